What follows belongs to an exercise in optimizing a design on an open flow for small area; a production flow would make more cautious choices.
At most, simulation tests tie the RTL to the original design; equivalence was not proved.
The runs stand in the order in which they began. Some may have run side by side, so a run need not build on the results above it, and the first need not be the original design.
The series may have gaps, and a smaller design here may also do less where the tests do not look.
For runs 1, 2, 9 and 10, only the layout was checked, not whether the RTL still works.
Power is estimated from default activity; no workload was simulated.

==> design/flow/design.v <==
`default_nettype none
package adc_cfg_pkg;
  localparam int SAMPLE_W          = 8;   
  localparam int NUM_CH            = 4;   
  localparam int SAMPLES_PER_FRAME = 4;   
  localparam int SLOT_W            = 2;   
  localparam int FIFO_DEPTH = 8;                     
  localparam int FIFO_AW    = $clog2(FIFO_DEPTH);    
  localparam int FIFO_CNT_W = FIFO_AW + 1;           
  localparam bit EXTRA_REG = 1'b1;
endpackage
`default_nettype wire
`default_nettype none
package adc_frame_pkg;
  localparam int FRM_SAMPLE_W = 8;
  localparam int FRM_SAMPLES  = 4;
  typedef logic [FRM_SAMPLE_W-1:0] sample_t;
  typedef struct packed {
    sample_t di_d;
    sample_t di;
    sample_t dq_d;
    sample_t dq;
  } lane_word_t;
  typedef logic [FRM_SAMPLES-1:0][FRM_SAMPLE_W-1:0] channel_frame_t;
  typedef struct packed {
    channel_frame_t di_d;
    channel_frame_t di;
    channel_frame_t dq_d;
    channel_frame_t dq;
  } sample_frame_t;
  typedef struct packed {
    logic [FRM_SAMPLES-1:0] sync;         
    logic [1:0]                   outofrange;   
  } frame_status_t;
  typedef struct packed {
    frame_status_t status;
    sample_frame_t samples;
  } adc_frame_t;
endpackage
`default_nettype wire
`timescale 1ns/1ps
`default_nettype none
import adc_cfg_pkg::*;
import adc_frame_pkg::*;
module sample_deserializer (
  input  logic                           adc_clk,
  input  logic                           dcm_reset,
  input  adc_frame_pkg::lane_word_t      lane,
  output logic [adc_cfg_pkg::SLOT_W-1:0] slot,
  output adc_frame_pkg::sample_frame_t   frame,
  output logic                           frame_done
);
  logic [NUM_CH-1:0][SAMPLE_W-1:0]                    lane_s;
  logic [NUM_CH-1:0][SAMPLES_PER_FRAME-1:0][SAMPLE_W-1:0] gather_q;
  logic [NUM_CH-1:0][SAMPLES_PER_FRAME-1:0][SAMPLE_W-1:0] gather_d;
  logic                        last_slot;
  assign lane_s    = lane;
  assign last_slot = (slot == SLOT_W'(SAMPLES_PER_FRAME - 1));
  always_comb begin
    gather_d = gather_q;
    for (int ch = 0; ch < NUM_CH; ch++) begin
      gather_d[ch][slot] = lane_s[ch];
    end
  end
  always_ff @(posedge adc_clk) begin
    gather_q <= gather_d;
    if (last_slot) begin
      frame <= gather_d;   
    end
  end
  always_ff @(posedge adc_clk) begin
    if (dcm_reset) begin
      slot       <= '0;   
      frame_done <= 1'b0;
    end else begin
      if (last_slot) begin
        slot <= '0;
      end else begin
        slot <= slot + 1'b1;
      end
      frame_done <= last_slot;   
    end
  end
endmodule
`default_nettype wire
`timescale 1ns/1ps
`default_nettype none
import adc_cfg_pkg::*;
import adc_frame_pkg::*;
module frame_builder (
  input  logic                           adc_clk,
  input  logic                           dcm_reset,
  input  logic                           sync,
  input  logic                           overrange,
  input  logic [adc_cfg_pkg::SLOT_W-1:0] slot,
  input  adc_frame_pkg::sample_frame_t   frame,
  input  logic                           frame_done,
  output adc_frame_pkg::adc_frame_t      wr_frame,
  output logic                           wr_valid
);
  adc_frame_pkg::frame_status_t status_q;      
  adc_frame_pkg::adc_frame_t    frame_word;    
  logic          second_half;   
  assign second_half = slot[SLOT_W-1];
  always_ff @(posedge adc_clk) begin
    if (dcm_reset) begin
      status_q <= '0;
    end else begin
      status_q.sync[slot] <= sync;
      if (slot == '0) begin
        status_q.sync[SAMPLES_PER_FRAME-1:1] <= '0;
        status_q.outofrange                  <= {1'b0, overrange};
      end else if (slot == SLOT_W'(SAMPLES_PER_FRAME / 2)) begin
        status_q.outofrange[1] <= overrange;   
      end else begin
        status_q.outofrange[second_half] <= status_q.outofrange[second_half] | overrange;
      end
    end
  end
  assign frame_word.status  = status_q;
  assign frame_word.samples = frame;
  generate
    if (EXTRA_REG) begin : g_extra_reg
      always_ff @(posedge adc_clk) begin
        if (dcm_reset) begin
          wr_valid <= 1'b0;
        end else begin
          wr_valid <= frame_done;
        end
      end
      always_ff @(posedge adc_clk) begin
        if (frame_done) begin
          wr_frame <= frame_word;
        end
      end
    end else begin : g_bypass
      assign wr_frame = frame_word;   
      assign wr_valid = frame_done;
    end
  endgenerate
endmodule
`default_nettype wire
`timescale 1ns/1ps
`default_nettype none
import adc_cfg_pkg::*;
import adc_frame_pkg::*;
module frame_fifo (
  input  logic                      adc_clk,
  input  logic                      dcm_reset,
  input  adc_frame_pkg::adc_frame_t wr_frame,
  input  logic                      wr_valid,
  input  logic                      out_ready,
  output adc_frame_pkg::adc_frame_t out_frame,
  output logic                      out_valid,
  output logic                      overflow
);
  logic [133:0] mem [0:FIFO_DEPTH-1];   
  logic [FIFO_AW-1:0]    wr_ptr;
  logic [FIFO_AW-1:0]    rd_ptr;
  logic [FIFO_CNT_W-1:0] count;     
  logic                  full;
  logic                  wr_en;
  logic                  pop;
  logic                  mem_has;   
  logic                  load;      
  assign full    = (count == FIFO_CNT_W'(FIFO_DEPTH));
  assign wr_en   = wr_valid && !full;   
  assign pop     = out_valid && out_ready;
  assign mem_has = (count > FIFO_CNT_W'(out_valid));
  assign load    = mem_has && (!out_valid || pop);
  always_ff @(posedge adc_clk) begin
    if (wr_en) begin
      mem[wr_ptr] <= wr_frame;
    end
    if (load) begin
      out_frame <= mem[rd_ptr];   
    end
  end
  always_ff @(posedge adc_clk) begin
    if (dcm_reset) begin
      wr_ptr    <= '0;
      rd_ptr    <= '0;
      count     <= '0;
      out_valid <= 1'b0;
      overflow  <= 1'b0;
    end else begin
      if (wr_en) begin
        wr_ptr <= wr_ptr + 1'b1;   
      end
      if (load) begin
        rd_ptr <= rd_ptr + 1'b1;
      end
      count <= count + FIFO_CNT_W'(wr_en) - FIFO_CNT_W'(pop);
      if (load) begin
        out_valid <= 1'b1;
      end else if (pop) begin
        out_valid <= 1'b0;
      end
      if (wr_valid && full) begin
        overflow <= 1'b1;
      end
    end
  end
endmodule
`default_nettype wire
`timescale 1ns/1ps
`default_nettype none
import adc_cfg_pkg::*;
import adc_frame_pkg::*;
module adc_capture_top (
  input  logic         adc_clk,
  input  logic         dcm_reset,
  input  logic [31:0]  lane,
  input  logic         sync,
  input  logic         overrange,
  input  logic         out_ready,
  output logic [133:0] out_frame,
  output logic         out_valid,
  output logic         overflow
);
  logic [SLOT_W-1:0]           slot;         
  adc_frame_pkg::sample_frame_t frame;       
  logic                        frame_done;
  adc_frame_pkg::adc_frame_t   wr_frame;     
  logic                        wr_valid;
  sample_deserializer u_deser (
    .adc_clk    (adc_clk),
    .dcm_reset  (dcm_reset),
    .lane       (lane),
    .slot       (slot),
    .frame      (frame),
    .frame_done (frame_done)
  );
  frame_builder u_build (
    .adc_clk    (adc_clk),
    .dcm_reset  (dcm_reset),
    .sync       (sync),
    .overrange  (overrange),
    .slot       (slot),
    .frame      (frame),
    .frame_done (frame_done),
    .wr_frame   (wr_frame),
    .wr_valid   (wr_valid)
  );
  frame_fifo u_fifo (
    .adc_clk   (adc_clk),
    .dcm_reset (dcm_reset),
    .wr_frame  (wr_frame),
    .wr_valid  (wr_valid),
    .out_ready (out_ready),
    .out_frame (out_frame),
    .out_valid (out_valid),
    .overflow  (overflow)
  );
endmodule
`default_nettype wire
==> design/flow/run.sh <==
#!/bin/bash
# synth_recipe.tcl (not shown) runs the flow's synth.tcl, then flattens the netlist and writes it again
# the make line also repeats each setting of config.mk as NAME=value (left out here)
make -C /OpenROAD-flow-scripts/flow DESIGN_CONFIG=/design/flow/config.mk WORK_HOME=/design/flow/orfs CLKGATE_MAP_FILE= SYNTH_SCRIPT=/design/flow/synth_recipe.tcl finish
==> design/flow/config.mk <==
export PLATFORM = sky130hd
export DESIGN_NAME = adc_capture_top
export DESIGN_NICKNAME = adc_capture_top
export VERILOG_FILES = /design/flow/design.v
export SDC_FILE = /design/flow/constraint.sdc
export NUM_CORES = 4
export LEC_CHECK = 0
export CAP_MARGIN = 20
export CORE_MARGIN = 2
export CORE_UTILIZATION = 40
export PLACE_DENSITY = 0.6
export SLEW_MARGIN = 20
==> design/flow/constraint.sdc <==
create_clock -name core_clock -period 5.0 [get_ports {adc_clk}]
set_input_delay 1.0000 -clock core_clock [delete_from_list [all_inputs] [get_ports {adc_clk}]]
set_output_delay 1.0000 -clock core_clock [all_outputs]
set_load 0.01 [all_outputs]
==> flow_metrics.py, run 1 <==
metrics = {
    "outcome": {
        "outcome": "complete, no violations",
    },
    "sta": {
        "period_minus_slack_ns": 3.157,
        "hold_violations": 0,
        "fin_skew_ns": 0.01839,
        "setup_violations": 0,
        "holdWs_ns": 0.4135,
        "report.final.slew_viol_count": 0,
        "finalCritPeriodShare": 0.6315,
        "fmax_mhz": 316.7,
        "rsz0062_at_grt": "false",
        "relSlewSlack": 0.3090,
        "worst_pin_slew_ns": 1.033,
        "setup_slack_ns": 1.843,
    },
    "setup_path": {
        "required_ns": 5.55,
        "start_kind": "flip-flop",
        "crit_type": "flip-flop to flip-flop",
        "worstPathArrival_ns": 3.71,
        "critPathMaxFanout": 24,
        "endpoint_kind": "flip-flop",
    },
    "detailed_routing": {
        "drtIter0Drc": 2555,
        "routed_wl_mm": 125.1,
        "firstDrtPassIters": 6,
        "wire_per_inst_um": 25.82,
        "post_drt_via_cell_ratio": 5.272,
        "ant_nets": 0,
        "vias": 25560,
        "drc": 0,
    },
    "clock_network": {
        "path_clk_slew_ns": 0.06,
        "cts-resized-gates": 0,
        "cts-root-buf": "clkbuf_16",
        "h-tree-depth": 4,
        "post-cts-setup-buffer-count": 0,
        "cts_max_path_buffers": 3,
        "cts_tree": "built",
        "cts_made_buffers": 160,
        "clkLatencyLatePin_ns": 0.77,
        "clock_sinks": 1618,
        "hold_buffers": 0,
    },
    "placed_design": {
        "place_congestion": 0.7550,
        "dp_hpwl_mm": 68.76,
        "port_buffers": 172,
        "place_ws_ns": 1.668,
    },
    "die": {
        "die_area_um2": 147500,
        "fp.dieH_um": 384.0,
        "io_pins": 173,
        "initial_utilization": 0.4025,
        "die_w_um": 384.0,
        "fp.coreArea_um2": 143500,
        "rows": 139,
    },
    "flow_run": {
        "drv_cap": 0,
    },
    "global_routing": {
        "grt_pass1_vias": 26570,
        "grt_max_degree": 113,
        "grt_pass1_wl_mm": 181.6,
        "grt_overflow": 0,
        "grt_usage": 0.1698,
        "antenna_found_initial": 15,
    },
    "power_and_ir_drop": {
        "irDropWorstVdd_v": 0.0006334,
        "power_leakage_nw": 21.03,
        "powerDensity_nw_per_um2": 522.7,
    },
    "synthesis": {
        "ys_seq_elements": 1618,
        "synth_nets": 2600,
        "syn_area_um2": 57760,
        "synth.distinct_cells": 43,
        "synth_edf_count": 1468,
        "synthFlopType": "edfxtp_1",
        "ys_async_sr_fraction": 0,
        "ys_seq_area_frac": 0.8152,
        "ys.warnings.count": 3,
        "synthCells": 2544,
        "syn_area_per_cell_um2": 22.70,
    },
    "layout": {
        "final_common_cell": "edfxtp_1",
        "area_delta_synth_final_pct": 16.47,
        "final_nets": 2868,
        "drive_gt1_frac": 0.2454,
        "final_cell_mix": "1468 x edfxtp_1, 268 x mux4_2, 172 x clkdlybuf4s50_1",
    },
    "worst_hold_path": {
        "hp-class": "flip-flop to flip-flop",
    },
}
[worst max-delay path, cell delays in order (launching register included)]
cell and delay (ns):
dfxtp_1 0.76, inv_1 0.29, ha_1 0.55, nor3_4 0.85, a21oi_1 0.17, o21ai_0 0.31
[where the power goes]
group	internal (mW)	switching, mW	total, mW
clock network	7.06	4.93	12.0
registers	16.4	0.539	16.9
logic	3.10	3.16	6.26
total	26.5	8.63	35.2
[final cells by class]
class / count / area, µm²
clock inverter: 85 / 895.9
sequential: 1618 / 47100
antenna: 2 / 5.005
fill: 11660 / 76210
timing repair buffer: 215 / 2315
multi-input combinational: 793 / 10110
clock buffer: 207 / 4377
inverter: 24 / 90.09
tap: 1903 / 2381
[cell usage after synthesis (4+ instances only)]
library cell / count / share of area
a21oi_1: 27 / 0.0023
a222oi_1: 8 / 0.0014
a22o_1: 25 / 0.0038
a22oi_1: 10 / 0.0013
a32oi_1: 16 / 0.0024
buf_1: 13 / 0.00084
buf_2: 27 / 0.0023
buf_6: 22 / 0.0043
clkbuf_1: 46 / 0.0030
dfxtp_1: 150 / 0.052
edfxtp_1: 1468 / 0.76
ha_1: 18 / 0.0039
inv_1: 22 / 0.0014
mux2_2: 145 / 0.028
mux2i_1: 17 / 0.0029
mux4_2: 268 / 0.10
nand2_1: 87 / 0.0057
nand2b_1: 4 / 0.00043
nor2_1: 41 / 0.0027
nor2b_1: 11 / 0.0012
nor3_1: 6 / 0.00052
o21ai_0: 61 / 0.0053
o21ai_1: 23 / 0.0020
[metrics by stage]
step | cell area (µm²) | power [mW] | setup TNS, ns | std cells | util
CTS | 67260 | 35.67 | 0 | 4845 | 0.4688
global route | 67270 | 36.58 | 0 | 4846 | 0.4688
finish | 67270 | 35.16 | 0 | 4847 | 0.4689
floorplan | 57790 | 20.94 | -1357.66 | 2544 | -
detailed placement | 61990 | 23.61 | 0 | 4553 | 0.4320
global placement | 61970 | 23.46 | 0 | 4552 | 0.4319
[state kept, by name, indices dropped and copies added (netlist names), named ones only]
register / cells
u_deser.frame: 128
u_fifo.rd_ptr: 3
u_fifo.count: 4
u_build.wr_valid: 1
u_build.wr_frame: 134
u_deser.gather_q: 128
u_fifo.out_valid: 1
u_fifo.mem: 1072
u_fifo.wr_ptr: 3
u_deser.slot: 2
u_deser.frame_done: 1
u_fifo.overflow: 1
u_fifo.out_frame: 134
u_build.status_q: 4
[cells by family after synthesis]
kind of cell	share of synthesized area
XOR/XNOR	0.0001517
flip-flops	0.8152
buffers and inverters	0.01215
multiplexers	0.1357
AND/OR/NAND/NOR	0.01276
AO/OA/AOI/OAI	0.01976
adder cells (fa/ha/maj)	0.004246
[worst paths after layout]
| path | startpoint | end | slack (ns) | cells after the start |
|---|---|---|---|---|
| setup / recovery | u_deser.slot[0] | u_deser.frame[66] | 1.84 | 5 |
| hold / removal | u_deser.frame[106] | u_build.wr_frame[106] | 0.41 | 0 |
| setup reg to reg | u_deser.slot[0] | u_deser.frame[66] | 1.84 | 5 |
| hold reg to reg | u_deser.frame[106] | u_build.wr_frame[106] | 0.41 | 0 |
[layer usage]
| metal | share of wire | vias to the layer above | global-route usage | routed length [µm] |
|---|---|---|---|---|
| met1 | 0.42 | 13590 | 0.2299 | 52690 |
| met2 | 0.49 | 735 | 0.2772 | 61830 |
| li1 | - | 11000 | - | - |
| met5 | 0.00073 | - | 0 | 91 |
| met3 | 0.062 | 209 | 0.03677 | 7756 |
| met4 | 0.022 | 16 | 0.04909 | 2753 |
==> run 2, diff against run 1 <==
==> design/flow/design.v (replaced) <==
`default_nettype none
package adc_cfg_pkg;
  localparam int SAMPLE_W          = 8;   
  localparam int NUM_CH            = 4;   
  localparam int SAMPLES_PER_FRAME = 4;   
  localparam int SLOT_W            = 2;   
  localparam int FIFO_DEPTH = 8;                     
  localparam int FIFO_AW    = $clog2(FIFO_DEPTH);    
  localparam int FIFO_CNT_W = FIFO_AW + 1;           
  localparam bit EXTRA_REG = 1'b1;
endpackage
`default_nettype wire
`default_nettype none
package adc_frame_pkg;
  localparam int FRM_SAMPLE_W = 8;
  localparam int FRM_SAMPLES  = 4;
  typedef logic [FRM_SAMPLE_W-1:0] sample_t;
  typedef struct packed {
    sample_t di_d;
    sample_t di;
    sample_t dq_d;
    sample_t dq;
  } lane_word_t;
  typedef logic [FRM_SAMPLES-1:0][FRM_SAMPLE_W-1:0] channel_frame_t;
  typedef struct packed {
    channel_frame_t di_d;
    channel_frame_t di;
    channel_frame_t dq_d;
    channel_frame_t dq;
  } sample_frame_t;
  typedef struct packed {
    logic [FRM_SAMPLES-1:0] sync;         
    logic [1:0]                   outofrange;   
  } frame_status_t;
  typedef struct packed {
    frame_status_t status;
    sample_frame_t samples;
  } adc_frame_t;
endpackage
`default_nettype wire
`timescale 1ns/1ps
`default_nettype none
module adc_capture_top (
  input  logic         adc_clk,
  input  logic         dcm_reset,
  input  logic [31:0]  lane,
  input  logic         sync,
  input  logic         overrange,
  input  logic         out_ready,
  output logic [133:0] out_frame,
  output logic         out_valid,
  output logic         overflow
);
  logic [33:0] d1, d2, d3, d4;
  always_ff @(posedge adc_clk) begin
    d1 <= {sync, overrange, lane};
    d2 <= d1;
    d3 <= d2;
    d4 <= d3;
  end
  logic [133:0] wdata;
  assign wdata = {d1[33], d2[33], d3[33], d4[33],
                  d1[32] | d2[32], d3[32] | d4[32],
                  d1[31:24], d2[31:24], d3[31:24], d4[31:24],
                  d1[23:16], d2[23:16], d3[23:16], d4[23:16],
                  d1[15:8],  d2[15:8],  d3[15:8],  d4[15:8],
                  d1[7:0],   d2[7:0],   d3[7:0],   d4[7:0]};
  logic [1:0] slot;
  logic       frame_done;   
  logic       wr_valid;     
  always_ff @(posedge adc_clk) begin
    if (dcm_reset) begin
      slot       <= '0;
      frame_done <= 1'b0;
      wr_valid   <= 1'b0;
    end else begin
      slot       <= slot + 1'b1;
      frame_done <= (slot == 2'd3);
      wr_valid   <= frame_done;
    end
  end
  logic [133:0] mem [0:7];
  logic [2:0]   wr_ptr;
  logic [2:0]   rd_ptr;
  logic [3:0]   count;      
  logic         full;
  logic         pop;
  logic         we;         
  logic         store;      
  logic         load;
  assign full  = count[3];
  assign pop   = out_valid & out_ready;
  assign we    = frame_done & ~(full & ~pop);
  assign store = wr_valid & ~full;
  assign load  = (count > {3'b000, out_valid}) & (~out_valid | pop);
  always_ff @(posedge adc_clk) begin
    if (we) begin
      mem[wr_ptr] <= wdata;
    end
  end
  logic [7:0] rd_sel;
  always_comb begin
    out_frame = '0;
    for (int i = 0; i < 8; i++) begin
      rd_sel[i] = (rd_ptr == 3'(i));
      out_frame = out_frame | ({134{rd_sel[i]}} & mem[i]);
    end
  end
  always_ff @(posedge adc_clk) begin
    if (dcm_reset) begin
      wr_ptr    <= '0;
      rd_ptr    <= '0;
      count     <= '0;
      out_valid <= 1'b0;
      overflow  <= 1'b0;
    end else begin
      if (we) begin
        wr_ptr <= wr_ptr + 1'b1;
      end
      if (pop) begin
        rd_ptr <= rd_ptr + 1'b1;
      end
      count <= count + {3'b000, store} - {3'b000, pop};
      if (load) begin
        out_valid <= 1'b1;
      end else if (pop) begin
        out_valid <= 1'b0;
      end
      if (wr_valid & full) begin
        overflow <= 1'b1;
      end
    end
  end
endmodule
`default_nettype wire
==> run 2 against run 1 <==
Sequential power shrank 33%. Power shrank 33%. Hold slack lost 0.072 ns. Critical path type is now flip-flop to output port. Still clean. Largest power group unchanged. Register-to-register slack gained 0.55 ns. Clock-buffer cell count shrank 52.
==> flow_metrics.py, run 2 <==
metrics = {
    "outcome": {
        "outcome": "complete, no violations",
    },
    "die": {
        "io_pins": 173,
        "rows": 118,
        "die_area_um2": 107800,
        "fp.coreArea_um2": 103900,
        "fp.dieH_um": 328.3,
        "initial_utilization": 0.4048,
        "die_w_um": 328.3,
    },
    "synthesis": {
        "synth_nets": 2270,
        "yosysMostFrequentCell": "edfxtp_1",
        "ys.warnings.count": 1,
        "yosys-top-cells-count": "1072 x edfxtp_1, 180 x a222oi_1, 152 x dfxtp_1",
        "yosys.area.top_type": "edfxtp_1",
        "ys_seq_area_frac": 0.8375,
        "synthFlopType": "edfxtp_1",
        "netlist.area_leader.share": 0.7651,
        "syn_area_um2": 42070,
        "synthCells": 2217,
        "synth.distinct_cells": 40,
        "syn_area_per_cell_um2": 18.98,
        "synthTopCellsByArea": "edfxtp_1 77%, dfxtp_1 7.2%, a222oi_1 4.3%, a22oi_1 1.6%, a22o_1 1.4%",
        "ys_seq_elements": 1224,
        "synth_edf_count": 1072,
        "ys_async_sr_fraction": 0,
    },
    "clock_network": {
        "cts_made_buffers": 118,
        "post-cts-setup-buffer-count": 0,
        "path_clk_slew_ns": 0.06,
        "h-tree-depth": 3,
        "cts-root-buf": "clkbuf_16",
        "clock_sinks": 1224,
        "cts_max_path_buffers": 3,
        "clkLatencyLatePin_ns": 0.72,
        "hold_buffers": 0,
        "cts_tree": "built",
        "cts-resized-gates": 0,
    },
    "layout": {
        "fin_area_um2": 49940,
        "final_nets": 2467,
        "final_common_cell": "edfxtp_1",
        "area_delta_synth_final_pct": 18.70,
        "regMostFlops": "mem",
        "largest_register_ffs": 1072,
        "final_cell_mix": "1072 x edfxtp_1, 180 x a222oi_1, 166 x clkdlybuf4s50_1",
        "drive_gt1_frac": 0.1167,
    },
    "detailed_routing": {
        "vias": 22080,
        "wire_per_inst_um": 25.92,
        "drtIter0Drc": 2802,
        "routed_wl_mm": 101.1,
        "firstDrtPassIters": 9,
        "drc": 0,
        "post_drt_via_cell_ratio": 5.660,
        "ant_nets": 0,
    },
    "global_routing": {
        "grt_usage": 0.1853,
        "grt_pass1_vias": 22780,
        "grt_max_degree": 131,
        "grt_pass1_wl_mm": 148.8,
        "grt_overflow": 0,
        "antenna_found_initial": 0,
    },
    "setup_path": {
        "endpoint_kind": "output port",
        "worstPathArrival_ns": 3.82,
        "crit_type": "flip-flop to output port",
        "endpoint": "out_frame[6]",
        "start_kind": "flip-flop",
        "critPathMaxFanout": 40,
        "r2r-end": "mem[1][103]",
        "cp-startpoint": "rd_ptr[0]",
        "required_ns": 4.00,
        "reg2regPathDepth": 4,
        "ff2ff_setup_slack_ns": 2.39,
        "r2r_start": "out_valid",
    },
    "sta": {
        "hold_violations": 0,
        "period_minus_slack_ns": 4.818,
        "rsz0062_at_grt": "false",
        "worst_pin_slew_ns": 0.9505,
        "fin_skew_ns": 0.03140,
        "holdWs_ns": 0.3417,
        "report.final.slew_viol_count": 0,
        "setup_slack_ns": 0.1824,
        "finalCritPeriodShare": 0.9635,
        "setup_violations": 0,
        "relSlewSlack": 0.3663,
        "fmax_mhz": 207.6,
    },
    "placed_design": {
        "place_ws_ns": 0.8924,
        "placed_cell_area_um2": 45800,
        "port_buffers": 172,
        "place_congestion": 0.7040,
        "dp_hpwl_mm": 50.77,
    },
    "worst_hold_path": {
        "hp-class": "flip-flop to flip-flop",
    },
    "flow_run": {
        "drv_cap": 0,
    },
    "power_and_ir_drop": {
        "power_leakage_nw": 15.76,
        "irDropWorstVdd_v": 0.0003007,
        "powerDensity_nw_per_um2": 473.3,
    },
}
## run 2: how the worst min path moves through the flow
| stage | from | end | slack, ns | cells past startpoint |
|---|---|---|---|---|
| 2_1_floorplan | d1[32] | d2[32] | 0.32 | 0 |
| 3_3_place_gp | d3[32] | d4[32] | 0.33 | 0 |
| 3_5_place_dp | d3[32] | d4[32] | 0.33 | 0 |
| 4_1_cts | d3[32] | d4[32] | 0.34 | 0 |
| 5_1_grt | d3[32] | d4[32] | 0.36 | 0 |
| 6_report | d3[32] | d4[32] | 0.34 | 0 |
## run 2: final cells by class
type / count / area, µm²
Tap cell: 1380 / 1727
Inverter: 13 / 48.80
Fill cell: 8545 / 54000
Multi-Input combinational cell: 832 / 6261
Timing Repair Buffer: 225 / 2530
Antenna cell: 1 / 2.502
Clock buffer: 155 / 3253
Sequential cell: 1224 / 35240
Clock inverter: 70 / 880.8
## run 2: cell families after synthesis
family / Yosys count / synth area share
DFF: 1224 / 0.8375
AOI/OAI and AO/OA: 564 / 0.1083
and+or+nand+nor: 232 / 0.02677
buffers and inverters: 162 / 0.01772
muxes: 17 / 0.004431
adders and majority gates: 16 / 0.004937
xor gates and xnor gates: 2 / 0.0004164
## run 2: through the flow
| stage | util | TNS (ns) | std cells | power, mW |
|---|---|---|---|---|
| 2_1_floorplan | - | -255.33 | 2217 | 12.98 |
| 3_3_place_gp | 0.4406 | 0 | 3673 | 14.61 |
| 3_5_place_dp | 0.4406 | 0 | 3673 | 14.64 |
| 4_1_cts | 0.4804 | 0 | 3898 | 23.88 |
| 5_1_grt | 0.4805 | 0 | 3899 | 24.45 |
| 6_report | 0.4805 | 0 | 3900 | 23.64 |
## run 2: metal layers
metal | up-vias | track usage | wire length (µm)
met4 | 0 | 0.05271 | 2513
met2 | 785 | 0.3133 | 49970
li1 | 9680 | - | -
met3 | 141 | 0.03534 | 6851
met5 | - | 0 | 0
met1 | 11470 | 0.2442 | 41750
## run 2: worst max-delay path, stage by stage, from the launching register on
cell,delay [ns]
dfxtp_1,0.35
inv_1,0.21
ha_4,0.59
buf_4,0.59
a221oi_1,0.18
o211ai_1,0.50
clkdlybuf4s50_1,0.64
## run 2: power by group
group          switching [mW]  internal, mW  leakage, nW
Sequential              0.159          11.2         10.9
Combinational            1.69          1.33         2.83
Clock                    3.80          5.45         2.02
==> run 3, diff against run 2 <==
--- a/design/flow/design.v
+++ b/design/flow/design.v
@@ -82,5 +82,4 @@
   logic [133:0] mem [0:7];
   logic [2:0]   wr_ptr;
-  logic [2:0]   rd_ptr;
   logic [3:0]   count;      
   logic         full;
@@ -103,5 +102,4 @@
     out_frame = '0;
     for (int i = 0; i < 8; i++) begin
-      rd_sel[i] = (rd_ptr == 3'(i));
       out_frame = out_frame | ({134{rd_sel[i]}} & mem[i]);
     end
@@ -110,5 +108,5 @@
     if (dcm_reset) begin
       wr_ptr    <= '0;
-      rd_ptr    <= '0;
+      rd_sel    <= 8'd1;
       count     <= '0;
       out_valid <= 1'b0;
@@ -119,5 +117,5 @@
       end
       if (pop) begin
-        rd_ptr <= rd_ptr + 1'b1;
+        rd_sel <= {rd_sel[6:0], rd_sel[7]};
       end
       count <= count + {3'b000, store} - {3'b000, pop};
--- a/design/flow/config.mk
+++ b/design/flow/config.mk
@@ -8,5 +8,6 @@
 export CAP_MARGIN = 20
 export CORE_MARGIN = 2
-export CORE_UTILIZATION = 40
-export PLACE_DENSITY = 0.6
+export CORE_UTILIZATION = 60
+export CTS_BUF_LIST = sky130_fd_sc_hd__clkbuf_4
+export PLACE_DENSITY = 0.75
 export SLEW_MARGIN = 20
==> run 3 against run 2 <==
Still clean. Clock-buffer cell count rose by 317. Combinational power fell by about 60%. Critical path type unchanged. Sequential share of layout area rose by 2.9 points. Flip-flop and latch count rose by 5. Power fell by 12%. First-iteration DRC count fell by 21%.
==> flow_metrics.py, run 3 <==
metrics = {
    "detailed_routing": {
        "met1_length_mm": 35.55,
        "vias": 22780,
        "ant_nets": 0,
        "drc": 0,
        "firstDrtPassIters": 5,
        "wl_met3_mm": 9.341,
        "highest_layer": "met4",
        "drtIter0Drc": 2212,
        "wl_met2_mm": 45.28,
        "routed_wl_mm": 92.30,
        "post_drt_via_cell_ratio": 6.267,
        "wire_per_inst_um": 25.39,
    },
    "synthesis": {
        "ys_seq_elements": 1229,
        "ys_async_sr_fraction": 0,
        "synthCells": 2114,
        "netlist.area_leader.share": 0.7761,
        "ys.warnings.count": 1,
        "synth_nets": 2161,
        "ys_seq_area_frac": 0.8519,
        "yosys.area.top_type": "edfxtp_1",
        "syn_area_per_cell_um2": 19.62,
        "syn_area_um2": 41480,
        "synth_edf_count": 1072,
        "yosys-top-cells-count": "1072 x edfxtp_1, 535 x a22oi_1, 157 x dfxtp_1",
        "yosysMostFrequentCell": "edfxtp_1",
        "synth.distinct_cells": 33,
        "synthFlopType": "edfxtp_1",
        "synthTopCellsByArea": "edfxtp_1 78%, a22oi_1 9.7%, dfxtp_1 7.6%, nand4_1 2.0%, buf_2 0.84%",
    },
    "sta": {
        "worst_pin_slew_ns": 0.9889,
        "hold_violations": 0,
        "setup_violations": 0,
        "fmax_mhz": 220.2,
        "fin_skew_ns": 0.07409,
        "finalCritPeriodShare": 0.9084,
        "rsz0062_at_grt": "false",
        "period_minus_slack_ns": 4.542,
        "setup_tns_ns": 0,
        "relSlewSlack": 0.3407,
        "report.final.slew_viol_count": 0,
    },
    "clock_network": {
        "h-tree-depth": 5,
        "cts_max_path_buffers": 4,
        "cts-resized-gates": 0,
        "clock_sinks": 1229,
        "clkLatencyLatePin_ns": 1.15,
        "cts_tree": "built",
        "cts-root-buf": "clkbuf_4",
        "post-cts-setup-buffer-count": 0,
        "path_clk_slew_ns": 0.07,
        "cts_made_buffers": 309,
        "hold_buffers": 0,
    },
    "setup_path": {
        "crit_path_cell_trace": "buf_4 -> a22oi_1 -> nand4_1 -> clkdlybuf4s50_1",
        "critPathMaxStageDelay_ns": 0.82,
        "crit_type": "flip-flop to output port",
        "required_ns": 4.00,
        "critPathMaxFanout": 46,
        "critical-path-slowest-cell": "dfxtp_4",
        "endpoint_kind": "output port",
        "start_kind": "flip-flop",
        "worstPathArrival_ns": 3.54,
    },
    "placed_design": {
        "place_congestion": 0.7703,
        "place_inst": 3091,
        "port_buffers": 172,
        "placed_cell_area_um2": 44220,
        "dp_hpwl_mm": 44.19,
    },
    "global_routing": {
        "grt_usage": 0.2624,
        "grt_max_degree": 135,
        "antenna_found_initial": 3,
        "grt_pass1_wl_mm": 137.6,
        "grt_overflow": 0,
        "grt_pass1_vias": 23760,
    },
    "die": {
        "die_w_um": 266.9,
        "fp.coreArea_um2": 68470,
        "initial_utilization": 0.6058,
        "die_area_um2": 71250,
        "fp.dieH_um": 266.9,
        "rows": 96,
        "io_pins": 173,
    },
    "layout": {
        "stdcell_count": 3635,
        "final_nets": 2567,
        "area_delta_synth_final_pct": 16.07,
        "final_cell_mix": "1072 x edfxtp_1, 535 x a22oi_1, 472 x clkbuf_4",
        "final_common_cell": "edfxtp_1",
        "fin_area_um2": 48150,
        "largest_register_ffs": 1072,
        "n_fill_cell": 4078,
        "register_area_um2": 35360,
        "regMostFlops": "mem",
        "multi_input_area_um2": 5444,
        "drive_gt1_frac": 0.2014,
    },
    "power_and_ir_drop": {
        "irDropWorstVdd_v": 0.0002344,
        "powerDensity_nw_per_um2": 433.9,
        "power_leakage_nw": 15.39,
    },
    "flow_run": {
        "drv_cap": 0,
    },
    "worst_hold_path": {
        "hp-class": "input port to flip-flop",
    },
    "outcome": {
        "outcome": "complete, no violations",
    },
}
==> run 3: cell count changes in the layout (fill, tap and decap cells not counted), sizes merged, moves of 72 or more <==
| cell | delta |
|---|---|
| a222oi | -180 |
| a22oi | +447 |
| clkbuf | +317 |
| nand2 | -93 |
| nand4 | +134 |
| o21ai | -72 |
==> run 3: stage by stage <==
| stage | power, mW | utilization | hold WS [ns] | setup slack [ns] |
|---|---|---|---|---|
| 4_1_cts | 21.06 | 0.7031 | 0.1851 | 0.3866 |
| 2_1_floorplan | 12.17 | - | 0.3231 | -0.3910 |
| 3_3_place_gp | 12.85 | 0.6459 | 0.3290 | 1.439 |
| 6_report | 20.89 | 0.7032 | 0.2952 | 0.4578 |
| 5_1_grt | 21.69 | 0.7032 | 0.2265 | 0.3331 |
| 3_5_place_dp | 12.88 | 0.6459 | 0.3323 | 1.442 |
==> run 3: final timing paths <==
check	from	to	slack (ns)	cells past startpoint
max	rd_sel[0]	out_frame[111]	0.46	4
min reg2reg	d2[32]	d3[32]	0.35	0
min	lane[16]	d1[16]	0.30	1
max reg2reg	out_valid	mem[1][2]	2.54	4
==> run 3: worst max-delay path, delay by kind of cell, from the launching register on <==
| kind | cells | cell delay (ns) |
|---|---|---|
| simple gates | 1 | 0.20 |
| buf+inv | 2 | 1.20 |
| flops | 1 | 0.82 |
| compound gates | 1 | 0.19 |
==> run 3: layout make-up <==
| class | count | share of cell area |
|---|---|---|
| clock buffer | 472 | 0.07360 |
| clock inverter | 70 | 0.007822 |
| multi-input combinational | 753 | 0.1131 |
| timing repair buffer | 217 | 0.04719 |
| sequential | 1229 | 0.7345 |
| inverter | 10 | 0.0007796 |
| antenna | 2 | 0.0001040 |
| tap | 882 | 0.02292 |
==> run 3: metal layers <==
| metal | track usage | vias up |
|---|---|---|
| li1 | - | 9859 |
| met1 | 0.3568 | 11430 |
| met2 | 0.4165 | 1323 |
| met3 | 0.06412 | 168 |
| met4 | 0.1004 | 0 |
| met5 | 0 | - |
==> run 3: cell families after synthesis <==
| kind of cell | share of synthesized area |
|---|---|
| flip-flops | 0.8519 |
| AO/OA/AOI/OAI | 0.1004 |
| AND/OR/NAND/NOR | 0.02579 |
| buffers and inverters | 0.01858 |
| adder cells (fa/ha/maj) | 0.003198 |
| XOR/XNOR | 0.0002112 |
==> run 3: power breakdown <==
group,leakage [nW],internal [mW],total [mW],switching [mW]
sequential,11.0,11.2,11.4,0.211
clock,2.35,4.50,8.23,3.73
combinational,2.08,0.576,1.22,0.642
total,15.4,16.3,20.9,4.58
==> run 4, diff against run 3 <==
--- a/design/flow/config.mk
+++ b/design/flow/config.mk
@@ -8,6 +8,5 @@
 export CAP_MARGIN = 20
 export CORE_MARGIN = 2
-export CORE_UTILIZATION = 60
-export CTS_BUF_LIST = sky130_fd_sc_hd__clkbuf_4
-export PLACE_DENSITY = 0.75
+export CORE_UTILIZATION = 40
+export PLACE_DENSITY = 0.6
 export SLEW_MARGIN = 20
==> run 4 against run 3 <==
Still clean. Synthesized cell count unchanged. Power increased by 2.4%. Non-clock buffer count increased by 12. Clock skew decreased by 0.046 ns. Sequential power about the same. Global-route usage decreased by 7.9 points. Setup slack improved by 0.25 ns. Highest routed layer unchanged.
==> flow_metrics.py, run 4 <==
metrics = {
    "detailed_routing": {
        "routed_wl_mm": 98.83,
        "drc": 0,
        "wire_per_inst_um": 25.87,
        "ant_nets": 0,
        "drtIter0Drc": 1883,
        "vias": 21360,
        "post_drt_via_cell_ratio": 5.591,
        "firstDrtPassIters": 5,
    },
    "die": {
        "die_w_um": 326.0,
        "rows": 118,
        "fp.coreArea_um2": 103200,
        "initial_utilization": 0.4019,
        "io_pins": 173,
        "die_area_um2": 106300,
        "fp.dieH_um": 326.0,
    },
    "power_and_ir_drop": {
        "p_seq_frac": 0.536,
        "p_comb_frac": 0.058,
        "p_int_mw": 16.89,
        "power.total_mw": 21.40,
        "power_leakage_nw": 15.01,
        "clkPwrFrac": 0.406,
        "powerDensity_nw_per_um2": 438.0,
        "switching_share": 0.2105,
        "irDropWorstVdd_v": 0.0002579,
        "p_sw_mw": 4.504,
    },
    "sta": {
        "worst_pin_slew_ns": 1.044,
        "fin_skew_ns": 0.02820,
        "holdWs_ns": 0.3488,
        "period_minus_slack_ns": 4.295,
        "relSlewSlack": 0.3038,
        "hold_violations": 0,
        "setup_slack_ns": 0.7046,
        "report.final.slew_viol_count": 0,
        "rsz0062_at_grt": "false",
        "finalCritPeriodShare": 0.8591,
        "setup_violations": 0,
        "fmax_mhz": 232.8,
    },
    "setup_path": {
        "critPathMaxFanout": 48,
        "critPathMaxStageDelay_ns": 1.05,
        "critical-path-slowest-cell": "dfxtp_4",
        "crit_path_cell_trace": "buf_4 -> a22oi_1 -> nand4_1 -> clkdlybuf4s50_1",
        "worst-path-buf-inv": 2,
        "crit_type": "flip-flop to output port",
        "worstPathArrival_ns": 3.30,
        "start_kind": "flip-flop",
        "crit_family": "flip-flops",
        "endpoint_kind": "output port",
        "required_ns": 4.00,
    },
    "flow_run": {
        "drv_cap": 0,
    },
    "placed_design": {
        "port_buffers": 172,
        "place_congestion": 0.7271,
        "place_ws_ns": 1.267,
        "dp_hpwl_mm": 50.16,
    },
    "clock_network": {
        "cts_max_path_buffers": 3,
        "cts-root-buf": "clkbuf_16",
        "hold_buffers": 0,
        "cts_made_buffers": 115,
        "cts-resized-gates": 0,
        "clkLatencyLatePin_ns": 0.69,
        "h-tree-depth": 3,
        "clock_sinks": 1229,
        "path_clk_slew_ns": 0.06,
        "post-cts-setup-buffer-count": 0,
        "cts_tree": "built",
    },
    "synthesis": {
        "synthTopCellsByArea": "edfxtp_1 78%, a22oi_1 9.7%, dfxtp_1 7.6%, nand4_1 2.0%, buf_2 0.84%",
        "syn_area_per_cell_um2": 19.62,
        "yosysMostFrequentCell": "edfxtp_1",
        "synthFlopType": "edfxtp_1",
        "synth_nets": 2161,
        "synthCells": 2114,
        "synth.distinct_cells": 33,
        "ys_async_sr_fraction": 0,
        "yosys.area.top_type": "edfxtp_1",
        "netlist.area_leader.share": 0.7761,
        "ys.warnings.count": 1,
        "yosys-top-cells-count": "1072 x edfxtp_1, 535 x a22oi_1, 157 x dfxtp_1",
        "synth_edf_count": 1072,
        "ys_seq_elements": 1229,
        "syn_area_um2": 41480,
        "ys_seq_area_frac": 0.8519,
    },
    "layout": {
        "multi_input_area_um2": 5444,
        "final_nets": 2385,
        "final_cell_mix": "1072 x edfxtp_1, 535 x a22oi_1, 172 x clkdlybuf4s50_1",
        "drive_gt1_frac": 0.1045,
        "n_fill_cell": 8380,
        "antenna_cells": 0,
        "area_delta_synth_final_pct": 17.78,
        "largest_register_ffs": 1072,
        "final_common_cell": "edfxtp_1",
        "register_area_um2": 35360,
        "regMostFlops": "mem",
    },
    "worst_hold_path": {
        "hp-class": "flip-flop to flip-flop",
    },
    "global_routing": {
        "antenna_found_initial": 3,
        "grt_pass1_vias": 22050,
        "grt_max_degree": 91,
        "grt_overflow": 0,
        "grt_pass1_wl_mm": 145.3,
        "grt_usage": 0.1830,
    },
    "outcome": {
        "outcome": "complete, no violations",
    },
}
[run 4: changes by cell type in the layout (fill, tap and decap cells not counted), sizes merged, moves of 3 or more]
cell	delta
clkinv	-23
bufinv	+6
clkinvlp	+4
inv	-3
clkbuf	-307
buf	+12
[run 4: per-stage QoR]
step | TNS [ns] | util | cell area [µm²] | cells
6_report | 0 | 0.4734 | 48850 | 3820
5_1_grt | 0 | 0.4734 | 48850 | 3820
4_1_cts | 0 | 0.4734 | 48850 | 3820
3_5_place_dp | 0 | 0.4363 | 45020 | 3601
3_3_place_gp | 0 | 0.4363 | 45020 | 3601
2_1_floorplan | -132.43 | - | 41540 | 2114
[run 4: cells by family (layout without fill, tap and decap cells)]
family / after synthesis / count (layout) / share of synthesized area
flops: 1229 / 1229 / 0.8519
compound gates: 559 / 559 / 0.1004
simple gates: 183 / 183 / 0.02579
buf+inv: 132 / 458 / 0.01858
fa+ha+maj: 10 / 10 / 0.003198
xor+xnor: 1 / 1 / 0.0002112
[run 4: worst paths after layout]
| check | start | slack [ns] | end | depth (start not counted) |
|---|---|---|---|---|
| worst max-delay path | rd_sel[6] | 0.70 | out_frame[98] | 4 |
| worst min-delay path | d2[32] | 0.35 | d3[32] | 0 |
| worst max register to register | out_valid | 2.44 | mem[1][119] | 4 |
| worst min register to register | d2[32] | 0.35 | d3[32] | 0 |
[run 4: power by group through the flow]
stage / sequential, mW / clock [mW] / combinational [mW]
4_1_cts: 11.5 / 8.86 / 1.26
3_5_place_dp: 11.7 / 0 / 1.25
3_3_place_gp: 11.7 / 0 / 1.25
5_1_grt: 11.5 / 9.28 / 1.33
2_1_floorplan: 11.6 / 0 / 0.618
6_report: 11.5 / 8.68 / 1.24
[run 4: metal layers]
layer | GRT usage | vias to the layer above | wire length (µm) | part of all wire
met4 | 0.05350 | 0 | 2135 | 0.022
met3 | 0.02832 | 126 | 5758 | 0.058
met5 | 0 | - | 0 | 0
li1 | - | 9298 | - | -
met2 | 0.2933 | 696 | 46880 | 0.47
met1 | 0.2597 | 11240 | 44050 | 0.45
[run 4: final cells by class]
cell class | instances | area share
flip-flops and latches | 1229 | 0.7239
well taps | 1380 | 0.03534
clock buffers | 165 | 0.06713
clock inverters | 54 | 0.01127
repair buffers | 229 | 0.05015
inverters | 10 | 0.0007684
multi-input cells | 753 | 0.1114
==> run 5, diff against run 4 <==
--- a/design/flow/config.mk
+++ b/design/flow/config.mk
@@ -9,4 +9,6 @@
 export CORE_MARGIN = 2
 export CORE_UTILIZATION = 40
+export CTS_CLUSTER_DIAMETER = 80
+export CTS_CLUSTER_SIZE = 25
 export PLACE_DENSITY = 0.6
 export SLEW_MARGIN = 20
==> run 5 against run 4 <==
Synthesized cell count unchanged. First-iteration DRC count up 5.6%. Hold slack better by 0.0027 ns. Clock-buffer cell count down 66. Sequential power about the same. Clock skew up 0.0021 ns. Register-to-register slack worse by 0.03 ns. Power down 15%. Global-route usage down 0.34 points. Area after synthesis unchanged. Combinational power about the same. Critical path depth unchanged.
==> flow_metrics.py, run 5 <==
metrics = {
    "outcome": {
        "outcome": "complete, no violations",
    },
    "sta": {
        "finalCritPeriodShare": 0.8338,
        "fin_skew_ns": 0.03026,
        "rsz0062_at_grt": "false",
        "setup_tns_ns": 0,
        "report.final.slew_viol_count": 0,
        "setup_violations": 0,
        "period_minus_slack_ns": 4.169,
        "setup_slack_ns": 0.8309,
        "fmax_mhz": 239.9,
        "hold_violations": 0,
        "worst_pin_slew_ns": 1.016,
        "relSlewSlack": 0.3230,
    },
    "clock_network": {
        "post-cts-setup-buffer-count": 0,
        "hold_buffers": 0,
        "clkLatencyLatePin_ns": 0.66,
        "cts-root-buf": "clkbuf_16",
        "path_clk_slew_ns": 0.10,
        "clock_sinks": 1229,
        "h-tree-depth": 2,
        "cts_max_path_buffers": 3,
        "cts-resized-gates": 0,
        "cts_tree": "built",
        "cts_made_buffers": 57,
    },
    "layout": {
        "area_delta_synth_final_pct": 12.81,
        "drive_gt1_frac": 0.06441,
        "largest_register_ffs": 1072,
        "n_fill_cell": 8604,
        "regMostFlops": "mem",
        "register_area_um2": 35360,
        "final_common_cell": "edfxtp_1",
        "utilization": 0.4534,
        "final_nets": 2327,
        "multi_input_area_um2": 5444,
        "final_cell_mix": "1072 x edfxtp_1, 535 x a22oi_1, 172 x clkdlybuf4s50_1",
        "antenna_cells": 0,
    },
    "setup_path": {
        "critPathMaxStageDelay_ns": 1.04,
        "start_kind": "flip-flop",
        "reg2regPathDepth": 4,
        "critical-path-slowest-cell": "dfxtp_4",
        "r2r_start": "out_valid",
        "ff2ff_setup_slack_ns": 2.41,
        "crit_path_cell_trace": "buf_4 -> a22oi_1 -> nand4_1 -> clkdlybuf4s50_1",
        "endpoint_kind": "output port",
        "worstPathArrival_ns": 3.17,
        "critPathMaxFanout": 48,
        "crit_type": "flip-flop to output port",
        "required_ns": 4.00,
        "r2r-end": "mem[1][108]",
    },
    "synthesis": {
        "ys.warnings.count": 1,
        "ys_async_sr_fraction": 0,
        "synthTopCellsByArea": "edfxtp_1 78%, a22oi_1 9.7%, dfxtp_1 7.6%, nand4_1 2.0%, buf_2 0.84%",
        "yosysMostFrequentCell": "edfxtp_1",
        "syn_area_um2": 41480,
        "synthCells": 2114,
        "synth_edf_count": 1072,
        "yosys.area.top_type": "edfxtp_1",
        "ys_seq_area_frac": 0.8519,
        "synth.distinct_cells": 33,
        "syn_area_per_cell_um2": 19.62,
        "netlist.area_leader.share": 0.7761,
        "synthFlopType": "edfxtp_1",
        "synth_nets": 2161,
        "ys_seq_elements": 1229,
        "yosys-top-cells-count": "1072 x edfxtp_1, 535 x a22oi_1, 157 x dfxtp_1",
    },
    "worst_hold_path": {
        "hp-class": "flip-flop to flip-flop",
        "hold-path-cell-count": 0,
        "min-delay-start": "d3[32]",
        "holdPathEnd": "d4[32]",
    },
    "die": {
        "fp.dieH_um": 326.0,
        "die_w_um": 326.0,
        "io_pins": 173,
        "fp.coreArea_um2": 103200,
        "rows": 118,
        "initial_utilization": 0.4019,
        "die_area_um2": 106300,
    },
    "power_and_ir_drop": {
        "p_int_mw": 14.18,
        "p_sw_mw": 3.916,
        "p_seq_frac": 0.633,
        "power_leakage_nw": 13.97,
        "power.total_mw": 18.09,
        "p_comb_frac": 0.068,
        "powerDensity_nw_per_um2": 386.7,
        "switching_share": 0.2165,
        "irDropWorstVdd_v": 0.0002737,
        "clkPwrFrac": 0.298,
    },
    "detailed_routing": {
        "vias": 20970,
        "post_drt_via_cell_ratio": 5.655,
        "wire_per_inst_um": 26.25,
        "drc": 0,
        "highest_layer": "met4",
        "drtIter0Drc": 1988,
        "wl_met2_mm": 46.28,
        "wl_met3_mm": 5.490,
        "ant_nets": 0,
        "firstDrtPassIters": 4,
        "routed_wl_mm": 97.35,
        "met1_length_mm": 43.64,
    },
    "placed_design": {
        "place_congestion": 0.7271,
        "port_buffers": 172,
        "place_ws_ns": 1.267,
        "dp_hpwl_mm": 50.16,
    },
    "global_routing": {
        "antenna_found_initial": 4,
        "grt_pass1_wl_mm": 143.0,
        "grt_max_degree": 91,
        "grt_usage": 0.1795,
        "grt_pass1_vias": 21600,
        "grt_overflow": 0,
    },
    "flow_run": {
        "drv_cap": 0,
    },
}
[run 5: logic make-up after synthesis]
group,Yosys count,synth area share
fa+ha+maj,10,0.003198
compound gates,559,0.1004
xor+xnor,1,0.0002112
flops,1229,0.8519
simple gates,183,0.02579
buf+inv,132,0.01858
[run 5: cell type report]
type | instances | share of cell area
Sequential cell | 1229 | 0.7558
Tap cell | 1380 | 0.03690
Timing Repair Buffer | 229 | 0.05236
Multi-Input combinational cell | 753 | 0.1163
Clock inverter | 9 | 0.003022
Inverter | 10 | 0.0008022
Clock buffer | 99 | 0.03476
[run 5: power by group through the flow]
| stage | Clock, mW | Sequential (mW) | Combinational, mW |
|---|---|---|---|
| 2_1_floorplan | 0 | 11.6 | 0.618 |
| 3_3_place_gp | 0 | 11.7 | 1.25 |
| 5_1_grt | 5.92 | 11.5 | 1.33 |
| 6_report | 5.40 | 11.5 | 1.24 |
| 4_1_cts | 5.55 | 11.5 | 1.26 |
| 3_5_place_dp | 0 | 11.7 | 1.25 |
[run 5: worst max-delay path by stage]
stage	startpoint	end	slack [ns]	cells after the start
floorplan	out_ready	mem[2][0]	-0.39	3
global placement	out_ready	mem[1][128]	1.28	5
detailed placement	out_ready	mem[1][129]	1.27	5
CTS	rd_sel[6]	out_frame[98]	0.77	4
global route	rd_sel[6]	out_frame[98]	0.64	4
finish	rd_sel[6]	out_frame[98]	0.83	4
[run 5: metrics by stage]
stage                     instances  hold slack, ns  instance area (µm²)
final                          3709          0.3515                46790
after global routing           3709          0.3615                46790
after CTS                      3709          0.3546                46790
after detailed placement       3601          0.3351                45020
after global placement         3601          0.3311                45020
after floorplan                2114          0.3231                41540
[run 5: metal layers]
| metal | track usage | up-vias |
|---|---|---|
| met5 | 0 | - |
| met4 | 0.04047 | 0 |
| met3 | 0.02990 | 108 |
| met2 | 0.2898 | 640 |
| met1 | 0.2566 | 11120 |
| li1 | - | 9102 |
[run 5: worst max-delay path: cells and delay by family, from the launching register on]
| kind | cells | cell delay (ns) |
|---|---|---|
| AO/OA/AOI/OAI | 1 | 0.10 |
| buffers and inverters | 2 | 1.01 |
| flip-flops | 1 | 1.04 |
| AND/OR/NAND/NOR | 1 | 0.36 |
==> run 6, diff against run 5 <==
==> design/flow/flow/run.sh (new file) <==
#!/bin/bash
# Standard ORFS layout (standard.sh), with smaller port buffers and a
# clock tree built from larger sink clusters without dummy loads.
set -euo pipefail
cd "$(dirname "$0")/.."
bash standard.sh \
  "BUFFER_PORTS_ARGS=-buffer_cell sky130_fd_sc_hd__buf_1" \
  "CTS_ARGS=-sink_clustering_enable -repair_clock_nets -sink_clustering_size 25 -sink_clustering_max_diameter 80 -dont_use_dummy_load" \
  finish > flow_make.log 2>&1
==> design/flow/standard.sh (new file) <==
#!/bin/bash
# synth_recipe.tcl (not shown) runs the flow's synth.tcl, then flattens the netlist and writes it again
# the make line also repeats each setting of config.mk as NAME=value (left out here)
make -C /OpenROAD-flow-scripts/flow DESIGN_CONFIG=/design/flow/config.mk WORK_HOME=/design/flow/orfs CLKGATE_MAP_FILE= SYNTH_SCRIPT=/design/flow/synth_recipe.tcl "${@:-finish}"
--- a/design/flow/config.mk
+++ b/design/flow/config.mk
@@ -9,6 +9,4 @@
 export CORE_MARGIN = 2
 export CORE_UTILIZATION = 40
-export CTS_CLUSTER_DIAMETER = 80
-export CTS_CLUSTER_SIZE = 25
 export PLACE_DENSITY = 0.6
 export SLEW_MARGIN = 20
removed: design/flow/run.sh
==> run 6 against run 5 <==
Still clean. Sequential share of layout area increased by 2.7 points. Setup slack improved by 0.37 ns. Power decreased by 4.5%. Highest routed layer is now met5.
==> flow_metrics.py, run 6 <==
metrics = {
    "detailed_routing": {
        "drtIter0Drc": 1681,
        "vias": 20760,
        "ant_nets": 0,
        "wire_per_inst_um": 26.28,
        "post_drt_via_cell_ratio": 5.699,
        "firstDrtPassIters": 7,
        "drc": 0,
        "routed_wl_mm": 95.71,
    },
    "setup_path": {
        "reg2regPathDepth": 4,
        "crit_type": "flip-flop to output port",
        "crit_path_cell_trace": "buf_4 -> a22oi_1 -> nand4_1 -> buf_1",
        "crit_family": "flip-flops",
        "critPathMaxStageDelay_ns": 1.02,
        "critPathMaxFanout": 57,
        "worst-path-buf-inv": 2,
        "endpoint_kind": "output port",
        "r2r_start": "out_valid",
        "start_kind": "flip-flop",
        "critical-path-slowest-cell": "dfxtp_4",
        "worstPathArrival_ns": 2.80,
        "ff2ff_setup_slack_ns": 2.49,
        "r2r-end": "mem[1][11]",
        "required_ns": 4.00,
    },
    "placed_design": {
        "dp_hpwl_mm": 47.57,
        "place_ws_ns": 1.674,
        "place_congestion": 0.7155,
        "port_buffers": 172,
    },
    "clock_network": {
        "cts_max_path_buffers": 3,
        "hold_buffers": 0,
        "post-cts-setup-buffer-count": 0,
        "clock_sinks": 1229,
        "path_clk_slew_ns": 0.10,
        "cts_tree": "built",
        "clkLatencyLatePin_ns": 0.69,
        "cts-root-buf": "clkbuf_16",
        "cts-resized-gates": 0,
        "cts_made_buffers": 56,
        "h-tree-depth": 2,
    },
    "flow_run": {
        "drv_cap": 0,
    },
    "die": {
        "die_area_um2": 106300,
        "die_w_um": 326.0,
        "initial_utilization": 0.4019,
        "fp.dieH_um": 326.0,
        "rows": 118,
        "io_pins": 173,
        "fp.coreArea_um2": 103200,
    },
    "global_routing": {
        "grt_pass1_wl_mm": 139.4,
        "grt_max_degree": 96,
        "grt_usage": 0.1750,
        "grt_overflow": 0,
        "antenna_found_initial": 4,
        "grt_pass1_vias": 21010,
    },
    "outcome": {
        "outcome": "complete, no violations",
    },
    "power_and_ir_drop": {
        "power_leakage_nw": 13.26,
        "p_seq_frac": 0.663,
        "clkPwrFrac": 0.279,
        "power.total_mw": 17.28,
        "irDropWorstVdd_v": 0.0002539,
        "p_comb_frac": 0.058,
        "p_int_mw": 13.56,
        "p_sw_mw": 3.719,
        "switching_share": 0.2152,
        "powerDensity_nw_per_um2": 382.3,
    },
    "layout": {
        "final_common_cell": "edfxtp_1",
        "final_nets": 2310,
        "final_cell_mix": "1072 x edfxtp_1, 535 x a22oi_1, 172 x buf_1",
        "n_fill_cell": 8728,
        "drive_gt1_frac": 0.05396,
        "register_area_um2": 35360,
        "regMostFlops": "mem",
        "area_delta_synth_final_pct": 8.983,
        "largest_register_ffs": 1072,
        "multi_input_area_um2": 5444,
    },
    "synthesis": {
        "netlist.area_leader.share": 0.7761,
        "ys_async_sr_fraction": 0,
        "ys_seq_area_frac": 0.8519,
        "synth.distinct_cells": 33,
        "yosys-top-cells-count": "1072 x edfxtp_1, 535 x a22oi_1, 157 x dfxtp_1",
        "synthCells": 2114,
        "synth_edf_count": 1072,
        "syn_area_per_cell_um2": 19.62,
        "yosysMostFrequentCell": "edfxtp_1",
        "yosys.area.top_type": "edfxtp_1",
        "synthTopCellsByArea": "edfxtp_1 78%, a22oi_1 9.7%, dfxtp_1 7.6%, nand4_1 2.0%, buf_2 0.84%",
        "ys_seq_elements": 1229,
        "ys.warnings.count": 1,
        "syn_area_um2": 41480,
        "synth_nets": 2161,
        "synthFlopType": "edfxtp_1",
    },
    "worst_hold_path": {
        "holdPathEnd": "d3[32]",
        "hp-class": "flip-flop to flip-flop",
        "hold-path-cell-count": 0,
        "min-delay-start": "d2[32]",
    },
    "sta": {
        "fmax_mhz": 263.3,
        "setup_violations": 0,
        "setup_slack_ns": 1.201,
        "report.final.slew_viol_count": 0,
        "setup_tns_ns": 0,
        "hold_violations": 0,
        "period_minus_slack_ns": 3.799,
        "rsz0062_at_grt": "false",
        "finalCritPeriodShare": 0.7597,
        "worst_pin_slew_ns": 1.024,
        "fin_skew_ns": 0.1003,
        "relSlewSlack": 0.3170,
    },
}
==> run 6: logic make-up (layout without fill, tap and decap cells) <==
logic type,Yosys count,in the layout,share of synthesized area
AOI/OAI and AO/OA,559,559,0.1004
adders and majority gates,10,10,0.003198
DFF,1229,1229,0.8519
other,0,1,0
xor gates and xnor gates,1,1,0.0002112
buffers and inverters,132,279,0.01858
and+or+nand+nor,183,183,0.02579
==> run 6: worst max path at each step <==
stage,start,endpoint,slack [ns],cells past startpoint
after global placement,out_ready,mem[1][7],1.65,5
after detailed placement,out_ready,mem[1][7],1.67,5
final,rd_sel[0],out_frame[6],1.20,4
after floorplan,out_ready,mem[2][0],-0.39,3
after global routing,rd_sel[0],out_frame[6],1.11,4
after CTS,rd_sel[0],out_frame[6],1.16,4
==> run 6: worst register-to-register path, delay by kind of cell (launching register included) <==
| family | cells | cell delay, ns |
|---|---|---|
| compound gates | 1 | 0.22 |
| buf+inv | 1 | 0.70 |
| flops | 1 | 0.53 |
| simple gates | 2 | 0.59 |
==> run 6: metrics by stage <==
| stage | cells | cell area [µm²] | utilization | hold WS, ns |
|---|---|---|---|---|
| after floorplan | 2114 | 41540 | - | 0.3231 |
| after global placement | 3585 | 43800 | 0.4244 | 0.3295 |
| after detailed placement | 3585 | 43800 | 0.4244 | 0.3333 |
| after CTS | 3641 | 45200 | 0.4380 | 0.3526 |
| after global routing | 3641 | 45200 | 0.4380 | 0.3637 |
| final | 3642 | 45200 | 0.4380 | 0.3517 |
==> run 6: power by group through the flow <==
stage | Sequential [mW] | Clock (mW) | Combinational, mW
5_1_grt | 11.5 | 5.25 | 1.08
3_3_place_gp | 11.7 | 0 | 1.01
6_report | 11.5 | 4.83 | 0.995
4_1_cts | 11.5 | 4.94 | 1.02
3_5_place_dp | 11.7 | 0 | 1.01
2_1_floorplan | 11.6 | 0 | 0.618
==> run 6: final cells by class <==
type                    count  share of cell area
diodes                      1          0.00005536
inverters                  10           0.0008304
well taps                1380             0.03820
repair buffers            213             0.02718
clock buffers              56             0.03100
flip-flops and latches   1229              0.7823
multi-input cells         753              0.1204
==> run 6: metal layers <==
metal | share of wire | routed length, µm | global-route usage | vias to the layer above
met5 | 0.00044 | 42 | 0 | -
met4 | 0.022 | 2153 | 0.04147 | 6
met3 | 0.058 | 5505 | 0.02777 | 119
met2 | 0.49 | 46490 | 0.2903 | 677
met1 | 0.43 | 41520 | 0.2431 | 10940
li1 | - | - | - | 9012
==> run 7, diff against run 6 <==
--- a/design/flow/design.v
+++ b/design/flow/design.v
@@ -80,6 +80,9 @@
     end
   end
-  logic [133:0] mem [0:7];
-  logic [2:0]   wr_ptr;
+  logic [133:0] mem [0:5];
+  logic [133:0] next_q;     
+  logic         next_v;
+  logic [5:0]   wr_sel;     
+  logic [5:0]   rd_sel;     
   logic [3:0]   count;      
   logic         full;
@@ -87,26 +90,39 @@
   logic         we;         
   logic         store;      
-  logic         load;
-  assign full  = count[3];
-  assign pop   = out_valid & out_ready;
-  assign we    = frame_done & ~(full & ~pop);
-  assign store = wr_valid & ~full;
-  assign load  = (count > {3'b000, out_valid}) & (~out_valid | pop);
-  always_ff @(posedge adc_clk) begin
-    if (we) begin
-      mem[wr_ptr] <= wdata;
+  logic         load;       
+  logic         mem_has;    
+  logic         fetch;      
+  logic [133:0] rd_data;
+  assign full    = count[3];
+  assign pop     = out_valid & out_ready;
+  assign we      = frame_done & ~(full & ~pop);
+  assign store   = wr_valid & ~full;
+  assign load    = (count > {3'b000, out_valid}) & (~out_valid | pop);
+  assign mem_has = (count + {3'b000, store}) > ({3'b000, out_valid} + {3'b000, next_v});
+  assign fetch   = mem_has & (~next_v | load);
+  always_comb begin
+    rd_data = '0;
+    for (int i = 0; i < 6; i++) begin
+      rd_data = rd_data | ({134{rd_sel[i]}} & mem[i]);
     end
   end
-  logic [7:0] rd_sel;
-  always_comb begin
-    out_frame = '0;
-    for (int i = 0; i < 8; i++) begin
-      out_frame = out_frame | ({134{rd_sel[i]}} & mem[i]);
+  always_ff @(posedge adc_clk) begin
+    for (int i = 0; i < 6; i++) begin
+      if (we && wr_sel[i]) begin
+        mem[i] <= wdata;
+      end
+    end
+    if (fetch) begin
+      next_q <= rd_data;
+    end
+    if (load) begin
+      out_frame <= next_q;
     end
   end
   always_ff @(posedge adc_clk) begin
     if (dcm_reset) begin
-      wr_ptr    <= '0;
-      rd_sel    <= 8'd1;
+      wr_sel    <= 6'd1;
+      rd_sel    <= 6'd1;
+      next_v    <= 1'b0;
       count     <= '0;
       out_valid <= 1'b0;
@@ -114,10 +130,11 @@
     end else begin
       if (we) begin
-        wr_ptr <= wr_ptr + 1'b1;
+        wr_sel <= {wr_sel[4:0], wr_sel[5]};
       end
-      if (pop) begin
-        rd_sel <= {rd_sel[6:0], rd_sel[7]};
+      if (fetch) begin
+        rd_sel <= {rd_sel[4:0], rd_sel[5]};
       end
-      count <= count + {3'b000, store} - {3'b000, pop};
+      next_v <= fetch | (next_v & ~load);
+      count  <= count + {3'b000, store} - {3'b000, pop};
       if (load) begin
         out_valid <= 1'b1;
==> design/flow/flow/run.sh (replaced) <==
#!/bin/bash
# The standard synthesis unchanged, then the standard ORFS layout with smaller port
# buffers, a clock tree of clkbuf_16 over larger sink clusters without dummy loads, and
# no large signal buffers for the resizer.
set -euo pipefail
cd "$(dirname "$0")/.."
bash standard.sh synth > flow_synth.log 2>&1
bash standard.sh \
  "DONT_USE_CELLS=sky130_fd_sc_hd__probe_p_8 sky130_fd_sc_hd__probec_p_8 sky130_fd_sc_hd__lpflow_bleeder_1 sky130_fd_sc_hd__lpflow_clkbufkapwr_1 sky130_fd_sc_hd__lpflow_clkbufkapwr_16 sky130_fd_sc_hd__lpflow_clkbufkapwr_2 sky130_fd_sc_hd__lpflow_clkbufkapwr_4 sky130_fd_sc_hd__lpflow_clkbufkapwr_8 sky130_fd_sc_hd__lpflow_clkinvkapwr_1 sky130_fd_sc_hd__lpflow_clkinvkapwr_16 sky130_fd_sc_hd__lpflow_clkinvkapwr_2 sky130_fd_sc_hd__lpflow_clkinvkapwr_4 sky130_fd_sc_hd__lpflow_clkinvkapwr_8 sky130_fd_sc_hd__lpflow_decapkapwr_12 sky130_fd_sc_hd__lpflow_decapkapwr_3 sky130_fd_sc_hd__lpflow_decapkapwr_4 sky130_fd_sc_hd__lpflow_decapkapwr_6 sky130_fd_sc_hd__lpflow_decapkapwr_8 sky130_fd_sc_hd__lpflow_inputiso0n_1 sky130_fd_sc_hd__lpflow_inputiso0p_1 sky130_fd_sc_hd__lpflow_inputiso1n_1 sky130_fd_sc_hd__lpflow_inputiso1p_1 sky130_fd_sc_hd__lpflow_inputisolatch_1 sky130_fd_sc_hd__lpflow_isobufsrc_1 sky130_fd_sc_hd__lpflow_isobufsrc_16 sky130_fd_sc_hd__lpflow_isobufsrc_2 sky130_fd_sc_hd__lpflow_isobufsrc_4 sky130_fd_sc_hd__lpflow_isobufsrc_8 sky130_fd_sc_hd__lpflow_isobufsrckapwr_16 sky130_fd_sc_hd__lpflow_lsbuf_lh_hl_isowell_tap_1 sky130_fd_sc_hd__lpflow_lsbuf_lh_hl_isowell_tap_2 sky130_fd_sc_hd__lpflow_lsbuf_lh_hl_isowell_tap_4 sky130_fd_sc_hd__lpflow_lsbuf_lh_isowell_4 sky130_fd_sc_hd__lpflow_lsbuf_lh_isowell_tap_1 sky130_fd_sc_hd__lpflow_lsbuf_lh_isowell_tap_2 sky130_fd_sc_hd__lpflow_lsbuf_lh_isowell_tap_4  sky130_fd_sc_hd__buf_8 sky130_fd_sc_hd__buf_12 sky130_fd_sc_hd__buf_16" \
  "BUFFER_PORTS_ARGS=-buffer_cell sky130_fd_sc_hd__buf_1" \
  "CTS_ARGS=-sink_clustering_enable -repair_clock_nets -sink_clustering_size 25 -sink_clustering_max_diameter 80 -dont_use_dummy_load -buf_list sky130_fd_sc_hd__clkbuf_16" \
  finish > flow_layout.log 2>&1
--- a/design/flow/config.mk
+++ b/design/flow/config.mk
@@ -8,5 +8,5 @@
 export CAP_MARGIN = 20
 export CORE_MARGIN = 2
-export CORE_UTILIZATION = 40
-export PLACE_DENSITY = 0.6
+export CORE_UTILIZATION = 50
+export PLACE_DENSITY = 0.7
 export SLEW_MARGIN = 20
==> run 7 against run 6 <==
Routed wire length shrank 17%. Power increased by 30%. Critical path depth up 5. Clock-buffer cell count grew 2. Register-to-register slack got worse by 0.99 ns. Via count down 9.6%. Still clean.
==> flow_metrics.py, run 7 <==
metrics = {
    "outcome": {
        "outcome": "complete, no violations",
    },
    "placed_design": {
        "port_buffers": 172,
        "place_congestion": 0.8149,
        "dp_hpwl_mm": 46.75,
    },
    "worst_hold_path": {
        "hp-class": "flip-flop to flip-flop",
    },
    "synthesis": {
        "yosys.area.top_type": "edfxtp_1",
        "ys.warnings.count": 2,
        "ys_seq_elements": 1231,
        "synth_nets": 1985,
        "ys_async_sr_fraction": 0,
        "yosys-top-cells-count": "1072 x edfxtp_1, 402 x a22oi_1, 159 x dfxtp_1",
        "yosysMostFrequentCell": "edfxtp_1",
        "synthTopCellsByArea": "edfxtp_1 80%, dfxtp_1 7.9%, a22oi_1 7.5%, nand3_1 1.7%, clkbuf_1 0.51%",
        "synth.distinct_cells": 31,
        "synthFlopType": "edfxtp_1",
        "synth_edf_count": 1072,
        "ys_seq_area_frac": 0.8819,
        "synthCells": 1939,
        "syn_area_um2": 40110,
        "syn_area_per_cell_um2": 20.69,
        "netlist.area_leader.share": 0.8025,
    },
    "sta": {
        "hold_violations": 0,
        "setup_violations": 0,
        "setup_tns_ns": 0,
        "worst_pin_slew_ns": 1.021,
        "rsz0062_at_grt": "false",
        "period_minus_slack_ns": 3.499,
        "fin_skew_ns": 0.07024,
        "report.final.slew_viol_count": 0,
        "fmax_mhz": 285.8,
        "relSlewSlack": 0.3192,
        "finalCritPeriodShare": 0.6999,
    },
    "setup_path": {
        "crit_type": "flip-flop to flip-flop",
        "cp_common_cell": "ha_1",
        "worstPathArrival_ns": 3.76,
        "required_ns": 5.26,
        "critical-path-slowest-cell": "buf_2",
        "crit_path_cell_trace": "nor2b_1 -> ha_1 -> ha_1 -> ha_1 -> and2b_2 -> o21ai_0 -> a32oi_4 -> buf_2 -> buf_2",
        "critPathMaxFanout": 23,
        "endpoint_kind": "flip-flop",
        "critPathMaxStageDelay_ns": 0.58,
        "crit_family": "buffers and inverters",
        "worst-path-buf-inv": 2,
        "start_kind": "flip-flop",
    },
    "clock_network": {
        "clock_sinks": 1231,
        "cts-resized-gates": 0,
        "cts-root-buf": "clkbuf_16",
        "path_clk_slew_ns": 0.09,
        "cts_max_path_buffers": 3,
        "h-tree-depth": 2,
        "cts_tree": "built",
        "hold_buffers": 0,
        "post-cts-setup-buffer-count": 0,
        "cts_made_buffers": 58,
        "clkLatencyLatePin_ns": 0.65,
    },
    "global_routing": {
        "grt_overflow": 0,
        "grt_pass1_wl_mm": 118.5,
        "grt_pass1_vias": 18870,
        "grt_usage": 0.1899,
        "antenna_found_initial": 2,
        "grt_max_degree": 76,
    },
    "die": {
        "die_w_um": 287.2,
        "fp.coreArea_um2": 79260,
        "die_area_um2": 82510,
        "io_pins": 173,
        "fp.dieH_um": 287.2,
        "initial_utilization": 0.5061,
        "rows": 103,
    },
    "layout": {
        "largestRegisters": "mem: 804 flops, next_q: 134 flops, out_frame: 134 flops",
        "drive_gt1_frac": 0.07388,
        "largest_register_ffs": 804,
        "area_delta_synth_final_pct": 8.438,
        "regMostFlops": "mem",
        "antenna_cells": 0,
        "final_nets": 2200,
        "final_common_cell": "edfxtp_1",
        "final_cell_mix": "1072 x edfxtp_1, 402 x a22oi_1, 172 x buf_1",
    },
    "detailed_routing": {
        "highest_layer": "met4",
        "wl_met3_mm": 5.601,
        "ant_nets": 0,
        "routed_wl_mm": 79.01,
        "post_drt_via_cell_ratio": 5.861,
        "vias": 18770,
        "drtIter0Drc": 1970,
        "firstDrtPassIters": 6,
        "wl_met2_mm": 38.30,
        "drc": 0,
        "wire_per_inst_um": 24.68,
        "met1_length_mm": 33.22,
    },
    "flow_run": {
        "drv_cap": 0,
    },
    "power_and_ir_drop": {
        "power.total_mw": 22.47,
        "power_leakage_nw": 13.65,
        "irDropWorstVdd_v": 0.0005358,
        "powerDensity_nw_per_um2": 516.6,
    },
}
## run 7: changes by cell type in the layout (fill, tap and decap cells not counted), moves of 13 or more
cell / previous run / this run
nand2_1: 19 / 3
buf_4: 19 / 0
buf_2: 0 / 76
a22oi_1: 535 / 402
buf_12: 22 / 0
nand4_1: 134 / 0
a21oi_1: 15 / 2
nand3_1: 3 / 135
## run 7: final timing paths
path,startpoint,end,slack (ns),depth (start not counted)
hold reg to reg,d2[32],d3[32],0.32,0
setup / recovery,count[3],next_q[103],1.50,9
hold / removal,d2[32],d3[32],0.32,0
setup reg to reg,count[3],next_q[103],1.50,9
## run 7: power by group
group	internal (mW)	switching [mW]
combinational	0.935	2.64
sequential	13.4	0.679
clock	2.06	2.80
total	16.3	6.12
## run 7: layout make-up
| cell class | count | area, µm² |
|---|---|---|
| Multi-Input combinational cell | 609 | 4282 |
| Clock buffer | 58 | 1451 |
| Sequential cell | 1231 | 35400 |
| Fill cell | 5928 | 35760 |
| Tap cell | 1050 | 1314 |
| Timing Repair Buffer | 248 | 1026 |
| Inverter | 6 | 27.53 |
## run 7: metal layers
metal  vias up  GRT usage
li1       8248          -
met4         0    0.04870
met3       105    0.03214
met1      9700     0.2691
met2       714     0.3094
met5         -          0
## run 7: worst reg2reg max path: cells and delay by family (launching register included)
kind	cells	cell delay [ns]
buf+inv	2	1.18
fa+ha+maj	3	0.82
flops	1	0.48
compound gates	2	0.43
simple gates	2	0.23
## run 7: cells by family (layout without fill, tap and decap cells)
group / count (synthesis) / in the layout / share of synthesized area
xor gates and xnor gates: 4 / 4 / 0.001061
muxes: 11 / 11 / 0.002745
AOI/OAI and AO/OA: 409 / 409 / 0.07711
adders and majority gates: 9 / 9 / 0.002807
and+or+nand+nor: 176 / 176 / 0.02265
buffers and inverters: 99 / 312 / 0.01176
DFF: 1231 / 1231 / 0.8819
## run 7: metrics by stage
step / instance area, µm² / setup slack, ns / std cells / utilization / hold WS, ns
2_1_floorplan: 40120 / 0.05417 / 1939 / - / 0.3231
5_1_grt: 43500 / 1.307 / 3202 / 0.5488 / 0.3331
3_5_place_dp: 42050 / 1.476 / 3144 / 0.5305 / 0.3323
3_3_place_gp: 42050 / 1.523 / 3144 / 0.5305 / 0.3264
4_1_cts: 43500 / 1.493 / 3202 / 0.5488 / 0.3273
6_report: 43500 / 1.501 / 3202 / 0.5488 / 0.3230
==> run 8, diff against run 7 <==
==> design/flow/flow/run.sh (replaced) <==
#!/bin/bash
# The standard synthesis unchanged, then the standard ORFS layout with smaller port
# buffers, a clock tree of clkbuf_8 over larger sink clusters without dummy loads, and
# no large signal buffers for the resizer.
set -euo pipefail
cd "$(dirname "$0")/.."
bash standard.sh synth > flow_synth.log 2>&1
bash standard.sh \
  "DONT_USE_CELLS=sky130_fd_sc_hd__probe_p_8 sky130_fd_sc_hd__probec_p_8 sky130_fd_sc_hd__lpflow_bleeder_1 sky130_fd_sc_hd__lpflow_clkbufkapwr_1 sky130_fd_sc_hd__lpflow_clkbufkapwr_16 sky130_fd_sc_hd__lpflow_clkbufkapwr_2 sky130_fd_sc_hd__lpflow_clkbufkapwr_4 sky130_fd_sc_hd__lpflow_clkbufkapwr_8 sky130_fd_sc_hd__lpflow_clkinvkapwr_1 sky130_fd_sc_hd__lpflow_clkinvkapwr_16 sky130_fd_sc_hd__lpflow_clkinvkapwr_2 sky130_fd_sc_hd__lpflow_clkinvkapwr_4 sky130_fd_sc_hd__lpflow_clkinvkapwr_8 sky130_fd_sc_hd__lpflow_decapkapwr_12 sky130_fd_sc_hd__lpflow_decapkapwr_3 sky130_fd_sc_hd__lpflow_decapkapwr_4 sky130_fd_sc_hd__lpflow_decapkapwr_6 sky130_fd_sc_hd__lpflow_decapkapwr_8 sky130_fd_sc_hd__lpflow_inputiso0n_1 sky130_fd_sc_hd__lpflow_inputiso0p_1 sky130_fd_sc_hd__lpflow_inputiso1n_1 sky130_fd_sc_hd__lpflow_inputiso1p_1 sky130_fd_sc_hd__lpflow_inputisolatch_1 sky130_fd_sc_hd__lpflow_isobufsrc_1 sky130_fd_sc_hd__lpflow_isobufsrc_16 sky130_fd_sc_hd__lpflow_isobufsrc_2 sky130_fd_sc_hd__lpflow_isobufsrc_4 sky130_fd_sc_hd__lpflow_isobufsrc_8 sky130_fd_sc_hd__lpflow_isobufsrckapwr_16 sky130_fd_sc_hd__lpflow_lsbuf_lh_hl_isowell_tap_1 sky130_fd_sc_hd__lpflow_lsbuf_lh_hl_isowell_tap_2 sky130_fd_sc_hd__lpflow_lsbuf_lh_hl_isowell_tap_4 sky130_fd_sc_hd__lpflow_lsbuf_lh_isowell_4 sky130_fd_sc_hd__lpflow_lsbuf_lh_isowell_tap_1 sky130_fd_sc_hd__lpflow_lsbuf_lh_isowell_tap_2 sky130_fd_sc_hd__lpflow_lsbuf_lh_isowell_tap_4  sky130_fd_sc_hd__buf_8 sky130_fd_sc_hd__buf_12 sky130_fd_sc_hd__buf_16" \
  "BUFFER_PORTS_ARGS=-buffer_cell sky130_fd_sc_hd__buf_1" \
  "CTS_ARGS=-sink_clustering_enable -repair_clock_nets -sink_clustering_size 16 -sink_clustering_max_diameter 60 -dont_use_dummy_load -buf_list sky130_fd_sc_hd__clkbuf_8" \
  finish > flow_layout.log 2>&1
==> run 8 against run 7 <==
Clock power fell by 8.6%. Final cell count increased by 1.1%. Synthesized cell count did not move. Global-route usage grew 0.20 points. Die area unchanged. Highest routed layer unchanged.
==> flow_metrics.py, run 8 <==
metrics = {
    "outcome": {
        "outcome": "complete, no violations",
    },
    "sta": {
        "setup_slack_ns": 1.454,
        "rsz0062_at_grt": "false",
        "fin_skew_ns": 0.09734,
        "finalCritPeriodShare": 0.7093,
        "fmax_mhz": 282.0,
        "setup_violations": 0,
        "hold_violations": 0,
        "setup_tns_ns": 0,
        "worst_pin_slew_ns": 1.022,
        "report.final.slew_viol_count": 0,
        "period_minus_slack_ns": 3.546,
        "relSlewSlack": 0.3187,
    },
    "synthesis": {
        "synth_nets": 1985,
        "synth.distinct_cells": 31,
        "synth_edf_count": 1072,
        "ys_async_sr_fraction": 0,
        "syn_area_per_cell_um2": 20.69,
        "ys.warnings.count": 2,
        "syn_area_um2": 40110,
        "yosys-top-cells-count": "1072 x edfxtp_1, 402 x a22oi_1, 159 x dfxtp_1",
        "synthCells": 1939,
        "synthTopCellsByArea": "edfxtp_1 80%, dfxtp_1 7.9%, a22oi_1 7.5%, nand3_1 1.7%, clkbuf_1 0.51%",
        "yosys.area.top_type": "edfxtp_1",
        "yosysMostFrequentCell": "edfxtp_1",
        "synthFlopType": "edfxtp_1",
        "netlist.area_leader.share": 0.8025,
        "ys_seq_elements": 1231,
        "ys_seq_area_frac": 0.8819,
    },
    "setup_path": {
        "r2r_start": "count[3]",
        "start_kind": "flip-flop",
        "ff2ff_setup_slack_ns": 1.45,
        "endpoint": "next_q[103]",
        "r2r-end": "next_q[103]",
        "critPathMaxFanout": 23,
        "cp_common_cell": "ha_1",
        "critPathMaxStageDelay_ns": 0.58,
        "crit_path_cell_trace": "nor2b_1 -> ha_1 -> ha_1 -> ha_1 -> and2b_2 -> o21ai_0 -> a32oi_4 -> buf_2 -> buf_2",
        "reg2regPathDepth": 9,
        "crit_type": "flip-flop to flip-flop",
        "required_ns": 5.32,
        "worstPathArrival_ns": 3.86,
        "cp-startpoint": "count[3]",
        "critical-path-slowest-cell": "buf_2",
        "endpoint_kind": "flip-flop",
    },
    "global_routing": {
        "grt_max_degree": 76,
        "grt_pass1_wl_mm": 119.0,
        "grt_overflow": 0,
        "antenna_found_initial": 3,
        "grt_usage": 0.1919,
        "grt_pass1_vias": 19040,
    },
    "power_and_ir_drop": {
        "powerDensity_nw_per_um2": 509.0,
        "power_leakage_nw": 13.60,
        "p_seq_frac": 0.636,
        "irDropWorstVdd_v": 0.0005415,
        "p_sw_mw": 6.112,
        "p_comb_frac": 0.162,
        "p_int_mw": 15.93,
        "switching_share": 0.2772,
        "clkPwrFrac": 0.202,
    },
    "layout": {
        "final_cell_mix": "1072 x edfxtp_1, 402 x a22oi_1, 172 x buf_1",
        "n_fill_cell": 5973,
        "regMostFlops": "mem",
        "final_nets": 2234,
        "largest_register_ffs": 804,
        "stdcell_count": 3237,
        "largestRegisters": "mem: 804 flops, next_q: 134 flops, out_frame: 134 flops",
        "fin_area_um2": 43310,
        "final_common_cell": "edfxtp_1",
        "register_area_um2": 35400,
        "multi_input_area_um2": 4282,
        "area_delta_synth_final_pct": 7.982,
        "drive_gt1_frac": 0.08829,
        "utilization": 0.5465,
    },
    "worst_hold_path": {
        "min-delay-start": "d2[32]",
        "hold-path-cell-count": 0,
        "hp-class": "flip-flop to flip-flop",
    },
    "clock_network": {
        "cts-resized-gates": 0,
        "path_clk_slew_ns": 0.10,
        "h-tree-depth": 3,
        "cts_max_path_buffers": 3,
        "post-cts-setup-buffer-count": 0,
        "cts_tree": "built",
        "clock_sinks": 1231,
        "hold_buffers": 0,
        "cts_made_buffers": 92,
        "cts-root-buf": "clkbuf_8",
        "clkLatencyLatePin_ns": 0.70,
    },
    "die": {
        "fp.dieH_um": 287.2,
        "initial_utilization": 0.5061,
        "die_area_um2": 82510,
        "die_w_um": 287.2,
        "rows": 103,
        "fp.coreArea_um2": 79260,
        "io_pins": 173,
    },
    "placed_design": {
        "placed_cell_area_um2": 42050,
        "place_congestion": 0.8149,
        "place_ws_ns": 1.476,
        "port_buffers": 172,
        "place_inst": 3144,
        "dp_hpwl_mm": 46.75,
    },
    "detailed_routing": {
        "post_drt_via_cell_ratio": 5.810,
        "ant_nets": 0,
        "drc": 0,
        "drtIter0Drc": 1820,
        "vias": 18810,
        "routed_wl_mm": 79.38,
        "wire_per_inst_um": 24.52,
        "firstDrtPassIters": 5,
    },
    "flow_run": {
        "drv_cap": 0,
    },
}
-- run 8: logic make-up (layout without fill, tap and decap cells) --
family                   count (synthesis)  after routing  share of synthesized area
flip-flops                            1231           1231                     0.8819
AO/OA/AOI/OAI                          409            409                    0.07711
AND/OR/NAND/NOR                        176            176                    0.02265
buffers and inverters                   99            346                    0.01176
multiplexers                            11             11                   0.002745
adder cells (fa/ha/maj)                  9              9                   0.002807
XOR/XNOR                                 4              4                   0.001061
other                                    0              1                          0
-- run 8: how the worst min path moves through the flow --
stage | end | slack (ns)
6_report | d3[32] | 0.28
5_1_grt | d3[32] | 0.29
4_1_cts | d3[32] | 0.28
3_5_place_dp | d4[32] | 0.33
3_3_place_gp | d3[32] | 0.33
2_1_floorplan | d2[32] | 0.32
-- run 8: area by class of cell --
type | count | share of cell area
Clock buffer | 92 | 0.02923
Multi-Input combinational cell | 609 | 0.09885
Tap cell | 1050 | 0.03033
Inverter | 6 | 0.0006355
Timing Repair Buffer | 248 | 0.02369
Antenna cell | 1 | 0.00005777
Sequential cell | 1231 | 0.8172
-- run 8: critical path: cells and delay by family, from the launching register on --
family	cells	cell delay (ns)
AOI/OAI and AO/OA	2	0.43
adders and majority gates	3	0.82
buffers and inverters	2	1.14
DFF	1	0.50
and+or+nand+nor	2	0.23
-- run 8: power groups by stage --
stage	clock network, mW	logic [mW]	registers [mW]
after floorplan	0	1.79	14.4
after global placement	0	3.55	14.3
after detailed placement	0	3.63	14.3
after CTS	4.60	3.65	14.1
after global routing	4.93	3.92	14.2
final	4.45	3.57	14.0
-- run 8: per-stage QoR --
step / hold slack [ns] / power (mW)
2_1_floorplan: 0.3231 / 16.17
3_3_place_gp: 0.3264 / 17.81
3_5_place_dp: 0.3323 / 17.90
4_1_cts: 0.2838 / 22.31
5_1_grt: 0.2900 / 23.04
6_report: 0.2808 / 22.05
-- run 8: per-layer routing --
layer  GRT usage  routed length (µm)  up-vias
met1      0.2698               32890     9638
li1            -                   -     8304
met5           0                   0        -
met4     0.06523                2044        0
met2      0.3064               38370      753
met3     0.03389                6079      111
==> run 9, diff against run 8 <==
--- a/design/flow/design.v
+++ b/design/flow/design.v
@@ -83,6 +83,6 @@
   logic [133:0] next_q;     
   logic         next_v;
-  logic [5:0]   wr_sel;     
-  logic [5:0]   rd_sel;     
+  logic [2:0]   wr_ptr;     
+  logic [2:0]   rd_ptr;     
   logic [3:0]   count;      
   logic         full;
@@ -104,10 +104,10 @@
     rd_data = '0;
     for (int i = 0; i < 6; i++) begin
-      rd_data = rd_data | ({134{rd_sel[i]}} & mem[i]);
+      rd_data = rd_data | ({134{rd_ptr == 3'(i)}} & mem[i]);
     end
   end
   always_ff @(posedge adc_clk) begin
     for (int i = 0; i < 6; i++) begin
-      if (we && wr_sel[i]) begin
+      if (we && wr_ptr == 3'(i)) begin
         mem[i] <= wdata;
       end
@@ -122,6 +122,6 @@
   always_ff @(posedge adc_clk) begin
     if (dcm_reset) begin
-      wr_sel    <= 6'd1;
-      rd_sel    <= 6'd1;
+      wr_ptr    <= '0;
+      rd_ptr    <= '0;
       next_v    <= 1'b0;
       count     <= '0;
@@ -130,8 +130,8 @@
     end else begin
       if (we) begin
-        wr_sel <= {wr_sel[4:0], wr_sel[5]};
+        wr_ptr <= (wr_ptr == 3'd5) ? 3'd0 : wr_ptr + 1'b1;
       end
       if (fetch) begin
-        rd_sel <= {rd_sel[4:0], rd_sel[5]};
+        rd_ptr <= (rd_ptr == 3'd5) ? 3'd0 : rd_ptr + 1'b1;
       end
       next_v <= fetch | (next_v & ~load);
==> run 9 against run 8 <==
Critical endpoint is now next_q[107]. Critical path type unchanged. Fmax up 8.1%. Register-to-register slack gained 0.27 ns. Sequential share of layout area shrank 0.59 points. Critical path depth shrank 3. Via count grew 0.54%. Still clean on timing, DRC and antenna. Cell area increased by 0.32%.
==> flow_metrics.py, run 9 <==
metrics = {
    "outcome": {
        "outcome": "complete, no violations",
    },
    "setup_path": {
        "worst-path-buf-inv": 2,
        "crit_type": "flip-flop to flip-flop",
        "endpoint_kind": "flip-flop",
        "cp.depth": 6,
        "critical-path-slowest-cell": "dfxtp_1",
        "required_ns": 5.32,
        "start_kind": "flip-flop",
        "crit_path_cell_trace": "ha_1 -> ha_1 -> or3_1 -> a31oi_4 -> buf_2 -> buf_2",
        "crit_family": "buffers and inverters",
        "reg2regPathDepth": 6,
        "ff2ff_setup_slack_ns": 1.72,
        "critPathMaxStageDelay_ns": 0.52,
        "worstPathArrival_ns": 3.59,
        "r2r-end": "next_q[107]",
        "critPathMaxFanout": 15,
        "r2r_start": "out_valid",
    },
    "sta": {
        "finalCritPeriodShare": 0.6559,
        "fin_skew_ns": 0.1024,
        "relSlewSlack": 0.2539,
        "setup_tns_ns": 0,
        "report.final.slew_viol_count": 0,
        "hold_violations": 0,
        "worst_pin_slew_ns": 1.115,
        "holdWs_ns": 0.3425,
        "rsz0062_at_grt": "false",
        "period_minus_slack_ns": 3.280,
        "fmax_mhz": 304.9,
        "setup_violations": 0,
    },
    "die": {
        "initial_utilization": 0.5052,
        "rows": 103,
        "fp.coreArea_um2": 79130,
        "die_area_um2": 82230,
        "io_pins": 173,
        "fp.dieH_um": 286.8,
        "die_w_um": 286.8,
    },
    "synthesis": {
        "ys_seq_elements": 1225,
        "yosysMostFrequentCell": "edfxtp_1",
        "ys_seq_area_frac": 0.8818,
        "ys_async_sr_fraction": 0,
        "syn_area_um2": 39980,
        "synth_nets": 1989,
        "synthFlopType": "edfxtp_1",
        "yosys-top-cells-count": "1072 x edfxtp_1, 402 x a22oi_1, 153 x dfxtp_1",
        "synthCells": 1941,
        "synth_edf_count": 1072,
        "synth.distinct_cells": 41,
        "netlist.area_leader.share": 0.8052,
        "syn_area_per_cell_um2": 20.60,
        "yosys.area.top_type": "edfxtp_1",
        "synthTopCellsByArea": "edfxtp_1 81%, dfxtp_1 7.7%, a22oi_1 7.5%, nand3_1 1.7%, clkbuf_1 0.53%",
        "ys.warnings.count": 2,
    },
    "power_and_ir_drop": {
        "p_seq_frac": 0.619,
        "p_sw_mw": 6.562,
        "powerDensity_nw_per_um2": 522.1,
        "p_comb_frac": 0.185,
        "clkPwrFrac": 0.196,
        "irDropWorstVdd_v": 0.0003260,
        "switching_share": 0.2892,
        "power.total_mw": 22.69,
        "power_leakage_nw": 13.80,
        "p_int_mw": 16.12,
    },
    "layout": {
        "final_common_cell": "edfxtp_1",
        "stdcell_count": 3270,
        "largest_register_ffs": 804,
        "largestRegisters": "mem: 804 flops, next_q: 134 flops, out_frame: 134 flops",
        "n_fill_cell": 6010,
        "area_delta_synth_final_pct": 8.688,
        "final_nets": 2266,
        "final_cell_mix": "1072 x edfxtp_1, 402 x a22oi_1, 172 x buf_1",
        "drive_gt1_frac": 0.09792,
        "utilization": 0.5491,
        "regMostFlops": "mem",
    },
    "placed_design": {
        "place_inst": 3174,
        "dp_hpwl_mm": 47.15,
        "port_buffers": 172,
        "place_congestion": 0.7949,
    },
    "clock_network": {
        "path_clk_slew_ns": 0.09,
        "cts_max_path_buffers": 3,
        "cts-resized-gates": 0,
        "hold_buffers": 0,
        "cts-root-buf": "clkbuf_8",
        "clock_sinks": 1225,
        "h-tree-depth": 3,
        "clkLatencyLatePin_ns": 0.75,
        "cts_made_buffers": 92,
        "post-cts-setup-buffer-count": 0,
        "cts_tree": "built",
    },
    "detailed_routing": {
        "ant_nets": 0,
        "wire_per_inst_um": 24.07,
        "vias": 18910,
        "drc": 0,
        "routed_wl_mm": 78.71,
        "firstDrtPassIters": 5,
        "post_drt_via_cell_ratio": 5.782,
        "drtIter0Drc": 2059,
    },
    "worst_hold_path": {
        "hold-path-cell-count": 1,
        "min-delay-start": "lane[27]",
        "hp-class": "input port to flip-flop",
        "holdPathEnd": "d1[27]",
    },
    "global_routing": {
        "antenna_found_initial": 0,
        "grt_usage": 0.1912,
        "grt_pass1_wl_mm": 118.9,
        "grt_overflow": 0,
        "grt_pass1_vias": 19210,
        "grt_max_degree": 63,
    },
    "flow_run": {
        "drv_cap": 0,
    },
}
[run 9: cell types whose count changed after synthesis, moves of 3 or more]
cell	change
clkbuf_8	-9
or2b_2	-5
mux2i_1	-10
buf_4	+6
nor3_1	+4
xor2_1	+3
buf_2	+16
and2_1	-3
buf_1	-18
dfxtp_1	-6
[run 9: logic make-up (layout without fill, tap and decap cells)]
kind of cell             after synthesis  count (layout)  share of synthesized area
adder cells (fa/ha/maj)               11              11                   0.003443
multiplexers                           3               3                  0.0008137
flip-flops                          1225            1225                     0.8818
AO/OA/AOI/OAI                        415             415                    0.07802
AND/OR/NAND/NOR                      182             182                    0.02397
XOR/XNOR                               6               6                   0.001314
other                                  0               4                          0
buffers and inverters                 99             374                    0.01061
[run 9: worst max path at each step]
stage                          from           to  slack, ns
after floorplan           out_ready    mem[2][0]      -1.00
after global placement    out_ready   mem[4][69]       1.30
after detailed placement  out_ready   mem[4][65]       1.21
after CTS                 out_valid   next_q[86]       1.65
after global routing       count[3]  next_q[107]       1.52
final                     out_valid  next_q[107]       1.72
[run 9: power by group through the flow]
stage | Sequential [mW] | Clock (mW) | Combinational, mW
after floorplan | 14.5 | 0 | 2.09
after global placement | 14.3 | 0 | 4.16
after detailed placement | 14.3 | 0 | 4.26
after CTS | 14.1 | 4.57 | 4.29
after global routing | 14.2 | 4.92 | 4.61
final | 14.0 | 4.44 | 4.21
[run 9: stage by stage]
step | worst slack, ns | cell area [µm²]
finish | 1.720 | 43450
global route | 1.517 | 43440
CTS | 1.645 | 43440
detailed placement | 1.214 | 42170
global placement | 1.303 | 42170
floorplan | -1.003 | 40060
[run 9: layout make-up]
class | count | area (µm²) | area share
Timing Repair Buffer | 273 | 1154 | 0.02655
Inverter | 9 | 33.78 | 0.0007775
Multi-Input combinational cell | 617 | 4420 | 0.1017
Clock buffer | 92 | 1266 | 0.02914
Sequential cell | 1225 | 35250 | 0.8113
Tap cell | 1050 | 1314 | 0.03023
Antenna cell | 4 | 10.01 | 0.0002304
[run 9: per-layer routing]
layer / wire, µm / share of wire / vias up / track usage
met2: 38860 / 0.49 / 746 / 0.3144
met4: 1361 / 0.017 / 0 / 0.04310
met3: 5641 / 0.072 / 90 / 0.03641
met1: 32850 / 0.42 / 9681 / 0.2682
met5: 0 / 0 / - / 0
li1: - / - / 8391 / -
[run 9: worst register-to-register path: cells and delay by family (launching register included)]
family | cells | cell delay, ns
AND/OR/NAND/NOR | 1 | 0.47
AO/OA/AOI/OAI | 1 | 0.51
adder cells (fa/ha/maj) | 2 | 0.65
flip-flops | 1 | 0.52
buffers and inverters | 2 | 0.80
==> run 10, diff against run 9 <==
--- a/design/flow/design.v
+++ b/design/flow/design.v
@@ -83,6 +83,18 @@
   logic [133:0] next_q;     
   logic         next_v;
-  logic [2:0]   wr_ptr;     
-  logic [2:0]   rd_ptr;     
+  logic [2:0]   wr_j;       
+  logic [2:0]   rd_j;       
+  logic [5:0]   wr_sel;     
+  logic [5:0]   rd_sel;
+  function automatic logic [5:0] johnson_dec(input logic [2:0] j);
+    johnson_dec[0] = ~j[2] & ~j[0];   
+    johnson_dec[1] = ~j[1] &  j[0];   
+    johnson_dec[2] = ~j[2] &  j[1];   
+    johnson_dec[3] =  j[2] &  j[0];   
+    johnson_dec[4] =  j[1] & ~j[0];   
+    johnson_dec[5] =  j[2] & ~j[1];   
+  endfunction
+  assign wr_sel = johnson_dec(wr_j);
+  assign rd_sel = johnson_dec(rd_j);
   logic [3:0]   count;      
   logic         full;
@@ -104,10 +116,10 @@
     rd_data = '0;
     for (int i = 0; i < 6; i++) begin
-      rd_data = rd_data | ({134{rd_ptr == 3'(i)}} & mem[i]);
+      rd_data = rd_data | ({134{rd_sel[i]}} & mem[i]);
     end
   end
   always_ff @(posedge adc_clk) begin
     for (int i = 0; i < 6; i++) begin
-      if (we && wr_ptr == 3'(i)) begin
+      if (we && wr_sel[i]) begin
         mem[i] <= wdata;
       end
@@ -122,6 +134,6 @@
   always_ff @(posedge adc_clk) begin
     if (dcm_reset) begin
-      wr_ptr    <= '0;
-      rd_ptr    <= '0;
+      wr_j      <= '0;
+      rd_j      <= '0;
       next_v    <= 1'b0;
       count     <= '0;
@@ -130,8 +142,8 @@
     end else begin
       if (we) begin
-        wr_ptr <= (wr_ptr == 3'd5) ? 3'd0 : wr_ptr + 1'b1;
+        wr_j <= {wr_j[1:0], ~wr_j[2]};
       end
       if (fetch) begin
-        rd_ptr <= (rd_ptr == 3'd5) ? 3'd0 : rd_ptr + 1'b1;
+        rd_j <= {rd_j[1:0], ~rd_j[2]};
       end
       next_v <= fetch | (next_v & ~load);
==> design/flow/flow/run.sh (replaced) <==
#!/bin/bash
# Synthesis: the standard flow's synthesis script, except that ABC maps the logic with the area
# script flow/area.abc (registers, their names and cell types are as in the standard
# synthesis). Layout: the standard ORFS flow with buf_1 port buffers, no large signal
# buffers for the resizer, and a clock tree of clkbuf_8 over 16-sink clusters without
# dummy loads.
set -euo pipefail
cd "$(dirname "$0")/.."
W=$PWD
{
  head -n 1 synth_recipe.tcl
  cat <<'TCL'
proc abc {args} {
  set i [lsearch -exact $args -script]
  if {$i >= 0} { set args [lreplace $args [expr {$i + 1}] [expr {$i + 1}] $::env(MY_ABC_SCRIPT)] }
  yosys abc {*}$args
}
TCL
  tail -n +2 synth_recipe.tcl
} > my_synth.tcl
MY_ABC_SCRIPT=$W/flow/area.abc bash standard.sh "SYNTH_SCRIPT=$W/my_synth.tcl" synth > flow_synth.log 2>&1
MY_ABC_SCRIPT=$W/flow/area.abc bash standard.sh "SYNTH_SCRIPT=$W/my_synth.tcl" \
  "DONT_USE_CELLS=sky130_fd_sc_hd__probe_p_8 sky130_fd_sc_hd__probec_p_8 sky130_fd_sc_hd__lpflow_bleeder_1 sky130_fd_sc_hd__lpflow_clkbufkapwr_1 sky130_fd_sc_hd__lpflow_clkbufkapwr_16 sky130_fd_sc_hd__lpflow_clkbufkapwr_2 sky130_fd_sc_hd__lpflow_clkbufkapwr_4 sky130_fd_sc_hd__lpflow_clkbufkapwr_8 sky130_fd_sc_hd__lpflow_clkinvkapwr_1 sky130_fd_sc_hd__lpflow_clkinvkapwr_16 sky130_fd_sc_hd__lpflow_clkinvkapwr_2 sky130_fd_sc_hd__lpflow_clkinvkapwr_4 sky130_fd_sc_hd__lpflow_clkinvkapwr_8 sky130_fd_sc_hd__lpflow_decapkapwr_12 sky130_fd_sc_hd__lpflow_decapkapwr_3 sky130_fd_sc_hd__lpflow_decapkapwr_4 sky130_fd_sc_hd__lpflow_decapkapwr_6 sky130_fd_sc_hd__lpflow_decapkapwr_8 sky130_fd_sc_hd__lpflow_inputiso0n_1 sky130_fd_sc_hd__lpflow_inputiso0p_1 sky130_fd_sc_hd__lpflow_inputiso1n_1 sky130_fd_sc_hd__lpflow_inputiso1p_1 sky130_fd_sc_hd__lpflow_inputisolatch_1 sky130_fd_sc_hd__lpflow_isobufsrc_1 sky130_fd_sc_hd__lpflow_isobufsrc_16 sky130_fd_sc_hd__lpflow_isobufsrc_2 sky130_fd_sc_hd__lpflow_isobufsrc_4 sky130_fd_sc_hd__lpflow_isobufsrc_8 sky130_fd_sc_hd__lpflow_isobufsrckapwr_16 sky130_fd_sc_hd__lpflow_lsbuf_lh_hl_isowell_tap_1 sky130_fd_sc_hd__lpflow_lsbuf_lh_hl_isowell_tap_2 sky130_fd_sc_hd__lpflow_lsbuf_lh_hl_isowell_tap_4 sky130_fd_sc_hd__lpflow_lsbuf_lh_isowell_4 sky130_fd_sc_hd__lpflow_lsbuf_lh_isowell_tap_1 sky130_fd_sc_hd__lpflow_lsbuf_lh_isowell_tap_2 sky130_fd_sc_hd__lpflow_lsbuf_lh_isowell_tap_4  sky130_fd_sc_hd__buf_8 sky130_fd_sc_hd__buf_12 sky130_fd_sc_hd__buf_16" \
  "BUFFER_PORTS_ARGS=-buffer_cell sky130_fd_sc_hd__buf_1" \
  "CTS_ARGS=-sink_clustering_enable -repair_clock_nets -sink_clustering_size 16 -sink_clustering_max_diameter 60 -dont_use_dummy_load -buf_list sky130_fd_sc_hd__clkbuf_8" \
  finish > flow_layout.log 2>&1
==> design/flow/flow/area.abc (new file) <==
strash
dch
amap
topo
==> run 10 against run 9 <==
Utilization up 0.31 points. Sequential power about the same. Flip-flop and latch count unchanged. Critical path depth rose by 5. Die area down 2.6%. Area after synthesis fell by 2.6%. Power is essentially flat. Cell area decreased by 1.7%. Sequential share of layout area up 1.4 points. Via count shrank 2.2%. Register-to-register slack worse by 0.27 ns. Critical endpoint is now next_q[29]. Largest power group unchanged.
==> flow_metrics.py, run 10 <==
metrics = {
    "sta": {
        "finalCritPeriodShare": 0.7106,
        "setup_violations": 0,
        "worst_pin_slew_ns": 0.9958,
        "fin_skew_ns": 0.08880,
        "hold_violations": 0,
        "relSlewSlack": 0.3361,
        "holdWs_ns": 0.3484,
        "setup_slack_ns": 1.447,
        "period_minus_slack_ns": 3.553,
        "fmax_mhz": 281.5,
        "rsz0062_at_grt": "false",
        "report.final.slew_viol_count": 0,
    },
    "clock_network": {
        "cts_max_path_buffers": 3,
        "post-cts-setup-buffer-count": 0,
        "path_clk_slew_ns": 0.09,
        "cts-root-buf": "clkbuf_8",
        "h-tree-depth": 3,
        "cts_tree": "built",
        "cts-resized-gates": 0,
        "clkLatencyLatePin_ns": 0.74,
        "clock_sinks": 1225,
        "hold_buffers": 0,
        "cts_made_buffers": 91,
    },
    "global_routing": {
        "grt_usage": 0.1885,
        "grt_pass1_wl_mm": 115.3,
        "antenna_found_initial": 4,
        "grt_pass1_vias": 18560,
        "grt_max_degree": 47,
        "grt_overflow": 0,
    },
    "layout": {
        "register_area_um2": 35250,
        "n_fill_cell": 5747,
        "fin_area_um2": 42710,
        "final_common_cell": "edfxtp_1",
        "stdcell_count": 3117,
        "regMostFlops": "mem",
        "drive_gt1_frac": 0.09542,
        "final_nets": 2123,
        "largestRegisters": "mem: 804 flops, next_q: 134 flops, out_frame: 134 flops",
        "area_delta_synth_final_pct": 9.688,
        "multi_input_area_um2": 3731,
        "final_cell_mix": "1072 x edfxtp_1, 258 x a222oi_1, 172 x buf_1",
        "largest_register_ffs": 804,
    },
    "synthesis": {
        "syn_area_per_cell_um2": 22.63,
        "synthCells": 1721,
        "yosysMostFrequentCell": "edfxtp_1",
        "yosys.area.top_type": "edfxtp_1",
        "ys_seq_area_frac": 0.9053,
        "syn_area_um2": 38940,
        "synth_edf_count": 1072,
        "synthTopCellsByArea": "edfxtp_1 83%, dfxtp_1 7.9%, a222oi_1 6.6%, nand2_1 1.4%, ha_1 0.29%",
        "ys.warnings.count": 2,
        "ys_async_sr_fraction": 0,
        "ys_seq_elements": 1225,
        "synth_nets": 1767,
        "netlist.area_leader.share": 0.8267,
        "yosys-top-cells-count": "1072 x edfxtp_1, 258 x a222oi_1, 153 x dfxtp_1",
        "synthFlopType": "edfxtp_1",
        "synth.distinct_cells": 21,
    },
    "die": {
        "fp.coreArea_um2": 77340,
        "fp.dieH_um": 283.1,
        "initial_utilization": 0.5035,
        "die_area_um2": 80130,
        "io_pins": 173,
        "rows": 102,
        "die_w_um": 283.1,
    },
    "setup_path": {
        "start_kind": "flip-flop",
        "critPathMaxStageDelay_ns": 0.58,
        "cp_common_cell": "ha_1",
        "critPathMaxFanout": 18,
        "reg2regPathDepth": 11,
        "crit_family": "buffers and inverters",
        "crit_path_cell_trace": "nor2b_1 -> ha_1 -> ha_1 -> ha_1 -> clkinv_1 -> nor2_1 -> nor2_1 -> o211ai_1 -> nor2b_4 -> buf_2 -> buf_2",
        "required_ns": 5.34,
        "worst-path-buf-inv": 3,
        "cp.depth": 11,
        "worstPathArrival_ns": 3.89,
        "crit_type": "flip-flop to flip-flop",
        "critical-path-slowest-cell": "nor2b_4",
        "endpoint_kind": "flip-flop",
    },
    "placed_design": {
        "placed_cell_area_um2": 41450,
        "port_buffers": 172,
        "place_congestion": 0.7886,
        "place_ws_ns": 1.274,
        "dp_hpwl_mm": 46.30,
        "place_inst": 3024,
    },
    "detailed_routing": {
        "ant_nets": 0,
        "post_drt_via_cell_ratio": 5.933,
        "wire_per_inst_um": 24.73,
        "drtIter0Drc": 2765,
        "routed_wl_mm": 77.09,
        "vias": 18490,
        "drc": 0,
        "firstDrtPassIters": 9,
    },
    "outcome": {
        "outcome": "complete, no violations",
    },
    "power_and_ir_drop": {
        "powerDensity_nw_per_um2": 531.1,
        "power_leakage_nw": 13.82,
        "irDropWorstVdd_v": 0.0002552,
    },
    "worst_hold_path": {
        "hp-class": "flip-flop to flip-flop",
        "hold-path-cell-count": 0,
    },
    "flow_run": {
        "drv_cap": 0,
    },
}
## run 10: changes by cell type in the layout (fill, tap and decap cells not counted), sizes merged, moves of 6 or more
cell and change:
a221o +6, a222oi +258, a22oi -395, buf -10
clkinv +14, inv -7, nand2 +143, nand3 -135
nor2 +11, nor3 -7
## run 10: kinds of logic after synthesis
| group | count (synthesis) | synth area share |
|---|---|---|
| flops | 1225 | 0.9053 |
| compound gates | 286 | 0.07152 |
| simple gates | 185 | 0.01870 |
| buf+inv | 16 | 0.001542 |
| fa+ha+maj | 9 | 0.002892 |
## run 10: through the flow
stage | power, mW | util | TNS, ns
finish | 22.69 | 0.5523 | 0
global route | 23.70 | 0.5522 | 0
CTS | 22.93 | 0.5522 | 0
detailed placement | 18.56 | 0.5360 | 0
global placement | 18.42 | 0.5360 | 0
floorplan | 16.49 | - | -121.60
## run 10: final cells by class
class / instances / share of cell area
antenna: 2 / 0.0001172
clock buffer: 91 / 0.02932
inverter: 16 / 0.001523
multi-input combinational: 480 / 0.08735
sequential: 1225 / 0.8254
tap: 1040 / 0.03047
timing repair buffer: 263 / 0.02584
## run 10: layer usage
metal	wire, µm	track usage
met3	6626	0.03341
met4	1996	0.06349
met1	31020	0.2642
met2	37420	0.3026
met5	20	0
## run 10: path summary, 6_finish.rpt
kind / from / to / slack, ns
min reg2reg: d1[32] / d2[32] / 0.35
max reg2reg: count[3] / next_q[29] / 1.45
max: count[3] / next_q[29] / 1.45
min: d1[32] / d2[32] / 0.35
## run 10: where the power goes
| group | switching (mW) | internal [mW] | leakage [nW] |
|---|---|---|---|
| registers | 0.519 | 13.4 | 11.1 |
| logic | 3.29 | 1.09 | 2.11 |
| clock network | 2.80 | 1.63 | 0.654 |
==> run 11, diff against run 10 <==
--- a/design/flow/design.v
+++ b/design/flow/design.v
@@ -80,21 +80,9 @@
     end
   end
-  logic [133:0] mem [0:5];
+  logic [5:0][133:0] mem;
   logic [133:0] next_q;     
   logic         next_v;
-  logic [2:0]   wr_j;       
-  logic [2:0]   rd_j;       
   logic [5:0]   wr_sel;     
-  logic [5:0]   rd_sel;
-  function automatic logic [5:0] johnson_dec(input logic [2:0] j);
-    johnson_dec[0] = ~j[2] & ~j[0];   
-    johnson_dec[1] = ~j[1] &  j[0];   
-    johnson_dec[2] = ~j[2] &  j[1];   
-    johnson_dec[3] =  j[2] &  j[0];   
-    johnson_dec[4] =  j[1] & ~j[0];   
-    johnson_dec[5] =  j[2] & ~j[1];   
-  endfunction
-  assign wr_sel = johnson_dec(wr_j);
-  assign rd_sel = johnson_dec(rd_j);
+  logic [5:0]   rd_sel;     
   logic [3:0]   count;      
   logic         full;
@@ -113,27 +101,29 @@
   assign mem_has = (count + {3'b000, store}) > ({3'b000, out_valid} + {3'b000, next_v});
   assign fetch   = mem_has & (~next_v | load);
+  logic [5:0] wr_en;      
+  logic [5:0] wr_hold;
+  assign wr_en   = {6{we}} & wr_sel;
   always_comb begin
-    rd_data = '0;
     for (int i = 0; i < 6; i++) begin
-      rd_data = rd_data | ({134{rd_sel[i]}} & mem[i]);
+      wr_hold[i] = ~we | |(wr_sel & ~(6'd1 << i));
+    end
+  end
+  always_comb begin
+    rd_data = {134{~fetch}} & next_q;           
+    for (int i = 0; i < 6; i++) begin
+      rd_data = rd_data | ({134{fetch & rd_sel[i]}} & mem[i]);
     end
   end
   always_ff @(posedge adc_clk) begin
     for (int i = 0; i < 6; i++) begin
-      if (we && wr_sel[i]) begin
-        mem[i] <= wdata;
-      end
+      mem[i] <= ({134{wr_en[i]}} & wdata) | ({134{wr_hold[i]}} & mem[i]);
     end
-    if (fetch) begin
-      next_q <= rd_data;
-    end
-    if (load) begin
-      out_frame <= next_q;
-    end
+    next_q    <= rd_data;
+    out_frame <= ({134{load}} & next_q) | ({134{out_valid & ~pop}} & out_frame);
   end
   always_ff @(posedge adc_clk) begin
     if (dcm_reset) begin
-      wr_j      <= '0;
-      rd_j      <= '0;
+      wr_sel    <= 6'd1;
+      rd_sel    <= 6'd1;
       next_v    <= 1'b0;
       count     <= '0;
@@ -142,8 +132,8 @@
     end else begin
       if (we) begin
-        wr_j <= {wr_j[1:0], ~wr_j[2]};
+        wr_sel <= {wr_sel[4:0], wr_sel[5]};
       end
       if (fetch) begin
-        rd_j <= {rd_j[1:0], ~rd_j[2]};
+        rd_sel <= {rd_sel[4:0], rd_sel[5]};
       end
       next_v <= fetch | (next_v & ~load);
==> design/flow/flow/area.abc (replaced) <==
strash
dch
&get -n
&nf -R 1000
&put
topo
==> run 11 against run 10 <==
Still clean. Power down 2.9%. Clock power up 4%. Fmax down 13%. Sequential share of layout area down 23 points. First-iteration DRC count up 27%. Utilization up 0.45 points. Via count up 55%. Flip-flop and latch count up 6. Hold slack worse by 0.0059 ns. Cell area down 3.1%. Synthesized cell count up 64%. Setup slack worse by 0.55 ns. Critical path type unchanged. Highest routed layer is now met4.
==> flow_metrics.py, run 11 <==
metrics = {
    "synthesis": {
        "ys_seq_elements": 1231,
        "synthTopCellsByArea": "dfxtp_1 66%, a22o_1 22%, a22oi_1 5.4%, a222oi_1 3.6%, nand3_1 1.8%",
        "yosys.area.top_type": "dfxtp_1",
        "synthXorXnorAreaFrac": 0.0009346,
        "ys_seq_area_frac": 0.6574,
        "yosysMostFrequentCell": "dfxtp_1",
        "yosys.area_share.simple": 0.02757,
        "syn_area_um2": 37490,
        "syn_area_per_cell_um2": 13.26,
        "synthAdderAreaFrac": 0.002670,
        "netlist.area_leader.share": 0.6574,
        "synthFlopType": "dfxtp_1",
        "synthCells": 2827,
        "synth_comb_area_leader": "compound AO/OA/AOI/OAI gates",
        "synth.distinct_cells": 26,
        "synth_compound_area_frac": 0.3104,
        "synth_nets": 2872,
        "ys.warnings.count": 1,
        "yosys-top-cells-count": "1231 x dfxtp_1, 926 x a22o_1, 268 x a22oi_1",
        "ys_async_sr_fraction": 0,
        "synth.mux.area_fraction": 0,
        "synth_edf_count": 0,
    },
    "power_and_ir_drop": {
        "powerDensity_nw_per_um2": 532.6,
        "irDropWorstVdd_v": 0.0003469,
        "power_leakage_nw": 15.94,
    },
    "clock_network": {
        "cts_made_buffers": 90,
        "post-cts-setup-buffer-count": 0,
        "cts_tree": "built",
        "cts-resized-gates": 0,
        "hold_buffers": 0,
        "cts_max_path_buffers": 3,
        "clock_sinks": 1231,
        "cts-root-buf": "clkbuf_8",
        "clkLatencyLatePin_ns": 0.75,
        "h-tree-depth": 3,
        "path_clk_slew_ns": 0.10,
    },
    "sta": {
        "fin_skew_ns": 0.05819,
        "worst_pin_slew_ns": 1.041,
        "period_minus_slack_ns": 4.103,
        "relSlewSlack": 0.3057,
        "fmax_mhz": 243.7,
        "finalCritPeriodShare": 0.8207,
        "rsz0062_at_grt": "false",
        "setup_tns_ns": 0,
        "report.final.slew_viol_count": 0,
        "setup_violations": 0,
        "hold_violations": 0,
    },
    "placed_design": {
        "place_inst": 4096,
        "place_congestion": 0.8139,
        "port_buffers": 172,
        "placed_cell_area_um2": 40130,
        "dp_hpwl_mm": 63.97,
    },
    "die": {
        "die_area_um2": 77180,
        "fp.coreArea_um2": 74320,
        "fp.dieH_um": 277.8,
        "rows": 100,
        "initial_utilization": 0.5044,
        "io_pins": 173,
        "die_w_um": 277.8,
    },
    "layout": {
        "utilization": 0.5568,
        "final_common_cell": "dfxtp_1",
        "largest_register_ffs": 804,
        "fin_area_um2": 41380,
        "final_nets": 3265,
        "largestRegisters": "mem: 804 flops, next_q: 134 flops, out_frame: 134 flops",
        "drive_gt1_frac": 0.07427,
        "area_delta_synth_final_pct": 10.39,
        "stdcell_count": 4188,
        "final_cell_mix": "1231 x dfxtp_1, 926 x a22o_1, 268 x a22oi_1",
        "regMostFlops": "mem",
    },
    "detailed_routing": {
        "drtIter0Drc": 3510,
        "drc": 0,
        "routed_wl_mm": 110.3,
        "firstDrtPassIters": 9,
        "post_drt_via_cell_ratio": 6.838,
        "wire_per_inst_um": 26.35,
        "ant_nets": 0,
        "vias": 28640,
    },
    "global_routing": {
        "antenna_found_initial": 1,
        "grt_pass1_wl_mm": 170.8,
        "grt_overflow": 0,
        "grt_usage": 0.2768,
        "grt_pass1_vias": 28890,
        "grt_max_degree": 45,
    },
    "setup_path": {
        "crit_family": "buffers and inverters",
        "critical-path-slowest-cell": "a2111oi_0",
        "start_kind": "flip-flop",
        "required_ns": 5.65,
        "worst-path-buf-inv": 3,
        "crit_type": "flip-flop to flip-flop",
        "crit_path_cell_trace": "nor2b_1 -> ha_1 -> clkinv_1 -> ha_1 -> o21ai_0 -> a2111oi_0 -> a21o_4 -> buf_2 -> buf_2 -> a22oi_1 -> nand3_1",
        "critPathMaxFanout": 23,
        "critPathMaxStageDelay_ns": 0.70,
        "worstPathArrival_ns": 4.75,
        "endpoint_kind": "flip-flop",
    },
    "flow_run": {
        "drv_cap": 0,
    },
    "worst_hold_path": {
        "hp-class": "input port to flip-flop",
    },
    "outcome": {
        "outcome": "complete, no violations",
    },
}
==> run 11: worst paths after layout <==
kind	start	end	slack (ns)	cells after the start
max	count[3]	next_q[52]	0.90	11
min	lane[16]	d1[16]	0.34	1
max reg2reg	count[3]	next_q[52]	0.90	11
min reg2reg	d3[32]	d4[32]	0.36	0
==> run 11: kinds of logic (layout without fill, tap and decap cells) <==
logic type / after synthesis / after routing
AOI/OAI and AO/OA: 1359 / 1359
other: 0 / 1
and+or+nand+nor: 215 / 215
buffers and inverters: 10 / 401
DFF: 1231 / 1231
adders and majority gates: 8 / 8
xor gates and xnor gates: 4 / 4
==> run 11: cell type report <==
| cell class | count | area, µm² |
|---|---|---|
| Multi-Input combinational cell | 1586 | 12950 |
| Clock buffer | 90 | 1239 |
| Sequential cell | 1231 | 24640 |
| Inverter | 10 | 37.54 |
| Tap cell | 969 | 1212 |
| Timing Repair Buffer | 301 | 1297 |
| Antenna cell | 1 | 2.502 |
| Fill cell | 6225 | 32940 |
==> run 11: power by group <==
group	internal, mW	total (mW)	switching (mW)	leakage, nW
clock	1.61	4.59	2.98	0.647
combinational	1.82	5.08	3.26	5.23
sequential	11.3	12.4	1.05	10.1
total	14.8	22.0	7.28	15.9
==> run 11: per-layer routing <==
metal,routed length [µm],share of wire,track usage
met1,45670,0.41,0.3639
met2,52450,0.48,0.4626
met3,8568,0.078,0.03714
met4,3657,0.033,0.1088
met5,0,0,0
==> run 11: per-stage QoR <==
step	hold slack, ns	worst slack (ns)	power [mW]
2_1_floorplan	0.3314	-1.042	15.15
4_1_cts	0.3039	1.011	22.03
3_5_place_dp	0.3363	1.036	17.58
5_1_grt	0.3287	0.7598	22.97
3_3_place_gp	0.3362	1.115	17.37
6_report	0.3426	0.8968	22.04
==> run 12, diff against run 11 <==
--- a/design/flow/flow/run.sh
+++ b/design/flow/flow/run.sh
@@ -3,5 +3,5 @@
 # script flow/area.abc (registers, their names and cell types are as in the standard
 # synthesis). Layout: the standard ORFS flow with buf_1 port buffers, no large signal
-# buffers for the resizer, and a clock tree of clkbuf_8 over 16-sink clusters without
+# buffers for the resizer, and a clock tree of clkbuf_8 over 20-sink clusters without
 # dummy loads.
 set -euo pipefail
@@ -23,4 +23,4 @@
   "DONT_USE_CELLS=sky130_fd_sc_hd__probe_p_8 sky130_fd_sc_hd__probec_p_8 sky130_fd_sc_hd__lpflow_bleeder_1 sky130_fd_sc_hd__lpflow_clkbufkapwr_1 sky130_fd_sc_hd__lpflow_clkbufkapwr_16 sky130_fd_sc_hd__lpflow_clkbufkapwr_2 sky130_fd_sc_hd__lpflow_clkbufkapwr_4 sky130_fd_sc_hd__lpflow_clkbufkapwr_8 sky130_fd_sc_hd__lpflow_clkinvkapwr_1 sky130_fd_sc_hd__lpflow_clkinvkapwr_16 sky130_fd_sc_hd__lpflow_clkinvkapwr_2 sky130_fd_sc_hd__lpflow_clkinvkapwr_4 sky130_fd_sc_hd__lpflow_clkinvkapwr_8 sky130_fd_sc_hd__lpflow_decapkapwr_12 sky130_fd_sc_hd__lpflow_decapkapwr_3 sky130_fd_sc_hd__lpflow_decapkapwr_4 sky130_fd_sc_hd__lpflow_decapkapwr_6 sky130_fd_sc_hd__lpflow_decapkapwr_8 sky130_fd_sc_hd__lpflow_inputiso0n_1 sky130_fd_sc_hd__lpflow_inputiso0p_1 sky130_fd_sc_hd__lpflow_inputiso1n_1 sky130_fd_sc_hd__lpflow_inputiso1p_1 sky130_fd_sc_hd__lpflow_inputisolatch_1 sky130_fd_sc_hd__lpflow_isobufsrc_1 sky130_fd_sc_hd__lpflow_isobufsrc_16 sky130_fd_sc_hd__lpflow_isobufsrc_2 sky130_fd_sc_hd__lpflow_isobufsrc_4 sky130_fd_sc_hd__lpflow_isobufsrc_8 sky130_fd_sc_hd__lpflow_isobufsrckapwr_16 sky130_fd_sc_hd__lpflow_lsbuf_lh_hl_isowell_tap_1 sky130_fd_sc_hd__lpflow_lsbuf_lh_hl_isowell_tap_2 sky130_fd_sc_hd__lpflow_lsbuf_lh_hl_isowell_tap_4 sky130_fd_sc_hd__lpflow_lsbuf_lh_isowell_4 sky130_fd_sc_hd__lpflow_lsbuf_lh_isowell_tap_1 sky130_fd_sc_hd__lpflow_lsbuf_lh_isowell_tap_2 sky130_fd_sc_hd__lpflow_lsbuf_lh_isowell_tap_4  sky130_fd_sc_hd__buf_8 sky130_fd_sc_hd__buf_12 sky130_fd_sc_hd__buf_16" \
   "BUFFER_PORTS_ARGS=-buffer_cell sky130_fd_sc_hd__buf_1" \
-  "CTS_ARGS=-sink_clustering_enable -repair_clock_nets -sink_clustering_size 16 -sink_clustering_max_diameter 60 -dont_use_dummy_load -buf_list sky130_fd_sc_hd__clkbuf_8" \
+  "CTS_ARGS=-sink_clustering_enable -repair_clock_nets -sink_clustering_size 20 -sink_clustering_max_diameter 60 -dont_use_dummy_load -buf_list sky130_fd_sc_hd__clkbuf_8" \
   finish > flow_layout.log 2>&1
--- a/design/flow/config.mk
+++ b/design/flow/config.mk
@@ -6,7 +6,7 @@
 export NUM_CORES = 4
 export LEC_CHECK = 0
-export CAP_MARGIN = 20
+export CAP_MARGIN = 0
 export CORE_MARGIN = 2
 export CORE_UTILIZATION = 50
 export PLACE_DENSITY = 0.7
-export SLEW_MARGIN = 20
+export SLEW_MARGIN = 0
==> run 12 against run 11 <==
Flip-flop and latch count did not move. Final cell count fell by 0.31%. Sequential share of layout area increased by 0.25 points. Global-route usage down 0.20 points. Register-to-register slack better by 0.05 ns. Critical path type unchanged. Critical endpoint is now next_q[92]. Largest cell class unchanged. Largest power group unchanged.
==> flow_metrics.py, run 12 <==
metrics = {
    "synthesis": {
        "synthFlopType": "dfxtp_1",
        "syn_area_um2": 37490,
        "yosys-top-cells-count": "1231 x dfxtp_1, 926 x a22o_1, 268 x a22oi_1",
        "yosysMostFrequentCell": "dfxtp_1",
        "synth_edf_count": 0,
        "yosys.area.top_type": "dfxtp_1",
        "ys.warnings.count": 1,
        "ys_seq_elements": 1231,
        "netlist.area_leader.share": 0.6574,
        "synthTopCellsByArea": "dfxtp_1 66%, a22o_1 22%, a22oi_1 5.4%, a222oi_1 3.6%, nand3_1 1.8%",
        "ys_seq_area_frac": 0.6574,
        "synthCells": 2827,
        "synth_nets": 2872,
        "synth.distinct_cells": 26,
        "syn_area_per_cell_um2": 13.26,
        "ys_async_sr_fraction": 0,
    },
    "layout": {
        "regMostFlops": "mem",
        "largestRegisters": "mem: 804 flops, next_q: 134 flops, out_frame: 134 flops",
        "area_delta_synth_final_pct": 9.923,
        "largest_register_ffs": 804,
        "fin_area_um2": 41210,
        "drive_gt1_frac": 0.07051,
        "final_cell_mix": "1231 x dfxtp_1, 926 x a22o_1, 268 x a22oi_1",
        "final_common_cell": "dfxtp_1",
        "utilization": 0.5544,
        "final_nets": 3252,
    },
    "placed_design": {
        "place_congestion": 0.8139,
        "port_buffers": 172,
        "dp_hpwl_mm": 63.97,
        "placed_cell_area_um2": 40130,
    },
    "global_routing": {
        "grt_max_degree": 45,
        "antenna_found_initial": 1,
        "grt_pass1_wl_mm": 169.7,
        "grt_overflow": 0,
        "grt_pass1_vias": 28790,
        "grt_usage": 0.2748,
    },
    "setup_path": {
        "worstPathArrival_ns": 4.70,
        "crit_family": "buffers and inverters",
        "worst-path-buf-inv": 3,
        "endpoint_kind": "flip-flop",
        "crit_path_cell_trace": "nor2b_1 -> ha_1 -> clkinv_1 -> ha_1 -> o21ai_0 -> a2111oi_0 -> a21o_4 -> buf_2 -> buf_2 -> a22oi_1 -> nand3_1",
        "critPathMaxFanout": 23,
        "ff2ff_setup_slack_ns": 0.95,
        "critPathMaxStageDelay_ns": 0.67,
        "required_ns": 5.65,
        "start_kind": "flip-flop",
        "critical-path-slowest-cell": "a2111oi_0",
        "crit_type": "flip-flop to flip-flop",
    },
    "sta": {
        "holdWs_ns": 0.3586,
        "setup_tns_ns": 0,
        "hold_violations": 0,
        "rsz0062_at_grt": "false",
        "report.final.slew_viol_count": 0,
        "period_minus_slack_ns": 4.050,
        "finalCritPeriodShare": 0.8100,
        "setup_violations": 0,
        "fin_skew_ns": 0.07920,
        "fmax_mhz": 246.9,
        "worst_pin_slew_ns": 1.199,
        "relSlewSlack": 0.1986,
    },
    "clock_network": {
        "path_clk_slew_ns": 0.12,
        "post-cts-setup-buffer-count": 0,
        "hold_buffers": 0,
        "cts_made_buffers": 78,
        "cts-root-buf": "clkbuf_8",
        "cts-resized-gates": 0,
        "clock_sinks": 1231,
        "clkLatencyLatePin_ns": 0.71,
        "cts_max_path_buffers": 3,
        "cts_tree": "built",
        "h-tree-depth": 3,
    },
    "detailed_routing": {
        "drtIter0Drc": 3641,
        "ant_nets": 0,
        "firstDrtPassIters": 9,
        "vias": 28430,
        "wire_per_inst_um": 26.27,
        "post_drt_via_cell_ratio": 6.809,
        "routed_wl_mm": 109.7,
        "drc": 0,
    },
    "die": {
        "rows": 100,
        "io_pins": 173,
        "die_w_um": 277.8,
        "initial_utilization": 0.5044,
        "fp.coreArea_um2": 74320,
        "die_area_um2": 77180,
        "fp.dieH_um": 277.8,
    },
    "power_and_ir_drop": {
        "power.total_mw": 21.75,
        "irDropWorstVdd_v": 0.0003507,
        "powerDensity_nw_per_um2": 527.9,
        "power_leakage_nw": 15.84,
    },
    "outcome": {
        "outcome": "complete, no violations",
    },
    "flow_run": {
        "drv_cap": 0,
    },
    "worst_hold_path": {
        "hp-class": "flip-flop to flip-flop",
    },
}
[run 12: cell counts after synthesis]
No cell type changed its count.
[run 12: path summary, 6_finish.rpt]
kind | from | to | cells after the start
setup / recovery | count[3] | next_q[92] | 11
hold / removal | d3[32] | d4[32] | 0
setup reg to reg | count[3] | next_q[92] | 11
hold reg to reg | d3[32] | d4[32] | 0
[run 12: layout make-up]
class	instances	area, µm²
diodes	1	2.502
clock buffers	78	1074
fillers	6236	33120
inverters	10	37.54
multi-input cells	1586	12950
flip-flops and latches	1231	24640
well taps	969	1212
repair buffers	300	1286
[run 12: power breakdown]
group / internal (mW) / switching, mW / total [mW]
clock: 1.41 / 2.91 / 4.32
sequential: 11.3 / 1.04 / 12.4
combinational: 1.82 / 3.24 / 5.07
[run 12: routing by layer]
metal  GRT usage  up-vias  part of all wire  wire length [µm]
met4      0.1053        0             0.030              3311
met3     0.03495      237             0.074              8067
met1      0.3629    14380              0.42             46170
met5           0        -                 0                 0
met2      0.4602     1348              0.48             52140
li1            -    12460                 -                 -
[run 12: worst register-to-register path, cell delays in order, from the launching register on]
cell and delay (ns):
dfxtp_1 0.45, nor2b_1 0.10, ha_1 0.29, clkinv_1 0.10, ha_1 0.32, o21ai_0 0.08, a2111oi_0 0.67, a21o_4 0.38
buf_2 0.63, buf_2 0.65, a22oi_1 0.21, nand3_1 0.13
[run 12: cell families after synthesis]
logic type                 count (synthesis)  synth area share
xor gates and xnor gates                   4         0.0009348
AOI/OAI and AO/OA                       1359            0.3104
DFF                                     1231            0.6574
adders and majority gates                  8          0.002670
and+or+nand+nor                          215           0.02757
buffers and inverters                     10          0.001001
[run 12: per-stage QoR]
stage	setup WS (ns)	cells
after global routing	0.7535	4175
after detailed placement	1.036	4096
final	0.9499	4175
after floorplan	-1.042	2827
after global placement	1.115	4096
after CTS	1.017	4174
==> run 13, diff against run 12 <==
==> design/flow/design.v (replaced) <==
`default_nettype none
package adc_cfg_pkg;
  localparam int SAMPLE_W          = 8;   
  localparam int NUM_CH            = 4;   
  localparam int SAMPLES_PER_FRAME = 4;   
  localparam int SLOT_W            = 2;   
  localparam int FIFO_DEPTH = 8;                     
  localparam int FIFO_AW    = $clog2(FIFO_DEPTH);    
  localparam int FIFO_CNT_W = FIFO_AW + 1;           
  localparam bit EXTRA_REG = 1'b1;
endpackage
`default_nettype wire
`default_nettype none
package adc_frame_pkg;
  localparam int FRM_SAMPLE_W = 8;
  localparam int FRM_SAMPLES  = 4;
  typedef logic [FRM_SAMPLE_W-1:0] sample_t;
  typedef struct packed {
    sample_t di_d;
    sample_t di;
    sample_t dq_d;
    sample_t dq;
  } lane_word_t;
  typedef logic [FRM_SAMPLES-1:0][FRM_SAMPLE_W-1:0] channel_frame_t;
  typedef struct packed {
    channel_frame_t di_d;
    channel_frame_t di;
    channel_frame_t dq_d;
    channel_frame_t dq;
  } sample_frame_t;
  typedef struct packed {
    logic [FRM_SAMPLES-1:0] sync;         
    logic [1:0]                   outofrange;   
  } frame_status_t;
  typedef struct packed {
    frame_status_t status;
    sample_frame_t samples;
  } adc_frame_t;
endpackage
`default_nettype wire
`timescale 1ns/1ps
`default_nettype none
module adc_capture_top (
  input  logic         adc_clk,
  input  logic         dcm_reset,
  input  logic [31:0]  lane,
  input  logic         sync,
  input  logic         overrange,
  input  logic         out_ready,
  output logic [133:0] out_frame,
  output logic         out_valid,
  output logic         overflow
);
  localparam int NR = 7;   
  logic [1:0] slot;         
  logic       frame_done;   
  logic       wr_valid;     
  always_ff @(posedge adc_clk) begin
    if (dcm_reset) begin
      slot       <= '0;
      frame_done <= 1'b0;
      wr_valid   <= 1'b0;
    end else begin
      slot       <= slot + 1'b1;
      frame_done <= (slot == 2'd3);
      wr_valid   <= frame_done;
    end
  end
  logic [3:0] count;       
  logic       full;
  logic       pop;
  logic       commit;      
  logic       store;       
  logic       load;        
  assign full   = count[3];
  assign pop    = out_valid & out_ready;
  assign commit = frame_done & ~(full & ~pop);
  assign store  = wr_valid & ~full;
  assign load   = (count > {3'b000, out_valid}) & (~out_valid | pop);
  always_ff @(posedge adc_clk) begin
    if (dcm_reset) begin
      count     <= '0;
      out_valid <= 1'b0;
      overflow  <= 1'b0;
    end else begin
      count <= count + {3'b000, store} - {3'b000, pop};
      if (load) begin
        out_valid <= 1'b1;
      end else if (pop) begin
        out_valid <= 1'b0;
      end
      if (wr_valid & full) begin
        overflow <= 1'b1;
      end
    end
  end
  logic [33:0]               lw;        
  logic [NR-1:0][3:0][33:0]  ring;
  logic [NR-1:0]             g;         
  logic [NR-1:0]             rd;        
  logic [NR-1:0]             g_ins;     
  logic [NR-1:0]             g_keep;    
  logic                      ring_has;  
  logic                      fetch;     
  logic [3:0][33:0]          next_q;    
  logic                      next_v;
  assign lw = {sync, overrange, lane};
  assign g_ins    = commit ? {g[NR-2:0], g[NR-1]} : g;
  always_comb begin
    for (int r = 0; r < NR; r++) begin
      g_keep[r] = |(g_ins & ~(NR'(1) << r));
    end
  end
  assign ring_has = (rd != g);
  assign fetch    = ring_has & (~next_v | load);
  always_ff @(posedge adc_clk) begin
    for (int r = 0; r < NR; r++) begin
      ring[r][0] <= ({34{g_ins[r]}} & lw) | ({34{g_keep[r]}} & ring[r][3]);
      ring[r][1] <= ring[r][0];
      ring[r][2] <= ring[r][1];
      ring[r][3] <= ring[r][2];
    end
  end
  logic [3:0][33:0] next_d;
  always_comb begin
    for (int j = 0; j < 4; j++) begin
      next_d[j] = {34{~fetch}} & next_q[(j + 3) % 4];
      for (int r = 0; r < NR; r++) begin
        next_d[j] = next_d[j] | ({34{fetch & rd[r]}} & ring[r][(j + 3) % 4]);
      end
    end
  end
  always_ff @(posedge adc_clk) begin
    next_q <= next_d;
  end
  always_ff @(posedge adc_clk) begin
    if (dcm_reset) begin
      g      <= {{(NR-1){1'b0}}, 1'b1};
      rd     <= {{(NR-1){1'b0}}, 1'b1};
      next_v <= 1'b0;
    end else begin
      if (commit) begin
        g <= {g[NR-2:0], g[NR-1]};
      end
      if (fetch) begin
        rd <= {rd[NR-2:0], rd[NR-1]};
      end
      next_v <= fetch | (next_v & ~load);
    end
  end
  logic [3:0]       ph;         
  logic [3:0][33:0] w;          
  logic [133:0]     frame_d;
  always_comb begin
    for (int c = 0; c < 4; c++) begin
      ph[c] = (slot == 2'(c));
    end
    for (int k = 0; k < 4; k++) begin
      w[k] = '0;
      for (int c = 0; c < 4; c++) begin
        w[k] = w[k] | ({34{ph[c]}} & next_q[(c + 7 - k) % 4]);
      end
    end
  end
  assign frame_d = {w[3][33], w[2][33], w[1][33], w[0][33],
                    w[3][32] | w[2][32], w[1][32] | w[0][32],
                    w[3][31:24], w[2][31:24], w[1][31:24], w[0][31:24],
                    w[3][23:16], w[2][23:16], w[1][23:16], w[0][23:16],
                    w[3][15:8],  w[2][15:8],  w[1][15:8],  w[0][15:8],
                    w[3][7:0],   w[2][7:0],   w[1][7:0],   w[0][7:0]};
  always_ff @(posedge adc_clk) begin
    out_frame <= ({134{load}} & frame_d) | ({134{out_valid & ~pop}} & out_frame);
  end
endmodule
`default_nettype wire
--- a/design/flow/flow/run.sh
+++ b/design/flow/flow/run.sh
@@ -3,5 +3,5 @@
 # script flow/area.abc (registers, their names and cell types are as in the standard
 # synthesis). Layout: the standard ORFS flow with buf_1 port buffers, no large signal
-# buffers for the resizer, and a clock tree of clkbuf_8 over 20-sink clusters without
+# buffers for the resizer, and a clock tree of clkbuf_8 over 16-sink clusters without
 # dummy loads.
 set -euo pipefail
@@ -23,4 +23,4 @@
   "DONT_USE_CELLS=sky130_fd_sc_hd__probe_p_8 sky130_fd_sc_hd__probec_p_8 sky130_fd_sc_hd__lpflow_bleeder_1 sky130_fd_sc_hd__lpflow_clkbufkapwr_1 sky130_fd_sc_hd__lpflow_clkbufkapwr_16 sky130_fd_sc_hd__lpflow_clkbufkapwr_2 sky130_fd_sc_hd__lpflow_clkbufkapwr_4 sky130_fd_sc_hd__lpflow_clkbufkapwr_8 sky130_fd_sc_hd__lpflow_clkinvkapwr_1 sky130_fd_sc_hd__lpflow_clkinvkapwr_16 sky130_fd_sc_hd__lpflow_clkinvkapwr_2 sky130_fd_sc_hd__lpflow_clkinvkapwr_4 sky130_fd_sc_hd__lpflow_clkinvkapwr_8 sky130_fd_sc_hd__lpflow_decapkapwr_12 sky130_fd_sc_hd__lpflow_decapkapwr_3 sky130_fd_sc_hd__lpflow_decapkapwr_4 sky130_fd_sc_hd__lpflow_decapkapwr_6 sky130_fd_sc_hd__lpflow_decapkapwr_8 sky130_fd_sc_hd__lpflow_inputiso0n_1 sky130_fd_sc_hd__lpflow_inputiso0p_1 sky130_fd_sc_hd__lpflow_inputiso1n_1 sky130_fd_sc_hd__lpflow_inputiso1p_1 sky130_fd_sc_hd__lpflow_inputisolatch_1 sky130_fd_sc_hd__lpflow_isobufsrc_1 sky130_fd_sc_hd__lpflow_isobufsrc_16 sky130_fd_sc_hd__lpflow_isobufsrc_2 sky130_fd_sc_hd__lpflow_isobufsrc_4 sky130_fd_sc_hd__lpflow_isobufsrc_8 sky130_fd_sc_hd__lpflow_isobufsrckapwr_16 sky130_fd_sc_hd__lpflow_lsbuf_lh_hl_isowell_tap_1 sky130_fd_sc_hd__lpflow_lsbuf_lh_hl_isowell_tap_2 sky130_fd_sc_hd__lpflow_lsbuf_lh_hl_isowell_tap_4 sky130_fd_sc_hd__lpflow_lsbuf_lh_isowell_4 sky130_fd_sc_hd__lpflow_lsbuf_lh_isowell_tap_1 sky130_fd_sc_hd__lpflow_lsbuf_lh_isowell_tap_2 sky130_fd_sc_hd__lpflow_lsbuf_lh_isowell_tap_4  sky130_fd_sc_hd__buf_8 sky130_fd_sc_hd__buf_12 sky130_fd_sc_hd__buf_16" \
   "BUFFER_PORTS_ARGS=-buffer_cell sky130_fd_sc_hd__buf_1" \
-  "CTS_ARGS=-sink_clustering_enable -repair_clock_nets -sink_clustering_size 20 -sink_clustering_max_diameter 60 -dont_use_dummy_load -buf_list sky130_fd_sc_hd__clkbuf_8" \
+  "CTS_ARGS=-sink_clustering_enable -repair_clock_nets -sink_clustering_size 16 -sink_clustering_max_diameter 60 -dont_use_dummy_load -buf_list sky130_fd_sc_hd__clkbuf_8" \
   finish > flow_layout.log 2>&1
==> design/flow/flow/area.abc (replaced) <==
strash
&get -n
&dch
&nf -R 1000
&put
strash
&get -n
&dch
&nf -R 1000
&put
topo
--- a/design/flow/config.mk
+++ b/design/flow/config.mk
@@ -6,7 +6,7 @@
 export NUM_CORES = 4
 export LEC_CHECK = 0
-export CAP_MARGIN = 0
+export CAP_MARGIN = 20
 export CORE_MARGIN = 2
-export CORE_UTILIZATION = 50
-export PLACE_DENSITY = 0.7
-export SLEW_MARGIN = 0
+export CORE_UTILIZATION = 40
+export PLACE_DENSITY = 0.6
+export SLEW_MARGIN = 20
==> run 13 against run 12 <==
Area after synthesis decreased by 4.7%. Flip-flop and latch count grew 16. Global-route usage decreased by 6.2 points. Routed wire length down 7.9%. Combinational power fell by 3%. Highest routed layer is now met5. Die area grew 19%. Via count fell by 8.5%.
==> flow_metrics.py, run 13 <==
metrics = {
    "clock_network": {
        "cts_made_buffers": 94,
        "clock_sinks": 1247,
        "path_clk_slew_ns": 0.09,
        "hold_buffers": 0,
        "post-cts-setup-buffer-count": 0,
        "h-tree-depth": 3,
        "cts-resized-gates": 0,
        "cts_max_path_buffers": 3,
        "cts_tree": "built",
        "clkLatencyLatePin_ns": 0.75,
        "cts-root-buf": "clkbuf_8",
    },
    "synthesis": {
        "syn_area_per_cell_um2": 13.31,
        "yosys.area.top_type": "dfxtp_1",
        "synthFlopType": "dfxtp_1",
        "ys.warnings.count": 1,
        "synthCells": 2684,
        "yosysMostFrequentCell": "dfxtp_1",
        "synth_nets": 2733,
        "synth.distinct_cells": 25,
        "synth_edf_count": 0,
        "yosys-top-cells-count": "1247 x dfxtp_1, 404 x a222oi_1, 240 x a22o_1",
        "ys_seq_area_frac": 0.6986,
        "ys_async_sr_fraction": 0,
        "synthTopCellsByArea": "dfxtp_1 70%, a222oi_1 11%, a22o_1 5.9%, a22oi_1 2.9%, a21boi_0 2.8%",
        "ys_seq_elements": 1247,
        "netlist.area_leader.share": 0.6986,
        "syn_area_um2": 35730,
    },
    "setup_path": {
        "critPathMaxFanout": 39,
        "r2r_start": "count[3]",
        "worstPathArrival_ns": 4.27,
        "r2r-end": "next_q[47]",
        "critical-path-slowest-cell": "nor2_4",
        "start_kind": "flip-flop",
        "crit_type": "flip-flop to flip-flop",
        "reg2regPathDepth": 12,
        "critPathMaxStageDelay_ns": 0.83,
        "ff2ff_setup_slack_ns": 1.36,
        "endpoint_kind": "flip-flop",
        "crit_path_cell_trace": "clkinv_1 -> ha_1 -> a21oi_1 -> a21oi_1 -> nand2b_4 -> nand2_1 -> nand2b_4 -> nor2_4 -> buf_2 -> buf_2 -> a222oi_1 -> nand3_1",
        "required_ns": 5.63,
    },
    "worst_hold_path": {
        "hp-class": "flip-flop to flip-flop",
        "hold-path-cell-count": 0,
        "holdPathEnd": "ring[264]",
        "min-delay-start": "ring[230]",
    },
    "sta": {
        "rsz0062_at_grt": "false",
        "hold_violations": 0,
        "holdWs_ns": 0.2868,
        "setup_violations": 0,
        "period_minus_slack_ns": 3.638,
        "report.final.slew_viol_count": 0,
        "worst_pin_slew_ns": 1.198,
        "setup_tns_ns": 0,
        "relSlewSlack": 0.2015,
        "fin_skew_ns": 0.1104,
        "fmax_mhz": 274.9,
        "finalCritPeriodShare": 0.7276,
    },
    "detailed_routing": {
        "drc": 0,
        "drtIter0Drc": 4188,
        "firstDrtPassIters": 26,
        "post_drt_via_cell_ratio": 6.152,
        "wire_per_inst_um": 23.87,
        "ant_nets": 0,
        "routed_wl_mm": 101.0,
        "vias": 26020,
    },
    "die": {
        "rows": 109,
        "initial_utilization": 0.4037,
        "fp.coreArea_um2": 88510,
        "fp.dieH_um": 302.9,
        "io_pins": 173,
        "die_area_um2": 91740,
        "die_w_um": 302.9,
    },
    "outcome": {
        "outcome": "complete, no violations",
    },
    "global_routing": {
        "grt_pass1_wl_mm": 151.7,
        "grt_overflow": 0,
        "grt_pass1_vias": 25450,
        "grt_usage": 0.2131,
        "antenna_found_initial": 7,
        "grt_max_degree": 50,
    },
    "layout": {
        "largest_register_ffs": 952,
        "final_cell_mix": "1247 x dfxtp_1, 404 x a222oi_1, 240 x a22o_1",
        "regMostFlops": "ring",
        "fin_area_um2": 39830,
        "area_delta_synth_final_pct": 11.47,
        "final_common_cell": "dfxtp_1",
        "final_nets": 3112,
        "utilization": 0.4500,
        "largestRegisters": "ring: 952 flops, next_q: 136 flops, out_frame: 134 flops",
        "drive_gt1_frac": 0.07547,
    },
    "power_and_ir_drop": {
        "power_leakage_nw": 14.62,
        "power.total_mw": 22.39,
        "irDropWorstVdd_v": 0.0002463,
        "powerDensity_nw_per_um2": 562.1,
    },
    "flow_run": {
        "drv_cap": 0,
    },
    "placed_design": {
        "port_buffers": 172,
        "dp_hpwl_mm": 68.12,
        "placed_cell_area_um2": 38530,
        "place_congestion": 0.8316,
    },
}
-- run 13: metrics by stage --
stage	setup slack, ns	instances
floorplan	0.2647	2684
global placement	0.8982	4132
detailed placement	0.8982	4132
CTS	1.402	4226
global route	1.029	4229
finish	1.362	4230
-- run 13: cell type report --
type,count,area (µm²)
Fill cell,7988,48680
Sequential cell,1247,24960
Multi-Input combinational cell,1420,10840
Tap cell,1165,1458
Clock buffer,94,1294
Timing Repair Buffer,283,1201
Inverter,17,63.81
Antenna cell,4,10.01
-- run 13: worst max path at each step --
stage	start	to	slack (ns)	cells past startpoint
after floorplan	out_ready	next_q[0]	0.26	8
after global placement	out_ready	ring[847]	0.90	11
after detailed placement	out_ready	ring[836]	0.90	11
after CTS	count[3]	next_q[20]	1.40	12
after global routing	count[3]	next_q[122]	1.03	12
final	count[3]	next_q[47]	1.36	12
-- run 13: logic make-up (layout without fill, tap and decap cells) --
family	Yosys count	count (layout)	synth area share
muxes	7	7	0.002206
DFF	1247	1247	0.6986
buffers and inverters	17	394	0.001786
AOI/OAI and AO/OA	1068	1068	0.2503
and+or+nand+nor	324	324	0.04044
other	0	4	0
xor gates and xnor gates	9	9	0.002206
adders and majority gates	12	12	0.004412
-- run 13: where the power goes --
part | switching [mW] | leakage (nW) | total, mW | internal (mW)
registers | 1.33 | 10.2 | 12.8 | 11.5
logic | 3.03 | 3.76 | 4.94 | 1.91
clock network | 2.96 | 0.676 | 4.65 | 1.68
-- run 13: critical path: cells and delay by family, from the launching register on --
kind / cells / cell delay, ns
adders and majority gates: 1 / 0.22
AOI/OAI and AO/OA: 3 / 0.38
and+or+nand+nor: 5 / 1.63
DFF: 1 / 0.33
buffers and inverters: 3 / 0.94
-- run 13: layer usage --
layer,vias up,share of wire,global-route usage
li1,11720,-,-
met1,12940,0.43,0.2859
met2,1189,0.46,0.3418
met3,174,0.080,0.03981
met4,6,0.032,0.08128
met5,-,0.00032,0
==> run 14, diff against run 13 <==
--- a/design/flow/config.mk
+++ b/design/flow/config.mk
@@ -8,5 +8,5 @@
 export CAP_MARGIN = 20
 export CORE_MARGIN = 2
-export CORE_UTILIZATION = 40
-export PLACE_DENSITY = 0.6
+export CORE_UTILIZATION = 50
+export PLACE_DENSITY = 0.7
 export SLEW_MARGIN = 20
==> run 14 against run 13 <==
Critical path depth is 1 lower. Die area shrank 20%. Clock power decreased by 2%. Utilization increased by 10 points. Clock-buffer cell count shrank 3. Power fell by 0.54%. Clock skew shrank 0.026 ns.
==> flow_metrics.py, run 14 <==
metrics = {
    "sta": {
        "hold_violations": 0,
        "setup_slack_ns": 1.149,
        "report.final.slew_viol_count": 0,
        "rsz0062_at_grt": "false",
        "setup_tns_ns": 0,
        "finalCritPeriodShare": 0.7702,
        "fmax_mhz": 259.7,
        "period_minus_slack_ns": 3.851,
        "setup_violations": 0,
        "relSlewSlack": 0.3054,
        "fin_skew_ns": 0.08461,
        "worst_pin_slew_ns": 1.042,
    },
    "synthesis": {
        "ys_seq_elements": 1247,
        "synth.distinct_cells": 25,
        "ys_seq_area_frac": 0.6986,
        "synthCells": 2684,
        "yosys.area_share.simple": 0.04044,
        "syn_area_per_cell_um2": 13.31,
        "synthFlopType": "dfxtp_1",
        "synth_comb_area_leader": "compound AO/OA/AOI/OAI gates",
        "yosys-top-cells-count": "1247 x dfxtp_1, 404 x a222oi_1, 240 x a22o_1",
        "synthTopCellsByArea": "dfxtp_1 70%, a222oi_1 11%, a22o_1 5.9%, a22oi_1 2.9%, a21boi_0 2.8%",
        "yosysMostFrequentCell": "dfxtp_1",
        "synthXorXnorAreaFrac": 0.002206,
        "synth.mux.area_fraction": 0.002206,
        "synthAdderAreaFrac": 0.004412,
        "ys_async_sr_fraction": 0,
        "syn_area_um2": 35730,
        "synth_edf_count": 0,
        "netlist.area_leader.share": 0.6986,
        "synth_nets": 2733,
        "yosys.area.top_type": "dfxtp_1",
        "synth_compound_area_frac": 0.2503,
        "ys.warnings.count": 1,
    },
    "die": {
        "fp.dieH_um": 271.3,
        "fp.coreArea_um2": 71120,
        "rows": 98,
        "initial_utilization": 0.5024,
        "io_pins": 173,
        "die_area_um2": 73620,
        "die_w_um": 271.3,
    },
    "placed_design": {
        "dp_hpwl_mm": 61.61,
        "place_congestion": 0.8537,
        "port_buffers": 172,
        "placed_cell_area_um2": 38180,
        "place_ws_ns": 0.9133,
    },
    "clock_network": {
        "cts-resized-gates": 0,
        "cts_made_buffers": 91,
        "post-cts-setup-buffer-count": 0,
        "cts-root-buf": "clkbuf_8",
        "clkLatencyLatePin_ns": 0.73,
        "clock_sinks": 1247,
        "cts_max_path_buffers": 3,
        "h-tree-depth": 3,
        "hold_buffers": 0,
        "cts_tree": "built",
        "path_clk_slew_ns": 0.10,
    },
    "setup_path": {
        "crit_family": "simple AND/OR/NAND/NOR gates",
        "worstPathArrival_ns": 4.48,
        "critical-path-slowest-cell": "nor2_4",
        "worst-path-buf-inv": 2,
        "critPathMaxStageDelay_ns": 0.88,
        "crit_type": "flip-flop to flip-flop",
        "start_kind": "flip-flop",
        "required_ns": 5.63,
        "endpoint_kind": "flip-flop",
        "critPathMaxFanout": 42,
        "crit_path_cell_trace": "clkinv_1 -> ha_1 -> a21oi_1 -> a21oi_1 -> nand2b_4 -> nand2_1 -> nand2b_4 -> nor2_4 -> buf_2 -> a222oi_1 -> nand3_1",
    },
    "detailed_routing": {
        "wire_per_inst_um": 23.86,
        "drc": 0,
        "ant_nets": 0,
        "drtIter0Drc": 4011,
        "vias": 26100,
        "routed_wl_mm": 95.37,
        "post_drt_via_cell_ratio": 6.529,
        "firstDrtPassIters": 15,
    },
    "flow_run": {
        "drv_cap": 0,
    },
    "outcome": {
        "outcome": "complete, no violations",
    },
    "power_and_ir_drop": {
        "irDropWorstVdd_v": 0.0002797,
        "powerDensity_nw_per_um2": 564.5,
        "power_leakage_nw": 14.52,
    },
    "layout": {
        "drive_gt1_frac": 0.06969,
        "utilization": 0.5548,
        "regMostFlops": "ring",
        "largest_register_ffs": 952,
        "fin_area_um2": 39450,
        "final_nets": 3093,
        "largestRegisters": "ring: 952 flops, next_q: 136 flops, out_frame: 134 flops",
        "n_fill_cell": 5937,
        "final_cell_mix": "1247 x dfxtp_1, 404 x a222oi_1, 240 x a22o_1",
        "area_delta_synth_final_pct": 10.41,
        "final_common_cell": "dfxtp_1",
    },
    "global_routing": {
        "grt_pass1_vias": 25520,
        "grt_pass1_wl_mm": 145.7,
        "antenna_found_initial": 7,
        "grt_max_degree": 66,
        "grt_usage": 0.2483,
        "grt_overflow": 0,
    },
    "worst_hold_path": {
        "hp-class": "flip-flop to flip-flop",
    },
}
[run 14: routing by layer]
layer  vias up  share of wire  GRT usage
li1      11680              -          -
met1     12990           0.43     0.3392
met2      1281           0.46     0.4001
met3       147          0.089    0.05113
met4         6          0.021    0.07099
met5         -        0.00042          0
[run 14: per-stage QoR]
stage                     hold slack, ns  instances  power [mW]
after detailed placement          0.3362       3901       17.82
after floorplan                   0.3298       2684       15.74
after global routing              0.3074       3994       23.36
final                             0.2857       3998       22.27
after CTS                         0.2869       3992       22.26
after global placement            0.3321       3901       17.58
[run 14: cells by family (layout without fill, tap and decap cells)]
logic type / Yosys count / after routing
AOI/OAI and AO/OA: 1068 / 1068
and+or+nand+nor: 324 / 324
muxes: 7 / 7
xor gates and xnor gates: 9 / 9
other: 0 / 6
buffers and inverters: 17 / 375
DFF: 1247 / 1247
adders and majority gates: 12 / 12
[run 14: final timing paths]
check / startpoint / endpoint / slack [ns] / cells after the start
max: count[3] / next_q[19] / 1.15 / 11
min: ring[94] / ring[128] / 0.29 / 0
max reg2reg: count[3] / next_q[19] / 1.15 / 11
min reg2reg: ring[94] / ring[128] / 0.29 / 0
[run 14: worst reg2reg max path, cell delays in order, from the launching register on]
cell,delay [ns]
dfxtp_1,0.36
clkinv_1,0.13
ha_1,0.23
a21oi_1,0.15
a21oi_1,0.08
nand2b_4,0.35
nand2_1,0.24
nand2b_4,0.33
nor2_4,0.89
buf_2,0.62
a222oi_1,0.20
nand3_1,0.17
[run 14: layout make-up]
type / count / area [µm²] / area share
timing repair buffer: 267 / 1126 / 0.02854
tap: 950 / 1189 / 0.03013
antenna: 6 / 15.01 / 0.0003806
inverter: 17 / 63.81 / 0.001617
sequential: 1247 / 24960 / 0.6328
clock buffer: 91 / 1252 / 0.03175
multi-input combinational: 1420 / 10840 / 0.2748
[run 14: power breakdown]
group / total, mW / internal [mW] / switching [mW]
sequential: 12.8 / 11.5 / 1.32
clock: 4.57 / 1.63 / 2.94
combinational: 4.91 / 1.91 / 3.00
==> run 15, diff against run 14 <==
--- a/design/flow/flow/run.sh
+++ b/design/flow/flow/run.sh
@@ -3,5 +3,5 @@
 # script flow/area.abc (registers, their names and cell types are as in the standard
 # synthesis). Layout: the standard ORFS flow with buf_1 port buffers, no large signal
-# buffers for the resizer, and a clock tree of clkbuf_8 over 16-sink clusters without
+# buffers for the resizer, and a clock tree of clkbuf_8 over 18-sink clusters without
 # dummy loads.
 set -euo pipefail
@@ -23,4 +23,4 @@
   "DONT_USE_CELLS=sky130_fd_sc_hd__probe_p_8 sky130_fd_sc_hd__probec_p_8 sky130_fd_sc_hd__lpflow_bleeder_1 sky130_fd_sc_hd__lpflow_clkbufkapwr_1 sky130_fd_sc_hd__lpflow_clkbufkapwr_16 sky130_fd_sc_hd__lpflow_clkbufkapwr_2 sky130_fd_sc_hd__lpflow_clkbufkapwr_4 sky130_fd_sc_hd__lpflow_clkbufkapwr_8 sky130_fd_sc_hd__lpflow_clkinvkapwr_1 sky130_fd_sc_hd__lpflow_clkinvkapwr_16 sky130_fd_sc_hd__lpflow_clkinvkapwr_2 sky130_fd_sc_hd__lpflow_clkinvkapwr_4 sky130_fd_sc_hd__lpflow_clkinvkapwr_8 sky130_fd_sc_hd__lpflow_decapkapwr_12 sky130_fd_sc_hd__lpflow_decapkapwr_3 sky130_fd_sc_hd__lpflow_decapkapwr_4 sky130_fd_sc_hd__lpflow_decapkapwr_6 sky130_fd_sc_hd__lpflow_decapkapwr_8 sky130_fd_sc_hd__lpflow_inputiso0n_1 sky130_fd_sc_hd__lpflow_inputiso0p_1 sky130_fd_sc_hd__lpflow_inputiso1n_1 sky130_fd_sc_hd__lpflow_inputiso1p_1 sky130_fd_sc_hd__lpflow_inputisolatch_1 sky130_fd_sc_hd__lpflow_isobufsrc_1 sky130_fd_sc_hd__lpflow_isobufsrc_16 sky130_fd_sc_hd__lpflow_isobufsrc_2 sky130_fd_sc_hd__lpflow_isobufsrc_4 sky130_fd_sc_hd__lpflow_isobufsrc_8 sky130_fd_sc_hd__lpflow_isobufsrckapwr_16 sky130_fd_sc_hd__lpflow_lsbuf_lh_hl_isowell_tap_1 sky130_fd_sc_hd__lpflow_lsbuf_lh_hl_isowell_tap_2 sky130_fd_sc_hd__lpflow_lsbuf_lh_hl_isowell_tap_4 sky130_fd_sc_hd__lpflow_lsbuf_lh_isowell_4 sky130_fd_sc_hd__lpflow_lsbuf_lh_isowell_tap_1 sky130_fd_sc_hd__lpflow_lsbuf_lh_isowell_tap_2 sky130_fd_sc_hd__lpflow_lsbuf_lh_isowell_tap_4  sky130_fd_sc_hd__buf_8 sky130_fd_sc_hd__buf_12 sky130_fd_sc_hd__buf_16" \
   "BUFFER_PORTS_ARGS=-buffer_cell sky130_fd_sc_hd__buf_1" \
-  "CTS_ARGS=-sink_clustering_enable -repair_clock_nets -sink_clustering_size 16 -sink_clustering_max_diameter 60 -dont_use_dummy_load -buf_list sky130_fd_sc_hd__clkbuf_8" \
+  "CTS_ARGS=-sink_clustering_enable -repair_clock_nets -sink_clustering_size 18 -sink_clustering_max_diameter 55 -dont_use_dummy_load -buf_list sky130_fd_sc_hd__clkbuf_8" \
   finish > flow_layout.log 2>&1
==> run 15 against run 14 <==
Synthesized cell count unchanged. Clock power down 3%. Routed wire length decreased by 0.44%. First-iteration DRC count is 3.1% higher. Power shrank 0.53%. Largest power group unchanged. Sequential power is essentially flat. Largest cell class unchanged. Combinational power barely moved.
==> flow_metrics.py, run 15 <==
metrics = {
    "clock_network": {
        "cts-root-buf": "clkbuf_8",
        "cts_made_buffers": 86,
        "cts_tree": "built",
        "clkLatencyLatePin_ns": 0.71,
        "h-tree-depth": 3,
        "cts_max_path_buffers": 3,
        "clock_sinks": 1247,
        "post-cts-setup-buffer-count": 0,
        "hold_buffers": 0,
        "cts-resized-gates": 0,
        "path_clk_slew_ns": 0.10,
    },
    "synthesis": {
        "synthTopCellsByArea": "dfxtp_1 70%, a222oi_1 11%, a22o_1 5.9%, a22oi_1 2.9%, a21boi_0 2.8%",
        "synthFlopType": "dfxtp_1",
        "synth.distinct_cells": 25,
        "yosysMostFrequentCell": "dfxtp_1",
        "syn_area_per_cell_um2": 13.31,
        "ys.warnings.count": 1,
        "syn_area_um2": 35730,
        "ys_seq_elements": 1247,
        "ys_seq_area_frac": 0.6986,
        "ys_async_sr_fraction": 0,
        "synth_nets": 2733,
        "synth_edf_count": 0,
        "yosys.area.top_type": "dfxtp_1",
        "synthCells": 2684,
        "yosys-top-cells-count": "1247 x dfxtp_1, 404 x a222oi_1, 240 x a22o_1",
        "netlist.area_leader.share": 0.6986,
    },
    "power_and_ir_drop": {
        "power_leakage_nw": 14.48,
        "powerDensity_nw_per_um2": 562.6,
        "irDropWorstVdd_v": 0.0003012,
    },
    "die": {
        "rows": 98,
        "fp.dieH_um": 271.3,
        "die_area_um2": 73620,
        "die_w_um": 271.3,
        "io_pins": 173,
        "initial_utilization": 0.5024,
        "fp.coreArea_um2": 71120,
    },
    "layout": {
        "final_cell_mix": "1247 x dfxtp_1, 404 x a222oi_1, 240 x a22o_1",
        "drive_gt1_frac": 0.06816,
        "fin_area_um2": 39380,
        "area_delta_synth_final_pct": 10.20,
        "regMostFlops": "ring",
        "stdcell_count": 3991,
        "final_nets": 3088,
        "final_common_cell": "dfxtp_1",
        "largestRegisters": "ring: 952 flops, next_q: 136 flops, out_frame: 134 flops",
        "largest_register_ffs": 952,
        "utilization": 0.5537,
    },
    "placed_design": {
        "port_buffers": 172,
        "dp_hpwl_mm": 61.61,
        "place_congestion": 0.8537,
        "place_inst": 3901,
        "placed_cell_area_um2": 38180,
    },
    "sta": {
        "period_minus_slack_ns": 3.832,
        "report.final.slew_viol_count": 0,
        "worst_pin_slew_ns": 1.047,
        "relSlewSlack": 0.3020,
        "setup_violations": 0,
        "finalCritPeriodShare": 0.7664,
        "fmax_mhz": 261.0,
        "hold_violations": 0,
        "rsz0062_at_grt": "false",
        "setup_tns_ns": 0,
        "fin_skew_ns": 0.07647,
    },
    "flow_run": {
        "drv_cap": 0,
    },
    "setup_path": {
        "endpoint_kind": "flip-flop",
        "critical-path-slowest-cell": "nor2_4",
        "crit_path_cell_trace": "ha_1 -> o21ai_0 -> a21oi_1 -> nand2b_4 -> nand2_1 -> nand2b_4 -> nor2_4 -> buf_2 -> a222oi_1 -> nand3_1",
        "critPathMaxFanout": 42,
        "start_kind": "flip-flop",
        "required_ns": 5.63,
        "critPathMaxStageDelay_ns": 0.88,
        "crit_type": "flip-flop to flip-flop",
        "worstPathArrival_ns": 4.46,
        "cp_common_cell": "nand2b_4",
    },
    "detailed_routing": {
        "ant_nets": 0,
        "drtIter0Drc": 4136,
        "firstDrtPassIters": 15,
        "wire_per_inst_um": 23.79,
        "post_drt_via_cell_ratio": 6.523,
        "routed_wl_mm": 94.96,
        "vias": 26030,
        "drc": 0,
    },
    "global_routing": {
        "busiest_layer": "met2",
        "grt_pass1_vias": 25340,
        "antenna_found_initial": 7,
        "met1_usage": 0.3415,
        "met2_usage": 0.3945,
        "use_met3": 0.04573,
        "grt_overflow": 0,
        "grt_max_degree": 66,
        "grt_pass1_wl_mm": 145.0,
        "grt_usage": 0.2473,
    },
    "outcome": {
        "outcome": "complete, no violations",
    },
    "worst_hold_path": {
        "hp-class": "flip-flop to flip-flop",
    },
}
run 15: kinds of logic after synthesis:
group,Yosys count,share of synthesized area
mux,7,0.002206
fa+ha+maj,12,0.004412
buf+inv,17,0.001786
flops,1247,0.6986
simple gates,324,0.04044
xor+xnor,9,0.002206
compound gates,1068,0.2503
run 15: layer usage:
metal  wire length [µm]  part of all wire  up-vias
met1              40520              0.43    12950
met2              44040              0.46     1262
met3               8424             0.089      144
met5                 27           0.00028        -
li1                   -                 -    11680
met4               1939             0.020        4
run 15: final timing paths:
check                                from    endpoint  slack [ns]  cells past startpoint
worst min-delay path            ring[198]   ring[232]        0.30                      0
worst min register to register  ring[198]   ring[232]        0.30                      0
worst max-delay path            out_valid  next_q[19]        1.17                     10
worst max register to register  out_valid  next_q[19]        1.17                     10
run 15: final cells by class:
class	count	area (µm²)
inverter	17	63.81
multi-input combinational	1420	10840
timing repair buffer	267	1126
antenna	4	10.01
sequential	1247	24960
clock buffer	86	1184
tap	950	1189
fill	5931	31740
run 15: power breakdown:
part	internal, mW	total [mW]	switching [mW]
registers	11.5	12.8	1.32
logic	1.91	4.91	3.00
clock network	1.55	4.45	2.90
run 15: worst max-delay path, delay by kind of cell, from the launching register on:
kind / cells / cell delay, ns
and+or+nand+nor: 5 / 1.97
buffers and inverters: 1 / 0.60
AOI/OAI and AO/OA: 3 / 0.46
DFF: 1 / 0.42
adders and majority gates: 1 / 0.27
run 15: stage by stage:
| stage | hold slack (ns) | setup slack, ns | total power [mW] |
|---|---|---|---|
| 2_1_floorplan | 0.3298 | 0.2647 | 15.74 |
| 3_3_place_gp | 0.3321 | 1.057 | 17.58 |
| 3_5_place_dp | 0.3362 | 0.9133 | 17.82 |
| 4_1_cts | 0.3040 | 1.226 | 22.15 |
| 5_1_grt | 0.3042 | 0.8657 | 23.22 |
| 6_report | 0.3028 | 1.168 | 22.15 |
==> run 16, diff against run 15 <==
--- a/design/flow/flow/run.sh
+++ b/design/flow/flow/run.sh
@@ -3,5 +3,5 @@
 # script flow/area.abc (registers, their names and cell types are as in the standard
 # synthesis). Layout: the standard ORFS flow with buf_1 port buffers, no large signal
-# buffers for the resizer, and a clock tree of clkbuf_8 over 18-sink clusters without
+# buffers for the resizer, and a clock tree of clkbuf_16 over 30-sink clusters without
 # dummy loads.
 set -euo pipefail
@@ -23,4 +23,4 @@
   "DONT_USE_CELLS=sky130_fd_sc_hd__probe_p_8 sky130_fd_sc_hd__probec_p_8 sky130_fd_sc_hd__lpflow_bleeder_1 sky130_fd_sc_hd__lpflow_clkbufkapwr_1 sky130_fd_sc_hd__lpflow_clkbufkapwr_16 sky130_fd_sc_hd__lpflow_clkbufkapwr_2 sky130_fd_sc_hd__lpflow_clkbufkapwr_4 sky130_fd_sc_hd__lpflow_clkbufkapwr_8 sky130_fd_sc_hd__lpflow_clkinvkapwr_1 sky130_fd_sc_hd__lpflow_clkinvkapwr_16 sky130_fd_sc_hd__lpflow_clkinvkapwr_2 sky130_fd_sc_hd__lpflow_clkinvkapwr_4 sky130_fd_sc_hd__lpflow_clkinvkapwr_8 sky130_fd_sc_hd__lpflow_decapkapwr_12 sky130_fd_sc_hd__lpflow_decapkapwr_3 sky130_fd_sc_hd__lpflow_decapkapwr_4 sky130_fd_sc_hd__lpflow_decapkapwr_6 sky130_fd_sc_hd__lpflow_decapkapwr_8 sky130_fd_sc_hd__lpflow_inputiso0n_1 sky130_fd_sc_hd__lpflow_inputiso0p_1 sky130_fd_sc_hd__lpflow_inputiso1n_1 sky130_fd_sc_hd__lpflow_inputiso1p_1 sky130_fd_sc_hd__lpflow_inputisolatch_1 sky130_fd_sc_hd__lpflow_isobufsrc_1 sky130_fd_sc_hd__lpflow_isobufsrc_16 sky130_fd_sc_hd__lpflow_isobufsrc_2 sky130_fd_sc_hd__lpflow_isobufsrc_4 sky130_fd_sc_hd__lpflow_isobufsrc_8 sky130_fd_sc_hd__lpflow_isobufsrckapwr_16 sky130_fd_sc_hd__lpflow_lsbuf_lh_hl_isowell_tap_1 sky130_fd_sc_hd__lpflow_lsbuf_lh_hl_isowell_tap_2 sky130_fd_sc_hd__lpflow_lsbuf_lh_hl_isowell_tap_4 sky130_fd_sc_hd__lpflow_lsbuf_lh_isowell_4 sky130_fd_sc_hd__lpflow_lsbuf_lh_isowell_tap_1 sky130_fd_sc_hd__lpflow_lsbuf_lh_isowell_tap_2 sky130_fd_sc_hd__lpflow_lsbuf_lh_isowell_tap_4  sky130_fd_sc_hd__buf_8 sky130_fd_sc_hd__buf_12 sky130_fd_sc_hd__buf_16" \
   "BUFFER_PORTS_ARGS=-buffer_cell sky130_fd_sc_hd__buf_1" \
-  "CTS_ARGS=-sink_clustering_enable -repair_clock_nets -sink_clustering_size 18 -sink_clustering_max_diameter 55 -dont_use_dummy_load -buf_list sky130_fd_sc_hd__clkbuf_8" \
+  "CTS_ARGS=-sink_clustering_enable -repair_clock_nets -sink_clustering_size 30 -sink_clustering_max_diameter 60 -dont_use_dummy_load -buf_list sky130_fd_sc_hd__clkbuf_16" \
   finish > flow_layout.log 2>&1
==> run 16 against run 15 <==
Routed wire length is 0.19% lower. Synthesized cell count stayed put. Via count is 0.61% lower. Clock skew is 0.019 ns lower. Power is 2.9% higher. Fmax is 2.7% higher. Clock power is 15% higher. Sequential power hardly changed. Final cell count is 0.68% lower. Critical endpoint unchanged. Largest cell class unchanged.
==> flow_metrics.py, run 16 <==
metrics = {
    "outcome": {
        "outcome": "complete, no violations",
    },
    "clock_network": {
        "cts_tree": "built",
        "path_clk_slew_ns": 0.11,
        "cts-root-buf": "clkbuf_16",
        "clock_sinks": 1247,
        "post-cts-setup-buffer-count": 0,
        "clkLatencyLatePin_ns": 0.66,
        "hold_buffers": 0,
        "h-tree-depth": 2,
        "cts-resized-gates": 0,
        "cts_made_buffers": 61,
        "cts_max_path_buffers": 3,
    },
    "global_routing": {
        "grt_pass1_vias": 25210,
        "antenna_found_initial": 6,
        "grt_usage": 0.2464,
        "grt_overflow": 0,
        "grt_pass1_wl_mm": 144.8,
        "grt_max_degree": 66,
    },
    "layout": {
        "final_nets": 3063,
        "final_cell_mix": "1247 x dfxtp_1, 404 x a222oi_1, 240 x a22o_1",
        "final_common_cell": "dfxtp_1",
        "regMostFlops": "ring",
        "area_delta_synth_final_pct": 11.15,
        "fin_area_um2": 39720,
        "n_fill_cell": 5885,
        "stdcell_count": 3964,
        "drive_gt1_frac": 0.06042,
        "utilization": 0.5585,
        "largest_register_ffs": 952,
        "largestRegisters": "ring: 952 flops, next_q: 136 flops, out_frame: 134 flops",
        "register_area_um2": 24960,
        "multi_input_area_um2": 10840,
    },
    "power_and_ir_drop": {
        "switching_share": 0.3178,
        "clkPwrFrac": 0.224,
        "p_int_mw": 15.55,
        "p_comb_frac": 0.215,
        "power_leakage_nw": 14.61,
        "p_seq_frac": 0.561,
        "irDropWorstVdd_v": 0.0002846,
        "p_sw_mw": 7.243,
        "powerDensity_nw_per_um2": 573.9,
    },
    "synthesis": {
        "ys_async_sr_fraction": 0,
        "ys.warnings.count": 1,
        "synth.distinct_cells": 25,
        "synthCells": 2684,
        "synthFlopType": "dfxtp_1",
        "yosys-top-cells-count": "1247 x dfxtp_1, 404 x a222oi_1, 240 x a22o_1",
        "ys_seq_area_frac": 0.6986,
        "synth_nets": 2733,
        "syn_area_per_cell_um2": 13.31,
        "syn_area_um2": 35730,
        "netlist.area_leader.share": 0.6986,
        "ys_seq_elements": 1247,
        "yosysMostFrequentCell": "dfxtp_1",
        "synthTopCellsByArea": "dfxtp_1 70%, a222oi_1 11%, a22o_1 5.9%, a22oi_1 2.9%, a21boi_0 2.8%",
        "yosys.area.top_type": "dfxtp_1",
        "synth_edf_count": 0,
    },
    "die": {
        "fp.dieH_um": 271.3,
        "die_area_um2": 73620,
        "fp.coreArea_um2": 71120,
        "die_w_um": 271.3,
        "initial_utilization": 0.5024,
        "rows": 98,
        "io_pins": 173,
    },
    "placed_design": {
        "place_ws_ns": 0.9133,
        "place_congestion": 0.8537,
        "placed_cell_area_um2": 38180,
        "place_inst": 3901,
        "dp_hpwl_mm": 61.61,
        "port_buffers": 172,
    },
    "setup_path": {
        "crit_family": "simple AND/OR/NAND/NOR gates",
        "cp.depth": 11,
        "crit_path_cell_trace": "clkinv_1 -> ha_1 -> o21ai_0 -> a21oi_1 -> nand2b_4 -> nand2_1 -> nand2b_4 -> nor2_4 -> buf_2 -> a222oi_1 -> nand3_1",
        "critPathMaxStageDelay_ns": 0.87,
        "critPathMaxFanout": 42,
        "required_ns": 5.61,
        "crit_type": "flip-flop to flip-flop",
        "critical-path-slowest-cell": "nor2_4",
        "endpoint_kind": "flip-flop",
        "worst-path-buf-inv": 2,
        "worstPathArrival_ns": 4.34,
        "reg2regPathDepth": 11,
        "start_kind": "flip-flop",
        "cp_common_cell": "nand2b_4",
    },
    "detailed_routing": {
        "firstDrtPassIters": 12,
        "wire_per_inst_um": 23.91,
        "drtIter0Drc": 4078,
        "post_drt_via_cell_ratio": 6.527,
        "routed_wl_mm": 94.78,
        "drc": 0,
        "ant_nets": 0,
        "vias": 25880,
    },
    "sta": {
        "period_minus_slack_ns": 3.732,
        "worst_pin_slew_ns": 1.044,
        "hold_violations": 0,
        "fmax_mhz": 267.9,
        "setup_violations": 0,
        "rsz0062_at_grt": "false",
        "fin_skew_ns": 0.05714,
        "report.final.slew_viol_count": 0,
        "setup_tns_ns": 0,
        "relSlewSlack": 0.3041,
        "setup_slack_ns": 1.268,
        "finalCritPeriodShare": 0.7465,
    },
    "flow_run": {
        "drv_cap": 0,
    },
    "worst_hold_path": {
        "hp-class": "flip-flop to flip-flop",
        "hold-path-cell-count": 0,
    },
}
==> run 16: final timing paths <==
check	to	start	slack, ns
setup / recovery	next_q[19]	count[0]	1.27
hold / removal	ring[776]	ring[742]	0.28
setup reg to reg	next_q[19]	count[0]	1.27
hold reg to reg	ring[776]	ring[742]	0.28
==> run 16: area by class of cell <==
cell class                      instances  area share
Multi-Input combinational cell       1420      0.2730
Sequential cell                      1247      0.6285
Tap cell                              950     0.02993
Antenna cell                            2   0.0001260
Clock buffer                           61     0.03843
Timing Repair Buffer                  267     0.02835
Inverter                               17    0.001607
==> run 16: power by group through the flow <==
stage | registers (mW) | clock network, mW | logic, mW
floorplan | 12.7 | 0 | 3.01
global placement | 12.9 | 0 | 4.71
detailed placement | 13.0 | 0 | 4.87
CTS | 12.7 | 5.17 | 4.89
global route | 13.0 | 5.52 | 5.39
finish | 12.8 | 5.10 | 4.91
==> run 16: metal layers <==
layer  global-route usage  wire length [µm]
met1               0.3413             40980
met3              0.04387              7744
met4              0.07157              2220
met5                    0                40
met2               0.3961             43800
==> run 16: kinds of logic (layout without fill, tap and decap cells) <==
family,after synthesis,in the layout,share of synthesized area
DFF,1247,1247,0.6986
AOI/OAI and AO/OA,1068,1068,0.2503
xor gates and xnor gates,9,9,0.002206
muxes,7,7,0.002206
adders and majority gates,12,12,0.004412
and+or+nand+nor,324,324,0.04044
buffers and inverters,17,345,0.001786
other,0,2,0
==> run 16: stage by stage <==
step / hold slack [ns] / power (mW)
floorplan: 0.3298 / 15.74
global placement: 0.3321 / 17.58
detailed placement: 0.3362 / 17.82
CTS: 0.2933 / 22.80
global route: 0.2847 / 23.86
finish: 0.2841 / 22.79

## separate check: timing with driven ports
No port has a modelled driver above. Below, the same layouts with a new extraction and two added sets of constraints. Step 1 assumes that a clkbuf_16 drives the clock port and a buf_2 every other input. Step 2 also shifts input and output timing later by t, the mid clock arrival at the registers, as if the neighbouring blocks saw the same clock. Slacks: ideal / step 1 / step 2; pairs: ideal / step 1.
run | shift t [ns] | slack for setup (ns) | worst setup path at the end | clock arrival spread, ns | slew at the worst register clock pin (ns)
run 1 | 0.839 | 1.843 / 1.843 / 1.843 | register to register | 0.026 / 0.026 | 0.07 / 0.07
run 2 | 0.758 | 0.182 / 0.118 / 0.876 | register to output | 0.053 / 0.053 | 0.07 / 0.07
run 3 | 1.161 | 0.458 / 0.393 / 1.376 | input to register | 0.101 / 0.101 | 0.08 / 0.08
run 4 | 0.742 | 0.705 / 0.636 / 1.316 | input to register | 0.033 / 0.033 | 0.07 / 0.07
run 5 | 0.714 | 0.831 / 0.765 / 1.278 | input to register | 0.034 / 0.034 | 0.10 / 0.10
run 6 | 0.704 | 1.201 / 1.138 / 1.666 | input to register | 0.101 / 0.101 | 0.10 / 0.10
run 7 | 0.679 | 1.501 / 1.501 / 1.501 | register to register | 0.081 / 0.081 | 0.09 / 0.09
run 8 | 0.716 | 1.454 / 1.454 / 1.454 | register to register | 0.107 / 0.107 | 0.10 / 0.10
run 9 | 0.746 | 1.720 / 1.720 / 1.183 | input to register | 0.119 / 0.119 | 0.10 / 0.10
run 10 | 0.754 | 1.447 / 1.447 / 1.237 | input to register | 0.088 / 0.089 | 0.10 / 0.10
run 11 | 0.770 | 0.897 / 0.897 / 0.897 | register to register | 0.084 / 0.085 | 0.10 / 0.10
run 12 | 0.748 | 0.950 / 0.950 / 0.950 | register to register | 0.107 / 0.107 | 0.12 / 0.12
run 13 | 0.754 | 1.362 / 1.362 / 0.837 | input to register | 0.110 / 0.110 | 0.10 / 0.10
run 14 | 0.754 | 1.149 / 1.149 / 0.814 | input to register | 0.086 / 0.087 | 0.10 / 0.10
run 15 | 0.733 | 1.168 / 1.168 / 0.827 | input to register | 0.078 / 0.078 | 0.11 / 0.11
run 16 | 0.704 | 1.268 / 1.268 / 0.874 | input to register | 0.059 / 0.059 | 0.11 / 0.11
After both steps every run listed still meets setup and hold. For run 9, which loses most, drivers alone change the setup slack by 0.000 ns; drivers and shift together by -0.537 ns.
